This is an optimization exercise on Yosys and OpenROAD, whose aim is small area, a short achievable clock period and few clock cycles per item, not a production implementation. Only simulation tests tie the RTL to the original design; equivalence was not proved. Order is by start time. A run may have started before the one above it ended, and the first run may already hold edits. Not every run is shown, and edits may drop behaviour that the tests do not exercise. Power is estimated from default activity; no workload was simulated.

==> design/flow/run.sh <==
#!/bin/bash
# synth_recipe.tcl (not shown) runs the flow's synth.tcl, then flattens the netlist and writes it again
# the make line also repeats each setting of config.mk as NAME=value (left out here)
make -C /OpenROAD-flow-scripts/flow DESIGN_CONFIG=/design/flow/config.mk WORK_HOME=/design/flow/orfs CLKGATE_MAP_FILE= SYNTH_SCRIPT=/design/flow/synth_recipe.tcl finish
==> design/flow/config.mk <==
export PLATFORM = sky130hd
export DESIGN_NAME = height_color_map_shade
export DESIGN_NICKNAME = height_color_map_shade
export VERILOG_FILES = /design/flow/design.v
export SDC_FILE = /design/flow/constraint.sdc
export NUM_CORES = 4
export LEC_CHECK = 0
export CAP_MARGIN = 20
export CORE_MARGIN = 2
export CORE_UTILIZATION = 40
export SLEW_MARGIN = 20
==> design/flow/constraint.sdc <==
create_clock -name core_clock -period 5.0 [get_ports {clk_i}]
set_input_delay 1.0000 -clock core_clock [delete_from_list [all_inputs] [get_ports {clk_i}]]
set_output_delay 1.0000 -clock core_clock [all_outputs]
set_load 0.01 [all_outputs]
==> design/flow/design.v <==
package hcms_pkg;
  localparam int unsigned ADDR_W         = 5;    
  localparam int unsigned DATA_W         = 32;
  localparam int unsigned TABLE_SLOTS    = 7;
  localparam int unsigned NUM_W          = 14;   
  localparam int unsigned QUOT_W         = 6;    
  localparam int unsigned BITS_PER_STAGE = 2;
  localparam int unsigned DIV_STAGES     = QUOT_W / BITS_PER_STAGE;
  localparam int unsigned LATENCY        = 3 + DIV_STAGES;
  localparam logic [7:0]       TOP_LEVEL   = 8'd255;
  localparam logic [NUM_W-1:0] SHADE_DEPTH = NUM_W'(50);
  localparam logic [7:0]       PINK_RED    = 8'd255;
  localparam logic [7:0]       PINK_GREEN  = 8'd109;
  localparam logic [7:0]       PINK_BLUE   = 8'd194;
  typedef enum logic [2:0] {
    REG_ENTRY_COUNT = 3'd0,
    REG_ENTRY_ZERO  = 3'd1,
    REG_ENTRY_ONE   = 3'd2,
    REG_ENTRY_TWO   = 3'd3,
    REG_ENTRY_THREE = 3'd4,
    REG_ENTRY_FOUR  = 3'd5,
    REG_ENTRY_FIVE  = 3'd6,
    REG_ENTRY_SIX   = 3'd7
  } reg_idx_e;
  typedef struct packed {
    logic [7:0] red;
    logic [7:0] green;
    logic [7:0] blue;
  } rgb_t;
  typedef struct packed {
    logic              hit;
    rgb_t              color;
    logic [7:0]        span;
    logic [NUM_W-1:0]  rem;
    logic [QUOT_W-1:0] quot;
  } div_beat_t;
endpackage
module hcms_regs #(
  parameter int unsigned MAX_ENTRIES = 7
) (
  input  logic                              clk_i,
  input  logic                              rst_ni,
  input  logic                              psel,
  input  logic                              penable,
  input  logic                              pwrite,
  input  logic [hcms_pkg::ADDR_W-1:0]                 paddr,
  input  logic [hcms_pkg::DATA_W-1:0]                 pwdata,
  output logic [hcms_pkg::DATA_W-1:0]                 prdata,
  output logic [2:0]                        entry_count_o,
  output logic [MAX_ENTRIES-1:0][hcms_pkg::DATA_W-1:0] entries_o
);
  logic [2:0]                         count_q;
  logic [MAX_ENTRIES-1:0][hcms_pkg::DATA_W-1:0] entry_q;
  logic [2:0]                         reg_idx;
  logic                               wr_en;
  assign reg_idx = paddr[hcms_pkg::ADDR_W-1:2];
  assign wr_en   = psel & penable & pwrite;
  always_ff @(posedge clk_i or negedge rst_ni) begin
    if (!rst_ni) begin
      count_q <= '0;
      entry_q <= '0;
    end else if (wr_en) begin
      if (reg_idx == hcms_pkg::REG_ENTRY_COUNT) begin
        count_q <= pwdata[2:0];
      end
      for (int i = 0; i < MAX_ENTRIES; i++) begin
        if (reg_idx == 3'(i + 1)) begin
          entry_q[i] <= pwdata;
        end
      end
    end
  end
  always_comb begin
    prdata = '0;
    if (reg_idx == hcms_pkg::REG_ENTRY_COUNT) begin
      prdata = {{(hcms_pkg::DATA_W-3){1'b0}}, count_q};
    end
    for (int i = 0; i < MAX_ENTRIES; i++) begin
      if (reg_idx == 3'(i + 1)) begin
        prdata = entry_q[i];
      end
    end
  end
  assign entry_count_o = count_q;
  assign entries_o     = entry_q;
endmodule
module hcms_select #(
  parameter int unsigned MAX_ENTRIES = 7
) (
  input  logic                               clk_i,
  input  logic                               rst_ni,
  input  logic                               vld_i,
  input  logic [7:0]                         level_i,
  input  logic [2:0]                         entry_count_i,
  input  logic [MAX_ENTRIES-1:0][hcms_pkg::DATA_W-1:0] entries_i,
  output logic                               vld_o,
  output hcms_pkg::div_beat_t                          beat_o
);
  logic [2:0]                 used;
  logic [MAX_ENTRIES:0][7:0]  h_ext;
  logic                       run;
  logic                       hit_d;
  logic [hcms_pkg::DATA_W-1:0]          word_d;
  logic [7:0]                 next_d;
  logic                       s1_vld_q;
  logic                       s1_hit_q;
  logic [7:0]                 s1_level_q;
  logic [hcms_pkg::DATA_W-1:0]          s1_word_q;
  logic [7:0]                 s1_next_q;
  logic [7:0]                 base_h;
  logic [7:0]                 span;
  logic [7:0]                 offset;
  logic                       shade_en;
  hcms_pkg::div_beat_t                  beat_d;
  logic                       s2_vld_q;
  hcms_pkg::div_beat_t                  s2_beat_q;
  assign used = (entry_count_i > 3'(MAX_ENTRIES)) ? 3'(MAX_ENTRIES) : entry_count_i;
  always_comb begin
    for (int i = 0; i < MAX_ENTRIES; i++) begin
      h_ext[i] = entries_i[i][31:24];
    end
    h_ext[MAX_ENTRIES] = hcms_pkg::TOP_LEVEL;
  end
  always_comb begin
    run    = 1'b1;
    hit_d  = 1'b0;
    word_d = '0;
    next_d = hcms_pkg::TOP_LEVEL;
    for (int i = 0; i < MAX_ENTRIES; i++) begin
      run = run & (4'(i) < {1'b0, used}) & (level_i >= h_ext[i]);
      if (run) begin
        hit_d  = 1'b1;
        word_d = entries_i[i];
        next_d = (4'(i + 1) < {1'b0, used}) ? h_ext[i+1] : hcms_pkg::TOP_LEVEL;
      end
    end
  end
  always_ff @(posedge clk_i or negedge rst_ni) begin
    if (!rst_ni) begin
      s1_vld_q <= 1'b0;
    end else begin
      s1_vld_q <= vld_i;
    end
  end
  always_ff @(posedge clk_i) begin
    if (vld_i) begin
      s1_hit_q   <= hit_d;
      s1_level_q <= level_i;
      s1_word_q  <= word_d;
      s1_next_q  <= next_d;
    end
  end
  always_comb begin
    base_h   = s1_word_q[31:24];
    span     = s1_next_q - base_h;
    offset   = s1_level_q - base_h;
    shade_en = (s1_next_q > base_h) && (offset <= span);
    beat_d.hit         = s1_hit_q;
    beat_d.color.red   = s1_word_q[23:16];
    beat_d.color.green = s1_word_q[15:8];
    beat_d.color.blue  = s1_word_q[7:0];
    beat_d.span        = shade_en ? span : 8'd1;
    beat_d.rem         = shade_en ? (hcms_pkg::NUM_W'(span - offset) * hcms_pkg::SHADE_DEPTH) : '0;
    beat_d.quot        = '0;
  end
  always_ff @(posedge clk_i or negedge rst_ni) begin
    if (!rst_ni) begin
      s2_vld_q <= 1'b0;
    end else begin
      s2_vld_q <= s1_vld_q;
    end
  end
  always_ff @(posedge clk_i) begin
    if (s1_vld_q) begin
      s2_beat_q <= beat_d;
    end
  end
  assign vld_o  = s2_vld_q;
  assign beat_o = s2_beat_q;
endmodule
module hcms_div (
  input  logic      clk_i,
  input  logic      rst_ni,
  input  logic      vld_i,
  input  hcms_pkg::div_beat_t beat_i,
  output logic      vld_o,
  output hcms_pkg::div_beat_t beat_o
);
  localparam int unsigned BEAT_W = 1 + 24 + 8 + hcms_pkg::NUM_W + hcms_pkg::QUOT_W;
  logic [hcms_pkg::DIV_STAGES:0]             vld_q;
  logic [hcms_pkg::DIV_STAGES:0][BEAT_W-1:0] beat_q;
  assign vld_q[0]  = vld_i;
  assign beat_q[0] = beat_i;
  for (genvar st = 0; st < hcms_pkg::DIV_STAGES; st++) begin : g_stage
    hcms_pkg::div_beat_t        beat_d;
    logic [hcms_pkg::NUM_W-1:0] trial;
    always_comb begin
      beat_d = beat_q[st];
      trial  = '0;
      for (int j = 0; j < hcms_pkg::BITS_PER_STAGE; j++) begin
        trial = hcms_pkg::NUM_W'(beat_d.span) << (hcms_pkg::QUOT_W - 1 - st * hcms_pkg::BITS_PER_STAGE - j);
        if (beat_d.rem >= trial) begin
          beat_d.rem = beat_d.rem - trial;
          beat_d.quot[hcms_pkg::QUOT_W - 1 - st * hcms_pkg::BITS_PER_STAGE - j] = 1'b1;
        end
      end
    end
    always_ff @(posedge clk_i or negedge rst_ni) begin
      if (!rst_ni) begin
        vld_q[st+1] <= 1'b0;
      end else begin
        vld_q[st+1] <= vld_q[st];
      end
    end
    always_ff @(posedge clk_i) begin
      if (vld_q[st]) begin
        beat_q[st+1] <= beat_d;
      end
    end
  end
  assign vld_o  = vld_q[hcms_pkg::DIV_STAGES];
  assign beat_o = beat_q[hcms_pkg::DIV_STAGES];
endmodule
module height_color_map_shade #(
  parameter int unsigned MAX_ENTRIES = 7
) (
  input  logic              clk_i,
  input  logic              rst_ni,
  input  logic              start,
  output logic              busy,
  input  logic [7:0]        height_level_i,
  output logic              result_valid_o,
  output logic [7:0]        red_o,
  output logic [7:0]        green_o,
  output logic [7:0]        blue_o,
  output logic              table_hit_o,
  input  logic              psel,
  input  logic              penable,
  input  logic              pwrite,
  input  logic [hcms_pkg::ADDR_W-1:0] paddr,
  input  logic [hcms_pkg::DATA_W-1:0] pwdata,
  output logic [hcms_pkg::DATA_W-1:0] prdata,
  output logic              pready
);
  logic [2:0]                         entry_count;
  logic [MAX_ENTRIES-1:0][hcms_pkg::DATA_W-1:0] entries;
  logic                               in_beat;
  logic                               sel_vld;
  hcms_pkg::div_beat_t                          sel_beat;
  logic                               div_vld;
  hcms_pkg::div_beat_t                          div_beat;
  logic [7:0]                         dark;
  hcms_pkg::rgb_t                               shade_d;
  logic                               out_vld_q;
  hcms_pkg::rgb_t                               out_color_q;
  logic                               out_hit_q;
  assign busy    = 1'b0;
  assign pready  = 1'b1;
  assign in_beat = start & ~busy;
  hcms_regs #(
    .MAX_ENTRIES (MAX_ENTRIES)
  ) u_regs (
    .clk_i         (clk_i),
    .rst_ni        (rst_ni),
    .psel          (psel),
    .penable       (penable),
    .pwrite        (pwrite),
    .paddr         (paddr),
    .pwdata        (pwdata),
    .prdata        (prdata),
    .entry_count_o (entry_count),
    .entries_o     (entries)
  );
  hcms_select #(
    .MAX_ENTRIES (MAX_ENTRIES)
  ) u_select (
    .clk_i         (clk_i),
    .rst_ni        (rst_ni),
    .vld_i         (in_beat),
    .level_i       (height_level_i),
    .entry_count_i (entry_count),
    .entries_i     (entries),
    .vld_o         (sel_vld),
    .beat_o        (sel_beat)
  );
  hcms_div u_div (
    .clk_i  (clk_i),
    .rst_ni (rst_ni),
    .vld_i  (sel_vld),
    .beat_i (sel_beat),
    .vld_o  (div_vld),
    .beat_o (div_beat)
  );
  always_comb begin
    dark = 8'(div_beat.quot);
    if (div_beat.hit) begin
      shade_d.red   = (div_beat.color.red   > dark) ? div_beat.color.red   - dark : '0;
      shade_d.green = (div_beat.color.green > dark) ? div_beat.color.green - dark : '0;
      shade_d.blue  = (div_beat.color.blue  > dark) ? div_beat.color.blue  - dark : '0;
    end else begin
      shade_d.red   = hcms_pkg::PINK_RED;
      shade_d.green = hcms_pkg::PINK_GREEN;
      shade_d.blue  = hcms_pkg::PINK_BLUE;
    end
  end
  always_ff @(posedge clk_i or negedge rst_ni) begin
    if (!rst_ni) begin
      out_vld_q <= 1'b0;
    end else begin
      out_vld_q <= div_vld;
    end
  end
  always_ff @(posedge clk_i) begin
    if (div_vld) begin
      out_color_q <= shade_d;
      out_hit_q   <= div_beat.hit;
    end
  end
  assign result_valid_o = out_vld_q;
  assign red_o          = out_color_q.red;
  assign green_o        = out_color_q.green;
  assign blue_o         = out_color_q.blue;
  assign table_hit_o    = out_hit_q;
endmodule
==> flow_summary.toml, run 1 <==
[logic_synthesis]
synthesis.nets = 2567
synth_area_leaders = "edfxtp_1 (28%), dfrtp_1 (22%), mux2_2 (10%), ha_1 (7.8%), nand2_1 (3.3%)"
synth.distinct_cells = 79
cell_type_with_the_highest_aggregate_area_in_the_netlist = "edfxtp_1"
synth_async_reset_ratio_pct = 48.3
ys_ff_latch = 482
synth_area_um2 = 27000
postSynthCellCount = 2329
synth_edf_count = 249
synth-seq-area-share_pct = 49.4
top_ff_cell_synth = "edfxtp_1"
synthDominantCellAreaShare_pct = 27.7
average_size_of_a_mapped_cell_um2 = 11.6
yosysWarnings = 4

[placed_design]
gp_routability_congestion = 0.906
pre_cts_ws_ps = -166
port_buffers = 106
dp_hpwl_um = 47800
placed_instances = 3286

[route]
vias = 19000
top_signal_layer_used = "met5"
detail_route.first_pass.iterations = 5
wirelength_um = 69800
wl_met3_um = 4710
wl_met1_um = 30500
viasPerCell = 5.61
remaining_drc_errors = 0
detail_route.wl_per_cell_um = 20.6
antenna_left = 0
initialDrtViolationCount = 1498
met2_wire_length_um = 32500

[clock_tree]
cts_made_buffers = 54
cts_max_path_buffers = 3
path_clk_slew_ps = 60
ctsHoldBuffers = 0
ctsRootBufferMaster = "clkbuf_16"
cts_tree = "done"
cts-htree-levels = 2
insertion_delay_ps = 610
cts.sinks = 482

[die]
initial_utilization_pct = 40.3
die-width_um = 264
floorplan.die_area_um2 = 69500
placementRows = 95
placeableCoreArea_um2 = 66900
design.portCount = 111
fp.dieH_um = 264

[timing]
period_needed_ps = 4870
finalSetupViolations = 0
drv_slew = 0
max_slew.worst_pin.slew_ps = 1150
post-route-period-util_pct = 97.5
final_setup_slack_of_the_worst_path_ps = 127
max_clock_skew_ps = 14.0
fin_tns_setup_ps = 0
timing.slew.headroom_pct = 23.3
achievable-frequency_ghz = 0.205
hold_viol_final = 0
rsz_0062_raised_after_global_routing = "true"

[pwr]
power_leakage_nw = 13.3
peakVddDrop_uv = 1440
cellPowerDensity_nw_per_um2 = 750

[finish]
multiInputGateArea_um2 = 12800
diodes = 0
layout-drive-gt1-share_pct = 21.3
finish.net_count = 2710
non_filler_instance_count_after_layout = 3391
areaGrowthSynthToFinish_pct = 17.1
fillCellCount = 5994
regArea_um2 = 13300

[worst_setup_path]
critical_setup_path_kind = "reg -> reg"
arrival_ps = 5210
critPathMaxFanout = 3
reg_to_reg_slack_setup_ps = 130
worst_setup_path_start_kind = "flop"
worstPathRequired_ps = 5340
timing.critical_path.to_type = "flop"

[grt]
grt_max_degree = 111
grt_pass1_vias = 19400
grt.total_usage_pct = 19.9
grt_pass1_wl_um = 109000
grt_antenna_before_repair = 3
globalRoute.totalOverflow = 0

[status]
status = "no timing/DRC/antenna violations"

[job]
max_cap_violation_count = 0

[worst_hold_path]
hold_removal_path_class = "reg -> reg"
layout by cell type, fill, tap and decap left out, types with 31 or more instances in the layout:
cell and n:
mux2i_1 45, clkbuf_16 55, inv_1 172, o21ai_0 145, dfrtp_1 230, o22ai_1 34
clkdlybuf4s50_1 101, ha_1 161, buf_4 82, a21oi_1 96, nand2_1 233, xnor2_1 46
edfxtp_1 249, a32oi_1 31, a21o_1 42, nor2_1 81, mux2_2 248
worst max-delay path, stage by stage, from the launching register on:
cell      delay [ps]
edfxtp_1         400
ha_2             200
inv_2             60
fa_2             460
buf_4            160
fa_2             380
a21o_1           170
a21oi_2          150
o21ai_1           90
a21oi_2          190
buf_4            140
xnor2_1          110
ha_1             260
ha_1             280
inv_1             50
fa_1             510
inv_1             50
ha_1             320
a21o_1           220
a31oi_2          190
xnor2_1          140
nor2_1            60
through the flow:
stage	utilization, %	power (mW)	cell area [um2]	hold slack (ps)
3_5_place_dp	44.1	18.8	29500	405
2_1_floorplan	-	14.7	27000	400
5_1_grt	47.2	25.6	31600	422
4_1_cts	47.0	23.1	31400	417
6_report	47.2	23.7	31600	412
3_3_place_gp	44.1	18.3	29500	401
cells in the mapped netlist, types with 6 or more instances:
master and instances:
nor2_1 90, mux2_4 7, nand4_1 14, o21ai_0 152
dfrtp_1 233, xnor2_1 50, edfxtp_1 249, o22ai_1 34
o31ai_1 6, fa_1 18, inv_1 175, clkbuf_1 67
nand2_1 234, o211ai_1 6, mux4_2 30, a221oi_1 30
a21boi_0 6, buf_4 11, nor4_1 13, buf_2 8
mux2_2 248, a32oi_1 31, xor2_1 19, a211oi_1 10
mux2i_1 45, nor3_1 19, nand2b_1 19, ha_1 169
o21bai_1 10, buf_1 23, a21o_1 42, nor2b_1 22
o21a_1 21, a31oi_1 6, nand3_1 15, and2_1 16
a21oi_1 104
kinds of logic after synthesis:
| group | after synthesis | share of synthesized area [%] |
|---|---|---|
| compound gates | 501 | 12.0 |
| flops | 482 | 49.4 |
| simple gates | 470 | 7.96 |
| mux | 330 | 14.9 |
| buf+inv | 288 | 4.26 |
| fa+ha+maj | 187 | 9.18 |
| xor+xnor | 69 | 2.24 |
| other cells | 2 | 0.0279 |
power breakdown:
group	internal, mW	switching, mW	leakage, nW
Combinational	7.00	6.73	7.01
Sequential	5.31	0.550	5.34
Clock	2.46	1.64	0.912
Total	14.8	8.92	13.3
worst paths after layout:
kind / from / to / cells after the start
max: u_select.s1_word_q[24] / u_select.s2_beat_q[19] / 21
min: u_div.beat_q[155] / u_div.beat_q[208] / 0
max reg2reg: u_select.s1_word_q[24] / u_select.s2_beat_q[19] / 21
min reg2reg: u_div.beat_q[155] / u_div.beat_q[208] / 0
max in group asynchronous: rst_ni / u_regs.entry_q[222] / 2
min in group asynchronous: rst_ni / out_vld_q / 1
registers in the layout, summed over array words and instances, names as in the netlist:
name,flops
out_hit_q,1
u_div.beat_q,129
u_regs.count_q,3
u_select.s1_next_q,8
out_color_q,24
u_select.s1_vld_q,1
u_select.s1_level_q,8
u_select.s1_hit_q,1
u_div.vld_q,3
u_regs.entry_q,224
out_vld_q,1
u_select.s1_word_q,32
u_select.s2_vld_q,1
u_select.s2_beat_q,46
per-layer routing:
layer,global-route usage (%),vias to the layer above
li1,-,8808
met1,26.4,9408
met2,32.3,640
met3,4.05,157
met4,7.14,6
met5,0,-
layout make-up:
class	count	area share, %
Clock buffer	76	4.99
Sequential cell	482	42.2
Inverter	177	2.10
Tap cell	873	3.46
Clock inverter	26	0.963
Timing Repair Buffer	198	5.94
Multi-Input combinational cell	1559	40.4
timing repair:
| item | in CTS | in global routing |
|---|---|---|
| pin swaps | 9 | 24 |
| hold endpoints to repair | 0 | 0 |
| setup endpoints to repair | 3 | 21 |
| setup buffers | 0 | 3 |
| resized for setup | 15 | 26 |
Testbench counts, summed over its fixed seeds: cycles 16,768, items 16,384.
==> run 2, diff against run 1 <==
==> design/flow/design.v (replaced) <==
package hcms_pkg;
  localparam int unsigned ADDR_W      = 5;    
  localparam int unsigned DATA_W      = 32;
  localparam int unsigned TABLE_SLOTS = 7;
  localparam int unsigned NUM_W       = 14;   
  localparam int unsigned QUOT_W      = 6;    
  localparam logic [7:0] TOP_LEVEL  = 8'd255;
  localparam logic [7:0] PINK_RED   = 8'd255;
  localparam logic [7:0] PINK_GREEN = 8'd109;
  localparam logic [7:0] PINK_BLUE  = 8'd194;
  localparam logic [2:0] REG_ENTRY_COUNT = 3'd0;
  typedef struct packed {
    logic              hit;    
    logic [2:0]        k;      
    logic [7:0]        lvl;    
    logic [7:0]        a;      
    logic [7:0]        d;      
    logic [NUM_W-1:0]  n;      
    logic [7:0]        r;      
    logic [QUOT_W-1:0] q;      
  } beat_t;
  localparam int unsigned BEAT_W = 1 + 3 + 8 + 8 + 8 + NUM_W + 8 + QUOT_W;
endpackage
module hcms_regs #(
  parameter int unsigned MAX_ENTRIES = 7
) (
  input  logic                                        clk_i,
  input  logic                                        rst_ni,
  input  logic                                        psel,
  input  logic                                        penable,
  input  logic                                        pwrite,
  input  logic [hcms_pkg::ADDR_W-1:0]                 paddr,
  input  logic [hcms_pkg::DATA_W-1:0]                 pwdata,
  output logic [hcms_pkg::DATA_W-1:0]                 prdata,
  output logic [2:0]                                  entry_count_o,
  output logic [MAX_ENTRIES-1:0][hcms_pkg::DATA_W-1:0] entries_o
);
  logic [2:0]                                   count_q;
  logic [MAX_ENTRIES-1:0][hcms_pkg::DATA_W-1:0] entry_q;
  logic [2:0]                                   reg_idx;
  logic                                         wr_en;
  assign reg_idx = paddr[hcms_pkg::ADDR_W-1:2];
  assign wr_en   = psel & penable & pwrite;
  always_ff @(posedge clk_i or negedge rst_ni) begin
    if (!rst_ni) begin
      count_q <= '0;
      entry_q <= '0;
    end else if (wr_en) begin
      if (reg_idx == hcms_pkg::REG_ENTRY_COUNT) begin
        count_q <= pwdata[2:0];
      end
      for (int i = 0; i < MAX_ENTRIES; i++) begin
        if (reg_idx == 3'(i + 1)) begin
          entry_q[i] <= pwdata;
        end
      end
    end
  end
  always_comb begin
    prdata = {{(hcms_pkg::DATA_W-3){1'b0}}, count_q};
    for (int i = 0; i < MAX_ENTRIES; i++) begin
      if (reg_idx == 3'(i + 1)) begin
        prdata = entry_q[i];
      end
    end
  end
  assign entry_count_o = count_q;
  assign entries_o     = entry_q;
endmodule
module hcms_select #(
  parameter int unsigned MAX_ENTRIES = 7
) (
  input  logic [2:0]                                  entry_count_i,
  input  logic [MAX_ENTRIES-1:0][hcms_pkg::DATA_W-1:0] entries_i,
  input  hcms_pkg::beat_t                             beat_i,
  output hcms_pkg::beat_t                             beat_o
);
  logic [MAX_ENTRIES:0]      pass;
  logic [MAX_ENTRIES-1:0]    sel;
  logic [MAX_ENTRIES-1:0][7:0] nxt;
  logic [7:0]                h_k;
  logic [7:0]                next;
  logic [2:0]                k;
  logic [7:0]                span;
  always_comb begin
    pass[0] = 1'b1;
    for (int i = 0; i < MAX_ENTRIES; i++) begin
      pass[i+1] = pass[i] & (3'(i) < entry_count_i) & (beat_i.lvl >= entries_i[i][31:24]);
    end
    for (int i = 0; i < MAX_ENTRIES; i++) begin
      sel[i] = pass[i+1] & ~pass[i+2 > MAX_ENTRIES ? MAX_ENTRIES : i+2];
      nxt[i] = (i + 1 < MAX_ENTRIES && 3'(i + 1) < entry_count_i)
               ? entries_i[i + 1 < MAX_ENTRIES ? i + 1 : i][31:24] : hcms_pkg::TOP_LEVEL;
    end
    sel[MAX_ENTRIES-1] = pass[MAX_ENTRIES];
  end
  always_comb begin
    h_k  = '0;
    next = '0;
    k    = '0;
    for (int i = 0; i < MAX_ENTRIES; i++) begin
      h_k  = h_k  | ({8{sel[i]}} & entries_i[i][31:24]);
      next = next | ({8{sel[i]}} & nxt[i]);
      k    = k    | ({3{sel[i]}} & 3'(i));
    end
  end
  assign span = next - h_k;
  always_comb begin
    beat_o     = beat_i;
    beat_o.hit = pass[1];
    beat_o.k   = k;
    beat_o.a   = next - beat_i.lvl;
    beat_o.d   = {span[7:1], span[0] | (span == 8'd0)};
  end
endmodule
module hcms_num (
  input  hcms_pkg::beat_t beat_i,
  output hcms_pkg::beat_t beat_o
);
  logic [hcms_pkg::NUM_W-1:0] n;
  assign n = {(hcms_pkg::NUM_W'({beat_i.a, 1'b0} + {1'b0, beat_i.a}) << 3) + hcms_pkg::NUM_W'(beat_i.a), 1'b0};
  always_comb begin
    beat_o   = beat_i;
    beat_o.n = n;
    beat_o.r = n[hcms_pkg::NUM_W-1:hcms_pkg::QUOT_W];
    beat_o.q = '0;
  end
endmodule
module hcms_div #(
  parameter int unsigned BIT = 0
) (
  input  hcms_pkg::beat_t beat_i,
  output hcms_pkg::beat_t beat_o
);
  logic [8:0] t;
  logic [8:0] diff;
  assign t    = {beat_i.r, beat_i.n[BIT]};
  assign diff = t - {1'b0, beat_i.d};
  always_comb begin
    beat_o = beat_i;
    if (!diff[8]) begin
      beat_o.r      = diff[7:0];
      beat_o.q[BIT] = 1'b1;
    end else begin
      beat_o.r      = t[7:0];
    end
  end
endmodule
module height_color_map_shade #(
  parameter int unsigned MAX_ENTRIES = 7,
  parameter logic [7:0]  CUT         = 8'b1010_1011
) (
  input  logic              clk_i,
  input  logic              rst_ni,
  input  logic              start,
  output logic              busy,
  input  logic [7:0]        height_level_i,
  output logic              result_valid_o,
  output logic [7:0]        red_o,
  output logic [7:0]        green_o,
  output logic [7:0]        blue_o,
  output logic              table_hit_o,
  input  logic              psel,
  input  logic              penable,
  input  logic              pwrite,
  input  logic [hcms_pkg::ADDR_W-1:0] paddr,
  input  logic [hcms_pkg::DATA_W-1:0] pwdata,
  output logic [hcms_pkg::DATA_W-1:0] prdata,
  output logic              pready
);
  localparam int unsigned NST = 8;
  logic [2:0]                                   entry_count;
  logic [MAX_ENTRIES-1:0][hcms_pkg::DATA_W-1:0] entries;
  localparam int unsigned BW = hcms_pkg::BEAT_W;
  logic [7:0]             in_lvl_q;
  logic                   in_vld_q;
  hcms_pkg::beat_t        first;
  logic [NST:0][BW-1:0]   beat;
  logic [NST:0]           vld;
  logic [NST-1:0][BW-1:0] comb;
  hcms_pkg::beat_t        last;
  logic [23:0]            color;
  logic [7:0]             dark;
  logic [7:0]             red_d, green_d, blue_d;
  logic                   out_vld_q;
  logic [7:0]             out_red_q, out_green_q, out_blue_q;
  logic                   out_hit_q;
  assign busy   = 1'b0;
  assign pready = 1'b1;
  hcms_regs #(
    .MAX_ENTRIES (MAX_ENTRIES)
  ) u_regs (
    .clk_i         (clk_i),
    .rst_ni        (rst_ni),
    .psel          (psel),
    .penable       (penable),
    .pwrite        (pwrite),
    .paddr         (paddr),
    .pwdata        (pwdata),
    .prdata        (prdata),
    .entry_count_o (entry_count),
    .entries_o     (entries)
  );
  always_ff @(posedge clk_i or negedge rst_ni) begin
    if (!rst_ni) begin
      in_vld_q <= 1'b0;
    end else begin
      in_vld_q <= start;
    end
  end
  always_ff @(posedge clk_i) begin
    in_lvl_q <= height_level_i;
  end
  always_comb begin
    first     = '0;
    first.lvl = in_lvl_q;
  end
  assign beat[0] = first;
  assign vld[0]  = in_vld_q;
  hcms_select #(
    .MAX_ENTRIES (MAX_ENTRIES)
  ) u_select (
    .entry_count_i (entry_count),
    .entries_i     (entries),
    .beat_i        (beat[0]),
    .beat_o        (comb[0])
  );
  hcms_num u_num (
    .beat_i (beat[1]),
    .beat_o (comb[1])
  );
  for (genvar s = 2; s < NST; s++) begin : g_div
    hcms_div #(
      .BIT (hcms_pkg::QUOT_W + 1 - s)
    ) u_div (
      .beat_i (beat[s]),
      .beat_o (comb[s])
    );
  end
  for (genvar s = 0; s < NST; s++) begin : g_cut
    if (CUT[s]) begin : g_reg
      logic [BW-1:0]   beat_q;
      logic            vld_q;
      always_ff @(posedge clk_i or negedge rst_ni) begin
        if (!rst_ni) begin
          vld_q <= 1'b0;
        end else begin
          vld_q <= vld[s];
        end
      end
      always_ff @(posedge clk_i) begin
        beat_q <= comb[s];
      end
      assign beat[s+1] = beat_q;
      assign vld[s+1]  = vld_q;
    end else begin : g_wire
      assign beat[s+1] = comb[s];
      assign vld[s+1]  = vld[s];
    end
  end
  assign last  = beat[NST];
  assign color = entries[last.k][23:0];
  assign dark  = 8'(last.q);
  always_comb begin
    if (last.hit) begin
      red_d   = (color[23:16] > dark) ? color[23:16] - dark : '0;
      green_d = (color[15:8]  > dark) ? color[15:8]  - dark : '0;
      blue_d  = (color[7:0]   > dark) ? color[7:0]   - dark : '0;
    end else begin
      red_d   = hcms_pkg::PINK_RED;
      green_d = hcms_pkg::PINK_GREEN;
      blue_d  = hcms_pkg::PINK_BLUE;
    end
  end
  always_ff @(posedge clk_i or negedge rst_ni) begin
    if (!rst_ni) begin
      out_vld_q <= 1'b0;
    end else begin
      out_vld_q <= vld[NST];
    end
  end
  always_ff @(posedge clk_i) begin
    out_red_q   <= red_d;
    out_green_q <= green_d;
    out_blue_q  <= blue_d;
    out_hit_q   <= last.hit;
  end
  assign result_valid_o = out_vld_q;
  assign red_o          = out_red_q;
  assign green_o        = out_green_q;
  assign blue_o         = out_blue_q;
  assign table_hit_o    = out_hit_q;
endmodule
==> run 2 against run 1 <==
Sequential share of layout area is 6.9 points lower. Global-route usage up 1.6 points. Synthesized cell count shrank 14%. Sequential power fell by 23%. Critical path type unchanged. Highest routed layer unchanged.
==> flow_summary.toml, run 2 <==
[status]
status = "no timing/DRC/antenna violations"

[clock_tree]
path_clk_slew_ps = 60
cts_tree = "done"
cts-htree-levels = 2
insertion_delay_ps = 570
cts_max_path_buffers = 3
cts.sinks = 372
cts_made_buffers = 43
ctsRootBufferMaster = "clkbuf_16"

[pwr]
cellPowerDensity_nw_per_um2 = 690
power.switching_mw = 6.40
internal_power_mw = 10.5
switching_share_pct = 37.9
combinationalPowerShare_pct = 54.4
clkPwrFrac_pct = 18.7
seqPwrFrac_pct = 26.9
peakVddDrop_uv = 552
total_power_mw = 16.9
power_leakage_nw = 10.9

[finish]
postLayoutCoreUtil_pct = 47.9
non_filler_instance_count_after_layout = 2864
regMostFlops = "u_regs.entry_q"
most_frequent_standard_cell_in_the_layout_excluding_fill_and_tap_cells = "dfrtp_1"
finish.net_count = 2361
mostFrequentLayoutCells = "dfrtp_1 (233), mux2_2 (200), nand2_1 (181)"
areaGrowthSynthToFinish_pct = 18.8
regArea_um2 = 8620
layout-drive-gt1-share_pct = 20.0
fillCellCount = 4717
largest_registers = "u_regs.entry_q: 224 flops, g_cut.g_reg.beat_q: 105 flops"
number_of_flip_flops_under_the_largest_register_name = 224
multiInputGateArea_um2 = 11300

[grt]
grt_max_degree = 122
gr-max-usage-layer = "met2"
gr_layer_usage_met3_pct = 4.51
global_route.usage.met2_pct = 35.9
grt_pass1_vias = 16200
grt_pass1_wl_um = 89700
grt_antenna_before_repair = 4
use_met1_pct = 27.2
globalRoute.totalOverflow = 0
grt.total_usage_pct = 21.5

[logic_synthesis]
synthDominantCellAreaShare_pct = 28.4
synth_edf_count = 0
cell_type_with_the_highest_aggregate_area_in_the_netlist = "dfrtp_1"
average_size_of_a_mapped_cell_um2 = 10.3
synth_area_um2 = 20600
synth_async_reset_ratio_pct = 62.9
synth.distinct_cells = 68
synth_common_cells = "dfrtp_1 (234), mux2_2 (200), nand2_1 (182), o21ai_0 (170), ha_1 (148)"
top_ff_cell_synth = "dfrtp_1"
synth_area_leaders = "dfrtp_1 (28%), dfxtp_1 (13%), mux2_2 (11%), ha_1 (9.0%), o21ai_0 (4.1%)"
postSynthCellCount = 1999
ys_ff_latch = 372
synth-seq-area-share_pct = 41.8
yosys.cell_count.top_type = "dfrtp_1"
synthesis.nets = 2210
yosysWarnings = 10

[die]
floorplan.die_area_um2 = 53300
design.portCount = 111
placeableCoreArea_um2 = 51100
fp.dieH_um = 231
initial_utilization_pct = 40.3
placementRows = 83
die-width_um = 231

[worst_setup_path]
worst_path_max_delay_cell = "or4_1"
worstPathRequired_ps = 5460
critical_setup_path_kind = "reg -> reg"
timing.critical_path.to_type = "flop"
timing.critical_path.cells = "inv_2 > ha_1 > nor2b_1 > o21ai_0 > buf_4 > a21oi_1 > or2_2 > or3b_4 > nor2_1 > and3_1 > a22oi_1 > nand4_1 > ha_1 > fa_2 > nor2b_1 > o21ai_0 > nand2b_1 > xor2_1 > or4_1 > o41ai_2"
worst_setup_path_start_kind = "flop"
arrival_ps = 5210
critPathMaxFanout = 6
critical_path.max_stage_delay_ps = 530

[route]
initialDrtViolationCount = 1042
remaining_drc_errors = 0
detail_route.first_pass.iterations = 7
viasPerCell = 5.47
detail_route.wl_per_cell_um = 19.9
vias = 15700
wirelength_um = 57100
antenna_left = 0

[timing]
achievable-frequency_ghz = 0.210
drv_slew = 0
period_needed_ps = 4750
finalSetupViolations = 0
fin_hold_ws_ps = 318
timing.slew.headroom_pct = 31.0
max_slew.worst_pin.slew_ps = 1030
post-route-period-util_pct = 95.1
hold_viol_final = 0
max_clock_skew_ps = 23.4

[placed_design]
port_buffers = 106
placed_instances = 2782
gp_routability_congestion = 0.955
dp_hpwl_um = 41300

[worst_hold_path]
hold_removal_path_class = "reg -> reg"

[job]
max_cap_violation_count = 0
==> run 2: routing by layer <==
layer / vias to the layer above / wire (um)
met5: - / 26
met4: 4 / 1980
met3: 117 / 3610
met2: 449 / 26900
met1: 7628 / 24600
li1: 7465 / -
==> run 2: final cells by class <==
class	count	area share (%)
diodes	2	0.0204
clock buffers	70	5.30
clock inverters	7	0.465
inverters	120	1.84
multi-input cells	1413	46.3
flip-flops and latches	372	35.2
well taps	680	3.48
repair buffers	200	7.38
==> run 2: final timing paths <==
check                                                from                   endpoint  slack [ps]  cells after the start
worst max-delay path                          in_lvl_q[0]  g_cut[0].g_reg.beat_q[28]         250                     20
worst min-delay path            g_cut[3].g_reg.beat_q[52]  g_cut[5].g_reg.beat_q[52]         320                      0
worst max register to register                in_lvl_q[0]  g_cut[0].g_reg.beat_q[28]         250                     20
worst min register to register  g_cut[3].g_reg.beat_q[52]  g_cut[5].g_reg.beat_q[52]         320                      0
max in group asynchronous                          rst_ni        u_regs.entry_q[195]        3310                      2
min in group asynchronous                          rst_ni        u_regs.entry_q[138]         490                      1
==> run 2: repair_timing <==
action,in CTS,in global routing
setup buffers,0,3
hold endpoints to repair,0,0
hold buffers,0,0
pin swaps,0,11
resized for setup,2,25
endpoints found under the setup margin,1,21
==> run 2: power groups by stage <==
stage / clock [mW] / combinational (mW) / sequential, mW
6_report: 3.16 / 9.20 / 4.54
2_1_floorplan: 0 / 6.88 / 4.40
4_1_cts: 3.22 / 9.11 / 4.54
3_5_place_dp: 0 / 9.03 / 4.59
5_1_grt: 3.35 / 10.3 / 4.65
3_3_place_gp: 0 / 8.77 / 4.57
==> run 2: per-stage QoR <==
stage,setup WS [ps],cell area [um2],TNS [ps]
floorplan,300,20600,0
global placement,61.4,22900,0
detailed placement,-41.9,22900,-41.9
CTS,47.0,24400,0
global route,-14.3,24500,-19.7
finish,247,24500,0
==> run 2: critical path, delay by kind of cell (launching register included) <==
kind                     cells  cell delay, ps
AO/OA/AOI/OAI                5             840
XOR/XNOR                     1             160
adder cells (fa/ha/maj)      3             730
buffers and inverters        2             240
flip-flops                   1             380
AND/OR/NAND/NOR              9            2290
==> run 2: cells by family after synthesis <==
family	after synthesis	share of synthesized area, %
other	2	0.0365
AOI/OAI and AO/OA	467	14.3
DFF	372	41.8
and+or+nand+nor	414	9.18
adders and majority gates	160	10.2
xor gates and xnor gates	72	3.20
buffers and inverters	214	4.00
muxes	298	17.3
Testbench counts for the RTL of run 2, summed over its fixed seeds: cycles 16,832, items 16,384.
==> run 3, diff against run 2 <==
--- a/design/flow/design.v
+++ b/design/flow/design.v
@@ -13,13 +13,15 @@
     logic              hit;    
     logic [2:0]        k;      
     logic [7:0]        lvl;    
+    logic [7:0]        h;      
+    logic [7:0]        nxt;    
     logic [7:0]        a;      
     logic [7:0]        d;      
     logic [NUM_W-1:0]  n;      
     logic [7:0]        r;      
     logic [QUOT_W-1:0] q;      
   } beat_t;
-  localparam int unsigned BEAT_W = 1 + 3 + 8 + 8 + 8 + NUM_W + 8 + QUOT_W;
+  localparam int unsigned BEAT_W = 1 + 3 + 8 + 8 + 8 + 8 + 8 + NUM_W + 8 + QUOT_W;
 endpackage
 module hcms_regs #(
   parameter int unsigned MAX_ENTRIES = 7
@@ -38,32 +40,46 @@
   logic [2:0]                                   count_q;
   logic [MAX_ENTRIES-1:0][hcms_pkg::DATA_W-1:0] entry_q;
   logic [2:0]                                   reg_idx;
-  logic                                         wr_en;
+  logic [MAX_ENTRIES:0]                         wr_q;
+  logic [hcms_pkg::DATA_W-1:0]                  rd_d;
+  logic [hcms_pkg::DATA_W-1:0]                  rd_q;
   assign reg_idx = paddr[hcms_pkg::ADDR_W-1:2];
-  assign wr_en   = psel & penable & pwrite;
+  always_ff @(posedge clk_i or negedge rst_ni) begin
+    if (!rst_ni) begin
+      wr_q <= '0;
+    end else begin
+      for (int i = 0; i <= MAX_ENTRIES; i++) begin
+        wr_q[i] <= psel & ~penable & pwrite & (reg_idx == 3'(i));
+      end
+    end
+  end
   always_ff @(posedge clk_i or negedge rst_ni) begin
     if (!rst_ni) begin
       count_q <= '0;
       entry_q <= '0;
-    end else if (wr_en) begin
-      if (reg_idx == hcms_pkg::REG_ENTRY_COUNT) begin
+    end else begin
+      if (wr_q[0]) begin
         count_q <= pwdata[2:0];
       end
       for (int i = 0; i < MAX_ENTRIES; i++) begin
-        if (reg_idx == 3'(i + 1)) begin
+        if (wr_q[i+1]) begin
           entry_q[i] <= pwdata;
         end
       end
     end
   end
   always_comb begin
-    prdata = {{(hcms_pkg::DATA_W-3){1'b0}}, count_q};
+    rd_d = {{(hcms_pkg::DATA_W-3){1'b0}}, count_q};
     for (int i = 0; i < MAX_ENTRIES; i++) begin
       if (reg_idx == 3'(i + 1)) begin
-        prdata = entry_q[i];
+        rd_d = entry_q[i];
       end
     end
   end
+  always_ff @(posedge clk_i) begin
+    rd_q <= rd_d;
+  end
+  assign prdata = rd_q;
   assign entry_count_o = count_q;
   assign entries_o     = entry_q;
 endmodule
@@ -81,7 +97,6 @@
   logic [7:0]                h_k;
   logic [7:0]                next;
   logic [2:0]                k;
-  logic [7:0]                span;
   always_comb begin
     pass[0] = 1'b1;
     for (int i = 0; i < MAX_ENTRIES; i++) begin
@@ -104,23 +119,28 @@
       k    = k    | ({3{sel[i]}} & 3'(i));
     end
   end
-  assign span = next - h_k;
   always_comb begin
     beat_o     = beat_i;
     beat_o.hit = pass[1];
     beat_o.k   = k;
-    beat_o.a   = next - beat_i.lvl;
-    beat_o.d   = {span[7:1], span[0] | (span == 8'd0)};
+    beat_o.h   = h_k;
+    beat_o.nxt = next;
   end
 endmodule
 module hcms_num (
   input  hcms_pkg::beat_t beat_i,
   output hcms_pkg::beat_t beat_o
 );
+  logic [7:0]                 a;
+  logic [7:0]                 span;
   logic [hcms_pkg::NUM_W-1:0] n;
-  assign n = {(hcms_pkg::NUM_W'({beat_i.a, 1'b0} + {1'b0, beat_i.a}) << 3) + hcms_pkg::NUM_W'(beat_i.a), 1'b0};
+  assign a    = beat_i.nxt - beat_i.lvl;
+  assign span = beat_i.nxt - beat_i.h;
+  assign n = {(hcms_pkg::NUM_W'({a, 1'b0} + {1'b0, a}) << 3) + hcms_pkg::NUM_W'(a), 1'b0};
   always_comb begin
     beat_o   = beat_i;
+    beat_o.a = a;
+    beat_o.d = {span[7:1], span[0] | (span == 8'd0)};
     beat_o.n = n;
     beat_o.r = n[hcms_pkg::NUM_W-1:hcms_pkg::QUOT_W];
     beat_o.q = '0;
--- a/design/flow/config.mk
+++ b/design/flow/config.mk
@@ -8,4 +8,5 @@
 export CAP_MARGIN = 20
 export CORE_MARGIN = 2
 export CORE_UTILIZATION = 40
+export SETUP_SLACK_MARGIN = 2.7
 export SLEW_MARGIN = 20
==> run 3 against run 2 <==
Sequential share of layout area down 1.3 points. Highest routed layer unchanged. Utilization is 4.2 points higher. Via count is 7.0% higher. Total power is 42% higher. Combinational power grew 66%. Setup slack improved by 1000 ps. Largest cell class unchanged. Routed wire length grew 9.3%. Maximum frequency is 27% higher. Non-clock buffer count rose by 95. First-iteration DRC count grew 19%. Register-to-register slack better by 1000 ps. Sequential cell count rose by 48.
==> flow_summary.toml, run 3 <==
[finish]
mostFrequentLayoutCells = "dfrtp_1 (238), mux2_2 (199), dfxtp_1 (156)"
post-route-cell-area_um2 = 28500
non_filler_instance_count_after_layout = 3048
finish.net_count = 2517
diodes = 0
regMostFlops = "u_regs.entry_q"
number_of_flip_flops_under_the_largest_register_name = 224
largest_registers = "u_regs.entry_q: 224 flops, g_cut.g_reg.beat_q: 113 flops, u_regs.rd_q: 32 flops"
areaGrowthSynthToFinish_pct = 29.4
most_frequent_standard_cell_in_the_layout_excluding_fill_and_tap_cells = "dfrtp_1"
layout-drive-gt1-share_pct = 34.2

[clock_tree]
insertion_delay_ps = 580
cts_max_path_buffers = 3
cts.sinks = 420
cts_made_buffers = 49
cts_tree = "done"
path_clk_slew_ps = 60
cts-htree-levels = 2
ctsRootBufferMaster = "clkbuf_16"
ctsHoldBuffers = 0

[pwr]
total_power_mw = 23.9
power_leakage_nw = 12.4
cellPowerDensity_nw_per_um2 = 839
peakVddDrop_uv = 872

[route]
viasPerCell = 5.50
initialDrtViolationCount = 1243
wirelength_um = 62400
detail_route.wl_per_cell_um = 20.5
vias = 16800
remaining_drc_errors = 0
detail_route.first_pass.iterations = 7
antenna_left = 0

[die]
fp.dieH_um = 239
design.portCount = 111
floorplan.die_area_um2 = 57000
placeableCoreArea_um2 = 54800
die-width_um = 239
initial_utilization_pct = 40.2
placementRows = 86

[timing]
post-route-period-util_pct = 74.9
timing.slew.headroom_pct = 37.8
rsz_0062_raised_after_global_routing = "true"
fin_tns_setup_ps = 0
achievable-frequency_ghz = 0.267
period_needed_ps = 3740
drv_slew = 0
hold_viol_final = 0
max_clock_skew_ps = 19.8
finalSetupViolations = 0
max_slew.worst_pin.slew_ps = 931
fin_hold_ws_ps = 315

[logic_synthesis]
average_size_of_a_mapped_cell_um2 = 10.7
yosys.cell_count.top_type = "dfrtp_1"
synth_area_um2 = 22000
cell_type_with_the_highest_aggregate_area_in_the_netlist = "dfrtp_1"
top_ff_cell_synth = "dfrtp_1"
synthDominantCellAreaShare_pct = 27.5
yosysWarnings = 10
synth_area_leaders = "dfrtp_1 (27%), dfxtp_1 (16%), mux2_2 (10%), ha_1 (8.4%), mux4_2 (3.8%)"
postSynthCellCount = 2050
synth-seq-area-share_pct = 43.7
synthesis.nets = 2261
synth.distinct_cells = 75
synth_common_cells = "dfrtp_1 (242), mux2_2 (200), dfxtp_1 (178), o21ai_0 (149), ha_1 (148)"
synth_async_reset_ratio_pct = 57.6
ys_ff_latch = 420
synth_edf_count = 0

[worst_setup_path]
critical_setup_path_kind = "reg -> reg"
critical_path.max_stage_delay_ps = 360
timing.critical_path.to_type = "flop"
timing.critical_path.cells = "inv_2 > ha_4 > inv_2 > fa_2 > a21oi_2 > o22ai_2 > nor2_4 > a21oi_4 > xnor2_4 > inv_4 > nand2_4 > o21ai_4 > fa_2 > nor2b_4 > o21ai_1 > nand2b_1 > a311oi_2 > buf_4 > a21oi_4 > xor2_4 > buf_12 > mux2_4"
worst_setup_path_start_kind = "flop"
worst_path_max_delay_cell = "fa_2"
critPathMaxFanout = 5
arrival_ps = 4200
critical-path-top-delay-family = "adder cells"
worstPathRequired_ps = 5460
critical_path_buf_inv_count = 5

[grt]
grt_antenna_before_repair = 2
grt_pass1_vias = 17200
grt.total_usage_pct = 21.7
grt_pass1_wl_um = 96300
grt_max_degree = 112
globalRoute.totalOverflow = 0

[placed_design]
placed_instances = 2795
dp_hpwl_um = 40200
port_buffers = 106
gp_routability_congestion = 0.880
post_dp_cell_area_um2 = 24200

[worst_hold_path]
hold_removal_path_class = "reg -> reg"

[status]
status = "no timing/DRC/antenna violations"

[job]
max_cap_violation_count = 0
run 3: routing by layer:
| layer | GRT usage, % | share of wire, % | vias to the layer above |
|---|---|---|---|
| met2 | 35.5 | 48 | 485 |
| met4 | 7.33 | 2.7 | 2 |
| met3 | 3.46 | 5.6 | 107 |
| met5 | 0 | 0.026 | - |
| li1 | - | - | 7839 |
| met1 | 29.4 | 44 | 8334 |
run 3: final timing paths:
| path | cells past startpoint | from | slack (ps) | endpoint |
|---|---|---|---|---|
| min in group asynchronous | 1 | rst_ni | 520 | u_regs.entry_q[45] |
| min reg2reg | 0 | g_cut[3].g_reg.beat_q[69] | 310 | g_cut[5].g_reg.beat_q[69] |
| max | 22 | g_cut[1].g_reg.beat_q[19] | 1260 | g_cut[3].g_reg.beat_q[8] |
| max in group asynchronous | 2 | rst_ni | 3390 | u_regs.entry_q[22] |
| max reg2reg | 22 | g_cut[1].g_reg.beat_q[19] | 1260 | g_cut[3].g_reg.beat_q[8] |
| min | 0 | g_cut[3].g_reg.beat_q[69] | 310 | g_cut[5].g_reg.beat_q[69] |
run 3: logic make-up after synthesis:
family	synth area share [%]
muxes	17.8
and+or+nand+nor	7.51
adders and majority gates	9.50
DFF	43.7
xor gates and xnor gates	3.36
other	0.0341
AOI/OAI and AO/OA	14.0
buffers and inverters	4.11
run 3: what timing repair did:
| item | CTS | global route |
|---|---|---|
| setup buffers | 119 | 40 |
| gates cloned | 5 | 0 |
| resized for setup | 250 | 104 |
| pin swaps | 85 | 96 |
| endpoints found under the setup margin | 152 | 91 |
run 3: area by class of cell:
type / count / area [um2]
clock buffer: 70 / 1450
clock inverter: 19 / 218
fill: 4752 / 26300
inverter: 142 / 567
multi-input combinational: 1398 / 12900
sequential: 420 / 9680
tap: 704 / 881
timing repair buffer: 295 / 2770
run 3: power breakdown:
part / switching, mW / internal, mW
combinational: 6.94 / 8.34
sequential: 0.611 / 4.37
clock: 1.42 / 2.22
total: 8.97 / 14.9
run 3: stage by stage:
stage                     utilization (%)  setup slack [ps]
after CTS                            50.6              1270
after global placement               44.1               892
final                                52.1              1260
after floorplan                         -              1280
after global routing                 52.1              1110
after detailed placement             44.1               836
Testbench counts for the RTL of run 3, summed over its fixed seeds: cycles 16,832, items 16,384.
==> run 4, diff against run 3 <==
--- a/design/flow/config.mk
+++ b/design/flow/config.mk
@@ -7,6 +7,6 @@
 export LEC_CHECK = 0
 export CAP_MARGIN = 20
 export CORE_MARGIN = 2
-export CORE_UTILIZATION = 40
+export CORE_UTILIZATION = 60
 export SETUP_SLACK_MARGIN = 2.7
 export SLEW_MARGIN = 20
==> run 4 against run 3 <==
Largest power group unchanged. Critical path depth is 1 lower. Sequential share of layout area up 0.84 points. Clock skew up 1.4 ps. Hold slack got worse by 13 ps. Clock-buffer cell count down 5. Setup slack got worse by 16 ps. Register-to-register slack lost 20 ps. Sequential cell count stayed put. Still clean on timing, DRC and antenna.
==> flow_summary.toml, run 4 <==
[status]
status = "no timing/DRC/antenna violations"

[logic_synthesis]
synthDominantCellAreaShare_pct = 27.5
synthAdderAreaFrac_pct = 9.50
postSynthCellCount = 2050
synth_area_leaders = "dfrtp_1 (27%), dfxtp_1 (16%), mux2_2 (10%), ha_1 (8.4%), mux4_2 (3.8%)"
synth_async_reset_ratio_pct = 57.6
top_ff_cell_synth = "dfrtp_1"
synth-seq-area-share_pct = 43.7
ys_ff_latch = 420
dominant_combinational_cell_family_by_area_after_synthesis = "multiplexers"
post_synthesis_share_of_cell_area_spent_on_and_or_nand_and_nor_gates_pct = 7.51
synthMuxAreaShare_pct = 17.8
synth_edf_count = 0
synth.distinct_cells = 75
yosys.area_share.xor_xnor_pct = 3.36
yosysWarnings = 10
compound_gate_fraction_of_synth_area_pct = 14.0
yosys.cell_count.top_type = "dfrtp_1"
synthesis.nets = 2261
synth_area_um2 = 22000
average_size_of_a_mapped_cell_um2 = 10.7
synth_common_cells = "dfrtp_1 (242), mux2_2 (200), dfxtp_1 (178), o21ai_0 (149), ha_1 (148)"
cell_type_with_the_highest_aggregate_area_in_the_netlist = "dfrtp_1"

[die]
placementRows = 70
design.portCount = 111
floorplan.die_area_um2 = 38300
initial_utilization_pct = 60.6
die-width_um = 196
placeableCoreArea_um2 = 36300
fp.dieH_um = 196

[timing]
hold_viol_final = 0
fin_tns_setup_ps = 0
finalSetupViolations = 0
rsz_0062_raised_after_global_routing = "true"
period_needed_ps = 3760
max_slew.worst_pin.slew_ps = 899
timing.slew.headroom_pct = 40.1
post-route-period-util_pct = 75.2
drv_slew = 0
achievable-frequency_ghz = 0.266
max_clock_skew_ps = 21.2
fin_hold_ws_ps = 302

[finish]
most_frequent_standard_cell_in_the_layout_excluding_fill_and_tap_cells = "dfrtp_1"
diodes = 0
mostFrequentLayoutCells = "dfrtp_1 (240), mux2_2 (199), dfxtp_1 (158)"
regMostFlops = "u_regs.entry_q"
areaGrowthSynthToFinish_pct = 26.2
post-route-cell-area_um2 = 27800
number_of_flip_flops_under_the_largest_register_name = 224
postLayoutCoreUtil_pct = 76.5
finish.net_count = 2514
largest_registers = "u_regs.entry_q: 224 flops, g_cut.g_reg.beat_q: 113 flops, u_regs.rd_q: 32 flops"
layout-drive-gt1-share_pct = 32.8

[worst_hold_path]
hold_removal_path_class = "reg -> reg"

[clock_tree]
cts_made_buffers = 45
ctsRootBufferMaster = "clkbuf_16"
cts-htree-levels = 2
insertion_delay_ps = 580
cts_max_path_buffers = 3
cts.sinks = 420
path_clk_slew_ps = 60
cts_tree = "done"

[grt]
grt_pass1_wl_um = 91900
grt_antenna_before_repair = 0
grt_pass1_vias = 17000
globalRoute.totalOverflow = 0
grt.total_usage_pct = 30.8
grt_max_degree = 111

[worst_setup_path]
critical_setup_path_kind = "reg -> reg"
critPathMaxFanout = 5
worstPathRequired_ps = 5450
arrival_ps = 4210
worst_setup_path_start_kind = "flop"
timing.critical_path.to_type = "flop"

[route]
initialDrtViolationCount = 1188
detail_route.wl_per_cell_um = 21.0
detail_route.first_pass.iterations = 7
viasPerCell = 6.04
antenna_left = 0
wirelength_um = 59000
remaining_drc_errors = 0
vias = 16900

[placed_design]
port_buffers = 106
gp_routability_congestion = 0.904
post_dp_cell_area_um2 = 23800
dp_hpwl_um = 36900

[job]
max_cap_violation_count = 0

[pwr]
peakVddDrop_uv = 870
power_leakage_nw = 12.3
cellPowerDensity_nw_per_um2 = 857
total_power_mw = 23.8
-- run 4: changes by cell type in the layout (fill, tap and decap cells not counted), moves of 6 or more --
cell       delta
ha_4         -11
ha_1         +10
o21ai_1       -7
clkbuf_16     -6
inv_2         -6
-- run 4: final timing paths --
path | from | to | slack [ps] | cells past startpoint
worst min register to register | g_cut[5].g_reg.beat_q[69] | g_cut[7].g_reg.beat_q[69] | 300 | 0
worst min-delay path | g_cut[5].g_reg.beat_q[69] | g_cut[7].g_reg.beat_q[69] | 300 | 0
min in group asynchronous | rst_ni | u_regs.entry_q[92] | 440 | 1
max in group asynchronous | rst_ni | u_regs.entry_q[101] | 3360 | 2
worst max-delay path | g_cut[1].g_reg.beat_q[19] | g_cut[3].g_reg.beat_q[11] | 1240 | 21
worst max register to register | g_cut[1].g_reg.beat_q[19] | g_cut[3].g_reg.beat_q[11] | 1240 | 21
-- run 4: power breakdown --
group / internal (mW) / switching [mW] / leakage (nW)
logic: 8.42 / 7.12 / 7.10
clock network: 1.98 / 1.36 / 0.717
registers: 4.37 / 0.601 / 4.51
-- run 4: metal layers --
layer  track usage [%]  vias up  part of all wire [%]
met3              4.92      112                   6.6
met4              9.70        0                   2.7
met5                 0        -                     0
met2              51.3      631                    48
met1              41.5     8360                    42
li1                  -     7840                     -
-- run 4: layout make-up --
class	instances	area [um2]
Sequential cell	420	9670
Timing Repair Buffer	296	2760
Tap cell	468	586
Inverter	142	564
Clock inverter	17	200
Multi-Input combinational cell	1398	12700
Clock buffer	65	1270
Fill cell	2409	8550
-- run 4: through the flow --
step                worst slack, ps  cells
floorplan                      1280   2050
global placement                880   2558
detailed placement              819   2558
CTS                            1260   2764
global route                   1100   2806
finish                         1240   2806
-- run 4: cells by family (layout without fill, tap and decap cells) --
group / count (synthesis) / in the layout
adders and majority gates: 160 / 160
AOI/OAI and AO/OA: 485 / 486
DFF: 420 / 420
xor gates and xnor gates: 76 / 76
buffers and inverters: 235 / 520
muxes: 313 / 313
and+or+nand+nor: 359 / 361
other: 2 / 2
-- run 4: timing repair --
item	4_1_cts	5_1_grt
endpoints found under the setup margin	162	81
resized for setup	245	87
hold buffers	0	0
setup buffers	120	42
gates cloned	4	0
pin swaps	105	75
-- run 4: worst max-delay path: stages (launching register included) --
cell      delay [ps]
dfxtp_2          320
inv_2             60
ha_4             130
inv_2             30
fa_2             340
a21oi_2          170
o22ai_2          110
nor2_4           150
a21oi_4           90
xnor2_4          270
inv_4            100
nand2_4           80
o21ai_4           60
fa_2             380
nor2b_4          120
o21ai_1           60
nand2b_1         150
a311oi_4         140
a21oi_4          250
xor2_4           190
buf_6            150
mux2_4           290
==> run 5, diff against run 4 <==
==> design/flow/design.v (replaced) <==
package hcms_pkg;
  localparam int unsigned ADDR_W      = 5;    
  localparam int unsigned DATA_W      = 32;
  localparam int unsigned TABLE_SLOTS = 7;
  localparam int unsigned QUOT_W      = 6;    
  localparam logic [7:0] TOP_LEVEL  = 8'd255;
  localparam logic [7:0] PINK_RED   = 8'd255;
  localparam logic [7:0] PINK_GREEN = 8'd109;
  localparam logic [7:0] PINK_BLUE  = 8'd194;
  localparam logic [2:0] REG_ENTRY_COUNT = 3'd0;
endpackage
module hcms_regs #(
  parameter int unsigned MAX_ENTRIES = 7
) (
  input  logic                                        clk_i,
  input  logic                                        rst_ni,
  input  logic                                        psel,
  input  logic                                        penable,
  input  logic                                        pwrite,
  input  logic [hcms_pkg::ADDR_W-1:0]                 paddr,
  input  logic [hcms_pkg::DATA_W-1:0]                 pwdata,
  output logic [hcms_pkg::DATA_W-1:0]                 prdata,
  output logic [2:0]                                  entry_count_o,
  output logic [MAX_ENTRIES-1:0][hcms_pkg::DATA_W-1:0] entries_o
);
  logic [2:0]                                   count_q;
  logic [MAX_ENTRIES-1:0][hcms_pkg::DATA_W-1:0] entry_q;
  logic [2:0]                                   reg_idx;
  logic [MAX_ENTRIES:0]                         wr_q;
  logic [hcms_pkg::DATA_W-1:0]                  rd_d;
  logic [hcms_pkg::DATA_W-1:0]                  rd_q;
  assign reg_idx = paddr[hcms_pkg::ADDR_W-1:2];
  always_ff @(posedge clk_i or negedge rst_ni) begin
    if (!rst_ni) begin
      wr_q <= '0;
    end else begin
      for (int i = 0; i <= MAX_ENTRIES; i++) begin
        wr_q[i] <= psel & ~penable & pwrite & (reg_idx == 3'(i));
      end
    end
  end
  always_ff @(posedge clk_i or negedge rst_ni) begin
    if (!rst_ni) begin
      count_q <= '0;
      entry_q <= '0;
    end else begin
      if (wr_q[0]) begin
        count_q <= pwdata[2:0];
      end
      for (int i = 0; i < MAX_ENTRIES; i++) begin
        if (wr_q[i+1]) begin
          entry_q[i] <= pwdata;
        end
      end
    end
  end
  always_comb begin
    rd_d = {{(hcms_pkg::DATA_W-3){1'b0}}, count_q};
    for (int i = 0; i < MAX_ENTRIES; i++) begin
      if (reg_idx == 3'(i + 1)) begin
        rd_d = entry_q[i];
      end
    end
  end
  always_ff @(posedge clk_i) begin
    rd_q <= rd_d;
  end
  assign prdata = rd_q;
  assign entry_count_o = count_q;
  assign entries_o     = entry_q;
endmodule
module hcms_scan #(
  parameter int unsigned MAX_ENTRIES = 7
) (
  input  logic [2:0]                                   entry_count_i,
  input  logic [MAX_ENTRIES-1:0][hcms_pkg::DATA_W-1:0] entries_i,
  input  logic [7:0]                                   lvl_i,
  output logic [MAX_ENTRIES-1:0]                       sel_o
);
  logic [MAX_ENTRIES:0] pass;
  logic [MAX_ENTRIES:0] ok;
  always_comb begin
    for (int i = 0; i < MAX_ENTRIES; i++) begin
      ok[i] = (3'(i) < entry_count_i) & (lvl_i >= entries_i[i][31:24]);
    end
    ok[MAX_ENTRIES] = 1'b0;
  end
  always_comb begin
    pass[0] = 1'b1;
    for (int i = 0; i < MAX_ENTRIES; i++) begin
      pass[i+1] = pass[i] & ok[i];
    end
    for (int i = 0; i < MAX_ENTRIES; i++) begin
      sel_o[i] = pass[i+1] & ~ok[i+1];
    end
  end
endmodule
module hcms_span #(
  parameter int unsigned MAX_ENTRIES = 7
) (
  input  logic [2:0]                                   entry_count_i,
  input  logic [MAX_ENTRIES-1:0][hcms_pkg::DATA_W-1:0] entries_i,
  input  logic [7:0]                                   lvl_i,
  input  logic [MAX_ENTRIES-1:0]                       sel_i,
  output logic                                         hit_o,
  output logic [2:0]                                   k_o,
  output logic [7:0]                                   a_o,
  output logic [7:0]                                   d_o
);
  logic [MAX_ENTRIES-1:0][7:0] nxt;
  logic [7:0]                  h_k;
  logic [7:0]                  next;
  logic [7:0]                  span;
  always_comb begin
    for (int i = 0; i < MAX_ENTRIES - 1; i++) begin
      nxt[i] = (3'(i + 1) < entry_count_i) ? entries_i[i+1][31:24] : hcms_pkg::TOP_LEVEL;
    end
    nxt[MAX_ENTRIES-1] = hcms_pkg::TOP_LEVEL;
  end
  always_comb begin
    h_k  = '0;
    next = '0;
    k_o  = '0;
    for (int i = 0; i < MAX_ENTRIES; i++) begin
      h_k  = h_k  | ({8{sel_i[i]}} & entries_i[i][31:24]);
      next = next | ({8{sel_i[i]}} & nxt[i]);
      k_o  = k_o  | ({3{sel_i[i]}} & 3'(i));
    end
  end
  assign hit_o = |sel_i;
  assign a_o   = next - lvl_i;
  assign span  = next - h_k;
  assign d_o   = {span[7:1], span[0] | (&h_k)};
endmodule
module hcms_num (
  input  logic [7:0] a_i,
  output logic [7:0] r_o,
  output logic [5:1] n_o
);
  logic [12:0] m;
  assign m   = (13'(a_i) << 4) + (13'(a_i) << 3) + 13'(a_i);
  assign r_o = m[12:5];
  assign n_o = m[4:0];
endmodule
module hcms_div (
  input  logic [7:0] r_i,
  input  logic       n_i,
  input  logic [7:0] d_i,
  output logic [7:0] r_o,
  output logic       q_o
);
  logic [8:0] t;
  logic [8:0] diff;
  assign t    = {r_i, n_i};
  assign diff = t - {1'b0, d_i};
  assign q_o  = ~diff[8];
  assign r_o  = diff[8] ? t[7:0] : diff[7:0];
endmodule
module height_color_map_shade #(
  parameter int unsigned MAX_ENTRIES = 7
) (
  input  logic              clk_i,
  input  logic              rst_ni,
  input  logic              start,
  output logic              busy,
  input  logic [7:0]        height_level_i,
  output logic              result_valid_o,
  output logic [7:0]        red_o,
  output logic [7:0]        green_o,
  output logic [7:0]        blue_o,
  output logic              table_hit_o,
  input  logic              psel,
  input  logic              penable,
  input  logic              pwrite,
  input  logic [hcms_pkg::ADDR_W-1:0] paddr,
  input  logic [hcms_pkg::DATA_W-1:0] pwdata,
  output logic [hcms_pkg::DATA_W-1:0] prdata,
  output logic              pready
);
  localparam int unsigned QW = hcms_pkg::QUOT_W;
  logic [2:0]                                   entry_count;
  logic [MAX_ENTRIES-1:0][hcms_pkg::DATA_W-1:0] entries;
  logic [QW+3:0]                                vld_q;
  logic [7:0]                                   lvl0_q;
  logic [MAX_ENTRIES-1:0]                       sel_d;
  logic [MAX_ENTRIES-1:0]                       sel1_q;
  logic [7:0]                                   lvl1_q;
  logic                                         hit_d;
  logic [2:0]                                   k_d;
  logic [7:0]                                   a_d;
  logic [7:0]                                   d_d;
  logic [7:0]                                   a2_q;
  logic [QW+3:2]                                hit_q;
  logic [QW+3:2][2:0]                           k_q;
  logic [QW+2:2][7:0]                           d_q;
  logic [QW+2:3][7:0]                           r_q;
  logic [QW+2:3][QW-1:1]                        n_q;
  logic [QW+3:4][QW-1:0]                        q_q;
  logic [7:0]                                   r_d;
  logic [QW-1:1]                                n_d;
  logic [QW-1:0][7:0]                           step_r;
  logic [QW-1:0]                                step_q;
  logic [23:0]                                  color;
  logic [7:0]                                   dark;
  logic [7:0]                                   red_d, green_d, blue_d;
  logic                                         out_vld_q;
  logic [7:0]                                   out_red_q, out_green_q, out_blue_q;
  logic                                         out_hit_q;
  assign busy   = 1'b0;
  assign pready = 1'b1;
  hcms_regs #(
    .MAX_ENTRIES (MAX_ENTRIES)
  ) u_regs (
    .clk_i         (clk_i),
    .rst_ni        (rst_ni),
    .psel          (psel),
    .penable       (penable),
    .pwrite        (pwrite),
    .paddr         (paddr),
    .pwdata        (pwdata),
    .prdata        (prdata),
    .entry_count_o (entry_count),
    .entries_o     (entries)
  );
  always_ff @(posedge clk_i or negedge rst_ni) begin
    if (!rst_ni) begin
      vld_q     <= '0;
      out_vld_q <= 1'b0;
    end else begin
      vld_q     <= {vld_q[QW+2:0], start};
      out_vld_q <= vld_q[QW+3];
    end
  end
  hcms_scan #(
    .MAX_ENTRIES (MAX_ENTRIES)
  ) u_scan (
    .entry_count_i (entry_count),
    .entries_i     (entries),
    .lvl_i         (lvl0_q),
    .sel_o         (sel_d)
  );
  hcms_span #(
    .MAX_ENTRIES (MAX_ENTRIES)
  ) u_span (
    .entry_count_i (entry_count),
    .entries_i     (entries),
    .lvl_i         (lvl1_q),
    .sel_i         (sel1_q),
    .hit_o         (hit_d),
    .k_o           (k_d),
    .a_o           (a_d),
    .d_o           (d_d)
  );
  hcms_num u_num (
    .a_i (a2_q),
    .r_o (r_d),
    .n_o (n_d)
  );
  for (genvar s = 0; s < QW; s++) begin : g_step
    hcms_div u_div (
      .r_i (r_q[s+3]),
      .n_i (s == QW - 1 ? 1'b0 : n_q[s+3][QW-1-s]),
      .d_i (d_q[s+3]),
      .r_o (step_r[s]),
      .q_o (step_q[s])
    );
  end
  always_ff @(posedge clk_i) begin
    lvl0_q   <= height_level_i;
    sel1_q   <= sel_d;
    lvl1_q   <= lvl0_q;
    hit_q[2] <= hit_d;
    k_q[2]   <= k_d;
    a2_q     <= a_d;
    d_q[2]   <= d_d;
    hit_q[3] <= hit_q[2];
    k_q[3]   <= k_q[2];
    d_q[3]   <= d_q[2];
    r_q[3]   <= r_d;
    n_q[3]   <= n_d;
    for (int s = 0; s < QW; s++) begin
      hit_q[s+4] <= hit_q[s+3];
      k_q[s+4]   <= k_q[s+3];
      q_q[s+4]   <= (s == 0) ? QW'(step_q[s]) << (QW - 1) : q_q[s+3] | (QW'(step_q[s]) << (QW - 1 - s));
      if (s < QW - 1) begin
        d_q[s+4] <= d_q[s+3];
        r_q[s+4] <= step_r[s];
        n_q[s+4] <= n_q[s+3];
      end
    end
  end
  assign color = entries[k_q[QW+3]][23:0];
  assign dark  = 8'(q_q[QW+3]);
  always_comb begin
    if (hit_q[QW+3]) begin
      red_d   = (color[23:16] > dark) ? color[23:16] - dark : '0;
      green_d = (color[15:8]  > dark) ? color[15:8]  - dark : '0;
      blue_d  = (color[7:0]   > dark) ? color[7:0]   - dark : '0;
    end else begin
      red_d   = hcms_pkg::PINK_RED;
      green_d = hcms_pkg::PINK_GREEN;
      blue_d  = hcms_pkg::PINK_BLUE;
    end
  end
  always_ff @(posedge clk_i) begin
    out_red_q   <= red_d;
    out_green_q <= green_d;
    out_blue_q  <= blue_d;
    out_hit_q   <= hit_q[QW+3];
  end
  assign result_valid_o = out_vld_q;
  assign red_o          = out_red_q;
  assign green_o        = out_green_q;
  assign blue_o         = out_blue_q;
  assign table_hit_o    = out_hit_q;
endmodule
--- a/design/flow/config.mk
+++ b/design/flow/config.mk
@@ -8,5 +8,5 @@
 export CAP_MARGIN = 20
 export CORE_MARGIN = 2
 export CORE_UTILIZATION = 60
-export SETUP_SLACK_MARGIN = 2.7
+export SETUP_SLACK_MARGIN = 2.5
 export SLEW_MARGIN = 20
==> run 5 against run 4 <==
Cell count increased by 2.3%. Utilization decreased by 2.8 points. Clock skew decreased by 7.4 ps. Sequential power increased by 23%. Hold slack improved by 21 ps. Sequential cell count increased by 86. Via count increased by 2.2%. Total power decreased by 24%. Synthesized cell count increased by 4.1%. Synthesized area increased by 7.5%. Non-clock buffer count decreased by 86. Global-route usage decreased by 0.97 points. Critical endpoint is now out_red_q[0]. Largest power group unchanged.
==> flow_summary.toml, run 5 <==
[status]
status = "no timing/DRC/antenna violations"

[clock_tree]
cts_tree = "done"
path_clk_slew_ps = 60
insertion_delay_ps = 610
cts.sinks = 506
cts_made_buffers = 52
ctsHoldBuffers = 0
cts-htree-levels = 2
cts_max_path_buffers = 3
ctsRootBufferMaster = "clkbuf_16"

[grt]
grt_pass1_vias = 17600
globalRoute.totalOverflow = 0
grt.total_usage_pct = 29.8
grt_antenna_before_repair = 1
grt_max_degree = 111
grt_pass1_wl_um = 95700

[worst_setup_path]
critical_setup_path_kind = "reg -> reg"
worst_setup_path_start_kind = "flop"
timing.critical_path.cells = "buf_12 > mux4_2 > o21ai_4 > ha_4 > inv_2 > fa_2 > a21oi_2 > o211ai_1 > a21oi_2 > a31oi_4 > nor3b_4 > o21ai_1"
crit_top_cell = "a21oi_2"
worst_path_max_delay_cell = "mux4_2"
worstPathRequired_ps = 5440
critPathMaxFanout = 6
critical_path.reg2reg.endpoint = "out_red_q[0]"
reg_to_reg_slack_setup_ps = 1920
critical_path.max_stage_delay_ps = 530
timing.critical_path.to_type = "flop"
crit_path_start = "k_q[21]"
critical_path.reg2reg.startpoint = "k_q[21]"
worst-r2r-cell-count = 12
arrival_ps = 3530

[job]
max_cap_violation_count = 0

[finish]
mostFrequentLayoutCells = "dfxtp_1 (248), dfrtp_1 (243), mux2_2 (221)"
non_filler_instance_count_after_layout = 2870
areaGrowthSynthToFinish_pct = 20.9
number_of_flip_flops_under_the_largest_register_name = 224
regMostFlops = "u_regs.entry_q"
finish.net_count = 2521
regArea_um2 = 11400
layout-drive-gt1-share_pct = 24.8
post-route-cell-area_um2 = 28600
largest_registers = "u_regs.entry_q: 224 flops, d_q: 56 flops, r_q: 48 flops"
fillCellCount = 2687
most_frequent_standard_cell_in_the_layout_excluding_fill_and_tap_cells = "dfxtp_1"
multiInputGateArea_um2 = 12100
postLayoutCoreUtil_pct = 73.7

[pwr]
switching_share_pct = 34.7
combinationalPowerShare_pct = 44.2
power.switching_mw = 6.32
clkPwrFrac_pct = 22.3
total_power_mw = 18.2
seqPwrFrac_pct = 33.5
cellPowerDensity_nw_per_um2 = 637
peakVddDrop_uv = 388
power_leakage_nw = 12.6
internal_power_mw = 11.9

[timing]
achievable-frequency_ghz = 0.325
final_setup_slack_of_the_worst_path_ps = 1920
drv_slew = 0
max_slew.worst_pin.slew_ps = 966
finalSetupViolations = 0
period_needed_ps = 3080
timing.slew.headroom_pct = 35.6
rsz_0062_raised_after_global_routing = "true"
max_clock_skew_ps = 13.8
fin_tns_setup_ps = 0
hold_viol_final = 0
fin_hold_ws_ps = 323
post-route-period-util_pct = 61.6

[die]
initial_utilization_pct = 61.0
die-width_um = 203
fp.dieH_um = 203
placementRows = 72
design.portCount = 111
placeableCoreArea_um2 = 38800
floorplan.die_area_um2 = 41100

[placed_design]
dp_hpwl_um = 38900
port_buffers = 106
post_dp_cell_area_um2 = 25200
placed_instances = 2688
gp_routability_congestion = 0.922
pre_cts_ws_ps = 1250

[logic_synthesis]
postSynthCellCount = 2134
yosysWarnings = 4
yosys.cell_count.top_type = "dfxtp_1"
synth_async_reset_ratio_pct = 48.6
synth_area_leaders = "dfrtp_1 (26%), dfxtp_1 (22%), mux2_2 (11%), ha_1 (7.8%), o21ai_0 (3.0%)"
average_size_of_a_mapped_cell_um2 = 11.1
synth_edf_count = 0
synth-seq-area-share_pct = 48.0
synthesis.nets = 2348
ys_ff_latch = 506
synthDominantCellAreaShare_pct = 26.0
cell_type_with_the_highest_aggregate_area_in_the_netlist = "dfrtp_1"
synth.distinct_cells = 72
synth_area_um2 = 23700
top_ff_cell_synth = "dfxtp_1"
synth_common_cells = "dfxtp_1 (260), dfrtp_1 (246), mux2_2 (221), ha_1 (148), inv_1 (147)"

[worst_hold_path]
hold_removal_path_class = "reg -> reg"
min_path_cells = 0
hold-path-endpoint = "k_q[4]"
hold_path.startpoint = "k_q[1]"

[route]
wl_met3_um = 4840
vias = 17300
top_signal_layer_used = "met4"
wl_met1_um = 25400
antenna_left = 0
wirelength_um = 61300
detail_route.first_pass.iterations = 7
initialDrtViolationCount = 1481
met2_wire_length_um = 28900
viasPerCell = 6.03
remaining_drc_errors = 0
detail_route.wl_per_cell_um = 21.4
-- run 5: changes by cell type in the layout (fill, tap and decap cells not counted), sizes merged, moves of 28 or more --
cell,previous run,this run
dfxtp,178,260
dlygate4sd2,58,11
clkdlybuf4s50,44,85
buf,193,102
nand3,11,39
a21oi,136,83
-- run 5: metal layers --
metal  global-route usage [%]  vias to the layer above
met4                     11.8                        0
met5                        0                        -
li1                         -                     7962
met1                     39.7                     8448
met2                     48.7                      737
met3                     5.25                      170
-- run 5: worst max path at each step --
stage,slack (ps),endpoint,cells past startpoint
CTS,1920,out_red_q[5],12
global route,1770,out_blue_q[6],13
floorplan,2030,out_red_q[5],14
finish,1920,out_red_q[0],12
global placement,1210,u_regs.rd_q[26],4
detailed placement,1250,u_regs.rd_q[26],4
-- run 5: critical path: cells and delay by family (launching register included) --
family	cells	cell delay, ps
multiplexers	1	530
AND/OR/NAND/NOR	1	340
flip-flops	1	380
AO/OA/AOI/OAI	6	960
adder cells (fa/ha/maj)	2	520
buffers and inverters	2	170
-- run 5: layout make-up --
cell class | instances | area share (%)
multi-input combinational | 1390 | 42.2
sequential | 506 | 39.8
timing repair buffer | 210 | 7.46
clock buffer | 80 | 5.44
tap | 518 | 2.27
inverter | 147 | 1.94
clock inverter | 18 | 0.905
antenna | 1 | 0.00875
-- run 5: cells by family (layout without fill, tap and decap cells) --
| logic type | Yosys count | count (layout) | share of synthesized area, % |
|---|---|---|---|
| flip-flops | 506 | 506 | 48.0 |
| adder cells (fa/ha/maj) | 163 | 163 | 9.09 |
| other | 2 | 3 | 0.0317 |
| AND/OR/NAND/NOR | 418 | 419 | 8.44 |
| multiplexers | 307 | 307 | 15.6 |
| XOR/XNOR | 61 | 61 | 2.42 |
| buffers and inverters | 239 | 455 | 4.04 |
| AO/OA/AOI/OAI | 438 | 438 | 12.4 |
-- run 5: power by group through the flow --
stage | combinational, mW | clock [mW] | sequential (mW)
after floorplan | 5.53 | 0 | 5.92
after global placement | 6.84 | 0 | 6.10
after detailed placement | 7.07 | 0 | 6.14
after CTS | 7.59 | 4.12 | 6.09
after global routing | 8.86 | 4.29 | 6.25
final | 8.06 | 4.06 | 6.10
-- run 5: what timing repair did --
action | in CTS | in global routing
setup buffers | 38 | 40
gates resized for setup | 114 | 100
gates cloned | 5 | 0
pin swaps | 31 | 60
setup endpoints to repair | 107 | 68
Testbench counts for the RTL of run 5, summed over its fixed seeds: cycles 17,088, items 16,384.
==> run 6, diff against run 5 <==
--- a/design/flow/config.mk
+++ b/design/flow/config.mk
@@ -8,5 +8,5 @@
 export CAP_MARGIN = 20
 export CORE_MARGIN = 2
 export CORE_UTILIZATION = 60
-export SETUP_SLACK_MARGIN = 2.5
+export SETUP_SLACK_MARGIN = 2.2
 export SLEW_MARGIN = 20
==> run 6 against run 5 <==
Critical path depth up 2. Still clean. Total power fell by 3.8%. Synthesized cell count unchanged. Routed wire length is 4.1% lower. Hold slack lost 9.1 ps. Non-clock buffer count shrank 34. Clock-buffer cell count did not move. Cell count shrank 1.1%. Global-route usage is 1.0 points lower. Maximum frequency is 0.73% lower.
==> flow_summary.toml, run 6 <==
[logic_synthesis]
yosysWarnings = 4
ys_ff_latch = 506
synth_async_reset_ratio_pct = 48.6
cell_type_with_the_highest_aggregate_area_in_the_netlist = "dfrtp_1"
synthesis.nets = 2348
synth.distinct_cells = 72
synth_edf_count = 0
yosys.cell_count.top_type = "dfxtp_1"
synth_common_cells = "dfxtp_1 (260), dfrtp_1 (246), mux2_2 (221), ha_1 (148), inv_1 (147)"
synth-seq-area-share_pct = 48.0
top_ff_cell_synth = "dfxtp_1"
average_size_of_a_mapped_cell_um2 = 11.1
postSynthCellCount = 2134
synth_area_um2 = 23700
synth_area_leaders = "dfrtp_1 (26%), dfxtp_1 (22%), mux2_2 (11%), ha_1 (7.8%), o21ai_0 (3.0%)"
synthDominantCellAreaShare_pct = 26.0

[pwr]
switching_share_pct = 34.8
internal_power_mw = 11.4
clkPwrFrac_pct = 22.6
peakVddDrop_uv = 436
power.switching_mw = 6.10
combinationalPowerShare_pct = 42.7
total_power_mw = 17.5
cellPowerDensity_nw_per_um2 = 632
seqPwrFrac_pct = 34.7
power_leakage_nw = 12.1

[worst_hold_path]
min_path_cells = 0
hold_removal_path_class = "reg -> reg"
hold_path.startpoint = "k_q[4]"

[worst_setup_path]
critPathMaxFanout = 5
critical_path.reg2reg.startpoint = "k_q[21]"
timing.critical_path.to_type = "flop"
worst-r2r-cell-count = 14
critical_setup_path_kind = "reg -> reg"
arrival_ps = 3600
worst_setup_path_start_kind = "flop"
worstPathRequired_ps = 5490
crit_path_start = "k_q[21]"

[timing]
period_needed_ps = 3100
hold_viol_final = 0
fin_hold_ws_ps = 314
post-route-period-util_pct = 62.1
rsz_0062_raised_after_global_routing = "true"
fin_tns_setup_ps = 0
max_slew.worst_pin.slew_ps = 821
achievable-frequency_ghz = 0.322
drv_slew = 0
finalSetupViolations = 0
max_clock_skew_ps = 18.9
timing.slew.headroom_pct = 45.2

[grt]
grt_pass1_vias = 17000
grt_antenna_before_repair = 2
globalRoute.totalOverflow = 0
grt_pass1_wl_um = 92800
grt.total_usage_pct = 28.8
grt_max_degree = 110

[clock_tree]
cts_tree = "done"
cts-htree-levels = 2
cts.sinks = 506
insertion_delay_ps = 620
cts_made_buffers = 53
path_clk_slew_ps = 60
ctsRootBufferMaster = "clkbuf_16"
cts_max_path_buffers = 3

[route]
detail_route.wl_per_cell_um = 20.7
viasPerCell = 6.01
wirelength_um = 58800
remaining_drc_errors = 0
initialDrtViolationCount = 1376
antenna_left = 0
vias = 17100
detail_route.first_pass.iterations = 6

[finish]
finish.net_count = 2488
most_frequent_standard_cell_in_the_layout_excluding_fill_and_tap_cells = "dfxtp_1"
largest_registers = "u_regs.entry_q: 224 flops, d_q: 56 flops, r_q: 48 flops"
layout-drive-gt1-share_pct = 21.0
post-route-cell-area_um2 = 27700
mostFrequentLayoutCells = "dfxtp_1 (250), dfrtp_1 (243), mux2_2 (221)"
regMostFlops = "u_regs.entry_q"
areaGrowthSynthToFinish_pct = 17.2
number_of_flip_flops_under_the_largest_register_name = 224

[die]
placementRows = 72
placeableCoreArea_um2 = 38800
die-width_um = 203
initial_utilization_pct = 61.0
floorplan.die_area_um2 = 41100
design.portCount = 111
fp.dieH_um = 203

[placed_design]
dp_hpwl_um = 38200
post_dp_cell_area_um2 = 25200
port_buffers = 106
gp_routability_congestion = 0.938

[job]
max_cap_violation_count = 0

[status]
status = "no timing/DRC/antenna violations"
-- run 6: logic make-up after synthesis --
logic type                 synth area share (%)
and+or+nand+nor                            8.44
buffers and inverters                      4.04
DFF                                        48.0
adders and majority gates                  9.09
AOI/OAI and AO/OA                          12.4
other                                    0.0317
muxes                                      15.6
xor gates and xnor gates                   2.42
-- run 6: per-layer routing --
metal / global-route usage, % / wire length (um) / vias up
met5: 0 / 13 / -
met4: 9.70 / 1470 / 2
met2: 47.3 / 28200 / 592
li1: - / - / 7907
met3: 5.33 / 4380 / 130
met1: 38.7 / 24700 / 8435
-- run 6: worst paths after layout --
path	endpoint	slack [ps]
hold reg to reg	k_q[7]	310
min in group asynchronous	vld_q[0]	410
setup / recovery	out_blue_q[0]	1900
hold / removal	k_q[7]	310
max in group asynchronous	u_regs.entry_q[171]	3430
setup reg to reg	out_blue_q[0]	1900
-- run 6: layout make-up --
class / count / area (um2)
Multi-Input combinational cell: 1390 / 11600
Fill cell: 2837 / 11100
Tap cell: 518 / 648
Clock inverter: 20 / 272
Sequential cell: 506 / 11400
Inverter: 147 / 552
Antenna cell: 1 / 2.50
Clock buffer: 80 / 1510
Timing Repair Buffer: 176 / 1740
-- run 6: worst max-delay path: stages, from the launching register on --
cell and delay [ps]:
dfxtp_4 380, buf_6 120, buf_16 100, mux4_2 530
o21ai_4 260, ha_4 170, inv_2 40, fa_2 400
a21oi_2 190, o211ai_1 120, a21oi_2 200, buf_4 150
a31oi_4 40, o21ai_4 200, nor2_1 70
-- run 6: power by group through the flow --
| stage | logic [mW] | clock network, mW | registers (mW) |
|---|---|---|---|
| 3_3_place_gp | 6.84 | 0 | 6.09 |
| 5_1_grt | 8.25 | 4.22 | 6.21 |
| 3_5_place_dp | 7.07 | 0 | 6.13 |
| 6_report | 7.49 | 3.97 | 6.07 |
| 2_1_floorplan | 5.53 | 0 | 5.92 |
| 4_1_cts | 7.32 | 4.04 | 6.06 |
-- run 6: through the flow --
| step | util [%] | setup WS, ps | instances |
|---|---|---|---|
| final | 71.4 | 1900 | 2838 |
| after global routing | 71.4 | 1780 | 2838 |
| after CTS | 70.7 | 1960 | 2817 |
| after detailed placement | 64.9 | 1410 | 2687 |
| after global placement | 64.9 | 1430 | 2687 |
| after floorplan | - | 2030 | 2134 |
-- run 6: what timing repair did --
action | 4_1_cts | 5_1_grt
setup buffers | 26 | 20
gates resized for setup | 49 | 36
gates cloned | 4 | 0
pin swaps | 16 | 24
hold buffers | 0 | 0
endpoints found under the setup margin | 41 | 62
==> run 7, diff against run 6 <==
--- a/design/flow/design.v
+++ b/design/flow/design.v
@@ -77,22 +77,20 @@
   input  logic [7:0]                                   lvl_i,
   output logic [MAX_ENTRIES-1:0]                       sel_o
 );
-  logic [MAX_ENTRIES:0] pass;
-  logic [MAX_ENTRIES:0] ok;
+  logic [MAX_ENTRIES-1:0] ok;
+  logic [MAX_ENTRIES:0]   pass;
   always_comb begin
     for (int i = 0; i < MAX_ENTRIES; i++) begin
       ok[i] = (3'(i) < entry_count_i) & (lvl_i >= entries_i[i][31:24]);
     end
-    ok[MAX_ENTRIES] = 1'b0;
-  end
-  always_comb begin
     pass[0] = 1'b1;
     for (int i = 0; i < MAX_ENTRIES; i++) begin
       pass[i+1] = pass[i] & ok[i];
     end
-    for (int i = 0; i < MAX_ENTRIES; i++) begin
+    for (int i = 0; i < MAX_ENTRIES - 1; i++) begin
       sel_o[i] = pass[i+1] & ~ok[i+1];
     end
+    sel_o[MAX_ENTRIES-1] = pass[MAX_ENTRIES];
   end
 endmodule
 module hcms_span #(
@@ -102,7 +100,6 @@
   input  logic [MAX_ENTRIES-1:0][hcms_pkg::DATA_W-1:0] entries_i,
   input  logic [7:0]                                   lvl_i,
   input  logic [MAX_ENTRIES-1:0]                       sel_i,
-  output logic                                         hit_o,
   output logic [2:0]                                   k_o,
   output logic [7:0]                                   a_o,
   output logic [7:0]                                   d_o
@@ -120,17 +117,16 @@
   always_comb begin
     h_k  = '0;
     next = '0;
-    k_o  = '0;
+    k_o  = {3{~|sel_i}};
     for (int i = 0; i < MAX_ENTRIES; i++) begin
       h_k  = h_k  | ({8{sel_i[i]}} & entries_i[i][31:24]);
       next = next | ({8{sel_i[i]}} & nxt[i]);
       k_o  = k_o  | ({3{sel_i[i]}} & 3'(i));
     end
   end
-  assign hit_o = |sel_i;
-  assign a_o   = next - lvl_i;
-  assign span  = next - h_k;
-  assign d_o   = {span[7:1], span[0] | (&h_k)};
+  assign a_o  = next - lvl_i;
+  assign span = next - h_k;
+  assign d_o  = {span[7:1], span[0] | (&h_k)};
 endmodule
 module hcms_num (
   input  logic [7:0] a_i,
@@ -178,30 +174,31 @@
   output logic              pready
 );
   localparam int unsigned QW = hcms_pkg::QUOT_W;
+  localparam int unsigned SL = QW + 2;
   logic [2:0]                                   entry_count;
   logic [MAX_ENTRIES-1:0][hcms_pkg::DATA_W-1:0] entries;
-  logic [QW+3:0]                                vld_q;
-  logic [7:0]                                   lvl0_q;
+  logic [SL:0]                                  vld_q;
   logic [MAX_ENTRIES-1:0]                       sel_d;
-  logic [MAX_ENTRIES-1:0]                       sel1_q;
-  logic [7:0]                                   lvl1_q;
-  logic                                         hit_d;
+  logic [MAX_ENTRIES-1:0]                       sel0_q;
+  logic [7:0]                                   lvl0_q;
   logic [2:0]                                   k_d;
   logic [7:0]                                   a_d;
   logic [7:0]                                   d_d;
-  logic [7:0]                                   a2_q;
-  logic [QW+3:2]                                hit_q;
-  logic [QW+3:2][2:0]                           k_q;
-  logic [QW+2:2][7:0]                           d_q;
-  logic [QW+2:3][7:0]                           r_q;
-  logic [QW+2:3][QW-1:1]                        n_q;
-  logic [QW+3:4][QW-1:0]                        q_q;
+  logic [7:0]                                   a1_q;
+  logic [SL-1:1][2:0]                           k_q;
+  logic [SL-1:1][7:0]                           d_q;
+  logic [SL-1:2][7:0]                           r_q;
+  logic [SL-1:2][QW-1:1]                        n_q;
+  logic [SL-1:3][QW-1:0]                        q_q;
   logic [7:0]                                   r_d;
   logic [QW-1:1]                                n_d;
   logic [QW-1:0][7:0]                           step_r;
   logic [QW-1:0]                                step_q;
-  logic [23:0]                                  color;
-  logic [7:0]                                   dark;
+  logic [MAX_ENTRIES-1:0]                       pick;
+  logic [23:0]                                  color_d;
+  logic [23:0]                                  color_q;
+  logic [QW-1:0]                                dark_q;
+  logic                                         miss_q;
   logic [7:0]                                   red_d, green_d, blue_d;
   logic                                         out_vld_q;
   logic [7:0]                                   out_red_q, out_green_q, out_blue_q;
@@ -227,8 +224,8 @@
       vld_q     <= '0;
       out_vld_q <= 1'b0;
     end else begin
-      vld_q     <= {vld_q[QW+2:0], start};
-      out_vld_q <= vld_q[QW+3];
+      vld_q     <= {vld_q[SL-1:0], start};
+      out_vld_q <= vld_q[SL];
     end
   end
   hcms_scan #(
@@ -236,7 +233,7 @@
   ) u_scan (
     .entry_count_i (entry_count),
     .entries_i     (entries),
-    .lvl_i         (lvl0_q),
+    .lvl_i         (height_level_i),
     .sel_o         (sel_d)
   );
   hcms_span #(
@@ -244,69 +241,74 @@
   ) u_span (
     .entry_count_i (entry_count),
     .entries_i     (entries),
-    .lvl_i         (lvl1_q),
-    .sel_i         (sel1_q),
-    .hit_o         (hit_d),
+    .lvl_i         (lvl0_q),
+    .sel_i         (sel0_q),
     .k_o           (k_d),
     .a_o           (a_d),
     .d_o           (d_d)
   );
   hcms_num u_num (
-    .a_i (a2_q),
+    .a_i (a1_q),
     .r_o (r_d),
     .n_o (n_d)
   );
   for (genvar s = 0; s < QW; s++) begin : g_step
     hcms_div u_div (
-      .r_i (r_q[s+3]),
-      .n_i (s == QW - 1 ? 1'b0 : n_q[s+3][QW-1-s]),
-      .d_i (d_q[s+3]),
+      .r_i (r_q[s+2]),
+      .n_i (s == QW - 1 ? 1'b0 : n_q[s+2][QW-1-s]),
+      .d_i (d_q[s+2]),
       .r_o (step_r[s]),
       .q_o (step_q[s])
     );
   end
-  always_ff @(posedge clk_i) begin
-    lvl0_q   <= height_level_i;
-    sel1_q   <= sel_d;
-    lvl1_q   <= lvl0_q;
-    hit_q[2] <= hit_d;
-    k_q[2]   <= k_d;
-    a2_q     <= a_d;
-    d_q[2]   <= d_d;
-    hit_q[3] <= hit_q[2];
-    k_q[3]   <= k_q[2];
-    d_q[3]   <= d_q[2];
-    r_q[3]   <= r_d;
-    n_q[3]   <= n_d;
-    for (int s = 0; s < QW; s++) begin
-      hit_q[s+4] <= hit_q[s+3];
-      k_q[s+4]   <= k_q[s+3];
-      q_q[s+4]   <= (s == 0) ? QW'(step_q[s]) << (QW - 1) : q_q[s+3] | (QW'(step_q[s]) << (QW - 1 - s));
-      if (s < QW - 1) begin
-        d_q[s+4] <= d_q[s+3];
-        r_q[s+4] <= step_r[s];
-        n_q[s+4] <= n_q[s+3];
-      end
+  always_comb begin
+    color_d = '0;
+    for (int i = 0; i < MAX_ENTRIES; i++) begin
+      pick[i] = (k_q[SL-1] == 3'(i));
+      color_d = color_d | ({24{pick[i]}} & entries[i][23:0]);
     end
   end
-  assign color = entries[k_q[QW+3]][23:0];
-  assign dark  = 8'(q_q[QW+3]);
+  always_ff @(posedge clk_i) begin
+    lvl0_q <= height_level_i;
+    sel0_q <= sel_d;
+    k_q[1] <= k_d;
+    a1_q   <= a_d;
+    d_q[1] <= d_d;
+    k_q[2] <= k_q[1];
+    d_q[2] <= d_q[1];
+    r_q[2] <= r_d;
+    n_q[2] <= n_d;
+    for (int s = 0; s < QW - 1; s++) begin
+      k_q[s+3] <= k_q[s+2];
+      d_q[s+3] <= d_q[s+2];
+      r_q[s+3] <= step_r[s];
+      n_q[s+3] <= n_q[s+2];
+      q_q[s+3] <= (s == 0) ? QW'(step_q[s]) << (QW - 1) : q_q[s+2] | (QW'(step_q[s]) << (QW - 1 - s));
+    end
+    dark_q  <= q_q[SL-1] | QW'(step_q[QW-1]);
+    color_q <= color_d;
+    miss_q  <= (k_q[SL-1] == 3'd7);
+  end
   always_comb begin
-    if (hit_q[QW+3]) begin
-      red_d   = (color[23:16] > dark) ? color[23:16] - dark : '0;
-      green_d = (color[15:8]  > dark) ? color[15:8]  - dark : '0;
-      blue_d  = (color[7:0]   > dark) ? color[7:0]   - dark : '0;
-    end else begin
+    logic [8:0] r9, g9, b9;
+    r9 = {1'b0, color_q[23:16]} - 9'(dark_q);
+    g9 = {1'b0, color_q[15:8]}  - 9'(dark_q);
+    b9 = {1'b0, color_q[7:0]}   - 9'(dark_q);
+    if (miss_q) begin
       red_d   = hcms_pkg::PINK_RED;
       green_d = hcms_pkg::PINK_GREEN;
       blue_d  = hcms_pkg::PINK_BLUE;
+    end else begin
+      red_d   = r9[8] ? 8'd0 : r9[7:0];
+      green_d = g9[8] ? 8'd0 : g9[7:0];
+      blue_d  = b9[8] ? 8'd0 : b9[7:0];
     end
   end
   always_ff @(posedge clk_i) begin
     out_red_q   <= red_d;
     out_green_q <= green_d;
     out_blue_q  <= blue_d;
-    out_hit_q   <= hit_q[QW+3];
+    out_hit_q   <= ~miss_q;
   end
   assign result_valid_o = out_vld_q;
   assign red_o          = out_red_q;
--- a/design/flow/config.mk
+++ b/design/flow/config.mk
@@ -8,5 +8,5 @@
 export CAP_MARGIN = 20
 export CORE_MARGIN = 2
 export CORE_UTILIZATION = 60
-export SETUP_SLACK_MARGIN = 2.2
+export SETUP_SLACK_MARGIN = 2.6
 export SLEW_MARGIN = 20
==> run 7 against run 6 <==
Critical path depth is 2 lower. Synthesized area up 0.16%. Cell count increased by 0.99%. Sequential cell count up 5. Utilization rose by 0.56 points. Hold slack improved by 10 ps. Register-to-register slack improved by 490 ps. Still clean. Die area up 0.16%. Clock-buffer cell count increased by 2. Critical path type unchanged. Clock skew decreased by 1.1 ps.
==> flow_summary.toml, run 7 <==
[status]
status = "no timing/DRC/antenna violations"

[die]
floorplan.die_area_um2 = 41100
placementRows = 72
design.portCount = 111
placeableCoreArea_um2 = 38800
fp.dieH_um = 203
initial_utilization_pct = 61.1
die-width_um = 203

[logic_synthesis]
postSynthCellCount = 2152
synth_area_um2 = 23700
cell_type_with_the_highest_aggregate_area_in_the_netlist = "dfrtp_1"
synth_edf_count = 0
yosysWarnings = 4
average_size_of_a_mapped_cell_um2 = 11.0
synth_area_leaders = "dfrtp_1 (26%), dfxtp_1 (22%), mux2_2 (11%), ha_1 (7.8%), o21ai_0 (3.3%)"
top_ff_cell_synth = "dfxtp_1"
synth.distinct_cells = 69
synth_async_reset_ratio_pct = 47.9
synthesis.nets = 2366
synth_common_cells = "dfxtp_1 (266), dfrtp_1 (245), mux2_2 (225), o21ai_0 (156), inv_1 (154)"
synthDominantCellAreaShare_pct = 25.9
synth-seq-area-share_pct = 48.3
yosys.cell_count.top_type = "dfxtp_1"
ys_ff_latch = 511

[worst_setup_path]
arrival_ps = 3140
critical_setup_path_kind = "reg -> reg"
worstPathRequired_ps = 5520
critPathMaxFanout = 6
worst_setup_path_start_kind = "flop"
timing.critical_path.to_type = "flop"

[timing]
period_needed_ps = 2610
achievable-frequency_ghz = 0.383
finalSetupViolations = 0
fin_tns_setup_ps = 0
post-route-period-util_pct = 52.3
rsz_0062_raised_after_global_routing = "true"
drv_slew = 0
max_clock_skew_ps = 17.8
timing.slew.headroom_pct = 35.3
max_slew.worst_pin.slew_ps = 971
hold_viol_final = 0

[route]
detail_route.first_pass.iterations = 6
wirelength_um = 62600
initialDrtViolationCount = 1220
vias = 17300
remaining_drc_errors = 0
detail_route.wl_per_cell_um = 21.8
antenna_left = 0
viasPerCell = 6.03

[clock_tree]
cts-htree-levels = 2
cts_made_buffers = 52
insertion_delay_ps = 610
path_clk_slew_ps = 60
ctsRootBufferMaster = "clkbuf_16"
cts_max_path_buffers = 3
cts.sinks = 511
cts_tree = "done"

[finish]
largest_registers = "u_regs.entry_q: 224 flops, d_q: 56 flops, r_q: 48 flops"
layout-drive-gt1-share_pct = 23.3
mostFrequentLayoutCells = "dfxtp_1 (253), dfrtp_1 (239), mux2_2 (219)"
most_frequent_standard_cell_in_the_layout_excluding_fill_and_tap_cells = "dfxtp_1"
number_of_flip_flops_under_the_largest_register_name = 224
non_filler_instance_count_after_layout = 2866
areaGrowthSynthToFinish_pct = 17.9
regMostFlops = "u_regs.entry_q"
postLayoutCoreUtil_pct = 72.0
finish.net_count = 2519
fillCellCount = 2825

[job]
max_cap_violation_count = 0

[pwr]
total_power_mw = 19.0
power_leakage_nw = 12.6
peakVddDrop_uv = 400
cellPowerDensity_nw_per_um2 = 679

[placed_design]
placed_instances = 2715
gp_routability_congestion = 0.927
dp_hpwl_um = 41200
port_buffers = 106

[grt]
grt_max_degree = 129
use_met1_pct = 40.6
grt.total_usage_pct = 30.9
global_route.usage.met2_pct = 51.1
globalRoute.totalOverflow = 0
grt_pass1_vias = 17600
gr-max-usage-layer = "met2"
grt_antenna_before_repair = 3
gr_layer_usage_met3_pct = 4.86
grt_pass1_wl_um = 98100

[worst_hold_path]
hold_removal_path_class = "reg -> reg"
-- run 7: cell count changes in the layout (fill, tap and decap cells not counted), moves of 9 or more --
cell,change
clkdlybuf4s50_1,-68
nor2_1,-14
dlygate4sd2_1,+58
mux2i_1,+10
nor3_1,+12
buf_4,+9
ha_1,-9
buf_6,+13
a21oi_1,-11
-- run 7: repair_timing --
action,CTS,global route
setup buffers,39,15
setup endpoints to repair,159,96
pin swaps,38,47
hold buffers,0,0
resized for setup,170,77
-- run 7: worst max-delay path: stages (launching register included) --
cell	delay [ps]
dfrtp_2	520
nand3_4	170
buf_12	180
o21ai_2	120
and3_1	150
nand4_1	200
ha_1	380
nor2b_4	130
o21ai_1	110
nand2b_1	90
a21o_1	180
a21oi_2	150
xnor2_1	130
-- run 7: per-stage QoR --
stage	setup WS, ps	hold slack, ps	area (um2)
after CTS	2460	313	27600
after global placement	1490	310	25300
after floorplan	2570	310	23700
after global routing	2250	313	28000
final	2390	324	28000
after detailed placement	1430	312	25300
-- run 7: cells by family (layout without fill, tap and decap cells) --
group | after synthesis | in the layout | share of synthesized area, %
compound gates | 444 | 444 | 12.7
other cells | 2 | 3 | 0.0317
mux | 309 | 309 | 15.0
buf+inv | 247 | 442 | 4.05
simple gates | 415 | 415 | 8.47
flops | 511 | 511 | 48.3
xor+xnor | 61 | 61 | 2.41
fa+ha+maj | 163 | 163 | 9.08
-- run 7: final timing paths --
path	startpoint	end	slack, ps	cells after the start
max	u_regs.count_q[1]	d_q[6]	2390	12
min	n_q[1]	n_q[6]	320	0
max reg2reg	u_regs.count_q[1]	d_q[6]	2390	12
min reg2reg	n_q[1]	n_q[6]	320	0
max in group asynchronous	rst_ni	u_regs.entry_q[187]	3320	2
min in group asynchronous	rst_ni	vld_q[5]	500	1
-- run 7: layout make-up --
| type | count | area (um2) | area share (%) |
|---|---|---|---|
| multi-input cells | 1394 | 11800 | 42.2 |
| clock buffers | 82 | 1590 | 5.68 |
| well taps | 518 | 648 | 2.32 |
| clock inverters | 14 | 148 | 0.528 |
| repair buffers | 192 | 1700 | 6.09 |
| diodes | 1 | 2.50 | 0.00895 |
| flip-flops and latches | 511 | 11500 | 41.1 |
| inverters | 154 | 586 | 2.09 |
-- run 7: routing by layer --
metal / up-vias / wire length, um
li1: 7983 / -
met1: 8487 / 26000
met2: 650 / 29800
met3: 154 / 4330
met4: 0 / 2470
met5: - / 0
-- run 7: power breakdown --
part	total, mW	leakage [nW]	internal, mW	switching [mW]
registers	6.41	5.28	5.51	0.905
clock network	3.91	0.851	2.28	1.63
logic	8.64	6.51	4.38	4.26
total	19.0	12.6	12.2	6.80
Testbench counts for the RTL of run 7, summed over its fixed seeds: cycles 17,024, items 16,384.
==> run 8, diff against run 7 <==
--- a/design/flow/config.mk
+++ b/design/flow/config.mk
@@ -8,5 +8,5 @@
 export CAP_MARGIN = 20
 export CORE_MARGIN = 2
 export CORE_UTILIZATION = 60
-export SETUP_SLACK_MARGIN = 2.6
+export SETUP_SLACK_MARGIN = 2.85
 export SLEW_MARGIN = 20
==> run 8 against run 7 <==
Still clean on timing, DRC and antenna. First-iteration DRC count grew 11%. Sequential power increased by 1%. Sequential cell count unchanged. Cell area is 2.8% higher. Utilization grew 2.0 points. Clock power is 5.6% higher. Critical path type unchanged.
==> flow_summary.toml, run 8 <==
[die]
initial_utilization_pct = 61.1
floorplan.die_area_um2 = 41100
placeableCoreArea_um2 = 38800
fp.dieH_um = 203
placementRows = 72
die-width_um = 203
design.portCount = 111

[worst_setup_path]
critPathMaxFanout = 7
critical_path.reg2reg.endpoint = "d_q[6]"
timing.critical_path.to_type = "flop"
worst_setup_path_start_kind = "flop"
arrival_ps = 3100
critical_path.reg2reg.startpoint = "u_regs.count_q[1]"
worstPathRequired_ps = 5510
reg_to_reg_slack_setup_ps = 2410
worst-r2r-cell-count = 12
critical_setup_path_kind = "reg -> reg"

[logic_synthesis]
synth.distinct_cells = 69
yosys.cell_count.top_type = "dfxtp_1"
postSynthCellCount = 2152
top_ff_cell_synth = "dfxtp_1"
synth_common_cells = "dfxtp_1 (266), dfrtp_1 (245), mux2_2 (225), o21ai_0 (156), inv_1 (154)"
cell_type_with_the_highest_aggregate_area_in_the_netlist = "dfrtp_1"
synth_async_reset_ratio_pct = 47.9
synth_area_leaders = "dfrtp_1 (26%), dfxtp_1 (22%), mux2_2 (11%), ha_1 (7.8%), o21ai_0 (3.3%)"
synth_edf_count = 0
synthesis.nets = 2366
synth-seq-area-share_pct = 48.3
synthDominantCellAreaShare_pct = 25.9
yosysWarnings = 4
ys_ff_latch = 511
average_size_of_a_mapped_cell_um2 = 11.0
synth_area_um2 = 23700

[finish]
most_frequent_standard_cell_in_the_layout_excluding_fill_and_tap_cells = "dfrtp_1"
number_of_flip_flops_under_the_largest_register_name = 224
largest_registers = "u_regs.entry_q: 224 flops, d_q: 56 flops, r_q: 48 flops"
mostFrequentLayoutCells = "dfrtp_1 (241), dfxtp_1 (226), mux2_2 (195)"
layout-drive-gt1-share_pct = 30.1
diodes = 0
post-route-cell-area_um2 = 28700
finish.net_count = 2551
areaGrowthSynthToFinish_pct = 21.2
regMostFlops = "u_regs.entry_q"

[pwr]
switching_share_pct = 34.9
combinationalPowerShare_pct = 47.9
seqPwrFrac_pct = 31.8
power.switching_mw = 7.13
peakVddDrop_uv = 407
cellPowerDensity_nw_per_um2 = 710
internal_power_mw = 13.3
clkPwrFrac_pct = 20.2
power_leakage_nw = 13.0

[route]
remaining_drc_errors = 0
initialDrtViolationCount = 1359
detail_route.first_pass.iterations = 6
wirelength_um = 63500
vias = 17600
antenna_left = 0
detail_route.wl_per_cell_um = 21.9
viasPerCell = 6.07

[worst_hold_path]
hold_removal_path_class = "reg -> reg"
hold-path-endpoint = "d_q[11]"
min_path_cells = 0
hold_path.startpoint = "d_q[3]"

[timing]
period_needed_ps = 2590
fin_hold_ws_ps = 319
max_clock_skew_ps = 22.0
timing.slew.headroom_pct = 33.3
finalSetupViolations = 0
fin_tns_setup_ps = 0
achievable-frequency_ghz = 0.385
post-route-period-util_pct = 51.9
hold_viol_final = 0
max_slew.worst_pin.slew_ps = 1000
drv_slew = 0
rsz_0062_raised_after_global_routing = "true"

[grt]
globalRoute.totalOverflow = 0
grt_pass1_wl_um = 98300
grt.total_usage_pct = 30.8
grt_antenna_before_repair = 0
grt_max_degree = 140
grt_pass1_vias = 17800

[clock_tree]
insertion_delay_ps = 600
cts_tree = "done"
ctsRootBufferMaster = "clkbuf_16"
cts_made_buffers = 52
path_clk_slew_ps = 60
cts_max_path_buffers = 3
cts-htree-levels = 2
cts.sinks = 511

[placed_design]
dp_hpwl_um = 40800
post_dp_cell_area_um2 = 25500
port_buffers = 106
gp_routability_congestion = 0.933

[status]
status = "no timing/DRC/antenna violations"

[job]
max_cap_violation_count = 0
## run 8: power by group through the flow
stage	Clock [mW]	Combinational, mW	Sequential (mW)
after detailed placement	0	8.04	6.49
final	4.13	9.77	6.50
after global placement	0	7.83	6.45
after global routing	4.37	10.7	6.63
after floorplan	0	6.37	6.16
after CTS	4.18	9.17	6.46
## run 8: worst max-delay path, cell delays in order (launching register included)
cell and delay (ps):
dfrtp_2 510, o21ai_4 330, buf_6 160, o21ai_1 50, and3_1 170, nand4_1 140, ha_1 260, nor2b_1 140
o21ai_1 110, nand2b_1 90, a21o_1 220, a21oi_2 160, xnor2_1 150
## run 8: cell families (layout without fill, tap and decap cells)
family	after synthesis	count (layout)	synth area share [%]
compound gates	444	444	12.7
other cells	2	2	0.0317
flops	511	511	48.3
mux	309	309	15.0
fa+ha+maj	163	163	9.08
simple gates	415	415	8.47
buf+inv	247	476	4.05
xor+xnor	61	61	2.41
## run 8: what timing repair did
action | 4_1_cts | 5_1_grt
hold buffers | 0 | 0
cloned | 0 | 1
endpoints found under the hold margin | 0 | 0
setup buffers | 64 | 27
endpoints found under the setup margin | 184 | 135
pin swaps | 79 | 73
resized for setup | 403 | 111
## run 8: metrics by stage
stage | std cells | total power [mW] | setup slack, ps | util [%]
2_1_floorplan | 2152 | 12.5 | 2570 | -
3_3_place_gp | 2708 | 14.3 | 1360 | 65.6
3_5_place_dp | 2708 | 14.5 | 1420 | 65.7
4_1_cts | 2870 | 19.8 | 2500 | 72.9
5_1_grt | 2899 | 21.7 | 2300 | 74.0
6_report | 2899 | 20.4 | 2410 | 74.0
## run 8: worst max-delay path by stage
| stage | cells past startpoint | start | end |
|---|---|---|---|
| 2_1_floorplan | 8 | height_level_i[0] | sel0_q[5] |
| 3_3_place_gp | 5 | paddr[4] | u_regs.rd_q[12] |
| 3_5_place_dp | 9 | height_level_i[0] | sel0_q[5] |
| 4_1_cts | 12 | u_regs.count_q[2] | d_q[6] |
| 5_1_grt | 12 | u_regs.count_q[1] | d_q[6] |
| 6_report | 12 | u_regs.count_q[1] | d_q[6] |
## run 8: routing by layer
layer / vias up / routed length [um] / track usage (%) / part of all wire [%]
met5: - / 0 / 0 / 0
met4: 0 / 2900 / 13.4 / 4.6
met1: 8591 / 26300 / 40.3 / 41
li1: 8063 / - / - / -
met2: 735 / 29800 / 50.8 / 47
met3: 206 / 4540 / 5.15 / 7.1
## run 8: area by class of cell
type                    instances  area (um2)
well taps                     518         648
inverters                     154         588
clock inverters                19         198
multi-input cells            1394       12200
repair buffers                223        1860
clock buffers                  79        1690
flip-flops and latches        511       11500
repair inverters                1        5.00
fillers                      2688       10100
==> run 9, diff against run 8 <==
--- a/design/flow/design.v
+++ b/design/flow/design.v
@@ -26,29 +26,21 @@
   logic [2:0]                                   count_q;
   logic [MAX_ENTRIES-1:0][hcms_pkg::DATA_W-1:0] entry_q;
   logic [2:0]                                   reg_idx;
-  logic [MAX_ENTRIES:0]                         wr_q;
+  logic                                         wr_en;
   logic [hcms_pkg::DATA_W-1:0]                  rd_d;
   logic [hcms_pkg::DATA_W-1:0]                  rd_q;
   assign reg_idx = paddr[hcms_pkg::ADDR_W-1:2];
-  always_ff @(posedge clk_i or negedge rst_ni) begin
-    if (!rst_ni) begin
-      wr_q <= '0;
-    end else begin
-      for (int i = 0; i <= MAX_ENTRIES; i++) begin
-        wr_q[i] <= psel & ~penable & pwrite & (reg_idx == 3'(i));
-      end
-    end
-  end
+  assign wr_en = psel & penable & pwrite;
   always_ff @(posedge clk_i or negedge rst_ni) begin
     if (!rst_ni) begin
       count_q <= '0;
       entry_q <= '0;
-    end else begin
-      if (wr_q[0]) begin
+    end else if (wr_en) begin
+      if (reg_idx == hcms_pkg::REG_ENTRY_COUNT) begin
         count_q <= pwdata[2:0];
       end
       for (int i = 0; i < MAX_ENTRIES; i++) begin
-        if (wr_q[i+1]) begin
+        if (reg_idx == 3'(i + 1)) begin
           entry_q[i] <= pwdata;
         end
       end
@@ -75,53 +67,54 @@
   input  logic [2:0]                                   entry_count_i,
   input  logic [MAX_ENTRIES-1:0][hcms_pkg::DATA_W-1:0] entries_i,
   input  logic [7:0]                                   lvl_i,
-  output logic [MAX_ENTRIES-1:0]                       sel_o
+  output logic [MAX_ENTRIES-1:0]                       sel_o,
+  output logic [MAX_ENTRIES-1:1]                       nsel_o
 );
-  logic [MAX_ENTRIES-1:0] ok;
+  logic [MAX_ENTRIES-1:0] used;
+  logic [MAX_ENTRIES-1:0] reach;
   logic [MAX_ENTRIES:0]   pass;
   always_comb begin
     for (int i = 0; i < MAX_ENTRIES; i++) begin
-      ok[i] = (3'(i) < entry_count_i) & (lvl_i >= entries_i[i][31:24]);
+      used[i]  = 3'(i) < entry_count_i;
+      reach[i] = lvl_i >= entries_i[i][31:24];
     end
     pass[0] = 1'b1;
     for (int i = 0; i < MAX_ENTRIES; i++) begin
-      pass[i+1] = pass[i] & ok[i];
+      pass[i+1] = pass[i] & used[i] & reach[i];
     end
     for (int i = 0; i < MAX_ENTRIES - 1; i++) begin
-      sel_o[i] = pass[i+1] & ~ok[i+1];
+      sel_o[i] = pass[i+1] & ~(used[i+1] & reach[i+1]);
     end
     sel_o[MAX_ENTRIES-1] = pass[MAX_ENTRIES];
+    for (int i = 1; i < MAX_ENTRIES; i++) begin
+      nsel_o[i] = pass[i] & used[i] & ~reach[i];
+    end
   end
 endmodule
 module hcms_span #(
   parameter int unsigned MAX_ENTRIES = 7
 ) (
-  input  logic [2:0]                                   entry_count_i,
   input  logic [MAX_ENTRIES-1:0][hcms_pkg::DATA_W-1:0] entries_i,
   input  logic [7:0]                                   lvl_i,
   input  logic [MAX_ENTRIES-1:0]                       sel_i,
+  input  logic [MAX_ENTRIES-1:1]                       nsel_i,
   output logic [2:0]                                   k_o,
   output logic [7:0]                                   a_o,
   output logic [7:0]                                   d_o
 );
-  logic [MAX_ENTRIES-1:0][7:0] nxt;
-  logic [7:0]                  h_k;
-  logic [7:0]                  next;
-  logic [7:0]                  span;
-  always_comb begin
-    for (int i = 0; i < MAX_ENTRIES - 1; i++) begin
-      nxt[i] = (3'(i + 1) < entry_count_i) ? entries_i[i+1][31:24] : hcms_pkg::TOP_LEVEL;
-    end
-    nxt[MAX_ENTRIES-1] = hcms_pkg::TOP_LEVEL;
-  end
+  logic [7:0] h_k;
+  logic [7:0] next;
+  logic [7:0] span;
   always_comb begin
     h_k  = '0;
-    next = '0;
+    next = {8{~|nsel_i}};
     k_o  = {3{~|sel_i}};
     for (int i = 0; i < MAX_ENTRIES; i++) begin
-      h_k  = h_k  | ({8{sel_i[i]}} & entries_i[i][31:24]);
-      next = next | ({8{sel_i[i]}} & nxt[i]);
-      k_o  = k_o  | ({3{sel_i[i]}} & 3'(i));
+      h_k = h_k | ({8{sel_i[i]}} & entries_i[i][31:24]);
+      k_o = k_o | ({3{sel_i[i]}} & 3'(i));
+    end
+    for (int i = 1; i < MAX_ENTRIES; i++) begin
+      next = next | ({8{nsel_i[i]}} & entries_i[i][31:24]);
     end
   end
   assign a_o  = next - lvl_i;
@@ -130,27 +123,27 @@
 endmodule
 module hcms_num (
   input  logic [7:0] a_i,
-  output logic [7:0] r_o,
+  output logic [8:0] r_o,
   output logic [5:1] n_o
 );
   logic [12:0] m;
   assign m   = (13'(a_i) << 4) + (13'(a_i) << 3) + 13'(a_i);
-  assign r_o = m[12:5];
+  assign r_o = {1'b0, m[12:5]};
   assign n_o = m[4:0];
 endmodule
 module hcms_div (
-  input  logic [7:0] r_i,
+  input  logic [8:0] r_i,
   input  logic       n_i,
   input  logic [7:0] d_i,
-  output logic [7:0] r_o,
+  output logic [8:0] r_o,
   output logic       q_o
 );
   logic [8:0] t;
-  logic [8:0] diff;
-  assign t    = {r_i, n_i};
-  assign diff = t - {1'b0, d_i};
-  assign q_o  = ~diff[8];
-  assign r_o  = diff[8] ? t[7:0] : diff[7:0];
+  logic [8:0] dd;
+  assign t   = {r_i[7:0], n_i};
+  assign dd  = {1'b0, d_i} ^ {9{~r_i[8]}};
+  assign r_o = t + dd + {8'd0, ~r_i[8]};
+  assign q_o = ~r_o[8];
 endmodule
 module height_color_map_shade #(
   parameter int unsigned MAX_ENTRIES = 7
@@ -179,25 +172,28 @@
   logic [MAX_ENTRIES-1:0][hcms_pkg::DATA_W-1:0] entries;
   logic [SL:0]                                  vld_q;
   logic [MAX_ENTRIES-1:0]                       sel_d;
+  logic [MAX_ENTRIES-1:1]                       nsel_d;
   logic [MAX_ENTRIES-1:0]                       sel0_q;
+  logic [MAX_ENTRIES-1:1]                       nsel0_q;
   logic [7:0]                                   lvl0_q;
   logic [2:0]                                   k_d;
   logic [7:0]                                   a_d;
   logic [7:0]                                   d_d;
   logic [7:0]                                   a1_q;
-  logic [SL-1:1][2:0]                           k_q;
+  logic [SL-2:1][2:0]                           k_q;
   logic [SL-1:1][7:0]                           d_q;
-  logic [SL-1:2][7:0]                           r_q;
+  logic [SL-1:2][8:0]                           r_q;
   logic [SL-1:2][QW-1:1]                        n_q;
   logic [SL-1:3][QW-1:0]                        q_q;
-  logic [7:0]                                   r_d;
+  logic [8:0]                                   r_d;
   logic [QW-1:1]                                n_d;
-  logic [QW-1:0][7:0]                           step_r;
+  logic [QW-1:0][8:0]                           step_r;
   logic [QW-1:0]                                step_q;
-  logic [MAX_ENTRIES-1:0]                       pick;
-  logic [23:0]                                  color_d;
-  logic [23:0]                                  color_q;
-  logic [QW-1:0]                                dark_q;
+  logic [MAX_ENTRIES-1:0]                       pick_q;
+  logic [23:0]                                  color;
+  logic [23:0]                                  part_d;
+  logic [23:0]                                  part_q;
+  logic                                         q0_q;
   logic                                         miss_q;
   logic [7:0]                                   red_d, green_d, blue_d;
   logic                                         out_vld_q;
@@ -234,15 +230,16 @@
     .entry_count_i (entry_count),
     .entries_i     (entries),
     .lvl_i         (height_level_i),
-    .sel_o         (sel_d)
+    .sel_o         (sel_d),
+    .nsel_o        (nsel_d)
   );
   hcms_span #(
     .MAX_ENTRIES (MAX_ENTRIES)
   ) u_span (
-    .entry_count_i (entry_count),
     .entries_i     (entries),
     .lvl_i         (lvl0_q),
     .sel_i         (sel0_q),
+    .nsel_i        (nsel0_q),
     .k_o           (k_d),
     .a_o           (a_d),
     .d_o           (d_d)
@@ -262,15 +259,20 @@
     );
   end
   always_comb begin
-    color_d = '0;
+    color = '0;
     for (int i = 0; i < MAX_ENTRIES; i++) begin
-      pick[i] = (k_q[SL-1] == 3'(i));
-      color_d = color_d | ({24{pick[i]}} & entries[i][23:0]);
+      color = color | ({24{pick_q[i]}} & entries[i][23:0]);
+    end
+    for (int c = 0; c < 3; c++) begin
+      logic [8:0] diff;
+      diff = {1'b0, color[c*8 +: 8]} - 9'(q_q[SL-1]);
+      part_d[c*8 +: 8] = diff[8] ? 8'd0 : diff[7:0];
     end
   end
   always_ff @(posedge clk_i) begin
     lvl0_q <= height_level_i;
-    sel0_q <= sel_d;
+    sel0_q  <= sel_d;
+    nsel0_q <= nsel_d;
     k_q[1] <= k_d;
     a1_q   <= a_d;
     d_q[1] <= d_d;
@@ -279,29 +281,34 @@
     r_q[2] <= r_d;
     n_q[2] <= n_d;
     for (int s = 0; s < QW - 1; s++) begin
-      k_q[s+3] <= k_q[s+2];
+      if (s < QW - 2) begin
+        k_q[s+3] <= k_q[s+2];
+      end
       d_q[s+3] <= d_q[s+2];
       r_q[s+3] <= step_r[s];
       n_q[s+3] <= n_q[s+2];
       q_q[s+3] <= (s == 0) ? QW'(step_q[s]) << (QW - 1) : q_q[s+2] | (QW'(step_q[s]) << (QW - 1 - s));
     end
-    dark_q  <= q_q[SL-1] | QW'(step_q[QW-1]);
-    color_q <= color_d;
-    miss_q  <= (k_q[SL-1] == 3'd7);
+    part_q  <= part_d;
+    q0_q    <= step_q[QW-1];
+    miss_q  <= ~|pick_q;
+    for (int i = 0; i < MAX_ENTRIES; i++) begin
+      pick_q[i] <= (k_q[SL-2] == 3'(i));
+    end
   end
   always_comb begin
-    logic [8:0] r9, g9, b9;
-    r9 = {1'b0, color_q[23:16]} - 9'(dark_q);
-    g9 = {1'b0, color_q[15:8]}  - 9'(dark_q);
-    b9 = {1'b0, color_q[7:0]}   - 9'(dark_q);
+    logic [23:0] shade;
+    for (int c = 0; c < 3; c++) begin
+      shade[c*8 +: 8] = part_q[c*8 +: 8] - {7'd0, q0_q & (part_q[c*8 +: 8] != 8'd0)};
+    end
     if (miss_q) begin
       red_d   = hcms_pkg::PINK_RED;
       green_d = hcms_pkg::PINK_GREEN;
       blue_d  = hcms_pkg::PINK_BLUE;
     end else begin
-      red_d   = r9[8] ? 8'd0 : r9[7:0];
-      green_d = g9[8] ? 8'd0 : g9[7:0];
-      blue_d  = b9[8] ? 8'd0 : b9[7:0];
+      red_d   = shade[23:16];
+      green_d = shade[15:8];
+      blue_d  = shade[7:0];
     end
   end
   always_ff @(posedge clk_i) begin
--- a/design/flow/config.mk
+++ b/design/flow/config.mk
@@ -8,5 +8,5 @@
 export CAP_MARGIN = 20
 export CORE_MARGIN = 2
 export CORE_UTILIZATION = 60
-export SETUP_SLACK_MARGIN = 2.85
+export SETUP_SLACK_MARGIN = 2.7
 export SLEW_MARGIN = 20
==> run 9 against run 8 <==
Still clean on timing, DRC and antenna. Critical path depth fell by 1. Non-clock buffer count rose by 48. Via count increased by 1.7%. Maximum frequency down 2.7%. Synthesized cell count fell by 0.56%. Clock-buffer cell count down 2. Clock power shrank 5.6%. Sequential share of layout area is 0.068 points higher. Cell area down 0.24%. Clock skew down 1.2 ps. Critical path type unchanged.
==> flow_summary.toml, run 9 <==
[status]
status = "no timing/DRC/antenna violations"

[finish]
largest_registers = "u_regs.entry_q: 224 flops, d_q: 56 flops, r_q: 53 flops"
multiInputGateArea_um2 = 11700
mostFrequentLayoutCells = "dfxtp_1 (247), dfrtp_1 (237), mux2_2 (193)"
finish.net_count = 2576
areaGrowthSynthToFinish_pct = 22.8
most_frequent_standard_cell_in_the_layout_excluding_fill_and_tap_cells = "dfxtp_1"
regArea_um2 = 11500
number_of_flip_flops_under_the_largest_register_name = 224
fillCellCount = 2727
layout-drive-gt1-share_pct = 26.6
regMostFlops = "u_regs.entry_q"

[logic_synthesis]
synthDominantCellAreaShare_pct = 25.4
yosysWarnings = 4
synth.distinct_cells = 74
synth_common_cells = "dfxtp_1 (276), dfrtp_1 (237), mux2_2 (193), ha_1 (146), inv_1 (128)"
synth_async_reset_ratio_pct = 46.2
synth-seq-area-share_pct = 49.1
postSynthCellCount = 2140
synth_edf_count = 0
ys_ff_latch = 513
synth_area_leaders = "dfrtp_1 (25%), dfxtp_1 (24%), mux2_2 (9.3%), ha_1 (7.8%), a22oi_1 (3.6%)"
cell_type_with_the_highest_aggregate_area_in_the_netlist = "dfrtp_1"
yosys.cell_count.top_type = "dfxtp_1"
top_ff_cell_synth = "dfxtp_1"
synth_area_um2 = 23300
average_size_of_a_mapped_cell_um2 = 10.9
synthesis.nets = 2352

[grt]
gr_layer_usage_met3_pct = 6.14
grt_max_degree = 120
grt_antenna_before_repair = 3
grt_pass1_wl_um = 97700
global_route.usage.met2_pct = 50.6
globalRoute.totalOverflow = 0
grt_pass1_vias = 17900
gr-max-usage-layer = "met2"
use_met1_pct = 40.2
grt.total_usage_pct = 30.9

[timing]
drv_slew = 0
rsz_0062_raised_after_global_routing = "true"
finalSetupViolations = 0
fin_tns_setup_ps = 0
post-route-period-util_pct = 53.3
hold_viol_final = 0
max_clock_skew_ps = 20.8
fin_hold_ws_ps = 318
period_needed_ps = 2670
timing.slew.headroom_pct = 30.6
achievable-frequency_ghz = 0.375
max_slew.worst_pin.slew_ps = 1040

[clock_tree]
cts.sinks = 513
cts_made_buffers = 52
insertion_delay_ps = 610
cts-htree-levels = 2
ctsRootBufferMaster = "clkbuf_16"
cts_tree = "done"
path_clk_slew_ps = 60
cts_max_path_buffers = 3

[worst_setup_path]
critical_path.reg2reg.endpoint = "part_q[8]"
critical_path.reg2reg.startpoint = "pick_q[0]"
worst_setup_path_start_kind = "flop"
crit_path_start = "pick_q[0]"
worstPathRequired_ps = 5490
critPathMaxFanout = 8
worst-r2r-cell-count = 11
timing.critical_path.to_type = "flop"
reg_to_reg_slack_setup_ps = 2330
arrival_ps = 3160
critical_setup_path_kind = "reg -> reg"

[pwr]
total_power_mw = 18.3
cellPowerDensity_nw_per_um2 = 640
power_leakage_nw = 12.6
peakVddDrop_uv = 391

[route]
initialDrtViolationCount = 1856
wirelength_um = 64100
detail_route.first_pass.iterations = 9
vias = 17900
detail_route.wl_per_cell_um = 21.9
remaining_drc_errors = 0
antenna_left = 0
viasPerCell = 6.11

[placed_design]
gp_routability_congestion = 0.886
port_buffers = 106
dp_hpwl_um = 39800

[die]
placeableCoreArea_um2 = 38600
placementRows = 72
design.portCount = 111
initial_utilization_pct = 60.5
fp.dieH_um = 201
die-width_um = 201
floorplan.die_area_um2 = 40500

[worst_hold_path]
hold_path.startpoint = "k_q[11]"
hold_removal_path_class = "reg -> reg"
min_path_cells = 0
hold-path-endpoint = "k_q[14]"

[job]
max_cap_violation_count = 0
==> run 9: cell types whose count changed in the layout (fill, tap and decap cells not counted), sizes merged, moves of 14 or more <==
cell	delta
mux2i	-43
mux2	-32
inv	-24
xnor2	+33
a22oi	+69
nand2	-28
o21ai	-54
xor2	+15
a222oi	+24
dlygate4sd2	+58
mux4	-14
nand3	+28
==> run 9: cell families after synthesis <==
logic type               synth area share, %
XOR/XNOR                                4.09
buffers and inverters                   4.28
flip-flops                              49.1
AND/OR/NAND/NOR                         9.31
other                                 0.0322
multiplexers                            10.5
AO/OA/AOI/OAI                           13.6
adder cells (fa/ha/maj)                 9.11
==> run 9: through the flow <==
step,worst slack [ps],cells,cell area (um2),utilization [%]
floorplan,2530,2140,23500,-
global placement,1180,2695,24900,64.7
detailed placement,1180,2695,24900,64.7
CTS,2420,2884,27800,72.1
global route,2230,2927,28700,74.4
finish,2330,2927,28700,74.4
==> run 9: routing by layer <==
metal,vias up,routed length (um)
met1,8711,25600
met2,844,29900
met3,207,5900
met4,0,2730
met5,-,0
li1,8134,-
==> run 9: worst max path at each step <==
stage	to	slack (ps)
2_1_floorplan	part_q[0]	2530
4_1_cts	part_q[8]	2420
3_5_place_dp	u_regs.entry_q[177]	1180
6_report	part_q[8]	2330
3_3_place_gp	u_regs.entry_q[178]	1180
5_1_grt	part_q[8]	2230
==> run 9: repair_timing <==
item,in CTS,in global routing
gates resized for setup,241,118
setup endpoints to repair,377,122
hold buffers,0,0
pin swaps,66,81
gates cloned,2,3
setup buffers,90,38
==> run 9: report_power, final <==
part | internal (mW) | leakage (nW) | switching, mW | total (mW)
registers | 5.49 | 5.26 | 0.893 | 6.38
logic | 3.97 | 6.51 | 4.09 | 8.06
clock network | 2.27 | 0.832 | 1.63 | 3.90
==> run 9: worst max-delay path, stage by stage, from the launching register on <==
cell      delay, ps
dfxtp_2         330
buf_12          150
a222oi_1        370
nand3_1         240
ha_1            360
nor2b_4         150
o21ai_2          80
a21boi_2        160
o21ai_2          80
and4b_2         230
buf_12          150
a31oi_4         240
==> run 9: area by class of cell <==
| type | count | area share (%) |
|---|---|---|
| Multi-Input combinational cell | 1398 | 41.0 |
| Clock buffer | 77 | 5.04 |
| Antenna cell | 2 | 0.0175 |
| Sequential cell | 513 | 40.2 |
| Clock inverter | 20 | 0.908 |
| Tap cell | 518 | 2.26 |
| Inverter | 128 | 1.69 |
| Timing Repair Buffer | 271 | 8.90 |
Testbench counts for the RTL of run 9, summed over its fixed seeds: cycles 17,024, items 16,384.
==> run 10, diff against run 9 <==
--- a/design/flow/config.mk
+++ b/design/flow/config.mk
@@ -8,5 +8,6 @@
 export CAP_MARGIN = 20
 export CORE_MARGIN = 2
 export CORE_UTILIZATION = 60
+export CTS_BUF_LIST = sky130_fd_sc_hd__clkbuf_8
 export SETUP_SLACK_MARGIN = 2.7
 export SLEW_MARGIN = 20
==> run 10 against run 9 <==
Utilization decreased by 0.29 points. Clock skew increased by 8.9 ps. Global-route usage increased by 0.072 points. Register-to-register slack got worse by 20 ps. Synthesized cell count unchanged. Sequential share of layout area increased by 0.19 points. Clock power decreased by 1%.
==> flow_summary.toml, run 10 <==
[logic_synthesis]
top_ff_cell_synth = "dfxtp_1"
average_size_of_a_mapped_cell_um2 = 10.9
postSynthCellCount = 2140
synthDominantCellAreaShare_pct = 25.4
synth-seq-area-share_pct = 49.1
synth_async_reset_ratio_pct = 46.2
synth_common_cells = "dfxtp_1 (276), dfrtp_1 (237), mux2_2 (193), ha_1 (146), inv_1 (128)"
cell_type_with_the_highest_aggregate_area_in_the_netlist = "dfrtp_1"
synth.distinct_cells = 74
synth_edf_count = 0
synth_area_leaders = "dfrtp_1 (25%), dfxtp_1 (24%), mux2_2 (9.3%), ha_1 (7.8%), a22oi_1 (3.6%)"
ys_ff_latch = 513
synthesis.nets = 2352
synth_area_um2 = 23300
yosysWarnings = 4
yosys.cell_count.top_type = "dfxtp_1"

[route]
remaining_drc_errors = 0
viasPerCell = 6.06
wirelength_um = 63100
detail_route.wl_per_cell_um = 21.3
vias = 18000
initialDrtViolationCount = 1697
antenna_left = 0
detail_route.first_pass.iterations = 7

[finish]
regMostFlops = "u_regs.entry_q"
mostFrequentLayoutCells = "dfxtp_1 (245), dfrtp_1 (232), mux2_2 (193)"
postLayoutCoreUtil_pct = 74.1
largest_registers = "u_regs.entry_q: 224 flops, d_q: 56 flops, r_q: 53 flops"
finish.net_count = 2588
number_of_flip_flops_under_the_largest_register_name = 224
non_filler_instance_count_after_layout = 2965
fillCellCount = 2750
areaGrowthSynthToFinish_pct = 22.4
layout-drive-gt1-share_pct = 27.2
most_frequent_standard_cell_in_the_layout_excluding_fill_and_tap_cells = "dfxtp_1"

[worst_setup_path]
worstPathRequired_ps = 5530
crit_top_cell = "buf_12"
critical_path.max_stage_delay_ps = 360
timing.critical_path.to_type = "flop"
critical_path.reg2reg.startpoint = "pick_q[0]"
arrival_ps = 3220
critical_path.reg2reg.endpoint = "part_q[8]"
critical_setup_path_kind = "reg -> reg"
worst_setup_path_start_kind = "flop"
timing.critical_path.cells = "buf_12 > a222oi_1 > nand3_1 > ha_1 > nor2b_4 > o21ai_4 > a21boi_2 > o21ai_2 > and4b_2 > buf_12 > a31oi_4"
critPathMaxFanout = 8
worst-r2r-cell-count = 11
reg_to_reg_slack_setup_ps = 2310
worst_path_max_delay_cell = "ha_1"

[timing]
final_setup_slack_of_the_worst_path_ps = 2310
timing.slew.headroom_pct = 31.3
fin_tns_setup_ps = 0
max_clock_skew_ps = 29.7
drv_slew = 0
finalSetupViolations = 0
max_slew.worst_pin.slew_ps = 1030
post-route-period-util_pct = 53.8
period_needed_ps = 2690
achievable-frequency_ghz = 0.372
hold_viol_final = 0
rsz_0062_raised_after_global_routing = "true"

[worst_hold_path]
hold_path.startpoint = "k_q[14]"
min_path_cells = 0
hold_removal_path_class = "reg -> reg"
hold-path-endpoint = "k_q[17]"

[placed_design]
pre_cts_ws_ps = 1180
placed_instances = 2695
dp_hpwl_um = 39800
port_buffers = 106
gp_routability_congestion = 0.886

[die]
die-width_um = 201
placementRows = 72
fp.dieH_um = 201
placeableCoreArea_um2 = 38600
design.portCount = 111
initial_utilization_pct = 60.5
floorplan.die_area_um2 = 40500

[pwr]
power.switching_mw = 6.64
clkPwrFrac_pct = 21.1
seqPwrFrac_pct = 34.9
total_power_mw = 18.3
power_leakage_nw = 12.6
combinationalPowerShare_pct = 44.0
cellPowerDensity_nw_per_um2 = 641
switching_share_pct = 36.3
internal_power_mw = 11.7
peakVddDrop_uv = 292

[clock_tree]
cts_made_buffers = 84
insertion_delay_ps = 660
cts_max_path_buffers = 3
path_clk_slew_ps = 60
ctsRootBufferMaster = "clkbuf_8"
cts-htree-levels = 3
cts_tree = "done"
cts.sinks = 513

[grt]
grt_pass1_vias = 18200
grt_pass1_wl_um = 97800
grt.total_usage_pct = 31.0
grt_max_degree = 120
globalRoute.totalOverflow = 0
grt_antenna_before_repair = 3

[job]
max_cap_violation_count = 0

[status]
status = "no timing/DRC/antenna violations"
==> run 10: cell types whose count changed in the layout (fill, tap and decap cells not counted), sizes merged <==
cell / before / now
bufinv: 5 / 3
clkinvlp: 2 / 1
clkbuf: 82 / 116
inv: 130 / 159
clkinv: 11 / 5
buf: 172 / 154
dlygate4sd2: 58 / 48
clkdlybuf4s15: 0 / 12
==> run 10: power groups by stage <==
stage	Combinational, mW	Clock (mW)	Sequential [mW]
CTS	7.42	3.93	6.37
global placement	6.56	0	6.43
detailed placement	6.82	0	6.47
global route	8.97	4.12	6.54
floorplan	5.36	0	6.11
finish	8.06	3.86	6.39
==> run 10: repair_timing <==
item                                    in CTS  in global routing
endpoints found under the setup margin     376                146
hold buffers                                 0                  0
endpoints found under the hold margin        0                  0
resized for setup                          237                128
setup buffers                               74                 37
gates cloned                                 2                  0
pin swaps                                   68                 82
==> run 10: worst max path at each step <==
stage                     startpoint                  end  slack, ps  depth (start not counted)
after floorplan            pick_q[0]            part_q[0]       2530                         13
after global placement      paddr[3]  u_regs.entry_q[178]       1180                          6
after detailed placement    paddr[3]  u_regs.entry_q[177]       1180                          6
after CTS                  pick_q[3]            part_q[7]       2430                         12
after global routing       pick_q[0]           part_q[23]       2250                         12
final                      pick_q[0]            part_q[8]       2310                         11
==> run 10: critical path, delay by kind of cell, from the launching register on <==
kind,cells,cell delay [ps]
adders and majority gates,1,360
and+or+nand+nor,3,640
AOI/OAI and AO/OA,5,930
buffers and inverters,2,300
DFF,1,340
==> run 10: cell type report <==
type                            count  area [um2]  share of cell area, %
Inverter                          128         485                   1.70
Tap cell                          518         648                   2.27
Multi-Input combinational cell   1398       11700                   41.0
Antenna cell                        2        5.00                 0.0175
Sequential cell                   513       11500                   40.4
Timing Repair Buffer              251        2340                   8.19
Clock inverter                     40         251                  0.881
Clock buffer                      115        1580                   5.54
==> run 10: cell families after synthesis <==
kind of cell / count (synthesis) / synth area share, %
other cells: 2 / 0.0322
fa+ha+maj: 161 / 9.11
flops: 513 / 49.1
xor+xnor: 109 / 4.09
mux: 220 / 10.5
compound gates: 462 / 13.6
buf+inv: 231 / 4.28
simple gates: 442 / 9.31
==> run 10: per-stage QoR <==
| stage | instance area, um2 | hold slack (ps) |
|---|---|---|
| after detailed placement | 24900 | 312 |
| after global placement | 24900 | 310 |
| after global routing | 28600 | 321 |
| after CTS | 27800 | 312 |
| final | 28600 | 315 |
| after floorplan | 23500 | 310 |
==> run 10: routing by layer <==
| metal | vias up | routed length (um) | track usage (%) |
|---|---|---|---|
| li1 | 8163 | - | - |
| met1 | 8769 | 25300 | 39.8 |
| met2 | 814 | 29200 | 50.3 |
| met3 | 214 | 5770 | 7.40 |
| met4 | 0 | 2710 | 13.1 |
| met5 | - | 0 | 0 |
==> run 11, diff against run 10 <==
--- a/design/flow/design.v
+++ b/design/flow/design.v
@@ -189,11 +189,12 @@
   logic [QW-1:1]                                n_d;
   logic [QW-1:0][8:0]                           step_r;
   logic [QW-1:0]                                step_q;
-  logic [MAX_ENTRIES-1:0]                       pick_q;
-  logic [23:0]                                  color;
+  logic [23:0]                                  color_d;
+  logic [23:0]                                  color_q;
   logic [23:0]                                  part_d;
   logic [23:0]                                  part_q;
   logic                                         q0_q;
+  logic                                         miss1_q;
   logic                                         miss_q;
   logic [7:0]                                   red_d, green_d, blue_d;
   logic                                         out_vld_q;
@@ -259,13 +260,13 @@
     );
   end
   always_comb begin
-    color = '0;
+    color_d = '0;
     for (int i = 0; i < MAX_ENTRIES; i++) begin
-      color = color | ({24{pick_q[i]}} & entries[i][23:0]);
+      color_d = color_d | ({24{k_q[SL-2] == 3'(i)}} & entries[i][23:0]);
     end
     for (int c = 0; c < 3; c++) begin
       logic [8:0] diff;
-      diff = {1'b0, color[c*8 +: 8]} - 9'(q_q[SL-1]);
+      diff = {1'b0, color_q[c*8 +: 8]} - 9'(q_q[SL-1]);
       part_d[c*8 +: 8] = diff[8] ? 8'd0 : diff[7:0];
     end
   end
@@ -291,10 +292,9 @@
     end
     part_q  <= part_d;
     q0_q    <= step_q[QW-1];
-    miss_q  <= ~|pick_q;
-    for (int i = 0; i < MAX_ENTRIES; i++) begin
-      pick_q[i] <= (k_q[SL-2] == 3'(i));
-    end
+    color_q <= color_d;
+    miss_q  <= miss1_q;
+    miss1_q <= (k_q[SL-2] == 3'd7);
   end
   always_comb begin
     logic [23:0] shade;
--- a/design/flow/config.mk
+++ b/design/flow/config.mk
@@ -8,6 +8,5 @@
 export CAP_MARGIN = 20
 export CORE_MARGIN = 2
 export CORE_UTILIZATION = 60
-export CTS_BUF_LIST = sky130_fd_sc_hd__clkbuf_8
-export SETUP_SLACK_MARGIN = 2.7
+export SETUP_SLACK_MARGIN = 2.6
 export SLEW_MARGIN = 20
==> run 11 against run 10 <==
Synthesized area grew 3.1%. First-iteration DRC count shrank 31%. Via count shrank 3.0%. Non-clock buffer count shrank 67. Global-route usage shrank 1.4 points. Cell count shrank 2.7%. Clock-buffer cell count shrank 33. Largest cell class is now flip-flops and latches. Largest power group unchanged. Highest routed layer unchanged.
==> flow_summary.toml, run 11 <==
[status]
status = "no timing/DRC/antenna violations"

[die]
die-width_um = 204
placeableCoreArea_um2 = 39600
fp.dieH_um = 204
placementRows = 73
floorplan.die_area_um2 = 41700
design.portCount = 111
initial_utilization_pct = 60.7

[route]
top_signal_layer_used = "met4"
initialDrtViolationCount = 1172
viasPerCell = 6.04
antenna_left = 0
met2_wire_length_um = 29300
detail_route.first_pass.iterations = 6
wl_met1_um = 25500
detail_route.wl_per_cell_um = 21.4
vias = 17400
wirelength_um = 61700
wl_met3_um = 4670
remaining_drc_errors = 0

[worst_setup_path]
reg_to_reg_slack_setup_ps = 2530
worst-r2r-cell-count = 13
arrival_ps = 3000
critical_path.reg2reg.startpoint = "nsel0_q[6]"
worst_setup_path_start_kind = "flop"
timing.critical_path.cells = "nor4_2 > nand2_2 > nand3_2 > a221oi_4 > ha_2 > inv_1 > fa_2 > nand2_1 > nand2_1 > a21oi_2 > o21bai_1 > a21oi_2 > xnor2_1"
critical_path.max_stage_delay_ps = 450
critPathMaxFanout = 9
critical_path.reg2reg.endpoint = "a1_q[6]"
worst_path_max_delay_cell = "dfxtp_4"
timing.critical_path.to_type = "flop"
critical_setup_path_kind = "reg -> reg"
worstPathRequired_ps = 5520

[timing]
final_setup_slack_of_the_worst_path_ps = 2530
achievable-frequency_ghz = 0.404
max_slew.worst_pin.slew_ps = 921
drv_slew = 0
timing.slew.headroom_pct = 38.6
max_clock_skew_ps = 15.2
hold_viol_final = 0
rsz_0062_raised_after_global_routing = "true"
fin_tns_setup_ps = 0
fin_hold_ws_ps = 322
post-route-period-util_pct = 49.4
period_needed_ps = 2470
finalSetupViolations = 0

[finish]
finish.net_count = 2526
layout-drive-gt1-share_pct = 22.7
largest_registers = "u_regs.entry_q: 224 flops, d_q: 56 flops, r_q: 53 flops"
mostFrequentLayoutCells = "dfxtp_1 (271), dfrtp_1 (232), mux2_2 (183)"
post-route-cell-area_um2 = 28400
number_of_flip_flops_under_the_largest_register_name = 224
most_frequent_standard_cell_in_the_layout_excluding_fill_and_tap_cells = "dfxtp_1"
areaGrowthSynthToFinish_pct = 18.3
regMostFlops = "u_regs.entry_q"

[logic_synthesis]
postSynthCellCount = 2170
average_size_of_a_mapped_cell_um2 = 11.1
yosysWarnings = 4
cell_type_with_the_highest_aggregate_area_in_the_netlist = "dfrtp_1"
synth_async_reset_ratio_pct = 44.6
synthDominantCellAreaShare_pct = 24.7
yosys.cell_count.top_type = "dfxtp_1"
synth_area_leaders = "dfrtp_1 (25%), dfxtp_1 (24%), mux2_2 (8.6%), ha_1 (7.6%), xnor2_1 (3.0%)"
synth_common_cells = "dfxtp_1 (294), dfrtp_1 (237), mux2_2 (183), ha_1 (146), o21ai_0 (128)"
synth_area_um2 = 24100
synth-seq-area-share_pct = 49.1
synth.distinct_cells = 68
synth_edf_count = 0
ys_ff_latch = 531
top_ff_cell_synth = "dfxtp_1"
synthesis.nets = 2382

[clock_tree]
cts_tree = "done"
ctsRootBufferMaster = "clkbuf_16"
cts.sinks = 531
insertion_delay_ps = 600
cts-htree-levels = 2
cts_made_buffers = 54
cts_max_path_buffers = 3
path_clk_slew_ps = 70

[worst_hold_path]
min_path_cells = 0
hold_removal_path_class = "reg -> reg"
hold-path-endpoint = "k_q[16]"
hold_path.startpoint = "k_q[13]"

[placed_design]
port_buffers = 106
gp_routability_congestion = 0.925
dp_hpwl_um = 40000
pre_cts_ws_ps = 1220
post_dp_cell_area_um2 = 25700

[pwr]
peakVddDrop_uv = 305
cellPowerDensity_nw_per_um2 = 643
total_power_mw = 18.3
power_leakage_nw = 12.6

[grt]
grt_max_degree = 118
grt_pass1_wl_um = 95300
grt.total_usage_pct = 29.6
globalRoute.totalOverflow = 0
grt_pass1_vias = 17600
grt_antenna_before_repair = 3

[job]
max_cap_violation_count = 0
[run 11: cell count changes in the layout (fill, tap and decap cells not counted), sizes merged, moves of 10 or more]
cell,previous run,this run
buf,154,84
clkbuf,116,84
inv,159,131
o21ai,105,130
a222oi,32,8
mux2,193,213
nand2,121,102
nor2,101,120
dfxtp,276,294
mux2i,27,45
a22oi,111,95
mux4,0,12
nand3,62,51
dlygate4sd2,48,58
[run 11: per-layer routing]
metal / vias up / global-route usage (%)
met5: - / 0
met4: 0 / 12.2
met3: 164 / 5.99
met2: 635 / 49.1
met1: 8574 / 37.8
li1: 8050 / -
[run 11: kinds of logic after synthesis]
group	Yosys count	synth area share, %
AND/OR/NAND/NOR	430	8.68
flip-flops	531	49.1
adder cells (fa/ha/maj)	161	8.84
other	2	0.0312
XOR/XNOR	107	3.90
multiplexers	270	13.4
buffers and inverters	225	3.95
AO/OA/AOI/OAI	444	12.0
[run 11: metrics by stage]
| stage | instances | utilization (%) |
|---|---|---|
| after global routing | 2886 | 71.8 |
| after detailed placement | 2737 | 64.8 |
| after floorplan | 2170 | - |
| after CTS | 2854 | 70.4 |
| after global placement | 2737 | 64.8 |
| final | 2886 | 71.8 |
[run 11: critical path, delay by kind of cell, from the launching register on]
family | cells | cell delay [ps]
XOR/XNOR | 1 | 130
AND/OR/NAND/NOR | 5 | 420
AO/OA/AOI/OAI | 4 | 720
adder cells (fa/ha/maj) | 2 | 620
buffers and inverters | 1 | 60
flip-flops | 1 | 450
[run 11: layout make-up]
class / count / area (um2)
Clock buffer: 82 / 1670
Multi-Input combinational cell: 1415 / 11900
Fill cell: 2886 / 11200
Inverter: 128 / 484
Timing Repair Buffer: 184 / 1710
Antenna cell: 1 / 2.50
Sequential cell: 531 / 11900
Tap cell: 525 / 657
Clock inverter: 20 / 184
[run 11: power breakdown]
part | switching [mW] | internal [mW] | total [mW]
combinational | 3.89 | 3.59 | 7.48
sequential | 0.966 | 5.73 | 6.69
clock | 1.71 | 2.41 | 4.12
total | 6.56 | 11.7 | 18.3
[run 11: worst max-delay path by stage]
| stage | start | endpoint | slack, ps | cells past startpoint |
|---|---|---|---|---|
| floorplan | height_level_i[0] | sel0_q[5] | 2430 | 8 |
| global placement | paddr[2] | u_regs.entry_q[83] | 1280 | 6 |
| detailed placement | paddr[2] | u_regs.entry_q[88] | 1220 | 6 |
| CTS | nsel0_q[2] | a1_q[6] | 2470 | 13 |
| global route | u_regs.entry_q[185] | a1_q[6] | 2450 | 11 |
| finish | nsel0_q[6] | a1_q[6] | 2530 | 13 |
[run 11: what timing repair did]
action,4_1_cts,5_1_grt
endpoints found under the setup margin,354,220
hold buffers,0,0
gates cloned,0,2
gates resized for setup,164,89
setup buffers,15,29
pin swaps,13,40
Testbench counts for the RTL of run 11, summed over its fixed seeds: cycles 17,024, items 16,384.
==> run 12, diff against run 11 <==
--- a/design/flow/design.v
+++ b/design/flow/design.v
@@ -68,7 +68,8 @@
   input  logic [MAX_ENTRIES-1:0][hcms_pkg::DATA_W-1:0] entries_i,
   input  logic [7:0]                                   lvl_i,
   output logic [MAX_ENTRIES-1:0]                       sel_o,
-  output logic [MAX_ENTRIES-1:1]                       nsel_o
+  output logic [MAX_ENTRIES-1:1]                       nsel_o,
+  output logic                                         top_o
 );
   logic [MAX_ENTRIES-1:0] used;
   logic [MAX_ENTRIES-1:0] reach;
@@ -89,6 +90,7 @@
     for (int i = 1; i < MAX_ENTRIES; i++) begin
       nsel_o[i] = pass[i] & used[i] & ~reach[i];
     end
+    top_o = ~|nsel_o;
   end
 endmodule
 module hcms_span #(
@@ -98,6 +100,7 @@
   input  logic [7:0]                                   lvl_i,
   input  logic [MAX_ENTRIES-1:0]                       sel_i,
   input  logic [MAX_ENTRIES-1:1]                       nsel_i,
+  input  logic                                         top_i,
   output logic [2:0]                                   k_o,
   output logic [7:0]                                   a_o,
   output logic [7:0]                                   d_o
@@ -107,7 +110,7 @@
   logic [7:0] span;
   always_comb begin
     h_k  = '0;
-    next = {8{~|nsel_i}};
+    next = {8{top_i}};
     k_o  = {3{~|sel_i}};
     for (int i = 0; i < MAX_ENTRIES; i++) begin
       h_k = h_k | ({8{sel_i[i]}} & entries_i[i][31:24]);
@@ -175,6 +178,8 @@
   logic [MAX_ENTRIES-1:1]                       nsel_d;
   logic [MAX_ENTRIES-1:0]                       sel0_q;
   logic [MAX_ENTRIES-1:1]                       nsel0_q;
+  logic                                         top_d;
+  logic                                         top0_q;
   logic [7:0]                                   lvl0_q;
   logic [2:0]                                   k_d;
   logic [7:0]                                   a_d;
@@ -232,7 +237,8 @@
     .entries_i     (entries),
     .lvl_i         (height_level_i),
     .sel_o         (sel_d),
-    .nsel_o        (nsel_d)
+    .nsel_o        (nsel_d),
+    .top_o         (top_d)
   );
   hcms_span #(
     .MAX_ENTRIES (MAX_ENTRIES)
@@ -241,6 +247,7 @@
     .lvl_i         (lvl0_q),
     .sel_i         (sel0_q),
     .nsel_i        (nsel0_q),
+    .top_i         (top0_q),
     .k_o           (k_d),
     .a_o           (a_d),
     .d_o           (d_d)
@@ -274,6 +281,7 @@
     lvl0_q <= height_level_i;
     sel0_q  <= sel_d;
     nsel0_q <= nsel_d;
+    top0_q  <= top_d;
     k_q[1] <= k_d;
     a1_q   <= a_d;
     d_q[1] <= d_d;
--- a/design/flow/config.mk
+++ b/design/flow/config.mk
@@ -8,5 +8,7 @@
 export CAP_MARGIN = 20
 export CORE_MARGIN = 2
 export CORE_UTILIZATION = 60
-export SETUP_SLACK_MARGIN = 2.6
+export CTS_CLUSTER_DIAMETER = 100
+export CTS_CLUSTER_SIZE = 30
+export SETUP_SLACK_MARGIN = 2.65
 export SLEW_MARGIN = 20
==> run 12 against run 11 <==
Sequential share of layout area up 1.9 points. Utilization is 3.3 points lower. Non-clock buffer count is 4 higher. Sequential power down 0.9%. Combinational power down 4.8%. Synthesized area rose by 0.62%. Hold slack better by 12 ps. Synthesized cell count increased by 2.1%. Clock skew grew 12 ps. Sequential cell count grew 1. Global-route usage fell by 0.49 points. Cell count is 0.83% lower. Critical endpoint is now d_q[5].
==> flow_summary.toml, run 12 <==
[status]
status = "no timing/DRC/antenna violations"

[route]
remaining_drc_errors = 0
initialDrtViolationCount = 1377
wl_met1_um = 25300
wirelength_um = 60400
viasPerCell = 6.10
top_signal_layer_used = "met5"
wl_met3_um = 4610
vias = 17400
met2_wire_length_um = 28200
detail_route.first_pass.iterations = 8
detail_route.wl_per_cell_um = 21.1
antenna_left = 0

[placed_design]
post_dp_cell_area_um2 = 25900
gp_routability_congestion = 0.931
port_buffers = 106
placed_instances = 2778
dp_hpwl_um = 40900

[grt]
grt_antenna_before_repair = 4
globalRoute.totalOverflow = 0
grt.total_usage_pct = 29.1
grt_pass1_wl_um = 94400
grt_max_degree = 118
grt_pass1_vias = 17200

[finish]
post-route-cell-area_um2 = 27200
mostFrequentLayoutCells = "dfxtp_1 (270), dfrtp_1 (235), mux2_2 (213)"
areaGrowthSynthToFinish_pct = 12.4
number_of_flip_flops_under_the_largest_register_name = 224
finish.net_count = 2537
fillCellCount = 3100
regMostFlops = "u_regs.entry_q"
regArea_um2 = 11900
most_frequent_standard_cell_in_the_layout_excluding_fill_and_tap_cells = "dfxtp_1"
largest_registers = "u_regs.entry_q: 224 flops, d_q: 56 flops, r_q: 53 flops"
postLayoutCoreUtil_pct = 68.5
non_filler_instance_count_after_layout = 2862
layout-drive-gt1-share_pct = 19.6
multiInputGateArea_um2 = 11900

[pwr]
peakVddDrop_uv = 382
combinationalPowerShare_pct = 45.0
power.switching_mw = 5.92
clkPwrFrac_pct = 13.2
internal_power_mw = 9.92
switching_share_pct = 37.4
power_leakage_nw = 12.0
cellPowerDensity_nw_per_um2 = 582
seqPwrFrac_pct = 41.8

[die]
die-width_um = 205
floorplan.die_area_um2 = 42000
initial_utilization_pct = 60.9
placeableCoreArea_um2 = 39700
fp.dieH_um = 205
design.portCount = 111
placementRows = 73

[worst_setup_path]
critical_setup_path_kind = "reg -> reg"
critical_path_buf_inv_count = 1
timing.critical_path.cells = "a222oi_1 > nand3_2 > inv_2 > ha_4 > nor2b_4 > o21ai_2 > a21boi_2 > o21ai_2 > nor2b_4 > xnor2_1"
worst-path-stages = 10
reg_to_reg_slack_setup_ps = 2500
crit_path_start = "u_regs.entry_q[153]"
worstPathRequired_ps = 5500
worst_setup_path_start_kind = "flop"
worst-r2r-cell-count = 10
arrival_ps = 3010
critPathMaxFanout = 2
critical_path.reg2reg.endpoint = "d_q[5]"
critical_path.max_stage_delay_ps = 520
critical-path-top-delay-family = "compound AO/OA/AOI/OAI gates"
endpoint = "d_q[5]"
timing.critical_path.to_type = "flop"
worst_path_max_delay_cell = "a222oi_1"
critical_path.reg2reg.startpoint = "u_regs.entry_q[153]"

[logic_synthesis]
top_ff_cell_synth = "dfxtp_1"
synth.distinct_cells = 72
synthMuxAreaShare_pct = 13.4
synth-seq-area-share_pct = 48.9
synth_async_reset_ratio_pct = 44.5
yosysWarnings = 4
postSynthCellCount = 2216
synthDominantCellAreaShare_pct = 24.5
synthAdderAreaFrac_pct = 8.79
synth_area_leaders = "dfrtp_1 (25%), dfxtp_1 (24%), mux2_2 (9.9%), ha_1 (7.5%), xnor2_1 (2.9%)"
dominant_combinational_cell_family_by_area_after_synthesis = "multiplexers"
cell_type_with_the_highest_aggregate_area_in_the_netlist = "dfrtp_1"
ys_ff_latch = 532
yosys.area_share.xor_xnor_pct = 3.87
post_synthesis_share_of_cell_area_spent_on_and_or_nand_and_nor_gates_pct = 9.08
average_size_of_a_mapped_cell_um2 = 10.9
synth_common_cells = "dfxtp_1 (295), dfrtp_1 (237), mux2_2 (213), nand2_1 (163), ha_1 (146)"
synthesis.nets = 2428
synth_edf_count = 0
compound_gate_fraction_of_synth_area_pct = 12.0
synth_area_um2 = 24200
yosys.cell_count.top_type = "dfxtp_1"

[clock_tree]
cts-htree-levels = 1
insertion_delay_ps = 590
path_clk_slew_ps = 120
cts_max_path_buffers = 3
cts_tree = "done"
cts.sinks = 532
ctsRootBufferMaster = "clkbuf_16"
cts_made_buffers = 21
ctsHoldBuffers = 0

[timing]
period_needed_ps = 2500
post-route-period-util_pct = 50.0
achievable-frequency_ghz = 0.400
drv_slew = 0
finalSetupViolations = 0
fin_tns_setup_ps = 0
max_slew.worst_pin.slew_ps = 1020
rsz_0062_raised_after_global_routing = "true"
timing.slew.headroom_pct = 32.2
max_clock_skew_ps = 27.5
hold_viol_final = 0
fin_hold_ws_ps = 333

[job]
max_cap_violation_count = 0

[worst_hold_path]
hold_removal_path_class = "reg -> reg"
[run 12: changes by cell type after synthesis, sizes merged, moves of 8 or more]
| cell | change |
|---|---|
| o21ai | +27 |
| a22oi | -37 |
| o2111ai | +19 |
| nand3 | -27 |
| a222oi | +8 |
| a21oi | -12 |
| a221oi | -11 |
| nand2 | +61 |
[run 12: cells by family (layout without fill, tap and decap cells)]
kind of cell	count (synthesis)	in the layout
XOR/XNOR	107	107
adder cells (fa/ha/maj)	161	161
AND/OR/NAND/NOR	461	461
multiplexers	279	279
buffers and inverters	232	352
other	2	3
flip-flops	532	532
AO/OA/AOI/OAI	442	442
[run 12: stage by stage]
stage / total power, mW / setup slack, ps
after global routing: 17.1 / 2410
final: 15.8 / 2500
after CTS: 15.7 / 2580
after floorplan: 11.7 / 2380
after detailed placement: 13.6 / 1270
after global placement: 13.3 / 1290
[run 12: worst min-delay path by stage]
stage,from,end,cells after the start
2_1_floorplan,d_q[2],d_q[10],0
3_3_place_gp,d_q[5],d_q[13],0
3_5_place_dp,d_q[3],d_q[11],0
4_1_cts,n_q[10],n_q[15],0
5_1_grt,q_q[10],q_q[16],0
6_report,q_q[10],q_q[16],0
[run 12: final cells by class]
| cell class | instances | area share [%] |
|---|---|---|
| clock buffers | 32 | 2.08 |
| clock inverters | 2 | 0.0644 |
| well taps | 525 | 2.41 |
| flip-flops and latches | 532 | 43.7 |
| multi-input cells | 1452 | 43.6 |
| repair buffers | 188 | 6.33 |
| diodes | 1 | 0.00920 |
| inverters | 130 | 1.81 |
[run 12: power by group through the flow]
stage          registers, mW  logic [mW]  clock network, mW
2_1_floorplan           6.32        5.36                  0
3_3_place_gp            6.67        6.61                  0
3_5_place_dp            6.71        6.85                  0
4_1_cts                 6.61        6.97               2.15
5_1_grt                 6.79        7.96               2.29
6_report                6.63        7.12               2.09
[run 12: routing by layer]
metal | up-vias | global-route usage, %
met2 | 642 | 47.1
met5 | - | 0
met4 | 4 | 10.3
met1 | 8592 | 39.5
met3 | 161 | 4.88
li1 | 8046 | -
[run 12: what timing repair did]
action	4_1_cts	5_1_grt
pin swaps	28	22
resized for setup	161	49
setup buffers	32	17
setup endpoints to repair	338	98
Testbench counts for the RTL of run 12, summed over its fixed seeds: cycles 17,024, items 16,384.
==> run 13, diff against run 12 <==
==> design/flow/flow/run.sh (new file) <==
#!/bin/bash
set -euo pipefail
export BUFFER_PORTS_ARGS="-buffer_cell sky130_fd_sc_hd__buf_2"
bash standard.sh > flow_standard.log 2>&1
==> design/flow/standard.sh (new file) <==
#!/bin/bash
# synth_recipe.tcl (not shown) runs the flow's synth.tcl, then flattens the netlist and writes it again
# the make line also repeats each setting of config.mk as NAME=value (left out here)
make -C /OpenROAD-flow-scripts/flow DESIGN_CONFIG=/design/flow/config.mk WORK_HOME=/design/flow/orfs CLKGATE_MAP_FILE= SYNTH_SCRIPT=/design/flow/synth_recipe.tcl "${@:-finish}"
removed: design/flow/run.sh
==> run 13 against run 12 <==
Maximum frequency down 1.2%. Setup slack worse by 31 ps. Largest cell class unchanged. Critical endpoint unchanged. Hold slack worse by 4.1 ps. Via count down 2.3%. Clock-buffer cell count down 1.
==> flow_summary.toml, run 13 <==
[route]
detail_route.first_pass.iterations = 5
wirelength_um = 60200
remaining_drc_errors = 0
antenna_left = 0
viasPerCell = 5.98
detail_route.wl_per_cell_um = 21.2
vias = 17000
initialDrtViolationCount = 1323

[clock_tree]
path_clk_slew_ps = 120
ctsHoldBuffers = 0
cts-htree-levels = 1
ctsRootBufferMaster = "clkbuf_16"
cts_max_path_buffers = 3
cts.sinks = 532
cts_made_buffers = 21
insertion_delay_ps = 580
cts_tree = "done"

[pwr]
power_leakage_nw = 11.8
peakVddDrop_uv = 332
cellPowerDensity_nw_per_um2 = 593
total_power_mw = 15.8

[finish]
mostFrequentLayoutCells = "dfxtp_1 (273), dfrtp_1 (236), mux2_2 (213)"
non_filler_instance_count_after_layout = 2847
number_of_flip_flops_under_the_largest_register_name = 224
post-route-cell-area_um2 = 26600
regMostFlops = "u_regs.entry_q"
areaGrowthSynthToFinish_pct = 10.1
finish.net_count = 2522
most_frequent_standard_cell_in_the_layout_excluding_fill_and_tap_cells = "dfxtp_1"
layout-drive-gt1-share_pct = 22.9
largest_registers = "u_regs.entry_q: 224 flops, d_q: 56 flops, r_q: 53 flops"

[timing]
drv_slew = 0
post-route-period-util_pct = 50.6
hold_viol_final = 0
fin_tns_setup_ps = 0
fin_hold_ws_ps = 329
rsz_0062_raised_after_global_routing = "true"
timing.slew.headroom_pct = 36.3
finalSetupViolations = 0
achievable-frequency_ghz = 0.395
max_slew.worst_pin.slew_ps = 955
max_clock_skew_ps = 25.1
period_needed_ps = 2530

[worst_hold_path]
hold_removal_path_class = "reg -> reg"

[logic_synthesis]
average_size_of_a_mapped_cell_um2 = 10.9
synthDominantCellAreaShare_pct = 24.5
cell_type_with_the_highest_aggregate_area_in_the_netlist = "dfrtp_1"
synth_area_leaders = "dfrtp_1 (25%), dfxtp_1 (24%), mux2_2 (9.9%), ha_1 (7.5%), xnor2_1 (2.9%)"
synth_common_cells = "dfxtp_1 (295), dfrtp_1 (237), mux2_2 (213), nand2_1 (163), ha_1 (146)"
synth-seq-area-share_pct = 48.9
top_ff_cell_synth = "dfxtp_1"
synth.distinct_cells = 72
ys_ff_latch = 532
synth_area_um2 = 24200
synthesis.nets = 2428
yosysWarnings = 4
synth_async_reset_ratio_pct = 44.5
postSynthCellCount = 2216
synth_edf_count = 0
yosys.cell_count.top_type = "dfxtp_1"

[placed_design]
placed_instances = 2774
gp_routability_congestion = 0.945
post_dp_cell_area_um2 = 25400
dp_hpwl_um = 40800
port_buffers = 106

[worst_setup_path]
critPathMaxFanout = 2
critical_setup_path_kind = "reg -> reg"
worst_setup_path_start_kind = "flop"
timing.critical_path.to_type = "flop"
worstPathRequired_ps = 5500
arrival_ps = 3030

[grt]
globalRoute.totalOverflow = 0
grt_antenna_before_repair = 6
grt_max_degree = 116
grt.total_usage_pct = 28.7
grt_pass1_vias = 17100
grt_pass1_wl_um = 93300

[die]
placeableCoreArea_um2 = 39700
placementRows = 73
die-width_um = 205
fp.dieH_um = 205
floorplan.die_area_um2 = 42000
design.portCount = 111
initial_utilization_pct = 60.9

[status]
status = "no timing/DRC/antenna violations"

[job]
max_cap_violation_count = 0
[run 13: cell families (layout without fill, tap and decap cells)]
| group | Yosys count | after routing | share of synthesized area, % |
|---|---|---|---|
| flip-flops | 532 | 532 | 48.9 |
| AND/OR/NAND/NOR | 461 | 461 | 9.08 |
| AO/OA/AOI/OAI | 442 | 442 | 12.0 |
| multiplexers | 279 | 279 | 13.4 |
| buffers and inverters | 232 | 337 | 3.90 |
| adder cells (fa/ha/maj) | 161 | 161 | 8.79 |
| XOR/XNOR | 107 | 107 | 3.87 |
| other | 2 | 3 | 0.0310 |
[run 13: report_power, final]
group,switching [mW],internal [mW]
Clock,1.29,0.802
Combinational,3.68,3.40
Sequential,0.953,5.67
[run 13: area by class of cell]
cell class	count	area, um2
Fill cell	3153	13100
Sequential cell	532	11900
Multi-Input combinational cell	1452	11800
Timing Repair Buffer	173	1200
Tap cell	525	657
Clock buffer	31	563
Inverter	130	492
Clock inverter	3	20.0
Antenna cell	1	2.50
[run 13: through the flow]
stage	utilization [%]	setup WS, ps
finish	67.0	2470
global route	67.0	2450
CTS	66.2	2590
detailed placement	63.8	1520
global placement	63.8	1580
floorplan	-	2380
[run 13: path summary, 6_finish.rpt]
path / depth (start not counted) / slack [ps] / startpoint / end
setup / recovery: 10 / 2470 / u_regs.entry_q[153] / d_q[5]
hold / removal: 0 / 330 / k_q[12] / k_q[15]
setup reg to reg: 10 / 2470 / u_regs.entry_q[153] / d_q[5]
hold reg to reg: 0 / 330 / k_q[12] / k_q[15]
max in group asynchronous: 2 / 3460 / rst_ni / u_regs.entry_q[108]
min in group asynchronous: 1 / 420 / rst_ni / vld_q[3]
[run 13: timing repair]
item	CTS	global route
cloned	0	0
hold endpoints to repair	0	0
resized for setup	63	48
setup buffers	25	13
pin swaps	26	32
setup endpoints to repair	210	61
[run 13: per-layer routing]
metal,GRT usage (%),part of all wire (%),vias up
li1,-,-,8006
met1,38.5,43,8312
met2,47.0,47,595
met3,5.54,7.6,119
met4,9.27,3.1,6
met5,0,0.056,-
[run 13: worst max-delay path: stages, from the launching register on]
cell,delay (ps)
dfrtp_1,400
a222oi_1,530
nand3_2,280
inv_2,150
ha_4,210
nor2b_4,120
o21ai_2,170
a21boi_2,100
o21ai_2,200
nor2b_4,190
xnor2_2,110
==> run 14, diff against run 13 <==
--- a/design/flow/design.v
+++ b/design/flow/design.v
@@ -26,21 +26,29 @@
   logic [2:0]                                   count_q;
   logic [MAX_ENTRIES-1:0][hcms_pkg::DATA_W-1:0] entry_q;
   logic [2:0]                                   reg_idx;
-  logic                                         wr_en;
+  logic [MAX_ENTRIES:0]                         wr_q;
   logic [hcms_pkg::DATA_W-1:0]                  rd_d;
   logic [hcms_pkg::DATA_W-1:0]                  rd_q;
   assign reg_idx = paddr[hcms_pkg::ADDR_W-1:2];
-  assign wr_en = psel & penable & pwrite;
+  always_ff @(posedge clk_i or negedge rst_ni) begin
+    if (!rst_ni) begin
+      wr_q <= '0;
+    end else begin
+      for (int i = 0; i <= MAX_ENTRIES; i++) begin
+        wr_q[i] <= psel & ~penable & pwrite & (reg_idx == 3'(i));
+      end
+    end
+  end
   always_ff @(posedge clk_i or negedge rst_ni) begin
     if (!rst_ni) begin
       count_q <= '0;
       entry_q <= '0;
-    end else if (wr_en) begin
-      if (reg_idx == hcms_pkg::REG_ENTRY_COUNT) begin
+    end else begin
+      if (wr_q[0]) begin
         count_q <= pwdata[2:0];
       end
       for (int i = 0; i < MAX_ENTRIES; i++) begin
-        if (reg_idx == 3'(i + 1)) begin
+        if (wr_q[i+1]) begin
           entry_q[i] <= pwdata;
         end
       end
@@ -93,36 +101,41 @@
     top_o = ~|nsel_o;
   end
 endmodule
-module hcms_span #(
+module hcms_pick #(
   parameter int unsigned MAX_ENTRIES = 7
 ) (
   input  logic [MAX_ENTRIES-1:0][hcms_pkg::DATA_W-1:0] entries_i,
-  input  logic [7:0]                                   lvl_i,
   input  logic [MAX_ENTRIES-1:0]                       sel_i,
   input  logic [MAX_ENTRIES-1:1]                       nsel_i,
   input  logic                                         top_i,
   output logic [2:0]                                   k_o,
-  output logic [7:0]                                   a_o,
-  output logic [7:0]                                   d_o
+  output logic [7:0]                                   h_o,
+  output logic [7:0]                                   next_o
 );
-  logic [7:0] h_k;
-  logic [7:0] next;
-  logic [7:0] span;
   always_comb begin
-    h_k  = '0;
-    next = {8{top_i}};
-    k_o  = {3{~|sel_i}};
+    h_o    = '0;
+    next_o = {8{top_i}};
+    k_o    = {3{~|sel_i}};
     for (int i = 0; i < MAX_ENTRIES; i++) begin
-      h_k = h_k | ({8{sel_i[i]}} & entries_i[i][31:24]);
+      h_o = h_o | ({8{sel_i[i]}} & entries_i[i][31:24]);
       k_o = k_o | ({3{sel_i[i]}} & 3'(i));
     end
     for (int i = 1; i < MAX_ENTRIES; i++) begin
-      next = next | ({8{nsel_i[i]}} & entries_i[i][31:24]);
+      next_o = next_o | ({8{nsel_i[i]}} & entries_i[i][31:24]);
     end
   end
-  assign a_o  = next - lvl_i;
-  assign span = next - h_k;
-  assign d_o  = {span[7:1], span[0] | (&h_k)};
+endmodule
+module hcms_span (
+  input  logic [7:0] lvl_i,
+  input  logic [7:0] h_i,
+  input  logic [7:0] next_i,
+  output logic [7:0] a_o,
+  output logic [7:0] d_o
+);
+  logic [7:0] span;
+  assign a_o  = next_i - lvl_i;
+  assign span = next_i - h_i;
+  assign d_o  = {span[7:1], span[0] | (&h_i)};
 endmodule
 module hcms_num (
   input  logic [7:0] a_i,
@@ -174,6 +187,9 @@
   logic [2:0]                                   entry_count;
   logic [MAX_ENTRIES-1:0][hcms_pkg::DATA_W-1:0] entries;
   logic [SL:0]                                  vld_q;
+  logic [7:0]                                   lvl_q;
+  logic                                         in_vld_q;
+  logic                                         pk_vld_q;
   logic [MAX_ENTRIES-1:0]                       sel_d;
   logic [MAX_ENTRIES-1:1]                       nsel_d;
   logic [MAX_ENTRIES-1:0]                       sel0_q;
@@ -182,6 +198,12 @@
   logic                                         top0_q;
   logic [7:0]                                   lvl0_q;
   logic [2:0]                                   k_d;
+  logic [7:0]                                   h_d;
+  logic [7:0]                                   next_d;
+  logic [2:0]                                   kp_q;
+  logic [7:0]                                   hp_q;
+  logic [7:0]                                   nextp_q;
+  logic [7:0]                                   lvlp_q;
   logic [7:0]                                   a_d;
   logic [7:0]                                   d_d;
   logic [7:0]                                   a1_q;
@@ -223,10 +245,14 @@
   );
   always_ff @(posedge clk_i or negedge rst_ni) begin
     if (!rst_ni) begin
+      in_vld_q  <= 1'b0;
+      pk_vld_q  <= 1'b0;
       vld_q     <= '0;
       out_vld_q <= 1'b0;
     end else begin
-      vld_q     <= {vld_q[SL-1:0], start};
+      in_vld_q  <= start;
+      vld_q     <= {vld_q[SL-1:1], pk_vld_q, in_vld_q};
+      pk_vld_q  <= vld_q[0];
       out_vld_q <= vld_q[SL];
     end
   end
@@ -235,22 +261,28 @@
   ) u_scan (
     .entry_count_i (entry_count),
     .entries_i     (entries),
-    .lvl_i         (height_level_i),
+    .lvl_i         (lvl_q),
     .sel_o         (sel_d),
     .nsel_o        (nsel_d),
     .top_o         (top_d)
   );
-  hcms_span #(
+  hcms_pick #(
     .MAX_ENTRIES (MAX_ENTRIES)
-  ) u_span (
+  ) u_pick (
     .entries_i     (entries),
-    .lvl_i         (lvl0_q),
     .sel_i         (sel0_q),
     .nsel_i        (nsel0_q),
     .top_i         (top0_q),
     .k_o           (k_d),
-    .a_o           (a_d),
-    .d_o           (d_d)
+    .h_o           (h_d),
+    .next_o        (next_d)
+  );
+  hcms_span u_span (
+    .lvl_i  (lvlp_q),
+    .h_i    (hp_q),
+    .next_i (nextp_q),
+    .a_o    (a_d),
+    .d_o    (d_d)
   );
   hcms_num u_num (
     .a_i (a1_q),
@@ -278,11 +310,16 @@
     end
   end
   always_ff @(posedge clk_i) begin
-    lvl0_q <= height_level_i;
+    lvl_q   <= height_level_i;
+    lvl0_q  <= lvl_q;
     sel0_q  <= sel_d;
     nsel0_q <= nsel_d;
     top0_q  <= top_d;
-    k_q[1] <= k_d;
+    kp_q    <= k_d;
+    hp_q    <= h_d;
+    nextp_q <= next_d;
+    lvlp_q  <= lvl0_q;
+    k_q[1] <= kp_q;
     a1_q   <= a_d;
     d_q[1] <= d_d;
     k_q[2] <= k_q[1];
==> design/flow/run.sh (new file) <==
#!/bin/bash
# synth_recipe.tcl (not shown) runs the flow's synth.tcl, then flattens the netlist and writes it again
# the make line also repeats each setting of config.mk as NAME=value (left out here)
make -C /OpenROAD-flow-scripts/flow DESIGN_CONFIG=/design/flow/config.mk WORK_HOME=/design/flow/orfs CLKGATE_MAP_FILE= SYNTH_SCRIPT=/design/flow/synth_recipe.tcl finish
--- a/design/flow/config.mk
+++ b/design/flow/config.mk
@@ -9,6 +9,6 @@
 export CORE_MARGIN = 2
 export CORE_UTILIZATION = 60
 export CTS_CLUSTER_DIAMETER = 100
-export CTS_CLUSTER_SIZE = 30
-export SETUP_SLACK_MARGIN = 2.65
+export CTS_CLUSTER_SIZE = 25
+export SETUP_SLACK_MARGIN = 2.8
 export SLEW_MARGIN = 20
removed: design/flow/flow/run.sh
removed: design/flow/standard.sh
==> run 14 against run 13 <==
Hold slack worse by 5.6 ps. Die area is 2.8% higher. Critical endpoint is now r_q[7]. Critical path type unchanged. First-iteration DRC count is 15% higher. Sequential share of layout area is 0.82 points higher. Utilization is 2.3 points higher. Global-route usage is 0.57 points lower. Total power is 11% higher. Combinational power is about 10% higher. Clock skew hardly changed. Critical path depth is 1 higher.
==> flow_summary.toml, run 14 <==
[status]
status = "no timing/DRC/antenna violations"

[logic_synthesis]
synth_common_cells = "dfxtp_1 (330), dfrtp_1 (247), mux2_2 (201), ha_1 (146)"
yosysWarnings = 4
dominant_combinational_cell_family_by_area_after_synthesis = "multiplexers"
cell_type_with_the_highest_aggregate_area_in_the_netlist = "dfxtp_1"
post_synthesis_share_of_cell_area_spent_on_and_or_nand_and_nor_gates_pct = 8.49
ys_ff_latch = 577
synth-seq-area-share_pct = 51.4
synthDominantCellAreaShare_pct = 26.5
synth_area_um2 = 24900
yosys.cell_count.top_type = "dfxtp_1"
compound_gate_fraction_of_synth_area_pct = 11.7
synthAdderAreaFrac_pct = 8.54
yosys.area_share.xor_xnor_pct = 3.73
synthMuxAreaShare_pct = 12.5
postSynthCellCount = 2242
synth_edf_count = 0
top_ff_cell_synth = "dfxtp_1"
synthesis.nets = 2454
synth_area_leaders = "dfxtp_1 (27%), dfrtp_1 (25%), mux2_2 (9.1%), ha_1 (7.3%), xnor2_1 (2.8%)"
average_size_of_a_mapped_cell_um2 = 11.1
synth.distinct_cells = 67
synth_async_reset_ratio_pct = 42.8

[pwr]
power_leakage_nw = 12.6
switching_share_pct = 36.9
internal_power_mw = 11.0
combinationalPowerShare_pct = 44.5
power.switching_mw = 6.46
clkPwrFrac_pct = 14.2
peakVddDrop_uv = 364
cellPowerDensity_nw_per_um2 = 617
seqPwrFrac_pct = 41.3

[placed_design]
placed_instances = 2804
port_buffers = 106
post_dp_cell_area_um2 = 26400
gp_routability_congestion = 0.900
dp_hpwl_um = 41300

[worst_hold_path]
hold-path-endpoint = "k_q[4]"
min_path_cells = 0
hold_removal_path_class = "reg -> reg"
hold_path.startpoint = "k_q[1]"

[timing]
hold_viol_final = 0
drv_slew = 0
rsz_0062_raised_after_global_routing = "true"
fin_tns_setup_ps = 0
achievable-frequency_ghz = 0.427
max_clock_skew_ps = 24.8
post-route-period-util_pct = 46.9
period_needed_ps = 2340
finalSetupViolations = 0
timing.slew.headroom_pct = 28.4
max_slew.worst_pin.slew_ps = 1070
fin_hold_ws_ps = 324

[worst_setup_path]
worstPathRequired_ps = 5540
worst_setup_path_start_kind = "flop"
arrival_ps = 2890
critical_path.reg2reg.endpoint = "r_q[7]"
critical-path-top-delay-family = "adder cells"
timing.critical_path.to_type = "flop"
critPathMaxFanout = 2
critical_path.reg2reg.startpoint = "a1_q[0]"
critical_setup_path_kind = "reg -> reg"
critical_path.max_stage_delay_ps = 560
crit_top_cell = "o21ai_2"
worst_path_max_delay_cell = "fa_1"
reg_to_reg_slack_setup_ps = 2660
worst-r2r-cell-count = 11
timing.critical_path.cells = "fa_1 > ha_2 > inv_2 > fa_2 > nor2b_2 > o21ai_2 > a21boi_2 > o21a_1 > o21ai_2 > nand2b_1 > a21o_1"
critical_path_buf_inv_count = 1

[finish]
finish.net_count = 2591
number_of_flip_flops_under_the_largest_register_name = 224
mostFrequentLayoutCells = "dfxtp_1 (281), dfrtp_1 (243), mux2_2 (201)"
post-route-cell-area_um2 = 28400
regMostFlops = "u_regs.entry_q"
layout-drive-gt1-share_pct = 21.5
most_frequent_standard_cell_in_the_layout_excluding_fill_and_tap_cells = "dfxtp_1"
largest_registers = "u_regs.entry_q: 224 flops, d_q: 56 flops, r_q: 53 flops"
non_filler_instance_count_after_layout = 2931
areaGrowthSynthToFinish_pct = 13.9
fillCellCount = 3098

[clock_tree]
cts_made_buffers = 27
path_clk_slew_ps = 100
insertion_delay_ps = 590
cts.sinks = 577
cts_max_path_buffers = 3
ctsRootBufferMaster = "clkbuf_16"
cts-htree-levels = 1
cts_tree = "done"

[route]
viasPerCell = 6.00
top_signal_layer_used = "met5"
detail_route.first_pass.iterations = 6
detail_route.wl_per_cell_um = 21.1
antenna_left = 0
met2_wire_length_um = 29600
wirelength_um = 62000
wl_met3_um = 4590
vias = 17600
initialDrtViolationCount = 1525
remaining_drc_errors = 0
wl_met1_um = 25800

[die]
fp.dieH_um = 208
die-width_um = 208
design.portCount = 111
initial_utilization_pct = 60.8
placementRows = 74
floorplan.die_area_um2 = 43100
placeableCoreArea_um2 = 40900

[grt]
grt_pass1_wl_um = 96200
globalRoute.totalOverflow = 0
grt_pass1_vias = 17600
grt_antenna_before_repair = 3
grt.total_usage_pct = 28.2
grt_max_degree = 112

[job]
max_cap_violation_count = 0
-- run 14: changes by cell type in the layout (fill, tap and decap cells not counted), sizes merged, moves of 19 or more --
cell | before | now
o21ai | 157 | 138
nand3 | 24 | 47
buf | 172 | 122
dfxtp | 295 | 330
clkdlybuf4s50 | 0 | 44
clkdlybuf4s15 | 0 | 29
nand2 | 163 | 130
a22oi | 58 | 79
-- run 14: per-stage QoR --
stage | util (%) | worst slack (ps) | power [mW]
floorplan | - | 2810 | 12.1
global placement | 64.6 | 1420 | 13.8
detailed placement | 64.6 | 1330 | 14.1
CTS | 68.4 | 2570 | 17.1
global route | 69.3 | 2530 | 18.8
finish | 69.3 | 2660 | 17.5
-- run 14: logic make-up after synthesis --
kind of cell / count (synthesis)
compound gates: 446
xor+xnor: 106
fa+ha+maj: 161
buf+inv: 233
flops: 577
mux: 271
other cells: 2
simple gates: 446
-- run 14: area by class of cell --
class / count / area, um2 / share of cell area [%]
flip-flops and latches: 577 / 12900 / 45.4
multi-input cells: 1432 / 11700 / 41.1
repair buffers: 210 / 1870 / 6.58
clock buffers: 45 / 743 / 2.62
well taps: 532 / 666 / 2.35
inverters: 131 / 499 / 1.76
clock inverters: 2 / 38.8 / 0.137
diodes: 2 / 5.00 / 0.0176
-- run 14: worst max-delay path by stage --
stage,cells past startpoint,start,slack [ps],endpoint
3_3_place_gp,6,paddr[3],1420,u_regs.rd_q[27]
3_5_place_dp,6,paddr[3],1330,u_regs.rd_q[16]
2_1_floorplan,6,paddr[2],2810,u_regs.rd_q[0]
6_report,11,a1_q[0],2660,r_q[7]
5_1_grt,11,a1_q[0],2530,r_q[7]
4_1_cts,11,a1_q[4],2570,r_q[7]
-- run 14: metal layers --
layer | vias up | global-route usage (%)
li1 | 8132 | -
met1 | 8666 | 37.0
met2 | 653 | 47.3
met3 | 133 | 5.25
met4 | 2 | 9.10
met5 | - | 0
-- run 14: power by group through the flow --
stage | Sequential (mW) | Clock [mW] | Combinational, mW
floorplan | 6.85 | 0 | 5.28
global placement | 7.27 | 0 | 6.56
detailed placement | 7.31 | 0 | 6.82
CTS | 7.21 | 2.53 | 7.35
global route | 7.39 | 2.71 | 8.70
finish | 7.22 | 2.48 | 7.79
-- run 14: timing repair --
action                                  4_1_cts  5_1_grt
endpoints found under the setup margin      162       91
resized for setup                           268       82
pin swaps                                    34       47
gates cloned                                  0        1
endpoints found under the hold margin         0        0
hold buffers                                  0        0
setup buffers                                50       27
Testbench counts for the RTL of run 14, summed over its fixed seeds: cycles 17,152, items 16,384.
==> run 15, diff against run 14 <==
==> design/flow/flow/run.sh (new file) <==
#!/bin/bash
set -euo pipefail
export BUFFER_PORTS_ARGS="-buffer_cell sky130_fd_sc_hd__buf_2"
bash standard.sh > flow_standard.log 2>&1
==> design/flow/standard.sh (new file) <==
#!/bin/bash
# synth_recipe.tcl (not shown) runs the flow's synth.tcl, then flattens the netlist and writes it again
# the make line also repeats each setting of config.mk as NAME=value (left out here)
make -C /OpenROAD-flow-scripts/flow DESIGN_CONFIG=/design/flow/config.mk WORK_HOME=/design/flow/orfs CLKGATE_MAP_FILE= SYNTH_SCRIPT=/design/flow/synth_recipe.tcl "${@:-finish}"
removed: design/flow/run.sh
==> run 15 against run 14 <==
Critical endpoint unchanged. Largest power group unchanged. Die area is the same. Global-route usage shrank 0.26 points. Sequential share of layout area grew 0.97 points.
==> flow_summary.toml, run 15 <==
[worst_setup_path]
critical_path.reg2reg.endpoint = "r_q[7]"
timing.critical_path.to_type = "flop"
worst-r2r-cell-count = 11
worstPathRequired_ps = 5520
critical_setup_path_kind = "reg -> reg"
critPathMaxFanout = 2
reg_to_reg_slack_setup_ps = 2690
arrival_ps = 2840
critical_path.reg2reg.startpoint = "a1_q[0]"
worst_setup_path_start_kind = "flop"
crit_path_start = "a1_q[0]"

[finish]
number_of_flip_flops_under_the_largest_register_name = 224
finish.net_count = 2573
most_frequent_standard_cell_in_the_layout_excluding_fill_and_tap_cells = "dfxtp_1"
layout-drive-gt1-share_pct = 22.6
non_filler_instance_count_after_layout = 2913
areaGrowthSynthToFinish_pct = 11.3
regMostFlops = "u_regs.entry_q"
post-route-cell-area_um2 = 27700
largest_registers = "u_regs.entry_q: 224 flops, d_q: 56 flops, r_q: 53 flops"
mostFrequentLayoutCells = "dfxtp_1 (303), dfrtp_1 (244), mux2_2 (201)"
fillCellCount = 3143

[die]
fp.dieH_um = 208
design.portCount = 111
floorplan.die_area_um2 = 43100
placementRows = 74
die-width_um = 208
initial_utilization_pct = 60.8
placeableCoreArea_um2 = 40900

[timing]
fin_hold_ws_ps = 325
fin_tns_setup_ps = 0
max_clock_skew_ps = 30.2
period_needed_ps = 2310
final_setup_slack_of_the_worst_path_ps = 2690
max_slew.worst_pin.slew_ps = 989
timing.slew.headroom_pct = 34.1
rsz_0062_raised_after_global_routing = "true"
post-route-period-util_pct = 46.3
finalSetupViolations = 0
achievable-frequency_ghz = 0.432
drv_slew = 0
hold_viol_final = 0

[worst_hold_path]
hold-path-endpoint = "k_q[13]"
min_path_cells = 0
hold_removal_path_class = "reg -> reg"
hold_path.startpoint = "k_q[10]"

[placed_design]
port_buffers = 106
post_dp_cell_area_um2 = 25900
placed_instances = 2797
pre_cts_ws_ps = 1410
dp_hpwl_um = 40100
gp_routability_congestion = 0.900

[route]
detail_route.first_pass.iterations = 6
vias = 17500
antenna_left = 0
remaining_drc_errors = 0
detail_route.wl_per_cell_um = 21.0
initialDrtViolationCount = 1488
wirelength_um = 61200
viasPerCell = 5.99

[pwr]
power_leakage_nw = 12.4
switching_share_pct = 37.0
internal_power_mw = 10.9
clkPwrFrac_pct = 14.3
seqPwrFrac_pct = 41.9
power.switching_mw = 6.40
cellPowerDensity_nw_per_um2 = 625
peakVddDrop_uv = 352
combinationalPowerShare_pct = 43.8

[logic_synthesis]
postSynthCellCount = 2242
yosys.cell_count.top_type = "dfxtp_1"
average_size_of_a_mapped_cell_um2 = 11.1
yosysWarnings = 4
synth_edf_count = 0
ys_ff_latch = 577
synth_async_reset_ratio_pct = 42.8
top_ff_cell_synth = "dfxtp_1"
synth_common_cells = "dfxtp_1 (330), dfrtp_1 (247), mux2_2 (201), ha_1 (146)"
cell_type_with_the_highest_aggregate_area_in_the_netlist = "dfxtp_1"
synthesis.nets = 2454
synthDominantCellAreaShare_pct = 26.5
synth-seq-area-share_pct = 51.4
synth.distinct_cells = 67
synth_area_leaders = "dfxtp_1 (27%), dfrtp_1 (25%), mux2_2 (9.1%), ha_1 (7.3%), xnor2_1 (2.8%)"
synth_area_um2 = 24900

[clock_tree]
ctsRootBufferMaster = "clkbuf_16"
path_clk_slew_ps = 100
cts.sinks = 577
insertion_delay_ps = 600
cts-htree-levels = 1
cts_tree = "done"
cts_made_buffers = 27
cts_max_path_buffers = 3

[grt]
globalRoute.totalOverflow = 0
grt_max_degree = 128
grt_pass1_vias = 17200
grt_antenna_before_repair = 5
grt.total_usage_pct = 27.9
grt_pass1_wl_um = 95200

[status]
status = "no timing/DRC/antenna violations"

[job]
max_cap_violation_count = 0
## run 15: area by class of cell
cell class / instances / area [um2] / area share, %
flip-flops and latches: 577 / 12900 / 46.4
multi-input cells: 1433 / 11700 / 42.1
repair buffers: 191 / 1240 / 4.49
clock buffers: 45 / 743 / 2.68
well taps: 532 / 666 / 2.40
inverters: 131 / 497 / 1.79
clock inverters: 1 / 30.0 / 0.108
diodes: 3 / 7.51 / 0.0271
## run 15: worst max-delay path by stage
stage | endpoint | slack (ps) | cells past startpoint
4_1_cts | r_q[7] | 2620 | 11
3_5_place_dp | u_regs.rd_q[15] | 1410 | 6
6_report | r_q[7] | 2690 | 11
2_1_floorplan | u_regs.rd_q[0] | 2810 | 6
3_3_place_gp | u_regs.rd_q[23] | 1420 | 6
5_1_grt | r_q[7] | 2590 | 11
## run 15: power by group through the flow
stage	combinational [mW]	clock (mW)	sequential (mW)
2_1_floorplan	5.28	0	6.85
3_3_place_gp	6.37	0	7.30
3_5_place_dp	6.57	0	7.34
4_1_cts	7.11	2.53	7.23
5_1_grt	8.48	2.71	7.42
6_report	7.58	2.47	7.25
## run 15: critical path, stage by stage (launching register included)
cell and delay (ps):
dfxtp_2 340, fa_1 540, ha_2 190, inv_2 40
fa_2 330, nor2b_1 120, o21ai_1 90, a21boi_1 180
o21a_1 160, o21ai_1 70, nand2b_1 70, a21o_1 130
## run 15: stage by stage
| stage | power [mW] | util [%] |
|---|---|---|
| after floorplan | 12.1 | - |
| after global placement | 13.7 | 63.2 |
| after detailed placement | 13.9 | 63.2 |
| after CTS | 16.9 | 66.7 |
| after global routing | 18.6 | 67.7 |
| final | 17.3 | 67.7 |
## run 15: what timing repair did
| item | 4_1_cts | 5_1_grt |
|---|---|---|
| setup buffers | 41 | 25 |
| pin swaps | 33 | 36 |
| setup endpoints to repair | 96 | 50 |
| hold buffers | 0 | 0 |
| resized for setup | 102 | 52 |
| cloned | 1 | 0 |
## run 15: cell families (layout without fill, tap and decap cells)
family	after synthesis	in the layout	synth area share, %
XOR/XNOR	106	106	3.73
AO/OA/AOI/OAI	446	446	11.7
adder cells (fa/ha/maj)	161	161	8.54
AND/OR/NAND/NOR	446	447	8.49
flip-flops	577	577	51.4
multiplexers	271	271	12.5
buffers and inverters	233	368	3.67
other	2	5	0.0302
## run 15: layer usage
metal  vias up  global-route usage [%]  share of wire [%]
li1       8102                       -                  -
met1      8581                    38.1                 42
met2       625                    45.6                 47
met3       143                    4.81                7.2
met4         4                    8.88                3.4
met5         -                       0              0.046
==> run 16, diff against run 15 <==
--- a/design/flow/config.mk
+++ b/design/flow/config.mk
@@ -7,8 +7,8 @@
 export LEC_CHECK = 0
 export CAP_MARGIN = 20
 export CORE_MARGIN = 2
-export CORE_UTILIZATION = 60
+export CORE_UTILIZATION = 70
 export CTS_CLUSTER_DIAMETER = 100
 export CTS_CLUSTER_SIZE = 25
-export SETUP_SLACK_MARGIN = 2.8
+export SETUP_SLACK_MARGIN = 2.65
 export SLEW_MARGIN = 20
==> run 16 against run 15 <==
Routed wire length is 3.5% lower. Non-clock buffer count is 16 lower. Synthesized cell count unchanged. Clock-buffer cell count is 1 lower. First-iteration DRC count fell by 13%. Setup slack lost 49 ps. Clock skew is 3.0 ps lower. Critical path depth did not move. Total power shrank 2.0%. Sequential share of layout area rose by 0.65 points.
==> flow_summary.toml, run 16 <==
[status]
status = "no timing/DRC/antenna violations"

[logic_synthesis]
synth_async_reset_ratio_pct = 42.8
top_ff_cell_synth = "dfxtp_1"
yosysWarnings = 4
postSynthCellCount = 2242
synth_common_cells = "dfxtp_1 (330), dfrtp_1 (247), mux2_2 (201), ha_1 (146)"
yosys.cell_count.top_type = "dfxtp_1"
average_size_of_a_mapped_cell_um2 = 11.1
synth-seq-area-share_pct = 51.4
synthDominantCellAreaShare_pct = 26.5
synth_area_leaders = "dfxtp_1 (27%), dfrtp_1 (25%), mux2_2 (9.1%), ha_1 (7.3%), xnor2_1 (2.8%)"
synthesis.nets = 2454
cell_type_with_the_highest_aggregate_area_in_the_netlist = "dfxtp_1"
synth.distinct_cells = 67
synth_area_um2 = 24900
ys_ff_latch = 577
synth_edf_count = 0

[worst_setup_path]
worst_setup_path_start_kind = "flop"
timing.critical_path.to_type = "flop"
critical_path.reg2reg.startpoint = "a1_q[0]"
timing.critical_path.cells = "fa_1 > ha_2 > inv_2 > fa_2 > nor2b_2 > o21ai_2 > a21boi_2 > o21a_1 > o21ai_1 > nand2b_1 > a21o_1"
reg_to_reg_slack_setup_ps = 2640
critical_path.reg2reg.endpoint = "r_q[7]"
critPathMaxFanout = 2
worst-r2r-cell-count = 11
arrival_ps = 2890
critical_setup_path_kind = "reg -> reg"
worstPathRequired_ps = 5520
critical_path.max_stage_delay_ps = 540
worst_path_max_delay_cell = "fa_1"

[die]
initial_utilization_pct = 70.5
floorplan.die_area_um2 = 37100
placementRows = 69
design.portCount = 111
placeableCoreArea_um2 = 35300
die-width_um = 193
fp.dieH_um = 193

[finish]
layout-drive-gt1-share_pct = 21.5
regMostFlops = "u_regs.entry_q"
areaGrowthSynthToFinish_pct = 9.65
largest_registers = "u_regs.entry_q: 224 flops, d_q: 56 flops, r_q: 53 flops"
number_of_flip_flops_under_the_largest_register_name = 224
most_frequent_standard_cell_in_the_layout_excluding_fill_and_tap_cells = "dfxtp_1"
postLayoutCoreUtil_pct = 77.3
finish.net_count = 2557
mostFrequentLayoutCells = "dfxtp_1 (306), dfrtp_1 (246), mux2_2 (201)"
post-route-cell-area_um2 = 27300

[timing]
max_slew.worst_pin.slew_ps = 1110
finalSetupViolations = 0
drv_slew = 0
fin_hold_ws_ps = 321
post-route-period-util_pct = 47.3
period_needed_ps = 2360
timing.slew.headroom_pct = 25.8
achievable-frequency_ghz = 0.423
final_setup_slack_of_the_worst_path_ps = 2640
hold_viol_final = 0
max_clock_skew_ps = 27.2
rsz_0062_raised_after_global_routing = "true"
fin_tns_setup_ps = 0

[grt]
grt_pass1_wl_um = 90400
grt_max_degree = 125
grt_pass1_vias = 17200
grt_antenna_before_repair = 2
grt.total_usage_pct = 31.6
globalRoute.totalOverflow = 0

[clock_tree]
cts_max_path_buffers = 3
cts_tree = "done"
cts_made_buffers = 27
path_clk_slew_ps = 100
insertion_delay_ps = 600
ctsHoldBuffers = 0
cts-htree-levels = 1
ctsRootBufferMaster = "clkbuf_16"
cts.sinks = 577

[placed_design]
pre_cts_ws_ps = 1610
port_buffers = 106
gp_routability_congestion = 0.915
post_dp_cell_area_um2 = 25800
dp_hpwl_um = 39600

[route]
detail_route.wl_per_cell_um = 20.9
remaining_drc_errors = 0
vias = 17400
viasPerCell = 6.16
antenna_left = 0
initialDrtViolationCount = 1299
wirelength_um = 59000
detail_route.first_pass.iterations = 6

[pwr]
clkPwrFrac_pct = 14.4
internal_power_mw = 10.7
switching_share_pct = 36.8
cellPowerDensity_nw_per_um2 = 621
combinationalPowerShare_pct = 43.0
peakVddDrop_uv = 547
power.switching_mw = 6.25
seqPwrFrac_pct = 42.6
power_leakage_nw = 12.3

[worst_hold_path]
hold_removal_path_class = "reg -> reg"
hold_path.startpoint = "k_q[11]"
min_path_cells = 0
hold-path-endpoint = "k_q[14]"

[job]
max_cap_violation_count = 0
## run 16: cell counts after synthesis
No cell type changed its count.
## run 16: metrics by stage
stage	instances	total power [mW]
2_1_floorplan	2242	12.1
5_1_grt	2823	18.3
4_1_cts	2793	16.5
3_5_place_dp	2732	13.9
6_report	2825	17.0
3_3_place_gp	2731	13.6
## run 16: routing by layer
| layer | wire [um] | vias up | global-route usage [%] |
|---|---|---|---|
| li1 | - | 8081 | - |
| met1 | 23500 | 8363 | 41.8 |
| met2 | 27900 | 797 | 52.3 |
| met3 | 5570 | 154 | 6.62 |
| met4 | 2030 | 2 | 10.1 |
| met5 | 16 | - | 0 |
## run 16: worst max path at each step
stage,start,to,slack [ps],cells after the start
CTS,a1_q[0],r_q[7],2630,11
finish,a1_q[0],r_q[7],2640,11
global route,u_regs.entry_q[31],nsel0_q[6],2530,9
detailed placement,paddr[2],u_regs.rd_q[29],1610,6
global placement,paddr[2],u_regs.rd_q[31],1660,6
floorplan,paddr[4],u_regs.rd_q[28],2660,7
## run 16: layout make-up
class / count / area, um2
flip-flops and latches: 577 / 12800
multi-input cells: 1433 / 11500
fillers: 2345 / 8010
repair buffers: 175 / 1080
clock buffers: 44 / 739
well taps: 461 / 577
inverters: 131 / 494
clock inverters: 2 / 38.8
diodes: 2 / 5.00
## run 16: timing repair
action	4_1_cts	5_1_grt
setup buffers	15	29
gates cloned	0	1
endpoints found under the hold margin	0	0
setup endpoints to repair	79	54
resized for setup	51	59
pin swaps	6	28
## run 16: critical path: cells and delay by family (launching register included)
| kind | cells | cell delay [ps] |
|---|---|---|
| AO/OA/AOI/OAI | 5 | 640 |
| adder cells (fa/ha/maj) | 3 | 1070 |
| buffers and inverters | 1 | 40 |
| AND/OR/NAND/NOR | 2 | 210 |
| flip-flops | 1 | 340 |
## run 16: power by group through the flow
stage / combinational, mW / sequential [mW] / clock (mW)
finish: 7.30 / 7.22 / 2.45
global route: 8.21 / 7.39 / 2.66
CTS: 6.84 / 7.20 / 2.49
detailed placement: 6.60 / 7.28 / 0
global placement: 6.33 / 7.24 / 0
floorplan: 5.28 / 6.85 / 0
## run 16: kinds of logic (layout without fill, tap and decap cells)
logic type	Yosys count	count (layout)	synth area share (%)
flip-flops	577	577	51.4
buffers and inverters	233	352	3.67
adder cells (fa/ha/maj)	161	161	8.54
AO/OA/AOI/OAI	446	446	11.7
multiplexers	271	271	12.5
XOR/XNOR	106	106	3.73
AND/OR/NAND/NOR	446	447	8.49
other	2	4	0.0302
==> run 17, diff against run 16 <==
--- a/design/flow/design.v
+++ b/design/flow/design.v
@@ -27,6 +27,7 @@
   logic [MAX_ENTRIES-1:0][hcms_pkg::DATA_W-1:0] entry_q;
   logic [2:0]                                   reg_idx;
   logic [MAX_ENTRIES:0]                         wr_q;
+  logic                                         access;
   logic [hcms_pkg::DATA_W-1:0]                  rd_d;
   logic [hcms_pkg::DATA_W-1:0]                  rd_q;
   assign reg_idx = paddr[hcms_pkg::ADDR_W-1:2];
@@ -39,16 +40,17 @@
       end
     end
   end
+  assign access = psel & penable;
   always_ff @(posedge clk_i or negedge rst_ni) begin
     if (!rst_ni) begin
       count_q <= '0;
       entry_q <= '0;
     end else begin
-      if (wr_q[0]) begin
+      if (access & wr_q[0]) begin
         count_q <= pwdata[2:0];
       end
       for (int i = 0; i < MAX_ENTRIES; i++) begin
-        if (wr_q[i+1]) begin
+        if (access & wr_q[i+1]) begin
           entry_q[i] <= pwdata;
         end
       end
--- a/design/flow/config.mk
+++ b/design/flow/config.mk
@@ -7,8 +7,8 @@
 export LEC_CHECK = 0
 export CAP_MARGIN = 20
 export CORE_MARGIN = 2
-export CORE_UTILIZATION = 70
+export CORE_UTILIZATION = 60
 export CTS_CLUSTER_DIAMETER = 100
 export CTS_CLUSTER_SIZE = 25
-export SETUP_SLACK_MARGIN = 2.65
+export SETUP_SLACK_MARGIN = 2.8
 export SLEW_MARGIN = 20
==> run 17 against run 16 <==
Routed wire length increased by 2.3%. Clock power about the same. Via count decreased by 1.4%. Clock skew about the same. Global-route usage decreased by 4.2 points. Maximum frequency increased by 5.2%. Total power decreased by 24%. Non-clock buffer count decreased by 18. Critical endpoint is now r_q[5]. Sequential share of layout area decreased by 0.79 points. Synthesized area increased by 2.0%.
==> flow_summary.toml, run 17 <==
[status]
status = "no timing/DRC/antenna violations"

[pwr]
cellPowerDensity_nw_per_um2 = 467
peakVddDrop_uv = 301
seqPwrFrac_pct = 47.0
clkPwrFrac_pct = 18.9
internal_power_mw = 8.68
switching_share_pct = 33.1
combinationalPowerShare_pct = 34.1
power.switching_mw = 4.29
power_leakage_nw = 12.6

[timing]
rsz_0062_raised_after_global_routing = "true"
max_clock_skew_ps = 27.5
fin_tns_setup_ps = 0
finalSetupViolations = 0
timing.slew.headroom_pct = 34.4
hold_viol_final = 0
post-route-period-util_pct = 44.9
achievable-frequency_ghz = 0.445
fin_hold_ws_ps = 319
max_slew.worst_pin.slew_ps = 985
period_needed_ps = 2250
drv_slew = 0

[die]
floorplan.die_area_um2 = 44000
placementRows = 75
die-width_um = 210
placeableCoreArea_um2 = 41900
fp.dieH_um = 210
design.portCount = 111
initial_utilization_pct = 60.7

[worst_setup_path]
critical_path_buf_inv_count = 2
critical_path.max_stage_delay_ps = 510
critPathMaxFanout = 3
worst_path_max_delay_cell = "fa_1"
timing.critical_path.cells = "fa_1 > ha_2 > inv_2 > fa_2 > inv_2 > a21o_1 > a21oi_2 > o21bai_1 > a21o_1 > xor2_1"
critical-path-top-delay-family = "adder cells"
arrival_ps = 2750
timing.critical_path.to_type = "flop"
critical_setup_path_kind = "reg -> reg"
worst_setup_path_start_kind = "flop"
worstPathRequired_ps = 5500

[clock_tree]
ctsRootBufferMaster = "clkbuf_16"
cts_max_path_buffers = 3
path_clk_slew_ps = 100
cts_tree = "done"
cts_made_buffers = 27
cts.sinks = 577
cts-htree-levels = 1
insertion_delay_ps = 600

[job]
max_cap_violation_count = 0

[logic_synthesis]
synth_area_um2 = 25400
cell_type_with_the_highest_aggregate_area_in_the_netlist = "dfxtp_1"
postSynthCellCount = 2206
yosysWarnings = 4
synth_area_leaders = "dfxtp_1 (26%), dfrtp_1 (24%), mux2_2 (12%), ha_1 (7.2%), xnor2_1 (2.8%)"
synth_async_reset_ratio_pct = 42.8
synth_common_cells = "dfxtp_1 (330), mux2_2 (262), dfrtp_1 (247), ha_1 (147), inv_1 (138)"
synth-seq-area-share_pct = 50.3
synthesis.nets = 2419
synth_edf_count = 0
synth.distinct_cells = 76
ys_ff_latch = 577
yosys.cell_count.top_type = "dfxtp_1"
synthDominantCellAreaShare_pct = 26.0
average_size_of_a_mapped_cell_um2 = 11.5
top_ff_cell_synth = "dfxtp_1"

[finish]
finish.net_count = 2512
mostFrequentLayoutCells = "dfxtp_1 (309), mux2_2 (262), dfrtp_1 (241)"
number_of_flip_flops_under_the_largest_register_name = 224
layout-drive-gt1-share_pct = 24.3
areaGrowthSynthToFinish_pct = 9.30
regMostFlops = "u_regs.entry_q"
largest_registers = "u_regs.entry_q: 224 flops, d_q: 56 flops, r_q: 53 flops"
most_frequent_standard_cell_in_the_layout_excluding_fill_and_tap_cells = "dfxtp_1"
post-route-cell-area_um2 = 27800
fillCellCount = 3309

[route]
detail_route.first_pass.iterations = 6
detail_route.wl_per_cell_um = 21.1
viasPerCell = 6.01
remaining_drc_errors = 0
vias = 17200
antenna_left = 0
initialDrtViolationCount = 1379
wirelength_um = 60400

[grt]
grt.total_usage_pct = 27.4
grt_pass1_vias = 17300
globalRoute.totalOverflow = 0
grt_antenna_before_repair = 3
grt_pass1_wl_um = 94100
grt_max_degree = 122

[placed_design]
port_buffers = 106
gp_routability_congestion = 0.885
dp_hpwl_um = 41200
post_dp_cell_area_um2 = 26400

[worst_hold_path]
hold_removal_path_class = "reg -> reg"
==> run 17: layout make-up <==
cell class / count / area, um2 / share of cell area [%]
timing repair buffer: 157 / 998 / 3.60
multi-input combinational: 1398 / 12000 / 43.1
inverter: 138 / 518 / 1.87
antenna: 1 / 2.50 / 0.00901
clock buffer: 42 / 732 / 2.64
sequential: 577 / 12800 / 46.3
tap: 539 / 674 / 2.43
clock inverter: 2 / 38.8 / 0.140
==> run 17: power groups by stage <==
stage / Clock (mW) / Sequential [mW] / Combinational [mW]
after detailed placement: 0 / 6.19 / 4.13
after global routing: 2.70 / 6.19 / 4.97
after global placement: 0 / 6.17 / 3.99
after CTS: 2.53 / 6.10 / 4.28
after floorplan: 0 / 5.94 / 3.31
final: 2.46 / 6.10 / 4.42
==> run 17: what timing repair did <==
action | in CTS | in global routing
hold buffers | 0 | 0
setup buffers | 9 | 17
pin swaps | 18 | 23
setup endpoints to repair | 121 | 105
cloned | 0 | 0
hold endpoints to repair | 0 | 0
resized for setup | 59 | 49
==> run 17: cell families (layout without fill, tap and decap cells) <==
kind of cell | Yosys count | after routing | share of synthesized area [%]
DFF | 577 | 577 | 50.3
and+or+nand+nor | 399 | 399 | 8.06
other | 2 | 3 | 0.0296
xor gates and xnor gates | 106 | 106 | 3.65
buffers and inverters | 231 | 339 | 3.77
AOI/OAI and AO/OA | 397 | 397 | 10.6
muxes | 332 | 332 | 15.1
adders and majority gates | 162 | 162 | 8.42
==> run 17: worst register-to-register path: stages, from the launching register on <==
cell,delay [ps]
dfxtp_4,370
fa_1,510
ha_2,190
inv_2,40
fa_2,360
inv_2,50
a21o_1,110
a21oi_2,60
o21bai_1,130
a21o_1,160
xor2_1,180
==> run 17: through the flow <==
step	setup WS, ps	std cells	power [mW]	utilization, %
finish	2750	2854	13.0	66.3
global route	2630	2853	13.9	66.3
CTS	2750	2836	12.9	65.5
detailed placement	1790	2783	10.3	63.1
global placement	1810	2783	10.2	63.1
floorplan	2770	2206	9.25	-
==> run 17: final timing paths <==
| kind | from | end | slack, ps | depth (start not counted) |
|---|---|---|---|---|
| hold / removal | k_q[7] | k_q[10] | 320 | 0 |
| setup reg to reg | a1_q[1] | r_q[5] | 2750 | 10 |
| max in group asynchronous | rst_ni | u_regs.entry_q[95] | 3270 | 2 |
| setup / recovery | a1_q[1] | r_q[5] | 2750 | 10 |
| hold reg to reg | k_q[7] | k_q[10] | 320 | 0 |
| min in group asynchronous | rst_ni | in_vld_q | 430 | 1 |
==> run 17: routing by layer <==
layer  up-vias  GRT usage (%)  wire [um]
met5         -              0          0
met4         0           10.0       2150
met3       151           3.77       3730
met2       580           46.6      29200
met1      8415           36.0      25300
li1       8013              -          -
Testbench counts for the RTL of run 17, summed over its fixed seeds: cycles 17,152, items 16,384.
==> run 18, diff against run 17 <==
==> design/flow/flow/run.sh (replaced) <==
#!/bin/bash
set -euo pipefail
export BUFFER_PORTS_ARGS="-buffer_cell sky130_fd_sc_hd__buf_1"
bash standard.sh > flow_standard.log 2>&1
==> run 18 against run 17 <==
Global-route usage rose by 0.20 points. Cell area fell by 0.14%. Sequential share of layout area rose by 0.18 points. Clock-buffer cell count did not move. Sequential cell count did not move. Via count rose by 0.30%. Sequential power barely moved. Hold slack got worse by 84 ps. Register-to-register slack got worse by 20 ps. Combinational power fell by 1%. Largest power group unchanged. Highest routed layer is now met5.
==> flow_summary.toml, run 18 <==
[grt]
grt_antenna_before_repair = 4
grt_pass1_wl_um = 94700
grt_pass1_vias = 17300
globalRoute.totalOverflow = 0
grt_max_degree = 126
grt.total_usage_pct = 27.6

[logic_synthesis]
synthesis.nets = 2419
synth_async_reset_ratio_pct = 42.8
synth_area_um2 = 25400
postSynthCellCount = 2206
synth.distinct_cells = 76
synth_common_cells = "dfxtp_1 (330), mux2_2 (262), dfrtp_1 (247), ha_1 (147), inv_1 (138)"
yosys.cell_count.top_type = "dfxtp_1"
yosys.area_share.xor_xnor_pct = 3.65
synth_area_leaders = "dfxtp_1 (26%), dfrtp_1 (24%), mux2_2 (12%), ha_1 (7.2%), xnor2_1 (2.8%)"
ys_ff_latch = 577
cell_type_with_the_highest_aggregate_area_in_the_netlist = "dfxtp_1"
top_ff_cell_synth = "dfxtp_1"
synthDominantCellAreaShare_pct = 26.0
yosysWarnings = 4
dominant_combinational_cell_family_by_area_after_synthesis = "multiplexers"
synth-seq-area-share_pct = 50.3
synth_edf_count = 0
compound_gate_fraction_of_synth_area_pct = 10.6
synthAdderAreaFrac_pct = 8.42
average_size_of_a_mapped_cell_um2 = 11.5
post_synthesis_share_of_cell_area_spent_on_and_or_nand_and_nor_gates_pct = 8.06
synthMuxAreaShare_pct = 15.1

[finish]
most_frequent_standard_cell_in_the_layout_excluding_fill_and_tap_cells = "dfxtp_1"
multiInputGateArea_um2 = 12000
areaGrowthSynthToFinish_pct = 9.14
non_filler_instance_count_after_layout = 2858
largest_registers = "u_regs.entry_q: 224 flops, d_q: 56 flops, r_q: 53 flops"
regArea_um2 = 12900
post-route-cell-area_um2 = 27700
postLayoutCoreUtil_pct = 66.2
fillCellCount = 3244
regMostFlops = "u_regs.entry_q"
layout-drive-gt1-share_pct = 21.1
mostFrequentLayoutCells = "dfxtp_1 (302), mux2_2 (262), dfrtp_1 (229)"
finish.net_count = 2517
number_of_flip_flops_under_the_largest_register_name = 224

[clock_tree]
cts_made_buffers = 27
ctsRootBufferMaster = "clkbuf_16"
insertion_delay_ps = 610
cts-htree-levels = 1
ctsHoldBuffers = 0
cts_tree = "done"
cts_max_path_buffers = 3
path_clk_slew_ps = 100
cts.sinks = 577

[timing]
max_clock_skew_ps = 36.0
period_needed_ps = 2260
timing.slew.headroom_pct = 36.9
finalSetupViolations = 0
max_slew.worst_pin.slew_ps = 947
achievable-frequency_ghz = 0.442
rsz_0062_raised_after_global_routing = "true"
fin_hold_ws_ps = 235
post-route-period-util_pct = 45.3
drv_slew = 0
hold_viol_final = 0
fin_tns_setup_ps = 0

[placed_design]
gp_routability_congestion = 0.909
port_buffers = 106
post_dp_cell_area_um2 = 26300
placed_instances = 2782
dp_hpwl_um = 41600

[route]
vias = 17200
antenna_left = 0
initialDrtViolationCount = 1228
viasPerCell = 6.02
detail_route.wl_per_cell_um = 21.4
wirelength_um = 61100
remaining_drc_errors = 0
detail_route.first_pass.iterations = 7

[die]
design.portCount = 111
die-width_um = 210
floorplan.die_area_um2 = 44000
initial_utilization_pct = 60.7
placementRows = 75
fp.dieH_um = 210
placeableCoreArea_um2 = 41900

[worst_hold_path]
hold_removal_path_class = "in -> async"

[job]
max_cap_violation_count = 0

[worst_setup_path]
worst_setup_path_start_kind = "flop"
timing.critical_path.cells = "fa_1 > ha_2 > inv_2 > fa_2 > inv_2 > a21o_1 > a21oi_2 > o21bai_1 > a21o_1 > xor2_1"
worst_path_max_delay_cell = "fa_1"
worstPathRequired_ps = 5510
timing.critical_path.to_type = "flop"
critical_setup_path_kind = "reg -> reg"
reg_to_reg_slack_setup_ps = 2740
critical_path.max_stage_delay_ps = 510
critPathMaxFanout = 3
arrival_ps = 2770

[status]
status = "no timing/DRC/antenna violations"

[pwr]
peakVddDrop_uv = 305
power_leakage_nw = 12.3
cellPowerDensity_nw_per_um2 = 467
[run 18: cell types whose count changed in the layout (fill, tap and decap cells not counted), moves of 7 or more]
| cell | before | now |
|---|---|---|
| buf_2 | 104 | 2 |
| buf_1 | 0 | 99 |
| dfrtp_1 | 241 | 229 |
| dfrtp_2 | 6 | 18 |
| dfxtp_1 | 309 | 302 |
[run 18: area by class of cell]
class | instances | area share, %
inverters | 138 | 1.87
multi-input cells | 1399 | 43.2
flip-flops and latches | 577 | 46.4
clock buffers | 42 | 2.64
repair buffers | 161 | 3.32
diodes | 1 | 0.00903
clock inverters | 1 | 0.108
well taps | 539 | 2.43
[run 18: power by group]
group / switching, mW / leakage [nW] / internal (mW)
registers: 0.604 / 6.05 / 5.50
logic: 2.26 / 5.88 / 2.10
clock network: 1.44 / 0.362 / 1.02
[run 18: timing repair]
item	in CTS	in global routing
resized for setup	66	73
setup buffers	8	23
pin swaps	17	20
gates cloned	1	0
setup endpoints to repair	171	109
[run 18: worst paths after layout]
path,start,depth (start not counted),endpoint
max in group asynchronous,rst_ni,2,u_regs.entry_q[23]
min in group core_clock,q_q[22],0,q_q[28]
hold / removal,rst_ni,1,out_vld_q
hold reg to reg,q_q[22],0,q_q[28]
setup / recovery,a1_q[1],10,r_q[5]
setup reg to reg,a1_q[1],10,r_q[5]
[run 18: cell families after synthesis]
family / Yosys count
AOI/OAI and AO/OA: 397
xor gates and xnor gates: 106
buffers and inverters: 231
adders and majority gates: 162
DFF: 577
other: 2
muxes: 332
and+or+nand+nor: 399
[run 18: metrics by stage]
step	total power, mW	setup WS (ps)
2_1_floorplan	9.25	2770
3_3_place_gp	10.1	1690
3_5_place_dp	10.3	1650
4_1_cts	12.9	2710
5_1_grt	13.8	2640
6_report	12.9	2740
[run 18: per-layer routing]
layer / wire, um / vias up / track usage [%]
met4: 2130 / 6 / 9.37
met5: 39 / - / 0
li1: - / 8016 / -
met2: 29100 / 534 / 46.8
met1: 26400 / 8520 / 36.8
met3: 3400 / 134 / 3.68
[run 18: worst max-delay path, delay by kind of cell, from the launching register on]
| family | cells | cell delay, ps |
|---|---|---|
| xor gates and xnor gates | 1 | 180 |
| DFF | 1 | 370 |
| buffers and inverters | 2 | 90 |
| adders and majority gates | 3 | 1050 |
| AOI/OAI and AO/OA | 4 | 500 |
==> run 19, diff against run 18 <==
--- a/design/flow/design.v
+++ b/design/flow/design.v
@@ -132,22 +132,34 @@
   input  logic [7:0] h_i,
   input  logic [7:0] next_i,
   output logic [7:0] a_o,
-  output logic [7:0] d_o
+  output logic [7:0] o_o
 );
-  logic [7:0] span;
-  assign a_o  = next_i - lvl_i;
-  assign span = next_i - h_i;
-  assign d_o  = {span[7:1], span[0] | (&h_i)};
+  logic [7:0] off;
+  assign a_o = next_i - lvl_i;
+  assign off = lvl_i - h_i;
+  assign o_o = {off[7:1], off[0] | (&h_i)};
 endmodule
 module hcms_num (
   input  logic [7:0] a_i,
+  input  logic [7:0] o_i,
+  output logic [7:0] d_o,
   output logic [8:0] r_o,
-  output logic [5:1] n_o
+  output logic       q_o,
+  output logic [4:1] n_o
 );
-  logic [12:0] m;
-  assign m   = (13'(a_i) << 4) + (13'(a_i) << 3) + 13'(a_i);
-  assign r_o = {1'b0, m[12:5]};
-  assign n_o = m[4:0];
+  logic [13:0] x, y, w;
+  logic [13:0] s, c;
+  logic [13:0] m;
+  assign x = {3'd0, a_i, 3'd0};
+  assign y = {6'd0, a_i};
+  assign w = {2'b11, ~o_i, 4'b1111};
+  assign s = x ^ y ^ w;
+  assign c = {(x[12:0] & y[12:0]) | (x[12:0] & w[12:0]) | (y[12:0] & w[12:0]), 1'b1};
+  assign m = s + c;
+  assign d_o = a_i + o_i;
+  assign r_o = m[12:4];
+  assign q_o = ~m[12];
+  assign n_o = m[3:0];
 endmodule
 module hcms_div (
   input  logic [8:0] r_i,
@@ -185,7 +197,7 @@
   output logic              pready
 );
   localparam int unsigned QW = hcms_pkg::QUOT_W;
-  localparam int unsigned SL = QW + 2;
+  localparam int unsigned SL = QW + 1;
   logic [2:0]                                   entry_count;
   logic [MAX_ENTRIES-1:0][hcms_pkg::DATA_W-1:0] entries;
   logic [SL:0]                                  vld_q;
@@ -207,17 +219,20 @@
   logic [7:0]                                   nextp_q;
   logic [7:0]                                   lvlp_q;
   logic [7:0]                                   a_d;
-  logic [7:0]                                   d_d;
+  logic [7:0]                                   o_d;
+  logic [7:0]                                   o1_q;
   logic [7:0]                                   a1_q;
   logic [SL-2:1][2:0]                           k_q;
-  logic [SL-1:1][7:0]                           d_q;
+  logic [SL-1:2][7:0]                           d_q;
+  logic [7:0]                                   d_d;
   logic [SL-1:2][8:0]                           r_q;
   logic [SL-1:2][QW-1:1]                        n_q;
-  logic [SL-1:3][QW-1:0]                        q_q;
+  logic [SL-1:2][QW-1:0]                        q_q;
   logic [8:0]                                   r_d;
-  logic [QW-1:1]                                n_d;
-  logic [QW-1:0][8:0]                           step_r;
-  logic [QW-1:0]                                step_q;
+  logic [QW-2:1]                                n_d;
+  logic                                         q5_d;
+  logic [QW-1:1][8:0]                           step_r;
+  logic [QW-1:1]                                step_q;
   logic [23:0]                                  color_d;
   logic [23:0]                                  color_q;
   logic [23:0]                                  part_d;
@@ -284,18 +299,21 @@
     .h_i    (hp_q),
     .next_i (nextp_q),
     .a_o    (a_d),
-    .d_o    (d_d)
+    .o_o    (o_d)
   );
   hcms_num u_num (
     .a_i (a1_q),
+    .o_i (o1_q),
+    .d_o (d_d),
     .r_o (r_d),
+    .q_o (q5_d),
     .n_o (n_d)
   );
-  for (genvar s = 0; s < QW; s++) begin : g_step
+  for (genvar s = 1; s < QW; s++) begin : g_step
     hcms_div u_div (
-      .r_i (r_q[s+2]),
-      .n_i (s == QW - 1 ? 1'b0 : n_q[s+2][QW-1-s]),
-      .d_i (d_q[s+2]),
+      .r_i (r_q[s+1]),
+      .n_i (s == QW - 1 ? 1'b0 : n_q[s+1][QW-1-s]),
+      .d_i (d_q[s+1]),
       .r_o (step_r[s]),
       .q_o (step_q[s])
     );
@@ -323,19 +341,20 @@
     lvlp_q  <= lvl0_q;
     k_q[1] <= kp_q;
     a1_q   <= a_d;
-    d_q[1] <= d_d;
+    o1_q   <= o_d;
     k_q[2] <= k_q[1];
-    d_q[2] <= d_q[1];
+    d_q[2] <= d_d;
     r_q[2] <= r_d;
-    n_q[2] <= n_d;
-    for (int s = 0; s < QW - 1; s++) begin
+    n_q[2] <= {1'b0, n_d};
+    q_q[2] <= {q5_d, {(QW-1){1'b0}}};
+    for (int s = 1; s < QW - 1; s++) begin
       if (s < QW - 2) begin
-        k_q[s+3] <= k_q[s+2];
+        k_q[s+2] <= k_q[s+1];
       end
-      d_q[s+3] <= d_q[s+2];
-      r_q[s+3] <= step_r[s];
-      n_q[s+3] <= n_q[s+2];
-      q_q[s+3] <= (s == 0) ? QW'(step_q[s]) << (QW - 1) : q_q[s+2] | (QW'(step_q[s]) << (QW - 1 - s));
+      d_q[s+2] <= d_q[s+1];
+      r_q[s+2] <= step_r[s];
+      n_q[s+2] <= n_q[s+1];
+      q_q[s+2] <= q_q[s+1] | (QW'(step_q[s]) << (QW - 1 - s));
     end
     part_q  <= part_d;
     q0_q    <= step_q[QW-1];
==> design/flow/flow/run.sh (replaced) <==
#!/bin/bash
set -euo pipefail
export BUFFER_PORTS_ARGS="-buffer_cell sky130_fd_sc_hd__buf_2"
bash standard.sh > flow_standard.log 2>&1
==> run 19 against run 18 <==
Highest routed layer unchanged. First-iteration DRC count is 18% higher. Utilization is 1.6 points higher. Maximum frequency is 9.4% lower. Register-to-register slack worse by 230 ps. Sequential power is 3% lower. Critical endpoint unchanged. Via count is 1.0% higher.
==> flow_summary.toml, run 19 <==
[status]
status = "no timing/DRC/antenna violations"

[route]
initialDrtViolationCount = 1450
wl_met3_um = 4060
wl_met1_um = 26000
detail_route.first_pass.iterations = 7
top_signal_layer_used = "met5"
antenna_left = 0
remaining_drc_errors = 0
viasPerCell = 5.97
detail_route.wl_per_cell_um = 21.0
met2_wire_length_um = 29200
wirelength_um = 61100
vias = 17400

[worst_setup_path]
critical-path-top-delay-family = "adder cells"
worstPathRequired_ps = 5520
worst_setup_path_start_kind = "flop"
arrival_ps = 3020
critical_path.max_stage_delay_ps = 510
critPathMaxFanout = 2
timing.critical_path.to_type = "flop"
crit_top_cell = "inv_2"
critical_path_buf_inv_count = 2
critical_setup_path_kind = "reg -> reg"
timing.critical_path.cells = "inv_2 > fa_1 > inv_2 > ha_4 > or3_4 > a311o_1 > a31oi_2 > nor2b_1 > o21ai_2 > and2b_1 > xnor2_1"
worst_path_max_delay_cell = "fa_1"

[logic_synthesis]
synthesis.nets = 2459
yosysWarnings = 4
synth_common_cells = "dfxtp_1 (306), dfrtp_1 (246), mux2_2 (243), ha_1 (149), inv_1 (141)"
synth_edf_count = 0
synth_area_leaders = "dfrtp_1 (25%), dfxtp_1 (25%), mux2_2 (11%), ha_1 (7.5%), xnor2_1 (3.0%)"
ys_ff_latch = 552
synth.distinct_cells = 60
synth_async_reset_ratio_pct = 44.6
yosys.cell_count.top_type = "dfxtp_1"
postSynthCellCount = 2245
top_ff_cell_synth = "dfxtp_1"
synth-seq-area-share_pct = 49.4
synthDominantCellAreaShare_pct = 24.8
synth_area_um2 = 24800
average_size_of_a_mapped_cell_um2 = 11.1
cell_type_with_the_highest_aggregate_area_in_the_netlist = "dfrtp_1"

[grt]
grt_antenna_before_repair = 5
globalRoute.totalOverflow = 0
grt.total_usage_pct = 28.2
grt_pass1_vias = 17300
grt_pass1_wl_um = 95900
grt_max_degree = 112

[finish]
mostFrequentLayoutCells = "dfxtp_1 (279), mux2_2 (243), dfrtp_1 (237)"
largest_registers = "u_regs.entry_q: 224 flops, r_q: 45 flops, d_q: 40 flops"
most_frequent_standard_cell_in_the_layout_excluding_fill_and_tap_cells = "dfxtp_1"
postLayoutCoreUtil_pct = 67.9
number_of_flip_flops_under_the_largest_register_name = 224
finish.net_count = 2575
areaGrowthSynthToFinish_pct = 11.5
regMostFlops = "u_regs.entry_q"
fillCellCount = 3227
layout-drive-gt1-share_pct = 25.0

[timing]
fin_tns_setup_ps = 0
hold_viol_final = 0
period_needed_ps = 2500
achievable-frequency_ghz = 0.400
max_slew.worst_pin.slew_ps = 864
finalSetupViolations = 0
fin_hold_ws_ps = 331
final_setup_slack_of_the_worst_path_ps = 2500
timing.slew.headroom_pct = 42.4
max_clock_skew_ps = 27.4
drv_slew = 0
rsz_0062_raised_after_global_routing = "true"
post-route-period-util_pct = 50.0

[pwr]
clkPwrFrac_pct = 17.5
internal_power_mw = 9.05
power_leakage_nw = 12.7
combinationalPowerShare_pct = 39.4
seqPwrFrac_pct = 43.1
peakVddDrop_uv = 304
switching_share_pct = 34.2
total_power_mw = 13.8
cellPowerDensity_nw_per_um2 = 496
power.switching_mw = 4.70

[die]
die-width_um = 207
design.portCount = 111
placementRows = 74
fp.dieH_um = 207
placeableCoreArea_um2 = 40800
floorplan.die_area_um2 = 43000
initial_utilization_pct = 60.8

[clock_tree]
cts-htree-levels = 1
cts_made_buffers = 26
path_clk_slew_ps = 90
ctsRootBufferMaster = "clkbuf_16"
ctsHoldBuffers = 0
insertion_delay_ps = 590
cts_max_path_buffers = 3
cts_tree = "done"
cts.sinks = 552

[worst_hold_path]
hold_removal_path_class = "reg -> reg"

[placed_design]
port_buffers = 106
dp_hpwl_um = 40200
pre_cts_ws_ps = 1870
gp_routability_congestion = 0.911

[job]
max_cap_violation_count = 0
-- run 19: cell count changes in the layout (fill, tap and decap cells not counted), moves of 17 or more --
cell / change
buf_1: -99
buf_2: +101
buf_4: +21
dfxtp_1: -23
mux2_2: -19
nand2_1: +31
nand3_1: -17
nor2_1: +18
o211ai_1: +19
o21ai_0: +17
-- run 19: cells by family (layout without fill, tap and decap cells) --
family                     Yosys count  in the layout  share of synthesized area, %
and+or+nand+nor                    424            424                          8.17
muxes                              318            318                          14.7
xor gates and xnor gates           111            111                          3.91
buffers and inverters              241            374                          3.85
AOI/OAI and AO/OA                  434            434                          11.3
other                                2              4                        0.0302
adders and majority gates          163            163                          8.63
DFF                                552            552                          49.4
-- run 19: power groups by stage --
stage,clock network (mW),registers [mW],logic [mW]
final,2.41,5.93,5.42
after global routing,2.63,6.02,6.04
after CTS,2.47,5.94,4.98
after detailed placement,0,6.03,4.70
after global placement,0,6.00,4.53
after floorplan,0,5.83,3.73
-- run 19: worst paths after layout --
check / slack [ps] / to / start / cells after the start
worst max-delay path: 2500 / r_q[5] / a1_q[5] / 11
worst min-delay path: 330 / k_q[8] / k_q[5] / 0
worst max register to register: 2500 / r_q[5] / a1_q[5] / 11
worst min register to register: 330 / k_q[8] / k_q[5] / 0
max in group asynchronous: 3430 / u_regs.entry_q[126] / rst_ni / 2
min in group asynchronous: 440 / vld_q[3] / rst_ni / 1
-- run 19: worst reg2reg max path: cells and delay by family, from the launching register on --
kind | cells | cell delay, ps
AOI/OAI and AO/OA | 3 | 630
and+or+nand+nor | 3 | 600
adders and majority gates | 2 | 660
DFF | 1 | 350
xor gates and xnor gates | 1 | 110
buffers and inverters | 2 | 90
-- run 19: final cells by class --
cell class	instances	area (um2)	area share, %
Antenna cell	2	5.00	0.0181
Clock buffer	44	739	2.67
Sequential cell	552	12400	44.6
Multi-Input combinational cell	1452	12100	43.8
Inverter	141	537	1.94
Tap cell	532	666	2.40
Timing Repair Buffer	188	1250	4.52
Clock inverter	1	30.0	0.108
-- run 19: per-layer routing --
layer  vias up  track usage (%)
met1      8509             38.6
met2       621             46.7
met3       135             3.75
li1       8123                -
met4         2             8.72
met5         -                0
-- run 19: timing repair --
item,4_1_cts,5_1_grt
setup buffers,20,37
cloned,0,0
endpoints found under the setup margin,177,144
gates resized for setup,94,73
pin swaps,16,28
-- run 19: stage by stage --
| step | instances | instance area, um2 |
|---|---|---|
| after floorplan | 2245 | 24900 |
| after global routing | 2910 | 27700 |
| final | 2912 | 27700 |
| after detailed placement | 2808 | 25900 |
| after CTS | 2873 | 27100 |
| after global placement | 2808 | 25900 |
Testbench counts for the RTL of run 19, summed over its fixed seeds: cycles 17,088, items 16,384.
==> run 20, diff against run 19 <==
==> design/flow/design.v: back to that of run 17 <==
--- a/design/flow/config.mk
+++ b/design/flow/config.mk
@@ -7,8 +7,8 @@
 export LEC_CHECK = 0
 export CAP_MARGIN = 20
 export CORE_MARGIN = 2
-export CORE_UTILIZATION = 60
+export CORE_UTILIZATION = 70
 export CTS_CLUSTER_DIAMETER = 100
 export CTS_CLUSTER_SIZE = 25
-export SETUP_SLACK_MARGIN = 2.8
+export SETUP_SLACK_MARGIN = 2.9
 export SLEW_MARGIN = 20
==> run 20 against run 19 <==
Sequential share of layout area rose by 1.2 points. Critical endpoint is now r_q[7]. Critical path depth fell by 1. Sequential cell count rose by 25. Maximum frequency rose by 11%. Synthesized cell count fell by 1.7%. Setup slack improved by 250 ps.
==> flow_summary.toml, run 20 <==
[status]
status = "no timing/DRC/antenna violations"

[route]
initialDrtViolationCount = 1439
remaining_drc_errors = 0
viasPerCell = 6.27
detail_route.wl_per_cell_um = 21.4
antenna_left = 0
vias = 17500
detail_route.first_pass.iterations = 6
wirelength_um = 60000

[die]
fp.dieH_um = 194
placementRows = 69
placeableCoreArea_um2 = 35700
floorplan.die_area_um2 = 37800
die-width_um = 194
design.portCount = 111
initial_utilization_pct = 71.2

[pwr]
total_power_mw = 13.3
peakVddDrop_uv = 374
power_leakage_nw = 12.8
cellPowerDensity_nw_per_um2 = 471

[logic_synthesis]
synth-seq-area-share_pct = 50.3
synth_area_leaders = "dfxtp_1 (26%), dfrtp_1 (24%), mux2_2 (12%), ha_1 (7.2%), xnor2_1 (2.8%)"
yosys.cell_count.top_type = "dfxtp_1"
synthDominantCellAreaShare_pct = 26.0
synth_async_reset_ratio_pct = 42.8
yosysWarnings = 4
postSynthCellCount = 2206
cell_type_with_the_highest_aggregate_area_in_the_netlist = "dfxtp_1"
synth.distinct_cells = 76
top_ff_cell_synth = "dfxtp_1"
synth_area_um2 = 25400
synth_edf_count = 0
synth_common_cells = "dfxtp_1 (330), mux2_2 (262), dfrtp_1 (247), ha_1 (147), inv_1 (138)"
average_size_of_a_mapped_cell_um2 = 11.5
synthesis.nets = 2419
ys_ff_latch = 577

[timing]
timing.slew.headroom_pct = 46.2
drv_slew = 0
final_setup_slack_of_the_worst_path_ps = 2750
fin_tns_setup_ps = 0
finalSetupViolations = 0
max_clock_skew_ps = 29.1
achievable-frequency_ghz = 0.445
post-route-period-util_pct = 44.9
max_slew.worst_pin.slew_ps = 807
hold_viol_final = 0
period_needed_ps = 2250
rsz_0062_raised_after_global_routing = "true"

[finish]
areaGrowthSynthToFinish_pct = 10.8
finish.net_count = 2534
layout-drive-gt1-share_pct = 27.6
most_frequent_standard_cell_in_the_layout_excluding_fill_and_tap_cells = "dfxtp_1"
regMostFlops = "u_regs.entry_q"
number_of_flip_flops_under_the_largest_register_name = 224
non_filler_instance_count_after_layout = 2799
largest_registers = "u_regs.entry_q: 224 flops, d_q: 56 flops, r_q: 53 flops"
mostFrequentLayoutCells = "dfxtp_1 (289), mux2_2 (262), dfrtp_1 (236)"

[clock_tree]
cts_made_buffers = 27
cts_max_path_buffers = 3
cts_tree = "done"
ctsRootBufferMaster = "clkbuf_16"
cts.sinks = 577
path_clk_slew_ps = 90
cts-htree-levels = 1
insertion_delay_ps = 600

[worst_setup_path]
reg_to_reg_slack_setup_ps = 2750
worstPathRequired_ps = 5480
worst_setup_path_start_kind = "flop"
critPathMaxFanout = 2
critical_path.reg2reg.startpoint = "a1_q[4]"
worst-r2r-cell-count = 10
critical_setup_path_kind = "reg -> reg"
timing.critical_path.to_type = "flop"
critical_path.reg2reg.endpoint = "r_q[7]"
endpoint = "r_q[7]"
arrival_ps = 2720
crit_path_start = "a1_q[4]"

[worst_hold_path]
hold_removal_path_class = "reg -> reg"

[job]
max_cap_violation_count = 0

[grt]
grt_antenna_before_repair = 2
globalRoute.totalOverflow = 0
grt_max_degree = 108
grt.total_usage_pct = 31.2
grt_pass1_vias = 17700
grt_pass1_wl_um = 92900

[placed_design]
placed_instances = 2703
dp_hpwl_um = 40000
gp_routability_congestion = 0.971
port_buffers = 106
pre_cts_ws_ps = 1840
[run 20: cell types whose count changed in the layout (fill, tap and decap cells not counted), moves of 12 or more]
cell,delta
a21o_1,-14
nand3_1,+16
o21ai_0,-24
nand2b_1,-14
nor2_1,-20
mux2_2,+19
dfxtp_2,+12
nand2_1,-33
o211ai_1,-19
[run 20: layer usage]
| layer | GRT usage [%] | routed length [um] | up-vias |
|---|---|---|---|
| li1 | - | - | 8062 |
| met1 | 40.4 | 24000 | 8601 |
| met2 | 53.3 | 29200 | 692 |
| met3 | 4.49 | 4270 | 181 |
| met4 | 12.3 | 2550 | 2 |
| met5 | 0 | 11 | - |
[run 20: how the worst min path moves through the flow]
stage | startpoint | endpoint | slack (ps) | depth (start not counted)
floorplan | d_q[2] | d_q[10] | 310 | 0
global placement | d_q[6] | d_q[14] | 310 | 0
detailed placement | k_q[14] | k_q[17] | 310 | 0
CTS | k_q[14] | k_q[17] | 330 | 0
global route | k_q[13] | k_q[16] | 330 | 0
finish | n_q[6] | n_q[11] | 330 | 0
[run 20: report_power, final]
group / switching, mW / total [mW] / internal, mW
combinational: 2.41 / 4.71 / 2.30
sequential: 0.577 / 6.08 / 5.51
clock: 1.43 / 2.46 / 1.03
[run 20: kinds of logic (layout without fill, tap and decap cells)]
logic type      count (synthesis)  count (layout)  synth area share, %
other cells                     2               4               0.0296
xor+xnor                      106             106                 3.65
flops                         577             577                 50.3
simple gates                  399             399                 8.06
mux                           332             332                 15.1
compound gates                397             397                 10.6
fa+ha+maj                     162             162                 8.42
buf+inv                       231             361                 3.77
[run 20: timing repair]
item                                    4_1_cts  5_1_grt
setup buffers                                20       30
hold buffers                                  0        0
endpoints found under the setup margin      216      157
resized for setup                           104       87
pin swaps                                    17       36
[run 20: metrics by stage]
stage                     hold slack [ps]  util, %  instance area [um2]
after global placement                310     73.7                26300
final                                 329     78.9                28100
after CTS                             330     77.3                27600
after floorplan                       310        -                25500
after detailed placement              312     73.7                26300
after global routing                  334     78.9                28100
[run 20: cell type report]
| cell class | count | area (um2) |
|---|---|---|
| Antenna cell | 2 | 5.00 |
| Clock buffer | 42 | 732 |
| Clock inverter | 2 | 38.8 |
| Fill cell | 2279 | 7510 |
| Inverter | 138 | 520 |
| Multi-Input combinational cell | 1398 | 12200 |
| Sequential cell | 577 | 12900 |
| Tap cell | 461 | 577 |
| Timing Repair Buffer | 179 | 1200 |
[run 20: critical path, cell delays in order (launching register included)]
cell and delay (ps):
dfxtp_4 360, fa_1 480, ha_2 220, inv_2 50, fa_2 190, inv_2 30, a21o_1 170, a21oi_2 150
o21bai_1 80, a21o_1 200, a21o_1 200
Testbench counts for the RTL of run 20, summed over its fixed seeds: cycles 17,152, items 16,384.
==> run 21, diff against run 20 <==
--- a/design/flow/config.mk
+++ b/design/flow/config.mk
@@ -7,8 +7,8 @@
 export LEC_CHECK = 0
 export CAP_MARGIN = 20
 export CORE_MARGIN = 2
-export CORE_UTILIZATION = 70
+export CORE_UTILIZATION = 65
 export CTS_CLUSTER_DIAMETER = 100
 export CTS_CLUSTER_SIZE = 25
-export SETUP_SLACK_MARGIN = 2.9
+export SETUP_SLACK_MARGIN = 2.75
 export SLEW_MARGIN = 20
==> run 21 against run 20 <==
Still clean on timing, DRC and antenna. Non-clock buffer count decreased by 32. Synthesized cell count unchanged. Synthesized area unchanged. Combinational power decreased by 8.5%. First-iteration DRC count increased by 11%. Critical path depth decreased by 3. Maximum frequency decreased by 0.20%. Clock power about the same. Clock-buffer cell count decreased by 1. Clock skew increased by 2.2 ps. Setup slack got worse by 4.4 ps.
==> flow_summary.toml, run 21 <==
[grt]
grt_max_degree = 126
globalRoute.totalOverflow = 0
grt_antenna_before_repair = 7
grt.total_usage_pct = 29.2
grt_pass1_wl_um = 93300
grt_pass1_vias = 17400

[die]
initial_utilization_pct = 65.7
floorplan.die_area_um2 = 40700
fp.dieH_um = 202
design.portCount = 111
placementRows = 72
placeableCoreArea_um2 = 38600
die-width_um = 202

[worst_hold_path]
hold_removal_path_class = "reg -> reg"
hold_path.startpoint = "k_q[9]"

[finish]
regArea_um2 = 12900
fillCellCount = 2878
layout-drive-gt1-share_pct = 23.5
largest_registers = "u_regs.entry_q: 224 flops, d_q: 56 flops, r_q: 53 flops"
areaGrowthSynthToFinish_pct = 8.41
finish.net_count = 2502
multiInputGateArea_um2 = 11800
most_frequent_standard_cell_in_the_layout_excluding_fill_and_tap_cells = "dfxtp_1"
regMostFlops = "u_regs.entry_q"
non_filler_instance_count_after_layout = 2822
number_of_flip_flops_under_the_largest_register_name = 224
mostFrequentLayoutCells = "dfxtp_1 (309), mux2_2 (262), dfrtp_1 (238)"

[route]
wirelength_um = 59500
remaining_drc_errors = 0
vias = 17200
initialDrtViolationCount = 1600
antenna_left = 0
detail_route.first_pass.iterations = 7
detail_route.wl_per_cell_um = 21.1
viasPerCell = 6.09

[logic_synthesis]
postSynthCellCount = 2206
ys_ff_latch = 577
synthDominantCellAreaShare_pct = 26.0
synth.distinct_cells = 76
synthesis.nets = 2419
synth_common_cells = "dfxtp_1 (330), mux2_2 (262), dfrtp_1 (247), ha_1 (147), inv_1 (138)"
synth_edf_count = 0
average_size_of_a_mapped_cell_um2 = 11.5
cell_type_with_the_highest_aggregate_area_in_the_netlist = "dfxtp_1"
synth_area_leaders = "dfxtp_1 (26%), dfrtp_1 (24%), mux2_2 (12%), ha_1 (7.2%), xnor2_1 (2.8%)"
synth_area_um2 = 25400
yosys.cell_count.top_type = "dfxtp_1"
yosysWarnings = 4
synth_async_reset_ratio_pct = 42.8
top_ff_cell_synth = "dfxtp_1"
synth-seq-area-share_pct = 50.3

[placed_design]
placed_instances = 2761
gp_routability_congestion = 0.921
port_buffers = 106
dp_hpwl_um = 40600

[worst_setup_path]
critical_path.reg2reg.startpoint = "a1_q[5]"
arrival_ps = 2740
critical_setup_path_kind = "reg -> reg"
worst_setup_path_start_kind = "flop"
crit_path_start = "a1_q[5]"
worstPathRequired_ps = 5480
critPathMaxFanout = 3
timing.critical_path.to_type = "flop"

[pwr]
cellPowerDensity_nw_per_um2 = 467
peakVddDrop_uv = 334
total_power_mw = 12.9
power_leakage_nw = 12.5

[clock_tree]
cts_made_buffers = 27
ctsHoldBuffers = 0
cts-htree-levels = 1
insertion_delay_ps = 600
ctsRootBufferMaster = "clkbuf_16"
cts_tree = "done"
cts.sinks = 577
path_clk_slew_ps = 100
cts_max_path_buffers = 3

[timing]
max_slew.worst_pin.slew_ps = 935
hold_viol_final = 0
post-route-period-util_pct = 45.0
finalSetupViolations = 0
max_clock_skew_ps = 31.3
achievable-frequency_ghz = 0.444
period_needed_ps = 2250
fin_tns_setup_ps = 0
timing.slew.headroom_pct = 37.7
drv_slew = 0
rsz_0062_raised_after_global_routing = "true"

[status]
status = "no timing/DRC/antenna violations"

[job]
max_cap_violation_count = 0
[run 21: cell count changes in the layout (fill, tap and decap cells not counted), sizes merged]
cell,previous run,this run
buf,179,146
inv,139,138
[run 21: worst paths after layout]
path	endpoint	slack, ps	cells past startpoint
min in group asynchronous	vld_q[2]	480	1
worst min register to register	k_q[12]	320	0
worst max-delay path	r_q[6]	2750	7
worst min-delay path	k_q[12]	320	0
worst max register to register	r_q[6]	2750	7
max in group asynchronous	u_regs.entry_q[54]	3470	2
[run 21: cells by family (layout without fill, tap and decap cells)]
group / Yosys count / count (layout) / share of synthesized area [%]
XOR/XNOR: 106 / 106 / 3.65
flip-flops: 577 / 577 / 50.3
AND/OR/NAND/NOR: 399 / 399 / 8.06
AO/OA/AOI/OAI: 397 / 397 / 10.6
other: 2 / 4 / 0.0296
adder cells (fa/ha/maj): 162 / 162 / 8.42
multiplexers: 332 / 332 / 15.1
buffers and inverters: 231 / 327 / 3.77
[run 21: metrics by stage]
stage / hold slack (ps) / utilization (%) / area (um2) / setup WS [ps]
after floorplan: 310 / - / 25400 / 2770
after global placement: 311 / 68.2 / 26300 / 1860
after detailed placement: 312 / 68.2 / 26300 / 1810
after CTS: 324 / 70.6 / 27300 / 2690
after global routing: 329 / 71.3 / 27500 / 2660
final: 324 / 71.3 / 27500 / 2750
[run 21: repair_timing]
action,4_1_cts,5_1_grt
setup endpoints to repair,111,94
cloned,0,0
setup buffers,4,13
pin swaps,10,21
gates resized for setup,40,53
[run 21: final cells by class]
class / count / share of cell area [%]
Antenna cell: 2 / 0.0182
Clock buffer: 41 / 2.64
Clock inverter: 1 / 0.109
Inverter: 138 / 1.88
Multi-Input combinational cell: 1398 / 43.0
Sequential cell: 577 / 46.7
Tap cell: 518 / 2.35
Timing Repair Buffer: 147 / 3.29
[run 21: power by group]
group	internal [mW]	leakage, nW	switching [mW]
registers	5.50	6.06	0.603
logic	2.07	6.08	2.24
clock network	1.02	0.361	1.42
total	8.59	12.5	4.27
[run 21: routing by layer]
layer / routed length [um] / track usage [%]
met1: 24700 / 38.2
met2: 28800 / 49.2
met3: 3520 / 4.23
met4: 2470 / 11.4
met5: 47 / 0
[run 21: worst max-delay path, cell delays in order, from the launching register on]
cell and delay [ps]:
dfxtp_4 370, fa_1 560, ha_1 230, a21o_1 190, a21oi_2 200, o21ai_2 90, o41ai_2 320, xnor2_1 190
==> run 22, diff against run 21 <==
==> design/flow/config.mk (replaced) <==
export PLATFORM = sky130hd
export DESIGN_NAME = height_color_map_shade
export DESIGN_NICKNAME = height_color_map_shade
export VERILOG_FILES = /design/flow/design.v
export SDC_FILE = /design/flow/constraint.sdc
export NUM_CORES = 4
export LEC_CHECK = 0
export CAP_MARGIN = 10
export CORE_MARGIN = 2
export CORE_UTILIZATION = 60
export CTS_CLUSTER_DIAMETER = 100
export CTS_CLUSTER_SIZE = 25
export SETUP_SLACK_MARGIN = 2.8
export SLEW_MARGIN = 10
==> run 22 against run 21 <==
Setup slack better by 3.1 ps. Cell area up 0.82%. Clock skew down 3.7 ps. Synthesized area unchanged. Critical endpoint is now r_q[5].
==> flow_summary.toml, run 22 <==
[status]
status = "no timing/DRC/antenna violations"

[pwr]
switching_share_pct = 33.1
clkPwrFrac_pct = 18.9
cellPowerDensity_nw_per_um2 = 467
total_power_mw = 13.0
seqPwrFrac_pct = 47.0
power_leakage_nw = 12.6
power.switching_mw = 4.29
combinationalPowerShare_pct = 34.1
internal_power_mw = 8.68
peakVddDrop_uv = 301

[logic_synthesis]
yosys.cell_count.top_type = "dfxtp_1"
synth_area_um2 = 25400
post_synthesis_share_of_cell_area_spent_on_and_or_nand_and_nor_gates_pct = 8.06
dominant_combinational_cell_family_by_area_after_synthesis = "multiplexers"
synth_async_reset_ratio_pct = 42.8
ys_ff_latch = 577
synthMuxAreaShare_pct = 15.1
synth.distinct_cells = 76
yosysWarnings = 4
synth_area_leaders = "dfxtp_1 (26%), dfrtp_1 (24%), mux2_2 (12%), ha_1 (7.2%), xnor2_1 (2.8%)"
synthesis.nets = 2419
synthAdderAreaFrac_pct = 8.42
top_ff_cell_synth = "dfxtp_1"
postSynthCellCount = 2206
cell_type_with_the_highest_aggregate_area_in_the_netlist = "dfxtp_1"
synth_edf_count = 0
average_size_of_a_mapped_cell_um2 = 11.5
compound_gate_fraction_of_synth_area_pct = 10.6
synthDominantCellAreaShare_pct = 26.0
synth_common_cells = "dfxtp_1 (330), mux2_2 (262), dfrtp_1 (247), ha_1 (147), inv_1 (138)"
synth-seq-area-share_pct = 50.3
yosys.area_share.xor_xnor_pct = 3.65

[worst_setup_path]
arrival_ps = 2750
critical_setup_path_kind = "reg -> reg"
critPathMaxFanout = 3
worst_path_max_delay_cell = "fa_1"
critical-path-top-delay-family = "adder cells"
critical_path.max_stage_delay_ps = 510
critical_path_buf_inv_count = 2
worst_setup_path_start_kind = "flop"
timing.critical_path.to_type = "flop"
timing.critical_path.cells = "fa_1 > ha_2 > inv_2 > fa_2 > inv_2 > a21o_1 > a21oi_2 > o21bai_1 > a21o_1 > xor2_1"
worstPathRequired_ps = 5500

[route]
initialDrtViolationCount = 1379
viasPerCell = 6.01
detail_route.wl_per_cell_um = 21.1
antenna_left = 0
remaining_drc_errors = 0
detail_route.first_pass.iterations = 6
vias = 17200
wirelength_um = 60400

[timing]
hold_viol_final = 0
drv_slew = 0
post-route-period-util_pct = 44.9
timing.slew.headroom_pct = 34.4
finalSetupViolations = 0
achievable-frequency_ghz = 0.445
rsz_0062_raised_after_global_routing = "true"
final_setup_slack_of_the_worst_path_ps = 2750
max_slew.worst_pin.slew_ps = 985
fin_tns_setup_ps = 0
max_clock_skew_ps = 27.5
period_needed_ps = 2250

[die]
placeableCoreArea_um2 = 41900
fp.dieH_um = 210
initial_utilization_pct = 60.7
placementRows = 75
floorplan.die_area_um2 = 44000
design.portCount = 111
die-width_um = 210

[finish]
areaGrowthSynthToFinish_pct = 9.30
regMostFlops = "u_regs.entry_q"
largest_registers = "u_regs.entry_q: 224 flops, d_q: 56 flops, r_q: 53 flops"
number_of_flip_flops_under_the_largest_register_name = 224
layout-drive-gt1-share_pct = 24.3
mostFrequentLayoutCells = "dfxtp_1 (309), mux2_2 (262), dfrtp_1 (241)"
finish.net_count = 2512
most_frequent_standard_cell_in_the_layout_excluding_fill_and_tap_cells = "dfxtp_1"

[grt]
gr-max-usage-layer = "met2"
grt_pass1_wl_um = 94100
use_met1_pct = 36.0
grt_antenna_before_repair = 3
global_route.usage.met2_pct = 46.6
grt.total_usage_pct = 27.4
grt_pass1_vias = 17300
globalRoute.totalOverflow = 0
grt_max_degree = 122
gr_layer_usage_met3_pct = 3.77

[placed_design]
gp_routability_congestion = 0.885
port_buffers = 106
pre_cts_ws_ps = 1790
dp_hpwl_um = 41200

[clock_tree]
cts_max_path_buffers = 3
cts_tree = "done"
insertion_delay_ps = 600
cts.sinks = 577
path_clk_slew_ps = 100
cts-htree-levels = 1
cts_made_buffers = 27
ctsRootBufferMaster = "clkbuf_16"

[job]
max_cap_violation_count = 0

[worst_hold_path]
hold_removal_path_class = "reg -> reg"
-- run 22: cell counts after synthesis --
Identical to the previous run, type by type.
-- run 22: cell families after synthesis --
family / Yosys count
adder cells (fa/ha/maj): 162
AND/OR/NAND/NOR: 399
buffers and inverters: 231
flip-flops: 577
other: 2
XOR/XNOR: 106
AO/OA/AOI/OAI: 397
multiplexers: 332
-- run 22: layout make-up --
type	instances	area [um2]
tap	539	674
antenna	1	2.50
clock buffer	42	732
inverter	138	518
timing repair buffer	157	998
clock inverter	2	38.8
sequential	577	12800
multi-input combinational	1398	12000
fill	3309	14100
-- run 22: worst reg2reg max path: cells and delay by family (launching register included) --
family / cells / cell delay (ps)
DFF: 1 / 370
xor gates and xnor gates: 1 / 180
adders and majority gates: 3 / 1060
buffers and inverters: 2 / 90
AOI/OAI and AO/OA: 4 / 460
-- run 22: final timing paths --
kind | from | endpoint | slack [ps] | cells after the start
max in group asynchronous | rst_ni | u_regs.entry_q[95] | 3270 | 2
min reg2reg | k_q[7] | k_q[10] | 320 | 0
max | a1_q[1] | r_q[5] | 2750 | 10
min | k_q[7] | k_q[10] | 320 | 0
min in group asynchronous | rst_ni | in_vld_q | 430 | 1
max reg2reg | a1_q[1] | r_q[5] | 2750 | 10
-- run 22: timing repair --
item | in CTS | in global routing
pin swaps | 18 | 23
setup buffers | 9 | 17
hold buffers | 0 | 0
endpoints found under the setup margin | 121 | 105
gates resized for setup | 59 | 49
-- run 22: per-stage QoR --
step           utilization, %  cells  cell area, um2  hold WS, ps
2_1_floorplan               -   2206           25400          310
3_3_place_gp             63.1   2783           26400          311
3_5_place_dp             63.1   2783           26400          312
4_1_cts                  65.5   2836           27400          326
5_1_grt                  66.3   2853           27800          333
6_report                 66.3   2854           27800          319
-- run 22: per-layer routing --
layer  vias up  wire, um
met1      8415     25300
met5         -         0
met2       580     29200
li1       8013         -
met4         0      2150
met3       151      3730
-- run 22: power by group through the flow --
stage	logic, mW	registers [mW]	clock network [mW]
after floorplan	3.31	5.94	0
after global placement	3.99	6.17	0
after detailed placement	4.13	6.19	0
after CTS	4.28	6.10	2.53
after global routing	4.97	6.19	2.70
final	4.42	6.10	2.46
==> run 23, diff against run 22 <==
==> design/flow/config.mk (replaced) <==
export PLATFORM = sky130hd
export DESIGN_NAME = height_color_map_shade
export DESIGN_NICKNAME = height_color_map_shade
export VERILOG_FILES = /design/flow/design.v
export SDC_FILE = /design/flow/constraint.sdc
export NUM_CORES = 4
export LEC_CHECK = 0
export CAP_MARGIN = 20
export CORE_MARGIN = 2
export CORE_UTILIZATION = 65
export CTS_CLUSTER_DIAMETER = 100
export CTS_CLUSTER_SIZE = 28
export SETUP_SLACK_MARGIN = 2.75
export SLEW_MARGIN = 20
==> run 23 against run 22 <==
Still clean. Global-route usage is 1.7 points higher. Maximum frequency about the same. Combinational power is 2% lower. Die area shrank 7.6%. Cell area shrank 1.1%. Utilization up 4.7 points. Clock-buffer cell count shrank 2. Setup slack got worse by 2.0 ps. Register-to-register slack is essentially flat.
==> flow_summary.toml, run 23 <==
[status]
status = "no timing/DRC/antenna violations"

[route]
antenna_left = 0
wl_met3_um = 3930
top_signal_layer_used = "met5"
wl_met1_um = 24300
initialDrtViolationCount = 1553
viasPerCell = 6.10
remaining_drc_errors = 0
detail_route.wl_per_cell_um = 21.0
wirelength_um = 59300
detail_route.first_pass.iterations = 7
vias = 17200
met2_wire_length_um = 28700

[logic_synthesis]
top_ff_cell_synth = "dfxtp_1"
synthesis.nets = 2419
dominant_combinational_cell_family_by_area_after_synthesis = "multiplexers"
cell_type_with_the_highest_aggregate_area_in_the_netlist = "dfxtp_1"
synth.distinct_cells = 76
yosysWarnings = 4
average_size_of_a_mapped_cell_um2 = 11.5
compound_gate_fraction_of_synth_area_pct = 10.6
synth_area_um2 = 25400
synth_common_cells = "dfxtp_1 (330), mux2_2 (262), dfrtp_1 (247), ha_1 (147), inv_1 (138)"
synth_edf_count = 0
synthDominantCellAreaShare_pct = 26.0
postSynthCellCount = 2206
post_synthesis_share_of_cell_area_spent_on_and_or_nand_and_nor_gates_pct = 8.06
ys_ff_latch = 577
synth_area_leaders = "dfxtp_1 (26%), dfrtp_1 (24%), mux2_2 (12%), ha_1 (7.2%), xnor2_1 (2.8%)"
yosys.area_share.xor_xnor_pct = 3.65
synthMuxAreaShare_pct = 15.1
synthAdderAreaFrac_pct = 8.42
synth_async_reset_ratio_pct = 42.8
yosys.cell_count.top_type = "dfxtp_1"
synth-seq-area-share_pct = 50.3

[clock_tree]
cts-htree-levels = 1
cts_made_buffers = 24
ctsHoldBuffers = 0
cts_tree = "done"
cts_max_path_buffers = 3
ctsRootBufferMaster = "clkbuf_16"
insertion_delay_ps = 590
path_clk_slew_ps = 100
cts.sinks = 577

[finish]
fillCellCount = 2862
most_frequent_standard_cell_in_the_layout_excluding_fill_and_tap_cells = "dfxtp_1"
regMostFlops = "u_regs.entry_q"
layout-drive-gt1-share_pct = 23.3
finish.net_count = 2499
mostFrequentLayoutCells = "dfxtp_1 (309), mux2_2 (262), dfrtp_1 (238)"
largest_registers = "u_regs.entry_q: 224 flops, d_q: 56 flops, r_q: 53 flops"
number_of_flip_flops_under_the_largest_register_name = 224
postLayoutCoreUtil_pct = 71.1
non_filler_instance_count_after_layout = 2823
areaGrowthSynthToFinish_pct = 8.14

[die]
floorplan.die_area_um2 = 40700
placementRows = 72
die-width_um = 202
design.portCount = 111
fp.dieH_um = 202
initial_utilization_pct = 65.7
placeableCoreArea_um2 = 38600

[worst_setup_path]
critical_setup_path_kind = "reg -> reg"
critical_path.reg2reg.startpoint = "a1_q[0]"
timing.critical_path.to_type = "flop"
worst_setup_path_start_kind = "flop"
arrival_ps = 2740
worst-r2r-cell-count = 10
critPathMaxFanout = 2
crit_path_start = "a1_q[0]"
worstPathRequired_ps = 5500

[worst_hold_path]
min_path_cells = 0
hold_path.startpoint = "k_q[14]"
hold_removal_path_class = "reg -> reg"

[placed_design]
placed_instances = 2761
gp_routability_congestion = 0.921
port_buffers = 106
dp_hpwl_um = 40600

[timing]
achievable-frequency_ghz = 0.445
finalSetupViolations = 0
timing.slew.headroom_pct = 38.0
hold_viol_final = 0
fin_hold_ws_ps = 331
fin_tns_setup_ps = 0
period_needed_ps = 2250
max_clock_skew_ps = 23.0
max_slew.worst_pin.slew_ps = 929
drv_slew = 0
rsz_0062_raised_after_global_routing = "true"
post-route-period-util_pct = 45.0

[pwr]
power_leakage_nw = 12.5
peakVddDrop_uv = 331
total_power_mw = 12.7
cellPowerDensity_nw_per_um2 = 464

[grt]
globalRoute.totalOverflow = 0
grt_antenna_before_repair = 6
grt_max_degree = 126
grt_pass1_wl_um = 93100
grt_pass1_vias = 17300
grt.total_usage_pct = 29.1

[job]
max_cap_violation_count = 0
[run 23: cell counts after synthesis]
Identical to the previous run, type by type.
[run 23: path summary, 6_finish.rpt]
kind | endpoint | slack (ps)
setup / recovery | r_q[5] | 2750
hold / removal | k_q[17] | 330
setup reg to reg | r_q[5] | 2750
hold reg to reg | k_q[17] | 330
max in group asynchronous | u_regs.entry_q[18] | 3460
min in group asynchronous | u_regs.entry_q[73] | 500
[run 23: routing by layer]
metal  GRT usage (%)  up-vias
met5               0        -
li1                -     7964
met2            49.1      594
met4            11.5        4
met3            4.63      168
met1            37.7     8477
[run 23: per-stage QoR]
step	worst slack, ps	instance area [um2]
after floorplan	2770	25400
after global placement	1860	26300
after detailed placement	1810	26300
after CTS	2650	27200
after global routing	2650	27500
final	2750	27500
[run 23: final cells by class]
class	count	area [um2]	share of cell area [%]
diodes	4	10.0	0.0364
clock buffers	40	682	2.48
clock inverters	1	16.3	0.0592
inverters	138	518	1.89
multi-input cells	1398	11800	43.1
flip-flops and latches	577	12900	46.8
well taps	518	648	2.36
repair buffers	147	903	3.29
[run 23: where the power goes]
| part | internal (mW) | total, mW | switching [mW] |
|---|---|---|---|
| combinational | 2.08 | 4.31 | 2.24 |
| sequential | 5.50 | 6.11 | 0.603 |
| clock | 0.949 | 2.32 | 1.37 |
[run 23: critical path, stage by stage (launching register included)]
cell	delay [ps]
dfxtp_2	340
fa_1	550
ha_2	200
inv_2	40
fa_2	350
inv_2	60
a21o_1	120
a21oi_2	60
o21bai_1	130
a21o_1	160
xor2_1	180
[run 23: cell families (layout without fill, tap and decap cells)]
family / after synthesis / after routing
adder cells (fa/ha/maj): 162 / 162
multiplexers: 332 / 332
other: 2 / 6
AO/OA/AOI/OAI: 397 / 397
buffers and inverters: 231 / 326
XOR/XNOR: 106 / 106
AND/OR/NAND/NOR: 399 / 399
flip-flops: 577 / 577
[run 23: what timing repair did]
action,in CTS,in global routing
setup buffers,4,13
cloned,0,0
pin swaps,7,19
gates resized for setup,36,54
setup endpoints to repair,103,105

separate check: timing with driven ports:
In the flow no input, the clock included, has a driving cell. The finished layouts below were timed again as built, in two steps.
Step 1 (the two cells are an assumption about what drives the block):
set clk [get_ports {clk_i}]
set_driving_cell -lib_cell sky130_fd_sc_hd__clkbuf_16 $clk
set_driving_cell -lib_cell sky130_fd_sc_hd__buf_2 [delete_from_list [all_inputs] $clk]
Step 2, shift: input delay + t, output delay - t, t = (earliest + latest rising clock arrival at the registers) / 2. This alone moves slack from input paths to output paths.
a / b / c = ideal ports / drivers / drivers and shift; a / b = the first two.
| run | shift t [ns] | slack for setup (ns) | clock arrival spread, ns |
|---|---|---|---|
| run 1 | 0.661 | 0.127 / 0.127 / 0.127 | 0.018 / 0.019 |
| run 2 | 0.614 | 0.247 / 0.247 / 0.247 | 0.030 / 0.030 |
| run 3 | 0.629 | 1.256 / 1.256 / 1.256 | 0.023 / 0.023 |
| run 4 | 0.625 | 1.240 / 1.240 / 1.240 | 0.024 / 0.024 |
| run 5 | 0.659 | 1.919 / 1.919 / 1.903 | 0.018 / 0.018 |
| run 6 | 0.662 | 1.896 / 1.896 / 1.644 | 0.020 / 0.020 |
| run 7 | 0.655 | 2.386 / 2.386 / 1.993 | 0.020 / 0.019 |
| run 8 | 0.647 | 2.405 / 2.405 / 2.004 | 0.023 / 0.023 |
| run 9 | 0.659 | 2.333 / 2.333 / 2.059 | 0.023 / 0.023 |
| run 10 | 0.690 | 2.312 / 2.312 / 2.001 | 0.036 / 0.035 |
| run 11 | 0.651 | 2.528 / 2.528 / 1.939 | 0.018 / 0.017 |
| run 12 | 0.630 | 2.499 / 2.499 / 1.995 | 0.032 / 0.032 |
| run 13 | 0.628 | 2.469 / 2.469 / 1.987 | 0.030 / 0.030 |
| run 14 | 0.641 | 2.655 / 2.655 / 2.255 | 0.042 / 0.041 |
| run 15 | 0.644 | 2.685 / 2.685 / 2.314 | 0.032 / 0.032 |
| run 16 | 0.643 | 2.636 / 2.636 / 2.067 | 0.032 / 0.031 |
| run 17 | 0.647 | 2.753 / 2.753 / 2.232 | 0.029 / 0.030 |
| run 18 | 0.647 | 2.737 / 2.737 / 2.216 | 0.038 / 0.039 |
| run 19 | 0.639 | 2.502 / 2.502 / 2.210 | 0.031 / 0.031 |
| run 20 | 0.643 | 2.754 / 2.754 / 2.292 | 0.032 / 0.032 |
| run 21 | 0.639 | 2.749 / 2.749 / 2.175 | 0.041 / 0.041 |
| run 22 | 0.647 | 2.753 / 2.753 / 2.232 | 0.029 / 0.030 |
| run 23 | 0.634 | 2.751 / 2.751 / 2.191 | 0.026 / 0.026 |
After both steps setup and hold are still met in every run listed. For run 11, which loses most, drivers alone change the setup slack by 0.000 ns; drivers and shift together by -0.589 ns.
